From an optimization exercise on the open Yosys and OpenROAD flow, aimed at small area and few clock cycles; shortcuts taken in it are not production practice.
RTL that was checked went through simulation tests only; none was proved equivalent to the original.
Runs are listed by start time; runs that overlapped did not see each other's results, and the first one shown may already differ from the original design.
Not every run is shown, and edits may drop behaviour that the tests do not exercise.
No functional check of the RTL was part of runs 2, 15 and 18.

<file path="flow/design.v">
`default_nettype none
package tile_pkg;
    localparam int PIXEL_W = 8;
    localparam int DEF_CHANNELS = 3;
    localparam int DEF_WIDTH    = 10;
    localparam int DEF_TILE     = 4;
    localparam int DEF_STRIDE   = 2;
    localparam logic [0:0] SEQ_INIT_FILL = 1'd0;
    localparam logic [0:0] SEQ_STREAM    = 1'd1;
    localparam logic [1:0] HS_IDLE         = 2'd0;
    localparam logic [1:0] HS_REQ          = 2'd1;
    localparam logic [1:0] HS_WAIT_ACK_LOW = 2'd2;
endpackage
`default_nettype wire
`timescale 1ns/100ps
`default_nettype none
import tile_pkg::*;
module row_buffer #(
    parameter int CHANNELS = DEF_CHANNELS,
    parameter int WIDTH    = DEF_WIDTH,
    parameter int TILE     = DEF_TILE
) (
    input  wire logic                                i_clk,
    input  wire logic                                i_rst,
    input  wire logic                                i_wr_en,
    input  wire logic [$clog2(CHANNELS*WIDTH)-1:0]   i_wr_addr,
    input  wire logic [PIXEL_W-1:0]                  i_wr_pixel,
    input  wire logic                                i_rd_en,
    input  wire logic [$clog2(WIDTH)-1:0]            i_rd_col,
    output logic      [CHANNELS*TILE*PIXEL_W-1:0]    o_rd_data
);
    localparam int ROW_PIX = CHANNELS * WIDTH;
    logic [PIXEL_W-1:0] row_mem [0:ROW_PIX-1];
    always_ff @(posedge i_clk) begin
        if (i_wr_en) begin
            row_mem[i_wr_addr] <= i_wr_pixel;
        end
    end
    always_ff @(posedge i_clk) begin
        if (i_rd_en) begin
            for (int ch = 0; ch < CHANNELS; ch++) begin
                for (int k = 0; k < TILE; k++) begin
                    o_rd_data[(ch*TILE + k)*PIXEL_W +: PIXEL_W] <=
                        row_mem[ch*WIDTH + int'(i_rd_col) + k];
                end
            end
        end
    end
endmodule
`default_nettype wire
`timescale 1ns/100ps
`default_nettype none
import tile_pkg::*;
module row_bank #(
    parameter int CHANNELS = DEF_CHANNELS,
    parameter int WIDTH    = DEF_WIDTH,
    parameter int TILE     = DEF_TILE,
    parameter int STRIDE   = DEF_STRIDE
) (
    input wire logic i_clk,
    input  wire logic                                   i_rst,
    input  wire logic                                   i_wr_en,
    input  wire logic [$clog2(TILE+STRIDE)-1:0]         i_wr_slot,
    input  wire logic [$clog2(CHANNELS*WIDTH)-1:0]      i_wr_addr,
    input  wire logic [PIXEL_W-1:0]                     i_wr_pixel,
    input  wire logic                                   i_rd_en,
    input  wire logic [$clog2(TILE+STRIDE)-1:0]         i_rd_base_slot,
    input  wire logic [$clog2(WIDTH)-1:0]               i_rd_col,
    output logic      [CHANNELS*TILE*TILE*PIXEL_W-1:0]  o_rd_rows,
    output logic                                        o_rd_valid
);
    localparam int SLOTS    = TILE + STRIDE;
    localparam int SLOT_W   = $clog2(SLOTS);
    localparam int SLICE_W  = CHANNELS * TILE * PIXEL_W;
    typedef logic [SLOT_W-1:0]  slot_t;
    typedef logic [SLICE_W-1:0] slice_t;
    slice_t slot_data [0:SLOTS-1];
    slot_t  base_q;
    for (genvar s = 0; s < SLOTS; s++) begin : g_slot
        row_buffer #(
            .CHANNELS (CHANNELS),
            .WIDTH    (WIDTH),
            .TILE     (TILE)
        ) u_row_buffer (
            .i_clk      (i_clk),
            .i_rst      (i_rst),
            .i_wr_en    (i_wr_en && (i_wr_slot == slot_t'(s))),
            .i_wr_addr  (i_wr_addr),
            .i_wr_pixel (i_wr_pixel),
            .i_rd_en    (i_rd_en),
            .i_rd_col   (i_rd_col),
            .o_rd_data  (slot_data[s])
        );
    end
    always_ff @(posedge i_clk or posedge i_rst) begin
        if (i_rst) begin
            base_q       <= '0;
            o_rd_valid   <= 1'b0;
        end else begin
            o_rd_valid <= i_rd_en;
            if (i_rd_en) begin
                base_q <= i_rd_base_slot;
            end
        end
    end
    always_comb begin
        int slot;
        for (int r = 0; r < TILE; r++) begin
            slot = int'(base_q) + r;
            if (slot >= SLOTS) begin
                slot = slot - SLOTS;
            end
            for (int ch = 0; ch < CHANNELS; ch++) begin
                for (int k = 0; k < TILE; k++) begin
                    o_rd_rows[((ch*TILE + r)*TILE + k)*PIXEL_W +: PIXEL_W] =
                        slot_data[slot][(ch*TILE + k)*PIXEL_W +: PIXEL_W];
                end
            end
        end
    end
endmodule
`default_nettype wire
`timescale 1ns/100ps
`default_nettype none
import tile_pkg::*;
module bank_sequencer #(
    parameter int CHANNELS = DEF_CHANNELS,
    parameter int WIDTH    = DEF_WIDTH,
    parameter int TILE     = DEF_TILE,
    parameter int STRIDE   = DEF_STRIDE
) (
    input  wire logic   i_clk,
    input  wire logic   i_rst,
    input  wire logic   i_restart,
    input  wire logic [PIXEL_W-1:0] i_pixel,
    input  wire logic   i_pixel_valid,
    output logic        o_pixel_ready,
    input  wire logic   i_free,
    output logic                                  o_wr_en,
    output logic [$clog2(TILE+STRIDE)-1:0]        o_wr_slot,
    output logic [$clog2(CHANNELS*WIDTH)-1:0]     o_wr_addr,
    output logic [PIXEL_W-1:0]                    o_wr_pixel,
    output logic                                  o_rd_en,
    output logic [$clog2(TILE+STRIDE)-1:0]        o_rd_base_slot,
    output logic [$clog2(WIDTH)-1:0]              o_rd_col
);
    localparam int SLOTS   = TILE + STRIDE;
    localparam int PHASES  = SLOTS / STRIDE;
    localparam int ROW_PIX = CHANNELS * WIDTH;
    localparam int COL_END = WIDTH - TILE + STRIDE;
    typedef logic [$clog2(SLOTS)-1:0]          slot_t;
    typedef logic [$clog2(PHASES)-1:0]         phase_t;
    typedef logic [$clog2(ROW_PIX)-1:0]        addr_t;
    typedef logic [$clog2(TILE+1)-1:0]         fill_t;
    typedef logic [$clog2(WIDTH+STRIDE)-1:0]   cnt_t;
    typedef logic [$clog2(WIDTH)-1:0]          col_t;
    logic [0:0] state_q;
    addr_t      pix_q;
    fill_t      fill_q;
    slot_t      wr_slot_q;
    phase_t     phase_q;
    cnt_t       col_q;
    slot_t      base_slot;
    logic       accept;
    logic       row_end;
    logic       fills_done;
    logic       reads_done;
    logic       advance;
    assign base_slot  = slot_t'(int'(phase_q) * STRIDE);
    assign fills_done = (fill_q == fill_t'(STRIDE));
    assign reads_done = (col_q == cnt_t'(COL_END));
    assign advance    = (state_q == SEQ_STREAM) && fills_done && reads_done;
    assign o_pixel_ready = (state_q == SEQ_INIT_FILL) || !fills_done;
    assign accept        = i_pixel_valid && o_pixel_ready;
    assign row_end       = accept && (pix_q == addr_t'(ROW_PIX - 1));
    assign o_wr_en     = accept;
    assign o_wr_slot   = wr_slot_q;
    assign o_wr_addr   = pix_q;
    assign o_wr_pixel  = i_pixel;
    assign o_rd_en          = (state_q == SEQ_STREAM) && !reads_done && i_free;
    assign o_rd_base_slot   = base_slot;
    assign o_rd_col         = col_t'(col_q);
    always_ff @(posedge i_clk or posedge i_rst) begin
        if (i_rst) begin
            state_q   <= SEQ_INIT_FILL;
            pix_q     <= '0;
            fill_q    <= '0;
            wr_slot_q <= '0;
            phase_q   <= '0;
            col_q     <= '0;
        end else if (i_restart) begin
            state_q   <= SEQ_INIT_FILL;
            pix_q     <= '0;
            fill_q    <= '0;
            wr_slot_q <= '0;
            phase_q   <= '0;
            col_q     <= '0;
        end else begin
            if (accept) begin
                pix_q <= row_end ? '0 : addr_t'(pix_q + 1'b1);
            end
            if (row_end) begin
                wr_slot_q <= (wr_slot_q == slot_t'(SLOTS - 1)) ? '0 : slot_t'(wr_slot_q + 1'b1);
            end
            if (o_rd_en) begin
                col_q <= cnt_t'(col_q + STRIDE);
            end
            case (state_q)
                SEQ_INIT_FILL: begin
                    if (row_end) begin
                        if (fill_q == fill_t'(TILE - 1)) begin
                            fill_q  <= '0;
                            state_q <= SEQ_STREAM;
                        end else begin
                            fill_q <= fill_t'(fill_q + 1'b1);
                        end
                    end
                end
                SEQ_STREAM: begin
                    if (advance) begin
                        fill_q  <= '0;
                        col_q   <= '0;
                        phase_q <= (phase_q == phase_t'(PHASES - 1)) ?
                                   '0 : phase_t'(phase_q + 1'b1);
                    end else if (row_end) begin
                        fill_q <= fill_t'(fill_q + 1'b1);
                    end
                end
                default: state_q <= SEQ_INIT_FILL;
            endcase
        end
    end
endmodule
`default_nettype wire
`timescale 1ns/100ps
`default_nettype none
import tile_pkg::*;
module tile_assembler #(
    parameter int CHANNELS = DEF_CHANNELS,
    parameter int TILE     = DEF_TILE
) (
    input  wire logic                                   i_clk,
    input  wire logic                                   i_rst,
    input  wire logic                                   i_rd_valid,
    input  wire logic [CHANNELS*TILE*TILE*PIXEL_W-1:0]  i_rd_rows,
    output logic                                        o_free,
    output logic      [CHANNELS*TILE*TILE*PIXEL_W-1:0]  o_tile,
    output logic                                        o_tile_req,
    input  wire logic                                   i_tile_ack
);
    logic [1:0] state_q;
    logic      pending_q;
    always_ff @(posedge i_clk) begin
        if (i_rd_valid) begin
            o_tile <= i_rd_rows;
        end
    end
    always_ff @(posedge i_clk or posedge i_rst) begin
        if (i_rst) begin
            state_q   <= HS_IDLE;
            pending_q <= 1'b0;
        end else begin
            case (state_q)
                HS_IDLE: begin
                    if (i_rd_valid) begin
                        state_q <= HS_REQ;
                    end
                end
                HS_REQ: begin
                    if (i_tile_ack) begin
                        state_q <= HS_WAIT_ACK_LOW;
                    end
                end
                HS_WAIT_ACK_LOW: begin
                    if (!i_tile_ack) begin
                        state_q   <= (pending_q || i_rd_valid) ? HS_REQ : HS_IDLE;
                        pending_q <= 1'b0;
                    end else if (i_rd_valid) begin
                        pending_q <= 1'b1;
                    end
                end
                default: state_q <= HS_IDLE;
            endcase
        end
    end
    assign o_tile_req = (state_q == HS_REQ);
    assign o_free = ((state_q == HS_IDLE) || (state_q == HS_WAIT_ACK_LOW)) &&
                    !pending_q && !i_rd_valid;
endmodule
`default_nettype wire
`timescale 1ns/100ps
`default_nettype none
import tile_pkg::*;
module tile_window_unit #(
    parameter int CHANNELS = DEF_CHANNELS,
    parameter int WIDTH    = DEF_WIDTH,
    parameter int TILE     = DEF_TILE,
    parameter int STRIDE   = DEF_STRIDE
) (
    input  wire logic                                   i_clk,
    input  wire logic                                   i_rst,
    input  wire logic                                   i_restart,
    input  wire logic [PIXEL_W-1:0]                     i_pixel,
    input  wire logic                                   i_pixel_valid,
    output logic                                        o_pixel_ready,
    output logic      [CHANNELS*TILE*TILE*PIXEL_W-1:0]  o_tile,
    output logic                                        o_tile_req,
    input  wire logic                                   i_tile_ack
);
    localparam int SLOT_W = $clog2(TILE + STRIDE);
    localparam int ADDR_W = $clog2(CHANNELS * WIDTH);
    localparam int COL_W  = $clog2(WIDTH);
    localparam int ROWS_W = CHANNELS * TILE * TILE * PIXEL_W;
    logic free;
    logic              wr_en;
    logic [SLOT_W-1:0] wr_slot;
    logic [ADDR_W-1:0] wr_addr;
    logic [PIXEL_W-1:0] wr_pixel;
    logic              rd_en;
    logic [SLOT_W-1:0] rd_base_slot;
    logic [COL_W-1:0]  rd_col;
    logic [ROWS_W-1:0] rd_rows;
    logic              rd_valid;
    bank_sequencer #(
        .CHANNELS (CHANNELS),
        .WIDTH    (WIDTH),
        .TILE     (TILE),
        .STRIDE   (STRIDE)
    ) u_sequencer (
        .i_clk         (i_clk),
        .i_rst         (i_rst),
        .i_restart     (i_restart),
        .i_pixel       (i_pixel),
        .i_pixel_valid (i_pixel_valid),
        .o_pixel_ready (o_pixel_ready),
        .i_free        (free),
        .o_wr_en        (wr_en),
        .o_wr_slot      (wr_slot),
        .o_wr_addr      (wr_addr),
        .o_wr_pixel     (wr_pixel),
        .o_rd_en        (rd_en),
        .o_rd_base_slot (rd_base_slot),
        .o_rd_col       (rd_col)
    );
    row_bank #(
        .CHANNELS (CHANNELS),
        .WIDTH    (WIDTH),
        .TILE     (TILE),
        .STRIDE   (STRIDE)
    ) u_row_bank (
        .i_clk (i_clk),
        .i_rst (i_rst),
        .i_wr_en        (wr_en),
        .i_wr_slot      (wr_slot),
        .i_wr_addr      (wr_addr),
        .i_wr_pixel     (wr_pixel),
        .i_rd_en        (rd_en),
        .i_rd_base_slot (rd_base_slot),
        .i_rd_col       (rd_col),
        .o_rd_rows      (rd_rows),
        .o_rd_valid     (rd_valid)
    );
    tile_assembler #(
        .CHANNELS (CHANNELS),
        .TILE     (TILE)
    ) u_assembler (
        .i_clk      (i_clk),
        .i_rst      (i_rst),
        .i_rd_valid (rd_valid),
        .i_rd_rows  (rd_rows),
        .o_free     (free),
        .o_tile     (o_tile),
        .o_tile_req (o_tile_req),
        .i_tile_ack (i_tile_ack)
    );
endmodule
`default_nettype wire
</file>
<file path="flow/run.sh">
#!/bin/bash
# synth_recipe.tcl (not shown) runs the flow's synth.tcl, then flattens the netlist and writes it again
# the make line also repeats each setting of config.mk as NAME=value (left out here)
make -C /OpenROAD-flow-scripts/flow DESIGN_CONFIG=/design/flow/config.mk WORK_HOME=/design/flow/orfs CLKGATE_MAP_FILE= SYNTH_SCRIPT=/design/flow/synth_recipe.tcl finish
</file>
<file path="flow/config.mk">
export PLATFORM = sky130hd
export DESIGN_NAME = tile_window_unit
export DESIGN_NICKNAME = tile_window_unit
export VERILOG_FILES = /design/flow/design.v
export SDC_FILE = /design/flow/constraint.sdc
export NUM_CORES = 4
export LEC_CHECK = 0
export CAP_MARGIN = 20
export CORE_MARGIN = 2
export CORE_UTILIZATION = 40
export SLEW_MARGIN = 20
</file>
<file path="flow/constraint.sdc">
create_clock -name core_clock -period 5.0 [get_ports {i_clk}]
set_input_delay 1.0000 -clock core_clock [delete_from_list [all_inputs] [get_ports {i_clk}]]
set_output_delay 1.0000 -clock core_clock [all_outputs]
set_load 0.01 [all_outputs]
</file>
==> impl_metrics.tcl, run 1 <==
set metrics [dict create \
    gp_congestion 0.954 \
    status "no timing/DRC/antenna violations" \
    drtAntennaViolNets 0 \
    fill_cells 28600 \
    rsz0062_at_grt "false" \
    firstDrtPassIters 9 \
    io_buffers 398 \
    multiInputGateArea_um2 58300 \
    wire_per_inst_um 38.3 \
    critPathArrivalTime_ns 4.54 \
    fin_skew_ns 0.0593 \
    core_region_area_um2 336000 \
    clk_latency_ns 0.94 \
    period_minus_slack_ns 3.89 \
    die_h_um 584 \
    layout_common_cells "2,400 x edfxtp_1, 1,658 x mux4_2, 920 x nor2_1" \
    worstPathRequired_ns 5.65 \
    grt_first_pass_wirelength_mm 704 \
    ys_types 51 \
    hold_path_class "in2async" \
    routed_via_density 6.89 \
    critPathLaunchType "flop" \
    h-tree-depth 5 \
    syn-num-nets 8623 \
    critical-path-slowest-cell "buf_4" \
    area_growth_syn_to_layout_pct 14.1 \
    mostFrequentLayoutCell "edfxtp_1" \
    wl_mm 516 \
    whs_ns 0.483 \
    crit_fanout 39 \
    r2r_slack_ns 1.11 \
    cts_setup_buffers 0 \
    fp.dieArea_um2 341000 \
    yosysWarningCount 5 \
    postSynth.topFlopCell "edfxtp_1" \
    fmax_ghz 0.257 \
    end_kind "flop" \
    grtUsageTotal_pct 29.7 \
    io_pins 399 \
    drcViolationCount 0 \
    via_count 92800 \
    dp_hpwl_mm 350 \
    drive_gt1_share_pct 28.3 \
    final-seq-area_um2 72700 \
    grt_overflow 0 \
    worst_slew_pin_slew_ns 1.31 \
    maxCapViolations 0 \
    cts_tree "done" \
    ctsResizeCount 0 \
    hold_buffers 0 \
    synth_edf_count 2400 \
    grt_pass1_vias 84700 \
    die_w_um 584 \
    drt_iter0_drc 16200 \
    clockBufferDepth 4 \
    hold_viol_final 0 \
    slew_viol_final 0 \
    ys_ff_latch 2423 \
    synthCells 8587 \
    initial_core_util_pct 40.1 \
    max_stage_delay_ns 0.93 \
    nets 8858 \
    antenna_found_initial 65 \
    path_class "reg2reg" \
    numCtsBuffers 275 \
    finalCritPeriodShare_pct 77.8 \
    startpoint "u_sequencer.col_q[2]" \
    root_buffer "clkbuf_16" \
    rows 213 \
    cts_sinks 2423 \
    r2r_end "u_row_bank.g_slot[1].u_row_buffer.o_rd_data[53]" \
    syn-cell-area_um2 135000 \
    slew_headroom_pct 12.7 \
    reg2reg_from "u_sequencer.col_q[2]" \
    ys_seq_area_share_pct 53.9 \
    path_clk_slew_ns 0.06 \
    setup_viol 0 \
    crit_chain "inv_6, ha_4, nor2_1, o31ai_4, buf_4, mux4_2" \
    avgSynthCellArea_um2 15.7 \
    async_reset_ff_share_pct 0.949 \
    rr_worst_depth 6 \
    grt_max_degree 183 \
]
## routing by layer
metal  wire (um)  GRT usage (%)  part of all wire [%]
met5         379              0                 0.073
met4       23200           11.8                   4.5
met3       85700           13.0                    17
met2      218000           41.6                    42
met1      189000           40.3                    37
## worst max-delay path, delay by kind of cell, from the launching register on
kind                     cells  cell delay, ns
flip-flops                   1            0.52
AO/OA/AOI/OAI                1            0.32
AND/OR/NAND/NOR              1            0.19
multiplexers                 1            0.43
buffers and inverters        2            1.26
adder cells (fa/ha/maj)      1            0.82
## synth_stat cells, types with 112 or more instances
master,count,share of area [%]
nor2_1,925,2.6
nand2_1,583,1.6
clkbuf_1,340,0.95
a22oi_1,192,1.1
buf_2,290,1.1
o21ai_0,241,0.90
mux4_2,1658,28
nor2b_1,186,0.86
a211oi_1,153,0.85
edfxtp_1,2400,54
inv_1,112,0.31
a21oi_1,452,1.7
mux2i_1,270,2.0
## state kept, by name, summed over array words and instances (netlist names)
signal                                    count
u_row_bank.g_slot.u_row_buffer.row_mem     1440
u_row_bank.g_slot.u_row_buffer.o_rd_data    576
u_assembler.o_tile                          384
u_sequencer.pix_q                             5
u_sequencer.col_q                             3
u_sequencer.fill_q                            3
u_sequencer.wr_slot_q                         3
u_assembler.state_q                           2
u_row_bank.base_q                             2
u_sequencer.phase_q                           2
u_assembler.pending_q                         1
u_row_bank.o_rd_valid                         1
u_sequencer.state_q                           1
## stage by stage
| step | std cells | TNS [ns] | setup WS [ns] | cell area, um2 | utilization, % |
|---|---|---|---|---|---|
| floorplan | 8587 | -5593.69 | -9.59 | 135000 | - |
| global placement | 12900 | 0 | 0.332 | 144000 | 43.0 |
| detailed placement | 13000 | 0 | 0.611 | 144000 | 43.0 |
| CTS | 13400 | 0 | 1.10 | 154000 | 45.7 |
| global route | 13400 | 0 | 0.928 | 154000 | 45.7 |
| finish | 13500 | 0 | 1.11 | 154000 | 45.7 |
## how the worst max path moves through the flow
stage,end,depth (start not counted),slack [ns]
final,u_row_bank.g_slot[1].u_row_buffer.o_rd_data[53],6,1.11
after global placement,u_row_bank.g_slot[5].u_row_buffer.row_mem[7][5],6,0.33
after floorplan,u_row_bank.g_slot[0].u_row_buffer.o_rd_data[0],3,-9.59
after CTS,u_row_bank.g_slot[2].u_row_buffer.o_rd_data[23],4,1.10
after detailed placement,u_row_bank.g_slot[1].u_row_buffer.row_mem[18][6],6,0.61
after global routing,u_row_bank.g_slot[2].u_row_buffer.o_rd_data[21],4,0.93
## cell families (layout without fill, tap and decap cells)
kind of cell,after synthesis,in the layout,share of synthesized area [%]
flip-flops,2423,2423,53.9
multiplexers,2031,2031,30.6
AND/OR/NAND/NOR,1821,1821,5.61
AO/OA/AOI/OAI,1371,1371,6.53
buffers and inverters,906,1346,3.00
adder cells (fa/ha/maj),23,23,0.214
XOR/XNOR,12,12,0.100
other,0,24,0
## final cells by class
class / instances / area share [%]
sequential: 2423 / 47.3
timing repair buffer: 749 / 4.92
clock inverter: 157 / 1.24
clock buffer: 325 / 4.70
tap: 4407 / 3.59
multi-input combinational: 5258 / 37.9
inverter: 115 / 0.293
antenna: 24 / 0.0391
Testbench counts, summed over its fixed seeds: cycles 7,938.
Power of run 1 is not shown: the default activity estimate is doubtful for this run.
==> run 2, diff against run 1 <==
==> flow/design.v (replaced) <==
`default_nettype none
package tile_pkg;
    localparam int PIXEL_W = 8;
    localparam int DEF_CHANNELS = 3;
    localparam int DEF_WIDTH    = 10;
    localparam int DEF_TILE     = 4;
    localparam int DEF_STRIDE   = 2;
    localparam logic [1:0] HS_IDLE         = 2'd0;
    localparam logic [1:0] HS_REQ          = 2'd1;
    localparam logic [1:0] HS_WAIT_ACK_LOW = 2'd2;
endpackage
`default_nettype wire
`timescale 1ns/100ps
`default_nettype none
import tile_pkg::*;
module row_buffer #(
    parameter int DEPTH = 10,
    parameter int EW    = 2 * PIXEL_W,
    parameter int SHOW  = 7
) (
    input  wire logic                 i_clk,
    input  wire logic                 i_rst,
    input  wire logic                 i_clear,
    input  wire logic                 i_push,
    input  wire logic [EW-1:0]        i_data,
    input  wire logic                 i_pop,
    output logic                      o_full,
    output logic                      o_front_valid,
    output logic [SHOW*EW-1:0]        o_front
);
    logic [EW-1:0]    data_q [0:DEPTH-1];
    logic [DEPTH-1:0] valid_q;
    logic [DEPTH-1:0] load;
    logic [DEPTH:0]   vac;
    always_comb begin
        vac[0] = i_pop;
        for (int i = 0; i < DEPTH - 1; i++) begin
            load[i]  = (!valid_q[i] || vac[i]) && valid_q[i+1];
            vac[i+1] = load[i];
        end
        load[DEPTH-1] = i_push;
        vac[DEPTH]    = 1'b0;
    end
    always_ff @(posedge i_clk or posedge i_rst) begin
        if (i_rst) begin
            valid_q <= '0;
        end else if (i_clear) begin
            valid_q <= '0;
        end else begin
            for (int i = 0; i < DEPTH; i++) begin
                valid_q[i] <= (valid_q[i] && !vac[i]) || load[i];
            end
        end
    end
    always_ff @(posedge i_clk) begin
        for (int i = 0; i < DEPTH - 1; i++) begin
            if (load[i]) begin
                data_q[i] <= data_q[i+1];
            end
        end
        if (load[DEPTH-1]) begin
            data_q[DEPTH-1] <= i_data;
        end
    end
    assign o_full        = valid_q[DEPTH-1];
    assign o_front_valid = &valid_q[SHOW-1:0];
    for (genvar s = 0; s < SHOW; s++) begin : g_front
        assign o_front[s*EW +: EW] = data_q[s];
    end
endmodule
`default_nettype wire
`timescale 1ns/100ps
`default_nettype none
import tile_pkg::*;
module row_bank #(
    parameter int CHANNELS = DEF_CHANNELS,
    parameter int TILE     = DEF_TILE,
    parameter int D_E0     = 14,
    parameter int D_E1     = 12,
    parameter int D_E2     = 10,
    parameter int D_O      = 10
) (
    input  wire logic                                   i_clk,
    input  wire logic                                   i_rst,
    input  wire logic                                   i_clear,
    input  wire logic [1:0]                             i_push_ch,
    input  wire logic                                   i_push_par,
    input  wire logic                                   i_push,
    input  wire logic [2*PIXEL_W-1:0]                   i_push_data,
    input  wire logic                                   i_pop,
    output logic                                        o_full_sel,
    output logic                                        o_front_valid,
    output logic      [CHANNELS*TILE*TILE*PIXEL_W-1:0]  o_tile
);
    localparam int EW = 2 * PIXEL_W;
    logic [2*CHANNELS-1:0] full;
    logic [2*CHANNELS-1:0] fvalid;
    for (genvar p = 0; p < 2; p++) begin : g_par
        for (genvar ch = 0; ch < CHANNELS; ch++) begin : g_ch
            localparam int Q = p * CHANNELS + ch;
            localparam int DEPTH = (p == 1) ? D_O :
                                   (ch == 0) ? D_E0 : (ch == 1) ? D_E1 : D_E2;
            logic [7*EW-1:0] front;
            row_buffer #(
                .DEPTH (DEPTH),
                .EW    (EW),
                .SHOW  (7)
            ) u_q (
                .i_clk         (i_clk),
                .i_rst         (i_rst),
                .i_clear       (i_clear),
                .i_push        (i_push && (i_push_par == p[0]) && (i_push_ch == ch[1:0])),
                .i_data        (i_push_data),
                .i_pop         (i_pop),
                .o_full        (full[Q]),
                .o_front_valid (fvalid[Q]),
                .o_front       (front)
            );
            assign o_tile[((ch*TILE + p)*TILE + 0)*PIXEL_W +: EW]     = front[0*EW +: EW];
            assign o_tile[((ch*TILE + p)*TILE + 2)*PIXEL_W +: EW]     = front[1*EW +: EW];
            assign o_tile[((ch*TILE + p + 2)*TILE + 0)*PIXEL_W +: EW] = front[5*EW +: EW];
            assign o_tile[((ch*TILE + p + 2)*TILE + 2)*PIXEL_W +: EW] = front[6*EW +: EW];
        end
    end
    assign o_full_sel    = full[int'(i_push_par) * CHANNELS + int'(i_push_ch)];
    assign o_front_valid = &fvalid;
endmodule
`default_nettype wire
`timescale 1ns/100ps
`default_nettype none
import tile_pkg::*;
module bank_sequencer #(
    parameter int CHANNELS = DEF_CHANNELS,
    parameter int WIDTH    = DEF_WIDTH
) (
    input  wire logic                   i_clk,
    input  wire logic                   i_rst,
    input  wire logic                   i_restart,
    input  wire logic [PIXEL_W-1:0]     i_pixel,
    input  wire logic                   i_pixel_valid,
    output logic                        o_pixel_ready,
    input  wire logic                   i_full_sel,
    output logic [1:0]                  o_push_ch,
    output logic                        o_push_par,
    output logic                        o_push,
    output logic [2*PIXEL_W-1:0]        o_push_data,
    output logic                        o_band_set
);
    logic [$clog2(WIDTH)-1:0] col_q;
    logic [1:0]               ch_q;
    logic                     par_q;
    logic                     primed_q;
    logic [PIXEL_W-1:0]       even_q;
    logic accept;
    logic row_end;
    assign o_pixel_ready = !col_q[0] || !i_full_sel;
    assign accept        = i_pixel_valid && o_pixel_ready && !i_restart;
    assign row_end       = accept && (col_q == WIDTH - 1) && (ch_q == CHANNELS - 1);
    assign o_push_ch   = ch_q;
    assign o_push_par  = par_q;
    assign o_push      = accept && col_q[0];
    assign o_push_data = {i_pixel, even_q};
    assign o_band_set  = row_end && par_q && primed_q;
    always_ff @(posedge i_clk) begin
        if (accept && !col_q[0]) begin
            even_q <= i_pixel;
        end
    end
    always_ff @(posedge i_clk or posedge i_rst) begin
        if (i_rst) begin
            col_q    <= '0;
            ch_q     <= '0;
            par_q    <= 1'b0;
            primed_q <= 1'b0;
        end else if (i_restart) begin
            col_q    <= '0;
            ch_q     <= '0;
            par_q    <= 1'b0;
            primed_q <= 1'b0;
        end else if (accept) begin
            if (col_q == WIDTH - 1) begin
                col_q <= '0;
                if (ch_q == CHANNELS - 1) begin
                    ch_q  <= '0;
                    par_q <= !par_q;
                    if (par_q) begin
                        primed_q <= 1'b1;
                    end
                end else begin
                    ch_q <= ch_q + 1'b1;
                end
            end else begin
                col_q <= col_q + 1'b1;
            end
        end
    end
endmodule
`default_nettype wire
`timescale 1ns/100ps
`default_nettype none
import tile_pkg::*;
module tile_assembler (
    input  wire logic   i_clk,
    input  wire logic   i_rst,
    input  wire logic   i_restart,
    input  wire logic   i_band_set,
    input  wire logic   i_front_valid,
    output logic        o_pop,
    output logic        o_tile_req,
    input  wire logic   i_tile_ack
);
    logic [1:0] state_q;
    logic [1:0] step_q;
    logic       owed_q;
    logic       flush_q;
    logic       ready;
    logic       done;
    assign ready = (owed_q || i_band_set) && i_front_valid && !flush_q;
    assign done  = (state_q == HS_REQ) && i_tile_ack;
    assign o_pop = done || flush_q;
    always_ff @(posedge i_clk or posedge i_rst) begin
        if (i_rst) begin
            state_q <= HS_IDLE;
            step_q  <= '0;
            owed_q  <= 1'b0;
            flush_q <= 1'b0;
        end else begin
            flush_q <= done && (step_q == 2'd3);
            if (i_restart) begin
                step_q <= '0;
            end else if (done) begin
                step_q <= step_q + 1'b1;
            end
            if (i_restart) begin
                owed_q <= 1'b0;
            end else if (i_band_set) begin
                owed_q <= 1'b1;
            end else if (done && (step_q == 2'd3)) begin
                owed_q <= 1'b0;
            end
            case (state_q)
                HS_IDLE: begin
                    if (ready && !i_tile_ack) begin
                        state_q <= HS_REQ;
                    end
                end
                HS_REQ: begin
                    if (i_tile_ack) begin
                        state_q <= HS_WAIT_ACK_LOW;
                    end
                end
                HS_WAIT_ACK_LOW: begin
                    if (!i_tile_ack) begin
                        state_q <= ready ? HS_REQ : HS_IDLE;
                    end
                end
                default: state_q <= HS_IDLE;
            endcase
        end
    end
    assign o_tile_req = (state_q == HS_REQ);
endmodule
`default_nettype wire
`timescale 1ns/100ps
`default_nettype none
import tile_pkg::*;
module tile_window_unit #(
    parameter int CHANNELS = DEF_CHANNELS,
    parameter int WIDTH    = DEF_WIDTH,
    parameter int TILE     = DEF_TILE,
    parameter int STRIDE   = DEF_STRIDE
) (
    input  wire logic                                   i_clk,
    input  wire logic                                   i_rst,
    input  wire logic                                   i_restart,
    input  wire logic [PIXEL_W-1:0]                     i_pixel,
    input  wire logic                                   i_pixel_valid,
    output logic                                        o_pixel_ready,
    output logic      [CHANNELS*TILE*TILE*PIXEL_W-1:0]  o_tile,
    output logic                                        o_tile_req,
    input  wire logic                                   i_tile_ack
);
    logic [1:0]           push_ch;
    logic                 push_par;
    logic                 push;
    logic [2*PIXEL_W-1:0] push_data;
    logic                 full_sel;
    logic                 band_set;
    logic                 front_valid;
    logic                 pop;
    bank_sequencer #(
        .CHANNELS (CHANNELS),
        .WIDTH    (WIDTH)
    ) u_sequencer (
        .i_clk         (i_clk),
        .i_rst         (i_rst),
        .i_restart     (i_restart),
        .i_pixel       (i_pixel),
        .i_pixel_valid (i_pixel_valid),
        .o_pixel_ready (o_pixel_ready),
        .i_full_sel    (full_sel),
        .o_push_ch     (push_ch),
        .o_push_par    (push_par),
        .o_push        (push),
        .o_push_data   (push_data),
        .o_band_set    (band_set)
    );
    row_bank #(
        .CHANNELS (CHANNELS),
        .TILE     (TILE)
    ) u_row_bank (
        .i_clk         (i_clk),
        .i_rst         (i_rst),
        .i_clear       (i_restart),
        .i_push_ch     (push_ch),
        .i_push_par    (push_par),
        .i_push        (push),
        .i_push_data   (push_data),
        .i_pop         (pop),
        .o_full_sel    (full_sel),
        .o_front_valid (front_valid),
        .o_tile        (o_tile)
    );
    tile_assembler u_assembler (
        .i_clk         (i_clk),
        .i_rst         (i_rst),
        .i_restart     (i_restart),
        .i_band_set    (band_set),
        .i_front_valid (front_valid),
        .o_pop         (pop),
        .o_tile_req    (o_tile_req),
        .i_tile_ack    (i_tile_ack)
    );
endmodule
`default_nettype wire
==> run 2 against run 1 <==
Effect of this change:
- sequential cell count down 1279
- fmax down 12%
- cell count down 74%
- non-clock buffer count down 303
==> impl_metrics.tcl, run 2 <==
set metrics [dict create \
    status "no timing/DRC/antenna violations" \
    grtUsageTotal_pct 14.0 \
    slew_viol_final 0 \
    end_kind "output pin" \
    wl_mm 69.9 \
    synthCells 1908 \
    die_h_um 316 \
    io_pins 399 \
    r2r_slack_ns 1.78 \
    via_count 15300 \
    syn-num-nets 1926 \
    wire_per_inst_um 20.4 \
    largest_register_ffs 1056 \
    synth_top_area_share_pct 81.9 \
    die_w_um 316 \
    slew_headroom_pct 28.2 \
    grt_overflow 0 \
    layout_common_cells "1,064 x edfxtp_1, 397 x clkdlybuf4s50_1, 111 x clkbuf_16" \
    synth.area.top_cells "edfxtp_1 82%, buf_4 7.4%, dfrtp_1 5.1%, a21oi_1 0.81%, nor2_1 0.55%" \
    cts_tree "done" \
    fin_skew_ns 0.0323 \
    ys_ff_latch 1144 \
    dp_hpwl_mm 49.0 \
    path_clk_slew_ns 0.06 \
    worst_slew_pin_slew_ns 1.07 \
    fin_area_um2 45800 \
    tns_ns 0 \
    synth_edf_count 1064 \
    drt_iter0_drc 1021 \
    crit_fanout 13 \
    path_class "reg2out" \
    hold_path_class "reg2reg" \
    finalCritPeriodShare_pct 88.7 \
    drcViolationCount 0 \
    initial_core_util_pct 40.3 \
    h-tree-depth 3 \
    drtAntennaViolNets 0 \
    critPathArrivalTime_ns 3.43 \
    yosys.area.top_type "edfxtp_1" \
    avgSynthCellArea_um2 20.4 \
    ys_types 48 \
    grt_pass1_vias 15500 \
    gp_congestion 0.845 \
    synth.most_common_cell "edfxtp_1" \
    fmax_ghz 0.226 \
    crit_end "o_pixel_ready" \
    syn-cell-area_um2 39000 \
    ys_seq_area_share_pct 87.0 \
    mostFrequentLayoutCell "edfxtp_1" \
    period_minus_slack_ns 4.43 \
    firstDrtPassIters 5 \
    fp.dieArea_um2 100000 \
    reg_top3 "u_row_bank.g_par.g_ch.u_q.data_q x1056, u_row_bank.g_par.g_ch.u_q.valid_q x66, u_sequencer.even_q x8" \
    maxCapViolations 0 \
    area_growth_syn_to_layout_pct 17.5 \
    root_buffer "clkbuf_16" \
    grt_first_pass_wirelength_mm 102 \
    cts_setup_buffers 0 \
    startpoint "u_sequencer.par_q" \
    critPathLaunchType "flop" \
    yosysWarningCount 8 \
    ys_top_cells_by_count "1,064 x edfxtp_1, 387 x buf_4, 80 x dfrtp_1, 63 x a21oi_1, 57 x nor2_1" \
    ctsResizeCount 0 \
    n_antenna_cell 0 \
    setup_viol 0 \
    routed_via_density 4.44 \
    rows 114 \
    hold_viol_final 0 \
    grt_max_degree 61 \
    dpl-instance-area_um2 42000 \
    rsz0062_at_grt "false" \
    core_region_area_um2 96700 \
    nets 2078 \
    r2r_end "u_row_bank.g_par[0].g_ch[1].u_q.data_q[11][14]" \
    largest-register "u_row_bank.g_par.g_ch.u_q.data_q" \
    numCtsBuffers 110 \
    io_buffers 398 \
    cts_sinks 1144 \
    hold_buffers 0 \
    reg2reg_from "u_sequencer.par_q" \
    rr_worst_depth 7 \
    clk_latency_ns 0.70 \
    async_reset_ff_share_pct 6.99 \
    postSynth.topFlopCell "edfxtp_1" \
    antenna_found_initial 9 \
    clockBufferDepth 3 \
    drive_gt1_share_pct 11.8 \
    worstPathRequired_ns 4.00 \
]
==> run 2: per-layer routing <==
metal  track usage, %  vias up  part of all wire, %
met2             23.5      422                   51
met3             2.85      128                  4.8
met4             5.79        4                  3.4
met1             17.8     7632                   41
li1                 -     7073                    -
met5                0        -                0.030
==> run 2: final cells by class <==
cell class / instances / area [um2]
Clock buffer: 143 / 2980
Clock inverter: 67 / 787
Fill cell: 7866 / 50900
Inverter: 43 / 164
Multi-Input combinational cell: 315 / 2010
Sequential cell: 1144 / 34000
Tap cell: 1276 / 1600
Timing Repair Buffer: 446 / 4340
==> run 2: worst min path at each step <==
stage	startpoint	end	depth (start not counted)
final	u_row_bank.g_par[0].g_ch[0].u_q.data_q[7][11]	u_row_bank.g_par[0].g_ch[0].u_q.data_q[6][11]	0
after floorplan	u_row_bank.g_par[0].g_ch[0].u_q.data_q[11][0]	u_row_bank.g_par[0].g_ch[0].u_q.data_q[10][0]	0
after global placement	u_row_bank.g_par[1].g_ch[0].u_q.data_q[3][13]	u_row_bank.g_par[1].g_ch[0].u_q.data_q[2][13]	0
after detailed placement	u_row_bank.g_par[0].g_ch[0].u_q.data_q[11][5]	u_row_bank.g_par[0].g_ch[0].u_q.data_q[10][5]	0
after global routing	u_row_bank.g_par[0].g_ch[0].u_q.data_q[7][11]	u_row_bank.g_par[0].g_ch[0].u_q.data_q[6][11]	0
after CTS	u_row_bank.g_par[0].g_ch[0].u_q.data_q[3][7]	u_row_bank.g_par[0].g_ch[0].u_q.data_q[2][7]	0
==> run 2: cell families (layout without fill, tap and decap cells) <==
| group | count (synthesis) | count (layout) | synth area share (%) |
|---|---|---|---|
| flip-flops | 1144 | 1144 | 87.0 |
| AND/OR/NAND/NOR | 187 | 187 | 2.82 |
| buffers and inverters | 449 | 699 | 8.07 |
| XOR/XNOR | 1 | 1 | 0.0225 |
| AO/OA/AOI/OAI | 117 | 117 | 1.76 |
| multiplexers | 5 | 5 | 0.128 |
| adder cells (fa/ha/maj) | 5 | 5 | 0.180 |
==> run 2: worst max-delay path: stages, from the launching register on <==
cell,delay [ns]
dfrtp_1,0.48
ha_1,0.21
inv_1,0.06
fa_1,0.44
mux2i_1,0.27
o22a_1,0.49
and2_1,0.26
clkdlybuf4s50_1,0.56
==> run 2: per-stage QoR <==
stage	worst slack [ns]	util [%]	hold slack, ns	cells
floorplan	1.70	-	0.400	1908
global placement	1.39	43.5	0.400	3223
detailed placement	1.27	43.5	0.405	3223
CTS	0.560	47.4	0.397	3433
global route	0.432	47.4	0.403	3434
finish	0.566	47.4	0.399	3434
Power of run 2 is not shown: the default activity estimate is doubtful for this run.
==> run 3, diff against run 2 <==
--- a/flow/design.v
+++ b/flow/design.v
@@ -76,5 +76,5 @@
     parameter int CHANNELS = DEF_CHANNELS,
     parameter int TILE     = DEF_TILE,
-    parameter int D_E0     = 14,
+    parameter int D_E0     = 13,
     parameter int D_E1     = 12,
     parameter int D_E2     = 10,
==> flow/flow/run.sh (new file) <==
#!/bin/bash
# Standard layout, with the smallest buffer on the ports.
set -euo pipefail
export BUFFER_PORTS_ARGS="-buffer_cell sky130_fd_sc_hd__buf_1"
bash standard.sh > standard_flow.log 2>&1
==> flow/standard.sh (new file) <==
#!/bin/bash
# synth_recipe.tcl (not shown) runs the flow's synth.tcl, then flattens the netlist and writes it again
# the make line also repeats each setting of config.mk as NAME=value (left out here)
make -C /OpenROAD-flow-scripts/flow DESIGN_CONFIG=/design/flow/config.mk WORK_HOME=/design/flow/orfs CLKGATE_MAP_FILE= SYNTH_SCRIPT=/design/flow/synth_recipe.tcl "${@:-finish}"
removed: flow/run.sh
==> run 3 against run 2 <==
Effect of this change:
- critical endpoint unchanged
- register-to-register slack got worse by 0.11 ns
- first-iteration DRC count increased by 16%
- core utilization decreased by 2.9 points
- global-route usage shrank 0.071 points
- synthesized cell count is 1.0% lower
- critical path depth did not move
- highest routed layer unchanged
- sequential share of layout area increased by 4.9 points
- die area shrank 1.5%
- cell count shrank 1.3%
==> impl_metrics.tcl, run 3 <==
set metrics [dict create \
    critical-path-slowest-cell "dfrtp_1" \
    min_to "u_row_bank.g_par[1].g_ch[2].u_q.data_q[6][0]" \
    tns_ns 0 \
    fp.dieArea_um2 98600 \
    yosys.area.top_type "edfxtp_1" \
    synth.most_common_cell "edfxtp_1" \
    async_reset_ff_share_pct 7.01 \
    io_pins 399 \
    wl_mm 69.9 \
    largest_register_ffs 1040 \
    worstPathRequired_ns 4.00 \
    drcViolationCount 0 \
    syn-cell-area_um2 38400 \
    avgSynthCellArea_um2 20.3 \
    r2r_end "u_row_bank.g_par[0].g_ch[0].u_q.data_q[12][13]" \
    slew_headroom_pct 26.8 \
    routed_via_density 4.52 \
    reg2reg_from "u_sequencer.par_q" \
    r2r_slack_ns 1.67 \
    via_count 15300 \
    setup_viol 0 \
    fin_skew_ns 0.0261 \
    hold_viol_final 0 \
    path_class "reg2out" \
    ys_ff_latch 1127 \
    finalCritPeriodShare_pct 81.2 \
    whs_path_depth 0 \
    yosysWarningCount 8 \
    drt_iter0_drc 1183 \
    grtUsageTotal_pct 13.9 \
    syn-num-nets 1907 \
    synthCells 1889 \
    fmax_ghz 0.246 \
    initial_core_util_pct 40.4 \
    critPathArrivalTime_ns 3.06 \
    core_region_area_um2 95200 \
    status "no timing/DRC/antenna violations" \
    dp_hpwl_mm 48.8 \
    postSynth.topFlopCell "edfxtp_1" \
    h-tree-depth 3 \
    grt_overflow 0 \
    ys_top_cells_by_count "1,048 x edfxtp_1, 384 x buf_4, 79 x dfrtp_1, 66 x a21oi_1, 55 x nor2_1" \
    grt_max_degree 77 \
    layout_common_cells "1,048 x edfxtp_1, 397 x buf_1, 108 x clkbuf_16" \
    critical-path-top-delay-family "adder cells" \
    multiInputGateArea_um2 1950 \
    largest-register "u_row_bank.g_par.g_ch.u_q.data_q" \
    cts_sinks 1127 \
    antenna_found_initial 7 \
    ctsResizeCount 0 \
    hold_path_class "reg2reg" \
    worst_slew_pin_slew_ns 1.10 \
    slew_viol_final 0 \
    min_from "u_row_bank.g_par[1].g_ch[2].u_q.data_q[7][0]" \
    grt_pass1_vias 15600 \
    cts_tree "done" \
    max_stage_delay_ns 0.59 \
    grt_first_pass_wirelength_mm 101 \
    firstDrtPassIters 5 \
    drtAntennaViolNets 0 \
    rr_worst_depth 7 \
    fill_cells 8029 \
    hold_buffers 0 \
    clockBufferDepth 3 \
    ys_types 50 \
    ys_seq_area_share_pct 87.0 \
    root_buffer "clkbuf_16" \
    synth.area.top_cells "edfxtp_1 82%, buf_4 7.5%, dfrtp_1 5.1%, a21oi_1 0.86%, nor2_1 0.54%" \
    maxCapViolations 0 \
    crit_chain "ha_1, inv_1, fa_1, nand2_1, o32a_2, and2_1, buf_1" \
    path_clk_slew_ns 0.06 \
    wire_per_inst_um 20.6 \
    end_kind "output pin" \
    rows 113 \
    mostFrequentLayoutCell "edfxtp_1" \
    rsz0062_at_grt "false" \
    cp_num_buf_inv 2 \
    area_growth_syn_to_layout_pct 10.2 \
    gp_congestion 0.841 \
    die_w_um 314 \
    crit_fanout 11 \
    period_minus_slack_ns 4.06 \
    reg_top3 "u_row_bank.g_par.g_ch.u_q.data_q x1040, u_row_bank.g_par.g_ch.u_q.valid_q x65, u_sequencer.even_q x8" \
    final-seq-area_um2 33400 \
    io_buffers 398 \
    numCtsBuffers 108 \
    synth_top_area_share_pct 81.9 \
    synth_edf_count 1048 \
    cts_setup_buffers 0 \
    dpl-instance-area_um2 38900 \
    critPathLaunchType "flop" \
    nets 2054 \
    fin_area_um2 42300 \
    die_h_um 314 \
    clk_latency_ns 0.67 \
    drive_gt1_share_pct 10.7 \
]
[run 3: cell types whose count changed in the layout (fill, tap and decap cells not counted), moves of 6 or more]
cell and change:
edfxtp_1 -16, buf_4 -7, clkdlybuf4s50_1 -397, nor4_1 +7, buf_1 +397, and3_1 -7
nand2_1 +6
[run 3: kinds of logic after synthesis]
kind of cell	after synthesis	share of synthesized area, %
flops	1127	87.0
mux	5	0.143
simple gates	183	2.54
fa+ha+maj	5	0.182
compound gates	120	1.90
buf+inv	448	8.18
xor+xnor	1	0.0228
[run 3: worst max-delay path by stage]
stage | start | endpoint | slack (ns) | depth (start not counted)
after global routing | u_sequencer.par_q | o_pixel_ready | 0.79 | 7
after CTS | u_sequencer.par_q | o_pixel_ready | 0.94 | 7
after detailed placement | u_sequencer.par_q | u_row_bank.g_par[0].g_ch[0].u_q.data_q[12][12] | 1.47 | 7
after floorplan | u_sequencer.par_q | u_row_bank.g_par[1].g_ch[1].u_q.data_q[9][0] | 1.54 | 7
final | u_sequencer.par_q | o_pixel_ready | 0.94 | 7
after global placement | i_tile_ack | u_row_bank.g_par[1].g_ch[2].u_q.data_q[0][3] | 1.26 | 5
[run 3: final cells by class]
| type | instances | share of cell area (%) |
|---|---|---|
| sequential | 1127 | 79.0 |
| clock buffer | 135 | 6.72 |
| multi-input combinational | 314 | 4.61 |
| timing repair buffer | 440 | 4.28 |
| tap | 1265 | 3.74 |
| clock inverter | 60 | 1.22 |
| inverter | 45 | 0.405 |
| antenna | 2 | 0.0118 |
[run 3: routing by layer]
layer	up-vias	global-route usage, %	wire, um
li1	6989	-	-
met1	7783	16.7	27500
met2	412	24.5	36900
met3	129	2.82	3380
met4	6	5.57	2080
met5	-	0	42
[run 3: stage by stage]
step	std cells	hold WS [ns]	utilization (%)	setup WS, ns
after CTS	3386	0.408	44.5	0.941
after floorplan	1889	0.400	-	1.54
after detailed placement	3191	0.405	40.9	1.47
after global routing	3386	0.417	44.5	0.795
after global placement	3191	0.401	40.9	1.26
final	3388	0.413	44.5	0.939
Testbench counts for the RTL of run 3, summed over its fixed seeds: cycles 7,841.
Power of run 3 is not shown: the default activity estimate is doubtful for this run.
==> run 4, diff against run 3 <==
==> flow/run.sh (new file) <==
#!/bin/bash
# synth_recipe.tcl (not shown) runs the flow's synth.tcl, then flattens the netlist and writes it again
# the make line also repeats each setting of config.mk as NAME=value (left out here)
make -C /OpenROAD-flow-scripts/flow DESIGN_CONFIG=/design/flow/config.mk WORK_HOME=/design/flow/orfs CLKGATE_MAP_FILE= SYNTH_SCRIPT=/design/flow/synth_recipe.tcl finish
--- a/flow/config.mk
+++ b/flow/config.mk
@@ -8,4 +8,7 @@
 export CAP_MARGIN = 20
 export CORE_MARGIN = 2
-export CORE_UTILIZATION = 40
+export CORE_UTILIZATION = 65
+export CTS_BUF_LIST = sky130_fd_sc_hd__clkbuf_8
+export CTS_CLUSTER_DIAMETER = 50
+export CTS_CLUSTER_SIZE = 18
 export SLEW_MARGIN = 20
removed: flow/flow/run.sh
removed: flow/standard.sh
==> run 4 against run 3 <==
Effect of this change:
- count of clock-buffer cells in the layout shrank 48
- global-route usage grew 7.2 points
- critical path depth unchanged
- die area is 38% lower
- non-clock buffer count up 6
- clock skew grew 0.0039 ns
- hold slack got worse by 0.0072 ns
==> impl_metrics.tcl, run 4 <==
set metrics [dict create \
    root_buffer "clkbuf_8" \
    end_kind "output pin" \
    mostFrequentLayoutCell "edfxtp_1" \
    fill_cells 3463 \
    multiInputGateArea_um2 1930 \
    rows 89 \
    routed_via_density 5.27 \
    gp_congestion 0.857 \
    die_w_um 247 \
    rsz0062_at_grt "false" \
    fp.dieArea_um2 61100 \
    ys_top_cells_by_count "1,048 x edfxtp_1, 384 x buf_4, 79 x dfrtp_1, 66 x a21oi_1, 55 x nor2_1" \
    firstDrtPassIters 5 \
    io_pins 399 \
    path_class "reg2out" \
    area_growth_syn_to_layout_pct 10.8 \
    max_stage_delay_ns 0.56 \
    wl_mm 63.3 \
    critical-path-slowest-cell "dfrtp_1" \
    slew_headroom_pct 31.5 \
    finalCritPeriodShare_pct 87.6 \
    numCtsBuffers 85 \
    setup_ws_ns 0.620 \
    grtUsageTotal_pct 21.1 \
    grt_overflow 0 \
    cp_num_buf_inv 2 \
    drtAntennaViolNets 0 \
    dp_slack_ns 1.25 \
    drcViolationCount 0 \
    ctsResizeCount 0 \
    whs_path_depth 0 \
    synth_edf_count 1048 \
    slew_viol_final 0 \
    hold_viol_final 0 \
    core_region_area_um2 58700 \
    setup_viol 0 \
    cts_sinks 1127 \
    syn-num-nets 1907 \
    via_count 15100 \
    die_h_um 247 \
    drt_iter0_drc 1301 \
    io_buffers 398 \
    drive_gt1_share_pct 9.85 \
    status "no timing/DRC/antenna violations" \
    fmax_ghz 0.228 \
    cts_setup_buffers 0 \
    async_reset_ff_share_pct 7.01 \
    crit_fanout 11 \
    synth.area.top_cells "edfxtp_1 82%, buf_4 7.5%, dfrtp_1 5.1%, a21oi_1 0.86%, nor2_1 0.54%" \
    maxCapViolations 0 \
    clk_latency_ns 0.71 \
    crit_chain "ha_1, inv_1, fa_1, nand2_1, o32a_2, and2_1, clkdlybuf4s50_1" \
    worst_slew_pin_slew_ns 1.02 \
    critPathLaunchType "flop" \
    dp_hpwl_mm 44.3 \
    grt_max_degree 77 \
    ys_types 50 \
    critPathArrivalTime_ns 3.38 \
    layout_common_cells "1,048 x edfxtp_1, 397 x clkdlybuf4s50_1, 87 x clkbuf_8" \
    postSynth.topFlopCell "edfxtp_1" \
    period_minus_slack_ns 4.38 \
    tns_ns 0 \
    yosysWarningCount 8 \
    worstPathRequired_ns 4.00 \
    syn-cell-area_um2 38400 \
    ys_seq_area_share_pct 87.0 \
    nets 2037 \
    clockBufferDepth 3 \
    rr_worst_depth 7 \
    final-seq-area_um2 33400 \
    synthCells 1889 \
    hold_path_class "reg2reg" \
    wire_per_inst_um 22.1 \
    initial_core_util_pct 65.5 \
    grt_pass1_vias 14600 \
    largest_register_ffs 1040 \
    largest-register "u_row_bank.g_par.g_ch.u_q.data_q" \
    critical-path-top-delay-family "adder cells" \
    grt_first_pass_wirelength_mm 92.1 \
    r2r_slack_ns 1.83 \
    avgSynthCellArea_um2 20.3 \
    h-tree-depth 3 \
    reg_top3 "u_row_bank.g_par.g_ch.u_q.data_q x1040, u_row_bank.g_par.g_ch.u_q.valid_q x65, u_sequencer.even_q x8" \
    synth_top_area_share_pct 81.9 \
    hold_buffers 0 \
    cp.depth 7 \
    antenna_found_initial 4 \
    ys_ff_latch 1127 \
    path_clk_slew_ns 0.11 \
    synth.most_common_cell "edfxtp_1" \
    yosys.area.top_type "edfxtp_1" \
    cts_tree "done" \
    fin_skew_ns 0.0300 \
]
==> run 4: cell counts after synthesis <==
Identical to the previous run, type by type.
==> run 4: cells by family (layout without fill, tap and decap cells) <==
group	Yosys count	count (layout)	synth area share [%]
flops	1127	1127	87.0
buf+inv	448	651	8.18
simple gates	183	183	2.54
compound gates	120	120	1.90
fa+ha+maj	5	5	0.182
mux	5	5	0.143
xor+xnor	1	1	0.0228
other cells	0	1	0
==> run 4: per-layer routing <==
metal / vias up / track usage (%) / part of all wire (%)
met3: 99 / 3.48 / 6.5
met4: 0 / 7.23 / 2.7
met2: 532 / 33.3 / 49
li1: 6912 / - / -
met5: - / 0 / 0
met1: 7553 / 30.6 / 42
==> run 4: path summary, 6_finish.rpt <==
kind | end | from
worst max-delay path | o_pixel_ready | u_sequencer.par_q
worst min-delay path | u_row_bank.g_par[1].g_ch[2].u_q.data_q[1][12] | u_row_bank.g_par[1].g_ch[2].u_q.data_q[2][12]
worst max register to register | u_row_bank.g_par[1].g_ch[1].u_q.data_q[9][8] | u_sequencer.par_q
worst min register to register | u_row_bank.g_par[1].g_ch[2].u_q.data_q[1][12] | u_row_bank.g_par[1].g_ch[2].u_q.data_q[2][12]
max in group asynchronous | u_row_bank.g_par[1].g_ch[0].u_q.valid_q[4] | i_rst
min in group asynchronous | u_row_bank.g_par[0].g_ch[2].u_q.valid_q[4] | i_rst
==> run 4: layout make-up <==
cell class / instances / share of cell area (%)
Clock inverter: 73 / 1.26
Inverter: 45 / 0.402
Clock buffer: 87 / 2.81
Tap cell: 773 / 2.27
Antenna cell: 1 / 0.00588
Multi-Input combinational cell: 314 / 4.53
Timing Repair Buffer: 446 / 10.2
Sequential cell: 1127 / 78.5
==> run 4: per-stage QoR <==
stage	utilization, %	cells	hold slack [ns]	cell area [um2]
finish	72.6	2866	0.405	42600
global route	72.6	2866	0.410	42600
CTS	72.5	2865	0.408	42600
detailed placement	69.6	2705	0.405	40800
global placement	69.6	2705	0.401	40800
floorplan	-	1889	0.400	38400
Power of run 4 is not shown: the default activity estimate is doubtful for this run.
==> run 5, diff against run 4 <==
--- a/flow/config.mk
+++ b/flow/config.mk
@@ -9,6 +9,6 @@
 export CORE_MARGIN = 2
 export CORE_UTILIZATION = 65
-export CTS_BUF_LIST = sky130_fd_sc_hd__clkbuf_8
-export CTS_CLUSTER_DIAMETER = 50
-export CTS_CLUSTER_SIZE = 18
+export CTS_BUF_LIST = sky130_fd_sc_hd__clkbuf_16
+export CTS_CLUSTER_DIAMETER = 60
+export CTS_CLUSTER_SIZE = 36
 export SLEW_MARGIN = 20
==> run 5 against run 4 <==
Effect of this change:
- synthesized cell count unchanged
- first-iteration DRC count increased by 1.5%
- core utilization increased by 0.19 points
- largest cell class unchanged
==> impl_metrics.tcl, run 5 <==
set metrics [dict create \
    syn-num-nets 1907 \
    h-tree-depth 2 \
    synth_edf_count 1048 \
    cts_sinks 1127 \
    grt_first_pass_wirelength_mm 90.9 \
    hold_buffers 0 \
    slew_viol_final 0 \
    grt_max_degree 77 \
    layout_common_cells "1,048 x edfxtp_1, 397 x clkdlybuf4s50_1, 79 x dfrtp_1" \
    via_count 14900 \
    numCtsBuffers 49 \
    async_reset_ff_share_pct 7.01 \
    hold_viol_final 0 \
    postSynth.topFlopCell "edfxtp_1" \
    routed_via_density 5.32 \
    rows 89 \
    critPathLaunchType "flop" \
    ctsResizeCount 0 \
    core_region_area_um2 58700 \
    mostFrequentLayoutCell "edfxtp_1" \
    clk_latency_ns 0.63 \
    ys_types 50 \
    multiInputGateArea_um2 1930 \
    path_clk_slew_ns 0.12 \
    drive_gt1_share_pct 8.15 \
    root_buffer "clkbuf_16" \
    gp_congestion 0.857 \
    cts_setup_buffers 0 \
    final-seq-area_um2 33400 \
    largest-register "u_row_bank.g_par.g_ch.u_q.data_q" \
    io_buffers 398 \
    hold_path_class "reg2reg" \
    yosysWarningCount 8 \
    drt_iter0_drc 1320 \
    fill_cells 3422 \
    synthCells 1889 \
    wl_mm 62.6 \
    reg_top3 "u_row_bank.g_par.g_ch.u_q.data_q x1040, u_row_bank.g_par.g_ch.u_q.valid_q x65, u_sequencer.even_q x8" \
    syn-cell-area_um2 38400 \
    drtAntennaViolNets 0 \
    n_antenna_cell 0 \
    grt_overflow 0 \
    largest_register_ffs 1040 \
    yosys.area.top_type "edfxtp_1" \
    nets 2001 \
    synth.area.top_cells "edfxtp_1 82%, buf_4 7.5%, dfrtp_1 5.1%, a21oi_1 0.86%, nor2_1 0.54%" \
    end_kind "output pin" \
    finalCritPeriodShare_pct 86.6 \
    firstDrtPassIters 6 \
    wire_per_inst_um 22.4 \
    rsz0062_at_grt "false" \
    dp_hpwl_mm 44.3 \
    worstPathRequired_ns 4.00 \
    synth.most_common_cell "edfxtp_1" \
    worst_slew_pin_slew_ns 1.01 \
    die_w_um 247 \
    avgSynthCellArea_um2 20.3 \
    initial_core_util_pct 65.5 \
    io_pins 399 \
    setup_viol 0 \
    cts_tree "done" \
    period_minus_slack_ns 4.33 \
    fmax_ghz 0.231 \
    ys_ff_latch 1127 \
    ys_top_cells_by_count "1,048 x edfxtp_1, 384 x buf_4, 79 x dfrtp_1, 66 x a21oi_1, 55 x nor2_1" \
    synth_top_area_share_pct 81.9 \
    fp.dieArea_um2 61100 \
    clockBufferDepth 3 \
    critPathArrivalTime_ns 3.33 \
    grtUsageTotal_pct 20.7 \
    crit_fanout 11 \
    drcViolationCount 0 \
    path_class "reg2out" \
    maxCapViolations 0 \
    antenna_found_initial 4 \
    tns_ns 0 \
    status "no timing/DRC/antenna violations" \
    ys_seq_area_share_pct 87.0 \
    die_h_um 247 \
    area_growth_syn_to_layout_pct 11.1 \
    grt_pass1_vias 14200 \
    fin_skew_ns 0.0330 \
    slew_headroom_pct 32.3 \
]
## run 5: cell types whose count changed in the layout (fill, tap and decap cells not counted), moves of 3 or more
cell        previous run  this run
clkbuf_8              87         0
clkbuf_16              0        51
inv_1                 73        47
clkinv_4              10         1
inv_6                 10         3
clkinvlp_4             8         2
inv_16                 0         5
inv_12                 2         6
clkinv_16              0         3
clkinv_8               1         4
## run 5: kinds of logic after synthesis
family	share of synthesized area (%)
xor+xnor	0.0228
mux	0.143
simple gates	2.54
flops	87.0
fa+ha+maj	0.182
buf+inv	8.18
compound gates	1.90
## run 5: final cells by class
class | instances | area share [%]
Inverter | 45 | 0.401
Multi-Input combinational cell | 314 | 4.52
Clock inverter | 41 | 1.33
Sequential cell | 1127 | 78.3
Tap cell | 773 | 2.27
Timing Repair Buffer | 446 | 10.2
Clock buffer | 51 | 2.99
## run 5: worst paths after layout
check	startpoint	endpoint	slack, ns	cells past startpoint
max in group asynchronous	i_rst	u_row_bank.g_par[1].g_ch[1].u_q.valid_q[2]	3.25	3
worst min-delay path	u_row_bank.g_par[1].g_ch[0].u_q.data_q[9][3]	u_row_bank.g_par[1].g_ch[0].u_q.data_q[8][3]	0.41	0
worst min register to register	u_row_bank.g_par[1].g_ch[0].u_q.data_q[9][3]	u_row_bank.g_par[1].g_ch[0].u_q.data_q[8][3]	0.41	0
worst max register to register	u_sequencer.par_q	u_row_bank.g_par[1].g_ch[1].u_q.data_q[9][11]	1.79	7
min in group asynchronous	i_rst	u_row_bank.g_par[0].g_ch[2].u_q.valid_q[5]	0.85	2
worst max-delay path	u_sequencer.par_q	o_pixel_ready	0.67	7
## run 5: per-layer routing
metal / global-route usage, % / routed length, um
met1: 30.2 / 26600
met2: 33.2 / 30600
met3: 3.39 / 3820
met4: 5.67 / 1610
met5: 0 / 13
## run 5: metrics by stage
stage               hold WS (ns)  setup WS [ns]  cell area [um2]  instances  util (%)
floorplan                  0.400           1.54            38400       1889         -
global placement           0.401          0.854            40800       2705      69.6
detailed placement         0.405           1.25            40800       2705      69.6
CTS                        0.408          0.672            42700       2797      72.7
global route               0.418          0.505            42700       2797      72.8
finish                     0.412          0.672            42700       2797      72.8
## run 5: critical path, stage by stage, from the launching register on
cell and delay, ns:
dfrtp_1 0.57, ha_1 0.22, inv_1 0.05, fa_1 0.57, nand2_1 0.10, o32a_2 0.48
and2_1 0.24, clkdlybuf4s50_1 0.49
Power of run 5 is not shown: the default activity estimate is doubtful for this run.
==> run 6, diff against run 5 <==
==> flow/flow/run.sh (new file) <==
#!/bin/bash
# Standard layout, with the smallest buffer on the ports.
set -euo pipefail
export BUFFER_PORTS_ARGS="-buffer_cell sky130_fd_sc_hd__buf_1"
bash standard.sh > standard_flow.log 2>&1
==> flow/standard.sh (new file) <==
#!/bin/bash
# synth_recipe.tcl (not shown) runs the flow's synth.tcl, then flattens the netlist and writes it again
# the make line also repeats each setting of config.mk as NAME=value (left out here)
make -C /OpenROAD-flow-scripts/flow DESIGN_CONFIG=/design/flow/config.mk WORK_HOME=/design/flow/orfs CLKGATE_MAP_FILE= SYNTH_SCRIPT=/design/flow/synth_recipe.tcl "${@:-finish}"
--- a/flow/config.mk
+++ b/flow/config.mk
@@ -9,6 +9,6 @@
 export CORE_MARGIN = 2
 export CORE_UTILIZATION = 65
-export CTS_BUF_LIST = sky130_fd_sc_hd__clkbuf_16
-export CTS_CLUSTER_DIAMETER = 60
-export CTS_CLUSTER_SIZE = 36
+export CTS_BUF_LIST = sky130_fd_sc_hd__clkbuf_8
+export CTS_CLUSTER_DIAMETER = 50
+export CTS_CLUSTER_SIZE = 18
 export SLEW_MARGIN = 20
removed: flow/run.sh
==> run 6 against run 5 <==
Effect of this change:
- still clean on timing, DRC and antenna
- worst setup slack improved by 0.26 ns
- cell count grew 2.0%
- synthesized area unchanged
- non-clock buffer count is 3 higher
- critical path type unchanged
==> impl_metrics.tcl, run 6 <==
set metrics [dict create \
    rows 89 \
    root_buffer "clkbuf_8" \
    fp.dieArea_um2 61100 \
    hold_viol_final 0 \
    drcViolationCount 0 \
    crit_fanout 11 \
    gp_congestion 0.885 \
    io_pins 399 \
    syn-num-nets 1907 \
    clk_latency_ns 0.69 \
    clockBufferDepth 3 \
    r2r_slack_ns 1.82 \
    path_class "reg2out" \
    status "no timing/DRC/antenna violations" \
    numCtsBuffers 84 \
    synth_top_area_share_pct 81.9 \
    die_h_um 247 \
    antenna_found_initial 4 \
    period_minus_slack_ns 4.07 \
    critical-path-slowest-cell "dfrtp_1" \
    cts_setup_buffers 0 \
    synth.most_common_cell "edfxtp_1" \
    multiInputGateArea_um2 1920 \
    ctsResizeCount 0 \
    hold_path_class "reg2reg" \
    grt_pass1_vias 14400 \
    synth_edf_count 1048 \
    grtUsageTotal_pct 20.9 \
    rsz0062_at_grt "false" \
    core_region_area_um2 58700 \
    h-tree-depth 3 \
    nets 2039 \
    routed_via_density 5.32 \
    synthCells 1889 \
    synth.area.top_cells "edfxtp_1 82%, buf_4 7.5%, dfrtp_1 5.1%, a21oi_1 0.86%, nor2_1 0.54%" \
    io_buffers 398 \
    postSynth.topFlopCell "edfxtp_1" \
    grt_first_pass_wirelength_mm 91.7 \
    grt_max_degree 77 \
    ys_ff_latch 1127 \
    ys_seq_area_share_pct 87.0 \
    drtAntennaViolNets 0 \
    final_util_pct 68.3 \
    wl_mm 64.0 \
    yosys.area.top_type "edfxtp_1" \
    ys_types 50 \
    final-seq-area_um2 33400 \
    cts_tree "done" \
    reg_top3 "u_row_bank.g_par.g_ch.u_q.data_q x1040, u_row_bank.g_par.g_ch.u_q.valid_q x65, u_sequencer.even_q x8" \
    mostFrequentLayoutCell "edfxtp_1" \
    cts_sinks 1127 \
    layout_common_cells "1,048 x edfxtp_1, 397 x buf_1, 89 x clkbuf_8" \
    dp_hpwl_mm 43.8 \
    yosysWarningCount 8 \
    slew_headroom_pct 31.9 \
    drive_gt1_share_pct 9.72 \
    largest_register_ffs 1040 \
    finalCritPeriodShare_pct 81.4 \
    path_clk_slew_ns 0.10 \
    worstPathRequired_ns 4.00 \
    drt_iter0_drc 1212 \
    setup_viol 0 \
    crit_chain "ha_1, inv_1, fa_1, nand2_1, o32a_2, and2_1, buf_1" \
    max_stage_delay_ns 0.57 \
    slew_viol_final 0 \
    via_count 15200 \
    firstDrtPassIters 7 \
    wire_per_inst_um 22.4 \
    critPathLaunchType "flop" \
    end_kind "output pin" \
    fmax_ghz 0.246 \
    largest-register "u_row_bank.g_par.g_ch.u_q.data_q" \
    fill_cells 3766 \
    worst_slew_pin_slew_ns 1.02 \
    syn-cell-area_um2 38400 \
    fin_skew_ns 0.0314 \
    area_growth_syn_to_layout_pct 4.36 \
    initial_core_util_pct 65.5 \
    critPathArrivalTime_ns 3.07 \
    grt_overflow 0 \
    ys_top_cells_by_count "1,048 x edfxtp_1, 384 x buf_4, 79 x dfrtp_1, 66 x a21oi_1, 55 x nor2_1" \
    maxCapViolations 0 \
    die_w_um 247 \
    tns_ns 0 \
    async_reset_ff_share_pct 7.01 \
    hold_buffers 0 \
    avgSynthCellArea_um2 20.3 \
]
==> run 6: changes by cell type in the layout (fill, tap and decap cells not counted), moves of 3 or more <==
| cell | previous run | this run |
|---|---|---|
| inv_16 | 5 | 0 |
| inv_1 | 47 | 63 |
| inv_12 | 6 | 0 |
| clkbuf_16 | 51 | 0 |
| clkinv_4 | 1 | 4 |
| clkinv_16 | 3 | 0 |
| clkdlybuf4s50_1 | 397 | 0 |
| bufinv_16 | 2 | 5 |
| buf_1 | 0 | 397 |
| inv_6 | 3 | 10 |
| clkbuf_8 | 0 | 89 |
==> run 6: cell families (layout without fill, tap and decap cells) <==
group                    after synthesis  count (layout)  synth area share, %
flip-flops                          1127            1127                 87.0
other                                  0               2                    0
AND/OR/NAND/NOR                      183             183                 2.54
adder cells (fa/ha/maj)                5               5                0.182
XOR/XNOR                               1               1               0.0228
AO/OA/AOI/OAI                        120             120                 1.90
buffers and inverters                448             638                 8.18
multiplexers                           5               5                0.143
==> run 6: path summary, 6_finish.rpt <==
path                                                              start                                            to  cells after the start
min in group asynchronous                                         i_rst    u_row_bank.g_par[0].g_ch[2].u_q.valid_q[6]                      2
max in group asynchronous                                         i_rst    u_row_bank.g_par[1].g_ch[1].u_q.valid_q[4]                      3
setup / recovery                                      u_sequencer.par_q                                 o_pixel_ready                      7
setup reg to reg                                      u_sequencer.par_q  u_row_bank.g_par[1].g_ch[0].u_q.data_q[9][0]                      7
hold / removal             u_row_bank.g_par[0].g_ch[0].u_q.data_q[4][4]  u_row_bank.g_par[0].g_ch[0].u_q.data_q[3][4]                      0
hold reg to reg            u_row_bank.g_par[0].g_ch[0].u_q.data_q[4][4]  u_row_bank.g_par[0].g_ch[0].u_q.data_q[3][4]                      0
==> run 6: metrics by stage <==
stage / cell area, um2 / worst slack [ns] / cells / hold slack [ns]
6_report: 40100 / 0.930 / 2854 / 0.407
5_1_grt: 40100 / 0.790 / 2853 / 0.417
4_1_cts: 40100 / 0.906 / 2851 / 0.398
3_5_place_dp: 38400 / 1.42 / 2707 / 0.405
3_3_place_gp: 38400 / 1.49 / 2706 / 0.400
2_1_floorplan: 38400 / 1.54 / 1889 / 0.400
==> run 6: layout make-up <==
class | instances | share of cell area [%]
Antenna cell | 2 | 0.0125
Clock buffer | 89 | 3.05
Clock inverter | 55 | 1.21
Inverter | 45 | 0.424
Multi-Input combinational cell | 314 | 4.80
Sequential cell | 1127 | 83.4
Tap cell | 773 | 2.41
Timing Repair Buffer | 449 | 4.69
==> run 6: routing by layer <==
metal  vias to the layer above  GRT usage [%]  part of all wire [%]
met4                         2           6.63                   1.9
met2                       533           32.2                    48
li1                       6927              -                     -
met1                      7644           30.7                    43
met5                         -              0                 0.020
met3                        81           4.27                   7.2
==> run 6: critical path: cells and delay by family, from the launching register on <==
family	cells	cell delay [ns]
adders and majority gates	2	0.77
DFF	1	0.57
AOI/OAI and AO/OA	1	0.49
and+or+nand+nor	2	0.36
buffers and inverters	2	0.19
Power of run 6 is not shown: the default activity estimate is doubtful for this run.
==> run 7, diff against run 6 <==
--- a/flow/config.mk
+++ b/flow/config.mk
@@ -6,9 +6,10 @@
 export NUM_CORES = 4
 export LEC_CHECK = 0
+export ABC_AREA = 1
 export CAP_MARGIN = 20
 export CORE_MARGIN = 2
-export CORE_UTILIZATION = 65
+export CORE_UTILIZATION = 70
 export CTS_BUF_LIST = sky130_fd_sc_hd__clkbuf_8
 export CTS_CLUSTER_DIAMETER = 50
-export CTS_CLUSTER_SIZE = 18
+export CTS_CLUSTER_SIZE = 22
 export SLEW_MARGIN = 20
==> run 7 against run 6 <==
Effect of this change:
- count of clock-buffer cells in the layout decreased by 8
- synthesized area about the same
- critical path depth grew 3
==> impl_metrics.tcl, run 7 <==
set metrics [dict create \
    routed_via_density 5.18 \
    setup_ws_ns 1.47 \
    grtUsageTotal_pct 20.4 \
    wl_mm 57.5 \
    synth.most_common_cell "edfxtp_1" \
    drive_gt1_share_pct 8.39 \
    fill_cells 3157 \
    crit_fanout 6 \
    fp.dieArea_um2 56800 \
    mostFrequentLayoutCell "edfxtp_1" \
    drt_iter0_drc 1079 \
    core_region_area_um2 54000 \
    clk_latency_ns 0.69 \
    ctsResizeCount 0 \
    hold_buffers 0 \
    worstPathRequired_ns 4.00 \
    synth_edf_count 1048 \
    ys_types 33 \
    yosysWarningCount 8 \
    firstDrtPassIters 7 \
    final_util_pct 73.6 \
    cts_tree "done" \
    max_stage_delay_ns 0.48 \
    period_minus_slack_ns 3.53 \
    layout_common_cells "1,048 x edfxtp_1, 397 x buf_1, 137 x inv_1" \
    io_buffers 398 \
    finalCritPeriodShare_pct 70.6 \
    ys_seq_area_share_pct 87.0 \
    yosys.area.top_type "edfxtp_1" \
    synthCells 1960 \
    multiInputGateArea_um2 1590 \
    drcViolationCount 0 \
    grt_first_pass_wirelength_mm 83.7 \
    fin_skew_ns 0.0304 \
    tns_ns 0 \
    cts_setup_buffers 0 \
    antenna_found_initial 2 \
    critical-path-top-delay-family "adder cells" \
    end_kind "output pin" \
    grt_max_degree 69 \
    postSynth.topFlopCell "edfxtp_1" \
    gp_congestion 0.865 \
    syn-cell-area_um2 38400 \
    worst_slew_pin_slew_ns 0.984 \
    die_h_um 238 \
    crit_chain "ha_1, inv_1, fa_1, inv_1, a21oi_1, o21ai_0, nand2_1, nand2_1, nand3_1, buf_1" \
    syn-num-nets 1978 \
    critPathLaunchType "flop" \
    io_pins 399 \
    reg_top3 "u_row_bank.g_par.g_ch.u_q.data_q x1040, u_row_bank.g_par.g_ch.u_q.valid_q x65, u_sequencer.even_q x8" \
    largest-register "u_row_bank.g_par.g_ch.u_q.data_q" \
    wire_per_inst_um 20.4 \
    nets 2081 \
    path_clk_slew_ns 0.12 \
    synth.area.top_cells "edfxtp_1 82%, buf_4 7.5%, dfrtp_1 5.1%, inv_1 1.3%, nand2_1 0.81%" \
    fmax_ghz 0.283 \
    hold_viol_final 0 \
    clockBufferDepth 3 \
    hold_path_class "reg2reg" \
    largest_register_ffs 1040 \
    cp_num_buf_inv 3 \
    maxCapViolations 0 \
    grt_pass1_vias 13900 \
    area_growth_syn_to_layout_pct 3.42 \
    synth_top_area_share_pct 81.9 \
    avgSynthCellArea_um2 19.6 \
    whs_ns 0.409 \
    initial_core_util_pct 71.1 \
    dp_hpwl_mm 39.9 \
    drtAntennaViolNets 0 \
    slew_headroom_pct 34.4 \
    die_w_um 238 \
    critical-path-slowest-cell "fa_1" \
    h-tree-depth 3 \
    slew_viol_final 0 \
    rsz0062_at_grt "false" \
    root_buffer "clkbuf_8" \
    status "no timing/DRC/antenna violations" \
    via_count 14600 \
    path_class "reg2out" \
    rows 85 \
    async_reset_ff_share_pct 7.01 \
    final-seq-area_um2 33400 \
    ys_ff_latch 1127 \
    numCtsBuffers 76 \
    grt_overflow 0 \
    critPathArrivalTime_ns 2.53 \
    cts_sinks 1127 \
    setup_viol 0 \
    dp_slack_ns 1.60 \
    ys_top_cells_by_count "1,048 x edfxtp_1, 384 x buf_4, 130 x inv_1, 83 x nand2_1, 83 x nor2_1" \
]
[run 7: cell types whose count changed in the layout (fill, tap and decap cells not counted), sizes merged, moves of 14 or more]
cell   before  now
nand2      24   89
nor2       56   91
buf       449  416
inv        79  153
a21oi      66   52
a31oi      19    1
[run 7: per-stage QoR]
stage,area [um2],std cells
6_report,39700,2819
5_1_grt,39700,2819
4_1_cts,39700,2817
3_5_place_dp,38000,2680
3_3_place_gp,38000,2678
2_1_floorplan,38400,1960
[run 7: cell type report]
class | count | area share (%)
Antenna cell | 1 | 0.00630
Clock buffer | 81 | 2.81
Clock inverter | 56 | 1.45
Inverter | 133 | 1.28
Multi-Input combinational cell | 309 | 4.00
Sequential cell | 1127 | 84.2
Tap cell | 696 | 2.19
Timing Repair Buffer | 416 | 4.11
[run 7: worst paths after layout]
check	from	to	slack, ns	cells after the start
max	u_sequencer.par_q	o_pixel_ready	1.47	10
min	u_row_bank.g_par[0].g_ch[2].u_q.data_q[9][9]	u_row_bank.g_par[0].g_ch[2].u_q.data_q[8][9]	0.41	0
max reg2reg	u_sequencer.par_q	u_row_bank.g_par[0].g_ch[2].u_q.data_q[9][15]	1.98	13
min reg2reg	u_row_bank.g_par[0].g_ch[2].u_q.data_q[9][9]	u_row_bank.g_par[0].g_ch[2].u_q.data_q[8][9]	0.41	0
max in group asynchronous	i_rst	u_row_bank.g_par[0].g_ch[2].u_q.valid_q[1]	3.64	3
min in group asynchronous	i_rst	u_row_bank.g_par[1].g_ch[0].u_q.valid_q[8]	0.46	2
[run 7: logic make-up after synthesis]
group | share of synthesized area (%)
buf+inv | 8.88
xor+xnor | 0.0456
flops | 87.0
compound gates | 1.04
fa+ha+maj | 0.182
simple gates | 2.81
[run 7: layer usage]
metal	global-route usage, %	part of all wire (%)	wire (um)	vias to the layer above
met5	0	0	0	-
met4	6.74	2.2	1260	0
met3	4.00	5.9	3420	76
met2	33.0	50	28700	442
met1	28.6	42	24100	7226
li1	-	-	-	6857
[run 7: worst reg2reg max path, stage by stage (launching register included)]
cell and delay [ns]:
dfrtp_1 0.45, ha_1 0.17, inv_1 0.04, fa_1 0.49
inv_1 0.06, a21oi_1 0.10, o21ai_0 0.09, nand2_1 0.07
nand2_1 0.05, nand3_1 0.11, nand4_1 0.14, nor2_1 0.26
nand2_1 0.10, inv_1 0.52
Power of run 7 is not shown: the default activity estimate is doubtful for this run.
==> run 8, diff against run 7 <==
--- a/flow/config.mk
+++ b/flow/config.mk
@@ -12,4 +12,4 @@
 export CTS_BUF_LIST = sky130_fd_sc_hd__clkbuf_8
 export CTS_CLUSTER_DIAMETER = 50
-export CTS_CLUSTER_SIZE = 22
+export CTS_CLUSTER_SIZE = 18
 export SLEW_MARGIN = 20
==> run 8 against run 7 <==
Effect of this change:
- still clean
- global-route usage about the same
- count of clock-buffer cells in the layout up 10
- core utilization barely moved
- cell count grew 0.18%
- fmax grew 0.33%
- via count about the same
- first-iteration DRC count fell by 11%
- clock skew shrank 0.00052 ns
- critical path type unchanged
==> impl_metrics.tcl, run 8 <==
set metrics [dict create \
    synth.area.top_cells "edfxtp_1 82%, buf_4 7.5%, dfrtp_1 5.1%, inv_1 1.3%, nand2_1 0.81%" \
    ys_types 33 \
    mostFrequentLayoutCell "edfxtp_1" \
    cts_tree "done" \
    yosys.area.top_type "edfxtp_1" \
    fin_skew_ns 0.0298 \
    cts_sinks 1127 \
    avgSynthCellArea_um2 19.6 \
    routed_via_density 5.17 \
    synth.most_common_cell "edfxtp_1" \
    fin_area_um2 39700 \
    clockBufferDepth 3 \
    dpl-instance-area_um2 38000 \
    fmax_ghz 0.284 \
    postSynth.topFlopCell "edfxtp_1" \
    finalCritPeriodShare_pct 70.4 \
    clk_latency_ns 0.67 \
    grt_pass1_vias 14000 \
    drive_gt1_share_pct 7.99 \
    largest-register "u_row_bank.g_par.g_ch.u_q.data_q" \
    grt_overflow 0 \
    slew_viol_final 0 \
    worstPathRequired_ns 4.00 \
    ys_seq_area_share_pct 87.0 \
    syn-num-nets 1978 \
    largest_register_ffs 1040 \
    maxCapViolations 0 \
    tns_ns 0 \
    critPathLaunchType "flop" \
    firstDrtPassIters 5 \
    hold_viol_final 0 \
    worst_slew_pin_slew_ns 1.04 \
    rows 85 \
    ys_ff_latch 1127 \
    die_w_um 238 \
    root_buffer "clkbuf_8" \
    core_region_area_um2 54000 \
    reg_top3 "u_row_bank.g_par.g_ch.u_q.data_q x1040, u_row_bank.g_par.g_ch.u_q.valid_q x65, u_sequencer.even_q x8" \
    wl_mm 57.6 \
    layout_common_cells "1,048 x edfxtp_1, 397 x buf_1, 155 x inv_1" \
    initial_core_util_pct 71.1 \
    nets 2085 \
    status "no timing/DRC/antenna violations" \
    syn-cell-area_um2 38400 \
    area_growth_syn_to_layout_pct 3.35 \
    grt_max_degree 69 \
    period_minus_slack_ns 3.52 \
    grt_first_pass_wirelength_mm 83.9 \
    fp.dieArea_um2 56800 \
    die_h_um 238 \
    synthCells 1960 \
    via_count 14600 \
    drt_iter0_drc 964 \
    h-tree-depth 3 \
    ys_top_cells_by_count "1,048 x edfxtp_1, 384 x buf_4, 130 x inv_1, 83 x nand2_1, 83 x nor2_1" \
    setup_viol 0 \
    numCtsBuffers 80 \
    critPathArrivalTime_ns 2.52 \
    io_buffers 398 \
    dp_hpwl_mm 39.9 \
    crit_fanout 6 \
    async_reset_ff_share_pct 7.01 \
    cts_setup_buffers 0 \
    yosysWarningCount 8 \
    synth_top_area_share_pct 81.9 \
    hold_buffers 0 \
    wire_per_inst_um 20.4 \
    synth_edf_count 1048 \
    io_pins 399 \
    drcViolationCount 0 \
    gp_congestion 0.865 \
    grtUsageTotal_pct 20.4 \
    antenna_found_initial 1 \
    ctsResizeCount 0 \
    whs_ns 0.412 \
    path_clk_slew_ns 0.11 \
    fill_cells 3161 \
    drtAntennaViolNets 0 \
    path_class "reg2out" \
    rsz0062_at_grt "false" \
    hold_path_class "reg2reg" \
    slew_headroom_pct 30.5 \
    end_kind "output pin" \
]
[run 8: cell types whose count changed in the layout (fill, tap and decap cells not counted), sizes merged]
cell / delta
bufinv: +1
clkbuf: +10
clkinv: -17
clkinvlp: -1
inv: +12
[run 8: cells by family after synthesis]
family          Yosys count  synth area share [%]
simple gates            226                  2.81
buf+inv                 524                  8.88
flops                  1127                  87.0
xor+xnor                  2                0.0456
fa+ha+maj                 5                 0.182
compound gates           76                  1.04
[run 8: final cells by class]
type | instances | area, um2 | share of cell area (%)
Antenna cell | 1 | 2.50 | 0.00630
Clock buffer | 91 | 1250 | 3.15
Clock inverter | 51 | 414 | 1.04
Inverter | 133 | 507 | 1.28
Multi-Input combinational cell | 309 | 1590 | 4.00
Sequential cell | 1127 | 33400 | 84.2
Tap cell | 696 | 871 | 2.19
Timing Repair Buffer | 416 | 1630 | 4.11
[run 8: routing by layer]
metal  wire, um  GRT usage (%)  share of wire (%)  vias up
li1           -              -                  -     6856
met1      23900           28.3                 41     7196
met2      28700           33.1                 50      455
met3       3840           4.67                6.7       92
met4       1220           6.46                2.1        0
met5          0              0                  0        -
[run 8: per-stage QoR]
| stage | std cells | utilization (%) | worst slack (ns) |
|---|---|---|---|
| floorplan | 1960 | - | 1.98 |
| global placement | 2678 | 70.3 | 1.62 |
| detailed placement | 2680 | 70.4 | 1.60 |
| CTS | 2822 | 73.5 | 1.42 |
| global route | 2823 | 73.5 | 1.30 |
| finish | 2824 | 73.5 | 1.48 |
[run 8: critical path, cell delays in order (launching register included)]
cell	delay, ns
dfrtp_1	0.44
ha_1	0.17
inv_1	0.04
fa_1	0.49
inv_1	0.05
a21oi_1	0.10
o21ai_0	0.09
nand2_1	0.06
nand2_1	0.05
nand3_1	0.12
buf_1	0.23
[run 8: final timing paths]
path,cells past startpoint,to,start,slack [ns]
max in group asynchronous,3,u_row_bank.g_par[0].g_ch[2].u_q.valid_q[4],i_rst,3.64
min in group asynchronous,2,u_row_bank.g_par[1].g_ch[0].u_q.valid_q[9],i_rst,0.47
max reg2reg,13,u_row_bank.g_par[0].g_ch[2].u_q.data_q[9][14],u_sequencer.par_q,2.00
min reg2reg,0,u_row_bank.g_par[0].g_ch[0].u_q.data_q[11][8],u_row_bank.g_par[0].g_ch[0].u_q.data_q[12][8],0.41
max,10,o_pixel_ready,u_sequencer.par_q,1.48
min,0,u_row_bank.g_par[0].g_ch[0].u_q.data_q[11][8],u_row_bank.g_par[0].g_ch[0].u_q.data_q[12][8],0.41
Power of run 8 is not shown: the default activity estimate is doubtful for this run.
==> run 9, diff against run 8 <==
--- a/flow/design.v
+++ b/flow/design.v
@@ -77,5 +77,5 @@
     parameter int TILE     = DEF_TILE,
     parameter int D_E0     = 13,
-    parameter int D_E1     = 12,
+    parameter int D_E1     = 11,
     parameter int D_E2     = 10,
     parameter int D_O      = 10
==> run 9 against run 8 <==
Effect of this change:
- still clean on timing, DRC and antenna
- fmax barely moved
- sequential cell count fell by 17
- first-iteration DRC count rose by 31%
- via count fell by 0.42%
- non-clock buffer count fell by 2
- largest cell class unchanged
- highest routed layer is now met5
==> impl_metrics.tcl, run 9 <==
set metrics [dict create \
    status "no timing/DRC/antenna violations" \
    numCtsBuffers 80 \
    tns_ns 0 \
    cts_sinks 1110 \
    die_w_um 237 \
    rows 85 \
    hold_path_class "in2async" \
    layout_common_cells "1,032 x edfxtp_1, 397 x buf_1, 152 x inv_1" \
    synth_top_area_share_pct 81.7 \
    antenna_found_initial 3 \
    ys_top_cells_by_count "1,032 x edfxtp_1, 384 x buf_4, 124 x inv_1" \
    slew_viol_final 0 \
    crit_fanout 5 \
    maxCapViolations 0 \
    gp_congestion 0.829 \
    ctsResizeCount 0 \
    avgSynthCellArea_um2 19.6 \
    yosysWarningCount 8 \
    grt_max_degree 67 \
    wire_per_inst_um 20.9 \
    mostFrequentLayoutCell "edfxtp_1" \
    initial_core_util_pct 70.6 \
    end_kind "output pin" \
    whs_ns 0.330 \
    drtAntennaViolNets 0 \
    fin_skew_ns 0.0307 \
    dp_slack_ns 1.42 \
    hold_buffers 0 \
    drcViolationCount 0 \
    grt_first_pass_wirelength_mm 86.5 \
    h-tree-depth 3 \
    grtUsageTotal_pct 21.2 \
    area_growth_syn_to_layout_pct 3.12 \
    critPathLaunchType "flop" \
    period_minus_slack_ns 3.52 \
    ys_seq_area_share_pct 86.8 \
    core_region_area_um2 53700 \
    dp_hpwl_mm 40.4 \
    synthCells 1931 \
    postSynth.topFlopCell "edfxtp_1" \
    drt_iter0_drc 1265 \
    cts_setup_buffers 0 \
    cts_tree "done" \
    io_buffers 398 \
    drive_gt1_share_pct 8.38 \
    firstDrtPassIters 5 \
    finalCritPeriodShare_pct 70.4 \
    syn-cell-area_um2 37900 \
    fmax_ghz 0.284 \
    synth_edf_count 1032 \
    slew_headroom_pct 27.6 \
    syn-num-nets 1949 \
    io_pins 399 \
    async_reset_ff_share_pct 7.03 \
    synth.area.top_cells "edfxtp_1 82%, buf_4 7.6%, dfrtp_1 5.1%, inv_1 1.2%, nand2_1 0.77%" \
    worst_slew_pin_slew_ns 1.08 \
    clockBufferDepth 3 \
    nets 2053 \
    grt_pass1_vias 14200 \
    clk_latency_ns 0.69 \
    setup_ws_ns 1.48 \
    synth.most_common_cell "edfxtp_1" \
    routed_via_density 5.20 \
    reg_top3 "u_row_bank.g_par.g_ch.u_q.data_q x1024, u_row_bank.g_par.g_ch.u_q.valid_q x64, u_sequencer.even_q x8" \
    hold_viol_final 0 \
    root_buffer "clkbuf_8" \
    path_clk_slew_ns 0.10 \
    wl_mm 58.6 \
    worstPathRequired_ns 4.00 \
    critPathArrivalTime_ns 2.52 \
    ys_ff_latch 1110 \
    fp.dieArea_um2 56100 \
    largest_register_ffs 1024 \
    die_h_um 237 \
    yosys.area.top_type "edfxtp_1" \
    setup_viol 0 \
    grt_overflow 0 \
    final_util_pct 72.8 \
    ys_types 36 \
    path_class "reg2out" \
    largest-register "u_row_bank.g_par.g_ch.u_q.data_q" \
    via_count 14500 \
    rsz0062_at_grt "false" \
]
-- run 9: cell families (layout without fill, tap and decap cells) --
family	Yosys count	count (layout)	share of synthesized area (%)
other	0	1	0
adders and majority gates	5	5	0.185
and+or+nand+nor	220	220	2.91
AOI/OAI and AO/OA	75	75	1.06
xor gates and xnor gates	1	1	0.0231
buffers and inverters	520	689	8.98
DFF	1110	1110	86.8
-- run 9: worst paths after layout --
path	start	endpoint	slack [ns]	cells after the start
worst max-delay path	u_sequencer.par_q	o_pixel_ready	1.48	10
worst min-delay path	i_rst	u_row_bank.g_par[0].g_ch[0].u_q.valid_q[11]	0.33	2
worst max register to register	u_sequencer.par_q	u_row_bank.g_par[1].g_ch[1].u_q.data_q[9][7]	2.09	13
worst min register to register	u_row_bank.g_par[1].g_ch[0].u_q.data_q[9][5]	u_row_bank.g_par[1].g_ch[0].u_q.data_q[8][5]	0.40	0
max in group asynchronous	i_rst	u_row_bank.g_par[1].g_ch[0].u_q.valid_q[6]	3.60	3
min in group core_clock	u_row_bank.g_par[1].g_ch[0].u_q.data_q[9][5]	u_row_bank.g_par[1].g_ch[0].u_q.data_q[8][5]	0.40	0
-- run 9: worst max-delay path, stage by stage, from the launching register on --
cell and delay [ns]:
dfrtp_1 0.43, ha_1 0.17, inv_1 0.05, fa_1 0.49
inv_1 0.05, a21oi_1 0.09, o21ai_0 0.08, nand2_1 0.06
nand2_1 0.06, nand3_2 0.09, buf_1 0.24
-- run 9: per-stage QoR --
stage | cell area (um2) | std cells
global route | 39100 | 2796
detailed placement | 37500 | 2649
global placement | 37500 | 2648
finish | 39100 | 2797
floorplan | 37900 | 1931
CTS | 39100 | 2796
-- run 9: cell type report --
cell class,instances,area (um2)
flip-flops and latches,1110,32900
multi-input cells,301,1610
clock inverters,60,397
diodes,1,2.50
well taps,696,871
inverters,128,483
repair buffers,414,1620
fillers,3146,14600
clock buffers,87,1200
-- run 9: layer usage --
layer	up-vias	routed length, um	track usage [%]
li1	6767	-	-
met1	7229	24800	30.0
met2	445	28800	34.3
met3	94	3600	4.22
met4	2	1310	6.73
met5	-	13	0
Testbench counts for the RTL of run 9, summed over its fixed seeds: cycles 7,899.
Power of run 9 is not shown: the default activity estimate is doubtful for this run.
==> run 10, diff against run 9 <==
--- a/flow/config.mk
+++ b/flow/config.mk
@@ -9,6 +9,6 @@
 export CAP_MARGIN = 20
 export CORE_MARGIN = 2
-export CORE_UTILIZATION = 70
-export CTS_BUF_LIST = sky130_fd_sc_hd__clkbuf_8
+export CORE_UTILIZATION = 60
+export CTS_BUF_LIST = sky130_fd_sc_hd__clkbuf_4 sky130_fd_sc_hd__clkbuf_8
 export CTS_CLUSTER_DIAMETER = 50
 export CTS_CLUSTER_SIZE = 18
==> run 10 against run 9 <==
Effect of this change:
- register-to-register slack got worse by 0.08 ns
- design area is 1.5% higher
- global-route usage shrank 2.5 points
- fmax down 0.36%
- critical path depth did not move
- highest routed layer unchanged
- synthesized cell count unchanged
- worst setup slack got worse by 0.013 ns
- sequential cell count unchanged
- still clean on timing, DRC and antenna
- wire length is 4.5% higher
- cell count up 5.9%
- sequential share of layout area decreased by 1.2 points
==> impl_metrics.tcl, run 10 <==
set metrics [dict create \
    r2r_end "u_row_bank.g_par[1].g_ch[1].u_q.data_q[9][13]" \
    clk_latency_ns 0.70 \
    clockBufferDepth 3 \
    yosys.area.top_type "edfxtp_1" \
    hold_path_class "reg2reg" \
    rsz0062_at_grt "false" \
    end_kind "output pin" \
    layout_common_cells "1,032 x edfxtp_1, 397 x buf_1, 123 x inv_1" \
    period_minus_slack_ns 3.53 \
    grt_overflow 0 \
    initial_core_util_pct 60.5 \
    grt_pass1_vias 14500 \
    whs_path_depth 0 \
    routed_via_density 4.96 \
    via_count 14700 \
    numCtsBuffers 88 \
    ys_seq_area_share_pct 86.8 \
    io_buffers 398 \
    cts_sinks 1110 \
    ys_types 36 \
    ys_top_cells_by_count "1,032 x edfxtp_1, 384 x buf_4, 124 x inv_1" \
    worst_slew_pin_slew_ns 1.01 \
    mostFrequentLayoutCell "edfxtp_1" \
    hold_viol_final 0 \
    dp_hpwl_mm 41.9 \
    max_stage_delay_ns 0.49 \
    syn-cell-area_um2 37900 \
    cts_tree "done" \
    cts_setup_buffers 0 \
    fin_skew_ns 0.0353 \
    antenna_found_initial 7 \
    area_growth_syn_to_layout_pct 4.63 \
    rr_worst_depth 13 \
    maxCapViolations 0 \
    critical-path-slowest-cell "fa_1" \
    path_clk_slew_ns 0.11 \
    worstPathRequired_ns 4.00 \
    synth.most_common_cell "edfxtp_1" \
    gp_congestion 0.823 \
    grt_max_degree 79 \
    die_w_um 255 \
    wire_per_inst_um 20.7 \
    yosysWarningCount 8 \
    fmax_ghz 0.283 \
    firstDrtPassIters 5 \
    critPathArrivalTime_ns 2.53 \
    slew_headroom_pct 33.0 \
    crit_chain "ha_1, inv_1, fa_1, inv_1, a21oi_1, o21ai_0, nand2_1, nand2_1, nand3_2, buf_1" \
    crit_fanout 5 \
    min_from "u_row_bank.g_par[1].g_ch[0].u_q.data_q[7][10]" \
    finalCritPeriodShare_pct 70.6 \
    drive_gt1_share_pct 10.3 \
    drcViolationCount 0 \
    drtAntennaViolNets 0 \
    postSynth.topFlopCell "edfxtp_1" \
    avgSynthCellArea_um2 19.6 \
    r2r_slack_ns 2.01 \
    syn-num-nets 1949 \
    reg2reg_from "u_sequencer.par_q" \
    io_pins 399 \
    setup_viol 0 \
    ys_ff_latch 1110 \
    synthCells 1931 \
    die_h_um 255 \
    core_region_area_um2 62700 \
    grtUsageTotal_pct 18.7 \
    min_to "u_row_bank.g_par[1].g_ch[0].u_q.data_q[6][10]" \
    grt_first_pass_wirelength_mm 90.3 \
    largest-register "u_row_bank.g_par.g_ch.u_q.data_q" \
    tns_ns 0 \
    drt_iter0_drc 1100 \
    synth_top_area_share_pct 81.7 \
    largest_register_ffs 1024 \
    reg_top3 "u_row_bank.g_par.g_ch.u_q.data_q x1024, u_row_bank.g_par.g_ch.u_q.valid_q x64, u_sequencer.even_q x8" \
    rows 92 \
    status "no timing/DRC/antenna violations" \
    hold_buffers 0 \
    ctsResizeCount 0 \
    path_class "reg2out" \
    critPathLaunchType "flop" \
    synth.area.top_cells "edfxtp_1 82%, buf_4 7.6%, dfrtp_1 5.1%, inv_1 1.2%, nand2_1 0.77%" \
    slew_viol_final 0 \
    h-tree-depth 3 \
    async_reset_ff_share_pct 7.03 \
    synth_edf_count 1032 \
    root_buffer "clkbuf_8" \
    fp.dieArea_um2 65200 \
    fill_cells 4396 \
    wl_mm 61.2 \
    nets 2059 \
]
==> run 10: worst max-delay path: cells and delay by family, from the launching register on <==
family	cells	cell delay [ns]
buf+inv	3	0.33
fa+ha+maj	2	0.66
flops	1	0.43
simple gates	3	0.22
compound gates	2	0.19
==> run 10: cell families after synthesis <==
group | after synthesis | share of synthesized area, %
AO/OA/AOI/OAI | 75 | 1.06
XOR/XNOR | 1 | 0.0231
adder cells (fa/ha/maj) | 5 | 0.185
buffers and inverters | 520 | 8.98
flip-flops | 1110 | 86.8
AND/OR/NAND/NOR | 220 | 2.91
==> run 10: area by class of cell <==
| type | count | area [um2] | share of cell area (%) |
|---|---|---|---|
| Antenna cell | 3 | 7.51 | 0.0189 |
| Sequential cell | 1110 | 32900 | 83.0 |
| Clock inverter | 51 | 571 | 1.44 |
| Tap cell | 846 | 1060 | 2.67 |
| Multi-Input combinational cell | 301 | 1620 | 4.07 |
| Clock buffer | 110 | 1410 | 3.55 |
| Inverter | 128 | 487 | 1.23 |
| Timing Repair Buffer | 412 | 1600 | 4.03 |
==> run 10: worst max-delay path by stage <==
stage                      startpoint                                           end  slack (ns)  depth (start not counted)
detailed placement         i_tile_ack  u_row_bank.g_par[0].g_ch[1].u_q.data_q[6][9]        1.38                          9
floorplan                       i_rst                           u_assembler.flush_q        2.00                          1
global route        u_sequencer.par_q                                 o_pixel_ready        1.29                         10
global placement           i_tile_ack  u_row_bank.g_par[0].g_ch[2].u_q.data_q[3][0]        1.50                          9
finish              u_sequencer.par_q                                 o_pixel_ready        1.47                         10
CTS                 u_sequencer.par_q                                 o_pixel_ready        1.41                         10
==> run 10: per-stage QoR <==
stage          hold slack [ns]  setup WS, ns  cells  utilization, %  instance area, um2
6_report                 0.405          1.47   2961            63.3               39700
5_1_grt                  0.402          1.29   2959            63.3               39700
4_1_cts                  0.407          1.41   2958            63.2               39700
3_5_place_dp             0.405          1.38   2797            60.1               37700
3_3_place_gp             0.400          1.50   2797            60.1               37700
2_1_floorplan            0.400          2.00   1931               -               37900
==> run 10: layer usage <==
layer | vias to the layer above | wire length, um | global-route usage, %
met3 | 90 | 3170 | 3.16
met5 | - | 16 | 0
met2 | 422 | 30900 | 31.1
met4 | 2 | 1320 | 6.13
met1 | 7363 | 25800 | 25.7
li1 | 6797 | - | -
Power of run 10 is not shown: the default activity estimate is doubtful for this run.
==> run 11, diff against run 10 <==
--- a/flow/config.mk
+++ b/flow/config.mk
@@ -9,7 +9,7 @@
 export CAP_MARGIN = 20
 export CORE_MARGIN = 2
-export CORE_UTILIZATION = 60
-export CTS_BUF_LIST = sky130_fd_sc_hd__clkbuf_4 sky130_fd_sc_hd__clkbuf_8
-export CTS_CLUSTER_DIAMETER = 50
-export CTS_CLUSTER_SIZE = 18
+export CORE_UTILIZATION = 70
+export CTS_BUF_LIST = sky130_fd_sc_hd__clkbuf_8
+export CTS_CLUSTER_DIAMETER = 60
+export CTS_CLUSTER_SIZE = 16
 export SLEW_MARGIN = 20
==> run 11 against run 10 <==
Effect of this change:
- hold slack got worse by 0.065 ns
- critical endpoint unchanged
- non-clock buffer count is 3 higher
- critical path depth unchanged
- register-to-register slack better by 0.06 ns
- highest routed layer unchanged
- design area decreased by 2.1%
- count of clock-buffer cells in the layout decreased by 31
- critical path type unchanged
- fmax grew 1.1%
- wire length is 4.3% lower
- cell count is 5.9% lower
==> impl_metrics.tcl, run 11 <==
set metrics [dict create \
    clockBufferDepth 3 \
    critPathArrivalTime_ns 2.49 \
    status "no timing/DRC/antenna violations" \
    cts_tree "done" \
    hold_buffers 0 \
    ys_ff_latch 1110 \
    synth.area.top_cells "edfxtp_1 82%, buf_4 7.6%, dfrtp_1 5.1%, inv_1 1.2%, nand2_1 0.77%" \
    avgSynthCellArea_um2 19.6 \
    layout_common_cells "1,032 x edfxtp_1, 397 x buf_1, 175 x inv_1" \
    grt_pass1_vias 14100 \
    synth.most_common_cell "edfxtp_1" \
    dp_hpwl_mm 40.4 \
    maxCapViolations 0 \
    finalCritPeriodShare_pct 69.8 \
    numCtsBuffers 79 \
    io_buffers 398 \
    rows 85 \
    worstPathRequired_ns 4.00 \
    path_class "reg2out" \
    setup_viol 0 \
    ctsResizeCount 0 \
    fp.dieArea_um2 56100 \
    grt_overflow 0 \
    largest-register "u_row_bank.g_par.g_ch.u_q.data_q" \
    n_antenna_cell 0 \
    period_minus_slack_ns 3.49 \
    wire_per_inst_um 21.0 \
    nets 2053 \
    yosysWarningCount 8 \
    drtAntennaViolNets 0 \
    largest_register_ffs 1024 \
    grt_first_pass_wirelength_mm 86.1 \
    hold_viol_final 0 \
    drive_gt1_share_pct 6.85 \
    syn-num-nets 1949 \
    fin_skew_ns 0.0325 \
    ys_seq_area_share_pct 86.8 \
    h-tree-depth 3 \
    end_kind "output pin" \
    die_h_um 237 \
    hold_path_class "in2async" \
    postSynth.topFlopCell "edfxtp_1" \
    routed_via_density 5.22 \
    reg_top3 "u_row_bank.g_par.g_ch.u_q.data_q x1024, u_row_bank.g_par.g_ch.u_q.valid_q x64, u_sequencer.even_q x8" \
    mostFrequentLayoutCell "edfxtp_1" \
    yosys.area.top_type "edfxtp_1" \
    gp_congestion 0.829 \
    cts_setup_buffers 0 \
    drcViolationCount 0 \
    clk_latency_ns 0.68 \
    syn-cell-area_um2 37900 \
    crit_fanout 5 \
    synth_top_area_share_pct 81.7 \
    grtUsageTotal_pct 21.1 \
    ys_top_cells_by_count "1,032 x edfxtp_1, 384 x buf_4, 124 x inv_1" \
    wl_mm 58.6 \
    tns_ns 0 \
    critPathLaunchType "flop" \
    cts_sinks 1110 \
    antenna_found_initial 3 \
    path_clk_slew_ns 0.10 \
    die_w_um 237 \
    area_growth_syn_to_layout_pct 2.44 \
    synth_edf_count 1032 \
    initial_core_util_pct 70.6 \
    async_reset_ff_share_pct 7.03 \
    rsz0062_at_grt "false" \
    io_pins 399 \
    root_buffer "clkbuf_8" \
    grt_max_degree 67 \
    ys_types 36 \
    core_region_area_um2 53700 \
    slew_headroom_pct 39.2 \
    worst_slew_pin_slew_ns 0.912 \
    drt_iter0_drc 1160 \
    slew_viol_final 0 \
    fmax_ghz 0.286 \
    firstDrtPassIters 6 \
    via_count 14500 \
    synthCells 1931 \
]
-- run 11: area by class of cell --
class / count / area [um2]
Tap cell: 696 / 871
Clock inverter: 56 / 243
Timing Repair Buffer: 415 / 1620
Multi-Input combinational cell: 301 / 1610
Sequential cell: 1110 / 32900
Fill cell: 3223 / 14800
Clock buffer: 79 / 1090
Inverter: 128 / 483
-- run 11: logic make-up after synthesis --
group	synth area share (%)
and+or+nand+nor	2.91
DFF	86.8
xor gates and xnor gates	0.0231
AOI/OAI and AO/OA	1.06
adders and majority gates	0.185
buffers and inverters	8.98
-- run 11: layer usage --
metal / track usage (%) / up-vias / part of all wire [%]
met5: 0 / - / 0.051
met4: 6.19 / 4 / 2.1
met3: 4.31 / 82 / 6.7
met2: 34.0 / 469 / 49
met1: 30.1 / 7238 / 42
li1: - / 6754 / -
-- run 11: worst max-delay path: stages (launching register included) --
cell and delay [ns]:
dfrtp_1 0.43, ha_1 0.17, inv_1 0.05, fa_1 0.49, inv_1 0.05, a21oi_1 0.09
o21ai_0 0.09, nand2_1 0.07, nand2_1 0.06, nand3_2 0.09, buf_1 0.24
-- run 11: final timing paths --
check / start / end / slack, ns / cells past startpoint
min in group core_clock: u_row_bank.g_par[0].g_ch[0].u_q.data_q[3][2] / u_row_bank.g_par[0].g_ch[0].u_q.data_q[2][2] / 0.41 / 0
worst max register to register: u_sequencer.par_q / u_row_bank.g_par[1].g_ch[1].u_q.data_q[9][15] / 2.07 / 13
max in group asynchronous: i_rst / u_row_bank.g_par[1].g_ch[0].u_q.valid_q[2] / 3.59 / 3
worst min-delay path: i_rst / u_row_bank.g_par[0].g_ch[0].u_q.valid_q[10] / 0.34 / 2
worst min register to register: u_row_bank.g_par[0].g_ch[0].u_q.data_q[3][2] / u_row_bank.g_par[0].g_ch[0].u_q.data_q[2][2] / 0.41 / 0
worst max-delay path: u_sequencer.par_q / o_pixel_ready / 1.51 / 10
-- run 11: metrics by stage --
stage               area (um2)  hold slack (ns)  instances  setup WS, ns  utilization (%)
finish                   38900            0.340       2785          1.51             72.4
global route             38900            0.357       2785          1.32             72.4
CTS                      38800            0.310       2784          1.45             72.3
detailed placement       37500            0.405       2649          1.42             69.8
global placement         37500            0.400       2648          1.55             69.8
floorplan                37900            0.400       1931          2.00                -
Power of run 11 is not shown: the default activity estimate is doubtful for this run.
==> run 12, diff against run 11 <==
==> flow/flow/run.sh (replaced) <==
#!/bin/bash
# Standard layout, with the smallest buffer on the ports and no dummy
# loads in the clock tree.
set -euo pipefail
export BUFFER_PORTS_ARGS="-buffer_cell sky130_fd_sc_hd__buf_1"
export CTS_ARGS="-sink_clustering_enable -repair_clock_nets -sink_clustering_size 16 -sink_clustering_max_diameter 60 -buf_list sky130_fd_sc_hd__clkbuf_8 -dont_use_dummy_load"
bash standard.sh > standard_flow.log 2>&1
==> run 12 against run 11 <==
Effect of this change:
- sequential share of layout area up 0.53 points
- synthesized area unchanged
- global-route usage down 0.062 points
- worst setup slack better by 0.0093 ns
- critical path type unchanged
==> impl_metrics.tcl, run 12 <==
set metrics [dict create \
    clockBufferDepth 3 \
    final_util_pct 71.9 \
    drtAntennaViolNets 0 \
    setup_viol 0 \
    ys_types 36 \
    firstDrtPassIters 5 \
    area_growth_syn_to_layout_pct 1.80 \
    largest-register "u_row_bank.g_par.g_ch.u_q.data_q" \
    syn-num-nets 1949 \
    drcViolationCount 0 \
    synth.area.top_cells "edfxtp_1 82%, buf_4 7.6%, dfrtp_1 5.1%, inv_1 1.2%, nand2_1 0.77%" \
    end_kind "output pin" \
    cts_setup_buffers 0 \
    mostFrequentLayoutCell "edfxtp_1" \
    gp_congestion 0.829 \
    ctsResizeCount 0 \
    grtUsageTotal_pct 21.0 \
    syn-cell-area_um2 37900 \
    slew_headroom_pct 39.4 \
    hold_path_class "in2async" \
    grt_pass1_vias 14100 \
    layout_common_cells "1,032 x edfxtp_1, 397 x buf_1, 123 x inv_1" \
    reg_top3 "u_row_bank.g_par.g_ch.u_q.data_q x1024, u_row_bank.g_par.g_ch.u_q.valid_q x64, u_sequencer.even_q x8" \
    dp_hpwl_mm 40.4 \
    h-tree-depth 3 \
    ys_top_cells_by_count "1,032 x edfxtp_1, 384 x buf_4, 124 x inv_1" \
    fmax_ghz 0.287 \
    n_antenna_cell 0 \
    fp.dieArea_um2 56100 \
    worstPathRequired_ns 4.00 \
    rsz0062_at_grt "false" \
    synth.most_common_cell "edfxtp_1" \
    hold_buffers 0 \
    async_reset_ff_share_pct 7.03 \
    io_buffers 398 \
    die_h_um 237 \
    path_class "reg2out" \
    numCtsBuffers 79 \
    via_count 14500 \
    ys_ff_latch 1110 \
    routed_via_density 5.31 \
    r2r_slack_ns 2.07 \
    wl_mm 58.2 \
    critPathArrivalTime_ns 2.48 \
    status "no timing/DRC/antenna violations" \
    fin_skew_ns 0.0418 \
    synth_top_area_share_pct 81.7 \
    cts_sinks 1110 \
    ys_seq_area_share_pct 86.8 \
    avgSynthCellArea_um2 19.6 \
    wire_per_inst_um 21.3 \
    grt_max_degree 67 \
    drt_iter0_drc 1182 \
    synth_edf_count 1032 \
    grt_first_pass_wirelength_mm 85.7 \
    critPathLaunchType "flop" \
    postSynth.topFlopCell "edfxtp_1" \
    reg2reg_from "u_sequencer.par_q" \
    rr_worst_depth 13 \
    grt_overflow 0 \
    yosys.area.top_type "edfxtp_1" \
    tns_ns 0 \
    crit_fanout 5 \
    initial_core_util_pct 70.6 \
    antenna_found_initial 3 \
    clk_latency_ns 0.67 \
    r2r_end "u_row_bank.g_par[0].g_ch[0].u_q.data_q[12][12]" \
    largest_register_ffs 1024 \
    rows 85 \
    synthCells 1931 \
    io_pins 399 \
    maxCapViolations 0 \
    cts_tree "done" \
    die_w_um 237 \
    root_buffer "clkbuf_8" \
    slew_viol_final 0 \
    nets 2053 \
    path_clk_slew_ns 0.10 \
    drive_gt1_share_pct 6.84 \
    hold_viol_final 0 \
    core_region_area_um2 53700 \
    worst_slew_pin_slew_ns 0.909 \
    yosysWarningCount 8 \
    finalCritPeriodShare_pct 69.7 \
    period_minus_slack_ns 3.48 \
]
## run 12: worst max-delay path, stage by stage (launching register included)
cell,delay [ns]
dfrtp_1,0.43
ha_1,0.17
inv_1,0.05
fa_1,0.49
inv_1,0.05
a21oi_1,0.09
o21ai_0,0.08
nand2_1,0.07
nand2_1,0.06
nand3_2,0.10
buf_1,0.26
## run 12: area by class of cell
type                       instances  area [um2]
clock buffer                      79        1090
inverter                         128         483
sequential                      1110       32900
fill                            3218       15100
tap                              696         871
multi-input combinational        301        1610
timing repair buffer             415        1620
## run 12: stage by stage
step / cells / setup slack (ns) / area (um2) / hold slack, ns
2_1_floorplan: 1931 / 2.00 / 37900 / 0.400
5_1_grt: 2729 / 1.35 / 38600 / 0.357
3_5_place_dp: 2649 / 1.42 / 37500 / 0.405
4_1_cts: 2728 / 1.48 / 38600 / 0.315
3_3_place_gp: 2648 / 1.55 / 37500 / 0.400
6_report: 2729 / 1.52 / 38600 / 0.352
## run 12: kinds of logic after synthesis
logic type      share of synthesized area [%]
compound gates                           1.06
xor+xnor                               0.0231
fa+ha+maj                               0.185
buf+inv                                  8.98
flops                                    86.8
simple gates                             2.91
## run 12: per-layer routing
metal	GRT usage, %	up-vias	share of wire (%)
li1	-	6703	-
met1	29.9	7239	42
met2	33.9	466	49
met3	4.37	80	6.9
met4	6.27	4	2.1
met5	0	-	0.052
## run 12: how the worst max path moves through the flow
stage | from | end | slack [ns] | depth (start not counted)
2_1_floorplan | i_rst | u_assembler.flush_q | 2.00 | 1
4_1_cts | u_sequencer.par_q | o_pixel_ready | 1.48 | 10
6_report | u_sequencer.par_q | o_pixel_ready | 1.52 | 10
5_1_grt | u_sequencer.par_q | o_pixel_ready | 1.35 | 10
3_3_place_gp | i_tile_ack | u_row_bank.g_par[0].g_ch[2].u_q.data_q[6][10] | 1.55 | 9
3_5_place_dp | i_tile_ack | u_row_bank.g_par[1].g_ch[2].u_q.data_q[4][8] | 1.42 | 9
Power of run 12 is not shown: the default activity estimate is doubtful for this run.
==> run 13, diff against run 12 <==
==> flow/flow/run.sh (replaced) <==
#!/bin/bash
# Standard layout, with the smallest buffer on the ports and no dummy
# loads in the clock tree.
set -euo pipefail
export BUFFER_PORTS_ARGS="-buffer_cell sky130_fd_sc_hd__buf_1"
export CTS_ARGS="-sink_clustering_enable -repair_clock_nets -sink_clustering_size 20 -sink_clustering_max_diameter 60 -buf_list sky130_fd_sc_hd__clkbuf_8 -dont_use_dummy_load"
bash standard.sh > standard_flow.log 2>&1
==> run 13 against run 12 <==
Effect of this change:
- count of clock-buffer cells in the layout decreased by 13
- cell count decreased by 0.51%
- via count decreased by 0.91%
- highest routed layer unchanged
- critical path type unchanged
- wire length decreased by 0.27%
==> impl_metrics.tcl, run 13 <==
set metrics [dict create \
    n_antenna_cell 0 \
    path_clk_slew_ns 0.11 \
    postSynth.topFlopCell "edfxtp_1" \
    grt_first_pass_wirelength_mm 85.5 \
    ctsResizeCount 0 \
    worst_slew_pin_slew_ns 1.10 \
    hold_buffers 0 \
    critPathArrivalTime_ns 2.48 \
    ys_ff_latch 1110 \
    rsz0062_at_grt "false" \
    io_pins 399 \
    drive_gt1_share_pct 6.19 \
    syn-cell-area_um2 37900 \
    clk_latency_ns 0.66 \
    rows 85 \
    async_reset_ff_share_pct 7.03 \
    maxCapViolations 0 \
    drt_iter0_drc 1154 \
    yosysWarningCount 8 \
    setup_viol 0 \
    nets 2039 \
    core_region_area_um2 53700 \
    gp_congestion 0.829 \
    ys_top_cells_by_count "1,032 x edfxtp_1, 384 x buf_4, 124 x inv_1" \
    antenna_found_initial 3 \
    slew_headroom_pct 26.6 \
    slew_viol_final 0 \
    cts_setup_buffers 0 \
    cts_sinks 1110 \
    grt_max_degree 67 \
    synth.area.top_cells "edfxtp_1 82%, buf_4 7.6%, dfrtp_1 5.1%, inv_1 1.2%, nand2_1 0.77%" \
    syn-num-nets 1949 \
    tns_ns 0 \
    synthCells 1931 \
    drcViolationCount 0 \
    period_minus_slack_ns 3.48 \
    firstDrtPassIters 5 \
    synth_top_area_share_pct 81.7 \
    dp_hpwl_mm 40.4 \
    clockBufferDepth 3 \
    crit_fanout 5 \
    hold_path_class "in2async" \
    largest-register "u_row_bank.g_par.g_ch.u_q.data_q" \
    root_buffer "clkbuf_8" \
    finalCritPeriodShare_pct 69.6 \
    startpoint "u_sequencer.par_q" \
    path_class "reg2out" \
    reg_top3 "u_row_bank.g_par.g_ch.u_q.data_q x1024, u_row_bank.g_par.g_ch.u_q.valid_q x64, u_sequencer.even_q x8" \
    layout_common_cells "1,032 x edfxtp_1, 397 x buf_1, 123 x inv_1" \
    largest_register_ffs 1024 \
    die_w_um 237 \
    wire_per_inst_um 21.4 \
    io_buffers 398 \
    drtAntennaViolNets 0 \
    numCtsBuffers 66 \
    hold_viol_final 0 \
    worstPathRequired_ns 4.00 \
    grt_pass1_vias 14000 \
    yosys.area.top_type "edfxtp_1" \
    area_growth_syn_to_layout_pct 1.31 \
    end_kind "output pin" \
    grtUsageTotal_pct 21.0 \
    avgSynthCellArea_um2 19.6 \
    routed_via_density 5.29 \
    ys_types 36 \
    h-tree-depth 3 \
    final_util_pct 71.6 \
    wl_mm 58.1 \
    grt_overflow 0 \
    initial_core_util_pct 70.6 \
    fin_skew_ns 0.0661 \
    via_count 14400 \
    reg2reg_from "u_sequencer.par_q" \
    critPathLaunchType "flop" \
    fp.dieArea_um2 56100 \
    fmax_ghz 0.287 \
    cts_tree "done" \
    synth.most_common_cell "edfxtp_1" \
    die_h_um 237 \
    ys_seq_area_share_pct 86.8 \
    synth_edf_count 1032 \
    status "no timing/DRC/antenna violations" \
    mostFrequentLayoutCell "edfxtp_1" \
]
## run 13: layout make-up
class                           instances  area [um2]
Sequential cell                      1110       32900
Fill cell                            3233       15300
Timing Repair Buffer                  414        1620
Multi-Input combinational cell        301        1610
Clock buffer                           66         908
Tap cell                              696         871
Inverter                              128         483
## run 13: worst paths after layout
path | to | slack [ns] | cells past startpoint
max | o_pixel_ready | 1.52 | 10
min | u_row_bank.g_par[0].g_ch[0].u_q.valid_q[10] | 0.35 | 2
max reg2reg | u_row_bank.g_par[1].g_ch[1].u_q.data_q[9][7] | 2.08 | 13
min reg2reg | u_row_bank.g_par[0].g_ch[0].u_q.data_q[7][10] | 0.37 | 0
max in group asynchronous | u_row_bank.g_par[1].g_ch[1].u_q.valid_q[7] | 3.59 | 3
min in group core_clock | u_row_bank.g_par[0].g_ch[0].u_q.data_q[7][10] | 0.37 | 0
## run 13: routing by layer
layer | vias up | wire [um] | track usage [%]
li1 | 6662 | - | -
met1 | 7175 | 24500 | 29.8
met2 | 442 | 28700 | 34.1
met3 | 77 | 3680 | 4.12
met4 | 4 | 1200 | 6.25
met5 | - | 26 | 0
## run 13: cell families after synthesis
kind of cell	share of synthesized area [%]
adder cells (fa/ha/maj)	0.185
buffers and inverters	8.98
AND/OR/NAND/NOR	2.91
flip-flops	86.8
AO/OA/AOI/OAI	1.06
XOR/XNOR	0.0231
## run 13: worst max-delay path: stages (launching register included)
cell and delay (ns):
dfrtp_1 0.44, ha_1 0.17, inv_1 0.05, fa_1 0.49, inv_1 0.05, a21oi_1 0.09
o21ai_0 0.08, nand2_1 0.06, nand2_1 0.06, nand3_2 0.10, buf_1 0.24
## run 13: metrics by stage
stage	setup WS, ns	area [um2]	hold WS (ns)	std cells
2_1_floorplan	2.00	37900	0.400	1931
3_3_place_gp	1.55	37500	0.400	2648
3_5_place_dp	1.42	37500	0.405	2649
4_1_cts	1.46	38400	0.309	2715
5_1_grt	1.33	38400	0.351	2715
6_report	1.52	38400	0.349	2715
Power of run 13 is not shown: the default activity estimate is doubtful for this run.
==> run 14, diff against run 13 <==
--- a/flow/config.mk
+++ b/flow/config.mk
@@ -12,4 +12,4 @@
 export CTS_BUF_LIST = sky130_fd_sc_hd__clkbuf_8
 export CTS_CLUSTER_DIAMETER = 60
-export CTS_CLUSTER_SIZE = 16
+export CTS_CLUSTER_SIZE = 20
 export SLEW_MARGIN = 20
==> run 14 against run 13 <==
Effect of this change:
- critical path depth is the same
- largest cell class unchanged
- non-clock buffer count is the same
- via count is the same
- synthesized cell count is the same
- critical endpoint unchanged
- synthesized area is the same
- critical path type unchanged
- first-iteration DRC count is the same
- hold slack is the same
- clock skew is the same
==> impl_metrics.tcl, run 14 <==
set metrics [dict create \
    critical-path-top-delay-family "adder cells" \
    synth.most_common_cell "edfxtp_1" \
    cts_tree "done" \
    path_class "reg2out" \
    synthCells 1931 \
    reg_top3 "u_row_bank.g_par.g_ch.u_q.data_q x1024, u_row_bank.g_par.g_ch.u_q.valid_q x64, u_sequencer.even_q x8" \
    drcViolationCount 0 \
    r2r_slack_ns 2.08 \
    yosysWarningCount 8 \
    maxCapViolations 0 \
    firstDrtPassIters 5 \
    final_util_pct 71.6 \
    io_buffers 398 \
    critPathLaunchType "flop" \
    cp_num_buf_inv 3 \
    r2r_end "u_row_bank.g_par[1].g_ch[1].u_q.data_q[9][7]" \
    slew_viol_final 0 \
    path_clk_slew_ns 0.11 \
    dp_cells 2649 \
    die_w_um 237 \
    initial_core_util_pct 70.6 \
    reg2reg_from "u_sequencer.par_q" \
    wl_mm 58.1 \
    hold_viol_final 0 \
    via_count 14400 \
    core_region_area_um2 53700 \
    grtUsageTotal_pct 21.0 \
    fp.dieArea_um2 56100 \
    drtAntennaViolNets 0 \
    drt_iter0_drc 1154 \
    crit_chain "ha_1, inv_1, fa_1, inv_1, a21oi_1, o21ai_0, nand2_1, nand2_1, nand3_2, buf_1" \
    numCtsBuffers 66 \
    max_stage_delay_ns 0.49 \
    h-tree-depth 3 \
    ys_ff_latch 1110 \
    syn-cell-area_um2 37900 \
    fill_cells 3233 \
    ctsResizeCount 0 \
    grt_max_degree 67 \
    ys_seq_area_share_pct 86.8 \
    rows 85 \
    dp_hpwl_mm 40.4 \
    fin_area_um2 38400 \
    async_reset_ff_share_pct 7.03 \
    synth_top_area_share_pct 81.7 \
    end_kind "output pin" \
    n_antenna_cell 0 \
    wire_per_inst_um 21.4 \
    area_growth_syn_to_layout_pct 1.31 \
    hold_path_class "in2async" \
    period_minus_slack_ns 3.48 \
    yosys.area.top_type "edfxtp_1" \
    setup_viol 0 \
    io_pins 399 \
    root_buffer "clkbuf_8" \
    crit_fanout 5 \
    fin_skew_ns 0.0661 \
    largest_register_ffs 1024 \
    rr_worst_depth 13 \
    critPathArrivalTime_ns 2.48 \
    instances_no_fill 2715 \
    tns_ns 0 \
    layout_common_cells "1,032 x edfxtp_1, 397 x buf_1, 123 x inv_1" \
    cts_sinks 1110 \
    postSynth.topFlopCell "edfxtp_1" \
    gp_congestion 0.829 \
    clk_latency_ns 0.66 \
    ys_types 36 \
    drive_gt1_share_pct 6.19 \
    ys_top_cells_by_count "1,032 x edfxtp_1, 384 x buf_4, 124 x inv_1" \
    routed_via_density 5.29 \
    mostFrequentLayoutCell "edfxtp_1" \
    rsz0062_at_grt "false" \
    dpl-instance-area_um2 37500 \
    grt_first_pass_wirelength_mm 85.5 \
    hold_buffers 0 \
    status "no timing/DRC/antenna violations" \
    critical-path-slowest-cell "fa_1" \
    synth.area.top_cells "edfxtp_1 82%, buf_4 7.6%, dfrtp_1 5.1%, inv_1 1.2%, nand2_1 0.77%" \
    largest-register "u_row_bank.g_par.g_ch.u_q.data_q" \
    nets 2039 \
    avgSynthCellArea_um2 19.6 \
    grt_pass1_vias 14000 \
    die_h_um 237 \
    clockBufferDepth 3 \
    fmax_ghz 0.287 \
    finalCritPeriodShare_pct 69.6 \
    synth_edf_count 1032 \
    syn-num-nets 1949 \
    antenna_found_initial 3 \
    grt_overflow 0 \
    worst_slew_pin_slew_ns 1.10 \
    worstPathRequired_ns 4.00 \
    cts_setup_buffers 0 \
    slew_headroom_pct 26.6 \
]
==> run 14: worst register-to-register path, stage by stage, from the launching register on <==
cell and delay, ns:
dfrtp_1 0.44, ha_1 0.17, inv_1 0.05, fa_1 0.49, inv_1 0.05, a21oi_1 0.09, o21ai_0 0.08, nand2_1 0.06
nand2_1 0.06, nand3_2 0.10, nand4_1 0.12, nor2_1 0.21, nand2_1 0.14, inv_1 0.49
==> run 14: cell families (layout without fill, tap and decap cells) <==
kind of cell / Yosys count / count (layout) / share of synthesized area [%]
fa+ha+maj: 5 / 5 / 0.185
simple gates: 220 / 220 / 2.91
compound gates: 75 / 75 / 1.06
buf+inv: 520 / 608 / 8.98
flops: 1110 / 1110 / 86.8
xor+xnor: 1 / 1 / 0.0231
==> run 14: worst max path at each step <==
stage | from | to | slack, ns | cells after the start
floorplan | i_rst | u_assembler.flush_q | 2.00 | 1
global placement | i_tile_ack | u_row_bank.g_par[0].g_ch[2].u_q.data_q[6][10] | 1.55 | 9
detailed placement | i_tile_ack | u_row_bank.g_par[1].g_ch[2].u_q.data_q[4][8] | 1.42 | 9
CTS | u_sequencer.par_q | o_pixel_ready | 1.46 | 10
global route | u_sequencer.par_q | o_pixel_ready | 1.33 | 10
finish | u_sequencer.par_q | o_pixel_ready | 1.52 | 10
==> run 14: layout make-up <==
class | instances | area, um2 | share of cell area, %
Sequential cell | 1110 | 32900 | 85.7
Timing Repair Buffer | 414 | 1620 | 4.20
Multi-Input combinational cell | 301 | 1610 | 4.19
Clock buffer | 66 | 908 | 2.36
Tap cell | 696 | 871 | 2.27
Inverter | 128 | 483 | 1.26
==> run 14: per-stage QoR <==
stage	setup slack (ns)	hold slack, ns
6_report	1.52	0.349
5_1_grt	1.33	0.351
4_1_cts	1.46	0.309
3_5_place_dp	1.42	0.405
3_3_place_gp	1.55	0.400
2_1_floorplan	2.00	0.400
==> run 14: routing by layer <==
metal,GRT usage [%],share of wire [%],up-vias
li1,-,-,6662
met1,29.8,42,7175
met2,34.1,49,442
met3,4.12,6.3,77
met4,6.25,2.1,4
met5,0,0.045,-
Power of run 14 is not shown: the default activity estimate is doubtful for this run.
==> run 15, diff against run 14 <==
--- a/flow/design.v
+++ b/flow/design.v
@@ -16,6 +16,5 @@
 module row_buffer #(
     parameter int DEPTH = 10,
-    parameter int EW    = 2 * PIXEL_W,
-    parameter int SHOW  = 7
+    parameter int EW    = 2 * PIXEL_W
 ) (
     input  wire logic                 i_clk,
@@ -25,47 +24,76 @@
     input  wire logic [EW-1:0]        i_data,
     input  wire logic                 i_pop,
+    input  wire logic [1:0]           i_phase,
     output logic                      o_full,
-    output logic                      o_front_valid,
-    output logic [SHOW*EW-1:0]        o_front
+    output logic                      o_show_valid,
+    output logic                      o_next_valid,
+    output logic [2*EW-1:0]           o_top,
+    output logic [2*EW-1:0]           o_bottom
 );
-    logic [EW-1:0]    data_q [0:DEPTH-1];
-    logic [DEPTH-1:0] valid_q;
-    logic [DEPTH-1:0] load;
-    logic [DEPTH:0]   vac;
+    localparam int BD = DEPTH - 5;
+    logic [EW-1:0]    top_q [0:1];
+    logic [EW-1:0]    ring_q [0:2];
+    logic [2:0]       fill_q;
+    logic [1:0]       fill_ph;
+    logic             filled;
+    logic             fill;
+    logic             pop;
+    logic [EW-1:0]    data_q [0:BD-1];
+    logic [BD-1:0]    valid_q;
+    logic [BD-1:0]    load;
+    logic [BD:0]      vac;
+    assign filled  = (fill_q == 3'd5);
+    assign fill_ph = (fill_q >= 3'd3) ? 2'(fill_q - 3'd3) : fill_q[1:0];
+    assign fill    = !filled && valid_q[0] && (i_phase == fill_ph);
+    assign pop     = i_pop || fill;
     always_comb begin
-        vac[0] = i_pop;
-        for (int i = 0; i < DEPTH - 1; i++) begin
+        vac[0] = pop;
+        for (int i = 0; i < BD - 1; i++) begin
             load[i]  = (!valid_q[i] || vac[i]) && valid_q[i+1];
             vac[i+1] = load[i];
         end
-        load[DEPTH-1] = i_push;
-        vac[DEPTH]    = 1'b0;
+        load[BD-1] = i_push;
+        vac[BD]    = 1'b0;
     end
     always_ff @(posedge i_clk or posedge i_rst) begin
         if (i_rst) begin
             valid_q <= '0;
+            fill_q  <= '0;
         end else if (i_clear) begin
             valid_q <= '0;
+            fill_q  <= '0;
         end else begin
-            for (int i = 0; i < DEPTH; i++) begin
+            for (int i = 0; i < BD; i++) begin
                 valid_q[i] <= (valid_q[i] && !vac[i]) || load[i];
             end
+            if (fill) begin
+                fill_q <= fill_q + 3'd1;
+            end
         end
     end
     always_ff @(posedge i_clk) begin
-        for (int i = 0; i < DEPTH - 1; i++) begin
+        for (int i = 0; i < BD - 1; i++) begin
             if (load[i]) begin
                 data_q[i] <= data_q[i+1];
             end
         end
-        if (load[DEPTH-1]) begin
-            data_q[DEPTH-1] <= i_data;
+        if (load[BD-1]) begin
+            data_q[BD-1] <= i_data;
         end
     end
-    assign o_full        = valid_q[DEPTH-1];
-    assign o_front_valid = &valid_q[SHOW-1:0];
-    for (genvar s = 0; s < SHOW; s++) begin : g_front
-        assign o_front[s*EW +: EW] = data_q[s];
+    always_ff @(posedge i_clk) begin
+        if (pop) begin
+            top_q[0] <= top_q[1];
+            top_q[1] <= ring_q[0];
+        end
+        ring_q[0] <= ring_q[1];
+        ring_q[1] <= ring_q[2];
+        ring_q[2] <= pop ? data_q[0] : ring_q[0];
     end
+    assign o_full       = valid_q[BD-1];
+    assign o_show_valid = filled && valid_q[0] && valid_q[1];
+    assign o_next_valid = filled && valid_q[1] && valid_q[2];
+    assign o_top        = {top_q[1], top_q[0]};
+    assign o_bottom     = {data_q[1], data_q[0]};
 endmodule
 `default_nettype wire
@@ -89,11 +117,14 @@
     input  wire logic [2*PIXEL_W-1:0]                   i_push_data,
     input  wire logic                                   i_pop,
+    input  wire logic [1:0]                             i_phase,
     output logic                                        o_full_sel,
-    output logic                                        o_front_valid,
+    output logic                                        o_show_valid,
+    output logic                                        o_next_valid,
     output logic      [CHANNELS*TILE*TILE*PIXEL_W-1:0]  o_tile
 );
     localparam int EW = 2 * PIXEL_W;
     logic [2*CHANNELS-1:0] full;
-    logic [2*CHANNELS-1:0] fvalid;
+    logic [2*CHANNELS-1:0] svalid;
+    logic [2*CHANNELS-1:0] nvalid;
     for (genvar p = 0; p < 2; p++) begin : g_par
         for (genvar ch = 0; ch < CHANNELS; ch++) begin : g_ch
@@ -101,9 +132,9 @@
             localparam int DEPTH = (p == 1) ? D_O :
                                    (ch == 0) ? D_E0 : (ch == 1) ? D_E1 : D_E2;
-            logic [7*EW-1:0] front;
+            logic [2*EW-1:0] top;
+            logic [2*EW-1:0] bottom;
             row_buffer #(
                 .DEPTH (DEPTH),
-                .EW    (EW),
-                .SHOW  (7)
+                .EW    (EW)
             ) u_q (
                 .i_clk         (i_clk),
@@ -113,16 +144,18 @@
                 .i_data        (i_push_data),
                 .i_pop         (i_pop),
+                .i_phase       (i_phase),
                 .o_full        (full[Q]),
-                .o_front_valid (fvalid[Q]),
-                .o_front       (front)
+                .o_show_valid  (svalid[Q]),
+                .o_next_valid  (nvalid[Q]),
+                .o_top         (top),
+                .o_bottom      (bottom)
             );
-            assign o_tile[((ch*TILE + p)*TILE + 0)*PIXEL_W +: EW]     = front[0*EW +: EW];
-            assign o_tile[((ch*TILE + p)*TILE + 2)*PIXEL_W +: EW]     = front[1*EW +: EW];
-            assign o_tile[((ch*TILE + p + 2)*TILE + 0)*PIXEL_W +: EW] = front[5*EW +: EW];
-            assign o_tile[((ch*TILE + p + 2)*TILE + 2)*PIXEL_W +: EW] = front[6*EW +: EW];
+            assign o_tile[((ch*TILE + p)*TILE)*PIXEL_W +: 2*EW]     = top;
+            assign o_tile[((ch*TILE + p + 2)*TILE)*PIXEL_W +: 2*EW] = bottom;
         end
     end
     assign o_full_sel    = full[int'(i_push_par) * CHANNELS + int'(i_push_ch)];
-    assign o_front_valid = &fvalid;
+    assign o_show_valid  = &svalid;
+    assign o_next_valid  = &nvalid;
 endmodule
 `default_nettype wire
@@ -205,6 +238,8 @@
     input  wire logic   i_restart,
     input  wire logic   i_band_set,
-    input  wire logic   i_front_valid,
+    input  wire logic   i_show_valid,
+    input  wire logic   i_next_valid,
     output logic        o_pop,
+    output logic [1:0]  o_phase,
     output logic        o_tile_req,
     input  wire logic   i_tile_ack
@@ -213,10 +248,16 @@
     logic [1:0] step_q;
     logic       owed_q;
-    logic       flush_q;
+    logic [1:0] pend_q;
+    logic [1:0] phase_q;
+    logic       aligned;
     logic       ready;
     logic       done;
-    assign ready = (owed_q || i_band_set) && i_front_valid && !flush_q;
-    assign done  = (state_q == HS_REQ) && i_tile_ack;
-    assign o_pop = done || flush_q;
+    assign done    = (state_q == HS_REQ) && i_tile_ack;
+    assign aligned = (phase_q == 2'd2);
+    assign o_pop   = aligned && ((pend_q != 2'd0) || done);
+    assign o_phase = phase_q;
+    assign ready = (owed_q || i_band_set) &&
+                   (((pend_q == 2'd0) && i_show_valid) ||
+                    ((pend_q == 2'd1) && aligned && i_next_valid));
     always_ff @(posedge i_clk or posedge i_rst) begin
         if (i_rst) begin
@@ -224,11 +265,20 @@
             step_q  <= '0;
             owed_q  <= 1'b0;
-            flush_q <= 1'b0;
+            pend_q  <= '0;
+            phase_q <= '0;
         end else begin
-            flush_q <= done && (step_q == 2'd3);
             if (i_restart) begin
-                step_q <= '0;
-            end else if (done) begin
-                step_q <= step_q + 1'b1;
+                step_q  <= '0;
+                pend_q  <= '0;
+                phase_q <= '0;
+            end else begin
+                if (done) begin
+                    step_q <= step_q + 1'b1;
+                end
+                pend_q <= pend_q + (done ? ((step_q == 2'd3) ? 2'd2 : 2'd1) : 2'd0)
+                                 - (o_pop ? 2'd1 : 2'd0);
+                if (!o_pop) begin
+                    phase_q <= aligned ? 2'd0 : phase_q + 2'd1;
+                end
             end
             if (i_restart) begin
@@ -287,6 +337,8 @@
     logic                 full_sel;
     logic                 band_set;
-    logic                 front_valid;
+    logic                 show_valid;
+    logic                 next_valid;
     logic                 pop;
+    logic [1:0]           phase;
     bank_sequencer #(
         .CHANNELS (CHANNELS),
@@ -318,6 +370,8 @@
         .i_push_data   (push_data),
         .i_pop         (pop),
+        .i_phase       (phase),
         .o_full_sel    (full_sel),
-        .o_front_valid (front_valid),
+        .o_show_valid  (show_valid),
+        .o_next_valid  (next_valid),
         .o_tile        (o_tile)
     );
@@ -327,6 +381,8 @@
         .i_restart     (i_restart),
         .i_band_set    (band_set),
-        .i_front_valid (front_valid),
+        .i_show_valid  (show_valid),
+        .i_next_valid  (next_valid),
         .o_pop         (pop),
+        .o_phase       (phase),
         .o_tile_req    (o_tile_req),
         .i_tile_ack    (i_tile_ack)
==> run 15 against run 14 <==
Effect of this change:
- synthesized cell count is 12% lower
- hold slack worse by 0.079 ns
- critical path type unchanged
- synthesized area fell by 11%
- global-route usage grew 1.0 points
- first-iteration DRC count up 9.6%
- critical path depth down 1
- via count increased by 2.9%
==> impl_metrics.tcl, run 15 <==
set metrics [dict create \
    cts_tree "done" \
    die_h_um 224 \
    firstDrtPassIters 5 \
    gr-usage-met1_pct 30.3 \
    postSynth.topFlopCell "edfxtp_1" \
    grtUsageMet3_pct 4.30 \
    synth.most_common_cell "edfxtp_1" \
    h-tree-depth 3 \
    hold_viol_final 0 \
    slew_headroom_pct 34.9 \
    grt_pass1_vias 14400 \
    rows 80 \
    ys_seq_area_share_pct 88.2 \
    gp_congestion 0.873 \
    period_minus_slack_ns 3.44 \
    drive_gt1_share_pct 10.4 \
    synthCells 1693 \
    rr_worst_depth 16 \
    root_buffer "clkbuf_8" \
    core_region_area_um2 47700 \
    path_clk_slew_ns 0.11 \
    end_kind "output pin" \
    syn-num-nets 1731 \
    clockBufferDepth 3 \
    ys_top_cells_by_count "744 x edfxtp_1, 288 x dfxtp_1, 132 x nand2_1, 97 x inv_1, 69 x dfrtp_1" \
    worstPathRequired_ns 4.00 \
    slew_viol_final 0 \
    layout_common_cells "744 x edfxtp_1, 397 x buf_1, 288 x dfxtp_1" \
    yosys.area.top_type "edfxtp_1" \
    io_pins 399 \
    async_reset_ff_share_pct 6.27 \
    tns_ns 0 \
    largest_register_ffs 544 \
    yosysWarningCount 14 \
    cts_sinks 1101 \
    synth_top_area_share_pct 66.1 \
    fin_skew_ns 0.0451 \
    final-seq-area_um2 29800 \
    worst_slew_pin_slew_ns 0.977 \
    grt_max_degree 51 \
    drt_iter0_drc 1265 \
    fin_area_um2 37000 \
    reg_top3 "u_row_bank.g_par.g_ch.u_q.data_q x544, u_row_bank.g_par.g_ch.u_q.ring_q x288, u_row_bank.g_par.g_ch.u_q.top_q x192" \
    grt_first_pass_wirelength_mm 81.7 \
    maxCapViolations 0 \
    fill_cells 2695 \
    nets 2196 \
    ys_types 49 \
    fmax_ghz 0.291 \
    wl_mm 55.0 \
    initial_core_util_pct 70.8 \
    grtUsageTotal_pct 22.0 \
    wire_per_inst_um 19.9 \
    drtAntennaViolNets 0 \
    routed_via_density 5.33 \
    synth_edf_count 744 \
    multiInputGateArea_um2 3480 \
    largest-register "u_row_bank.g_par.g_ch.u_q.data_q" \
    critPathArrivalTime_ns 2.44 \
    drcViolationCount 0 \
    grt_overflow 0 \
    rsz0062_at_grt "false" \
    synth.area.top_cells "edfxtp_1 66%, dfxtp_1 17%, dfrtp_1 5.1%, mux2_4 2.0%, nand2_1 1.5%" \
    area_growth_syn_to_layout_pct 9.37 \
    antenna_found_initial 6 \
    critPathLaunchType "flop" \
    via_count 14800 \
    avgSynthCellArea_um2 20.0 \
    finalCritPeriodShare_pct 68.8 \
    dpl-instance-area_um2 36100 \
    setup_viol 0 \
    fp.dieArea_um2 50100 \
    dp_hpwl_mm 37.5 \
    met2_usage_pct 35.8 \
    die_w_um 224 \
    io_buffers 398 \
    path_class "reg2out" \
    numCtsBuffers 66 \
    status "no timing/DRC/antenna violations" \
    clk_latency_ns 0.67 \
    syn-cell-area_um2 33800 \
    crit_fanout 4 \
    hold_path_class "in2async" \
    r2r_slack_ns 1.76 \
    whs_ns 0.271 \
    grt_busiest_layer "met2" \
    hold_buffers 0 \
    cts_setup_buffers 0 \
    ys_ff_latch 1101 \
    mostFrequentLayoutCell "edfxtp_1" \
    ctsResizeCount 0 \
]
[run 15: worst max-delay path, stage by stage, from the launching register on]
cell	delay [ns]
dfrtp_1	0.44
ha_1	0.21
inv_1	0.06
fa_1	0.43
a21oi_1	0.12
o21ai_1	0.07
o21ai_0	0.08
nand2_1	0.07
nand3_1	0.12
buf_1	0.21
[run 15: cell type report]
cell class	count	area share, %
repair buffers	412	4.36
multi-input cells	477	9.41
clock buffers	66	2.46
diodes	1	0.00677
inverters	100	1.03
flip-flops and latches	1101	80.7
well taps	615	2.08
[run 15: per-stage QoR]
stage               instances  setup slack [ns]  utilization, %
floorplan                1693              1.97               -
global placement         2704              1.58            75.5
detailed placement       2704              1.40            75.5
CTS                      2770              1.48            77.4
global route             2772              1.35            77.5
finish                   2772              1.56            77.5
[run 15: kinds of logic after synthesis]
| group | Yosys count | share of synthesized area [%] |
|---|---|---|
| simple gates | 264 | 4.05 |
| buf+inv | 115 | 1.54 |
| fa+ha+maj | 25 | 0.947 |
| compound gates | 91 | 1.60 |
| xor+xnor | 17 | 0.507 |
| mux | 80 | 3.15 |
| flops | 1101 | 88.2 |
[run 15: routing by layer]
metal	routed length (um)	up-vias	part of all wire (%)
met5	26	-	0.047
met4	1780	4	3.2
met3	2990	102	5.4
met2	27200	427	49
met1	23100	7318	42
li1	-	6922	-
[run 15: final timing paths]
| check | start | endpoint |
|---|---|---|
| worst min-delay path | i_rst | u_sequencer.col_q[2] |
| worst max register to register | u_row_bank.g_par[0].g_ch[0].u_q.fill_q[0] | u_row_bank.g_par[0].g_ch[0].u_q.data_q[5][9] |
| max in group asynchronous | i_rst | u_row_bank.g_par[0].g_ch[1].u_q.valid_q[1] |
| worst min register to register | u_row_bank.g_par[1].g_ch[1].u_q.ring_q[2][0] | u_row_bank.g_par[1].g_ch[1].u_q.ring_q[1][0] |
| worst max-delay path | u_sequencer.ch_q[0] | o_pixel_ready |
| min in group core_clock | u_row_bank.g_par[1].g_ch[1].u_q.ring_q[2][0] | u_row_bank.g_par[1].g_ch[1].u_q.ring_q[1][0] |
Power of run 15 is not shown: the default activity estimate is doubtful for this run.
==> run 16, diff against run 15 <==
--- a/flow/design.v
+++ b/flow/design.v
@@ -34,6 +34,6 @@
     logic [EW-1:0]    top_q [0:1];
     logic [EW-1:0]    ring_q [0:2];
-    logic [2:0]       fill_q;
-    logic [1:0]       fill_ph;
+    logic             fill_hi_q;
+    logic [1:0]       fill_ph_q;
     logic             filled;
     logic             fill;
@@ -43,7 +43,6 @@
     logic [BD-1:0]    load;
     logic [BD:0]      vac;
-    assign filled  = (fill_q == 3'd5);
-    assign fill_ph = (fill_q >= 3'd3) ? 2'(fill_q - 3'd3) : fill_q[1:0];
-    assign fill    = !filled && valid_q[0] && (i_phase == fill_ph);
+    assign filled  = fill_hi_q && (fill_ph_q == 2'd2);
+    assign fill    = !filled && valid_q[0] && (i_phase == fill_ph_q);
     assign pop     = i_pop || fill;
     always_comb begin
@@ -58,9 +57,11 @@
     always_ff @(posedge i_clk or posedge i_rst) begin
         if (i_rst) begin
-            valid_q <= '0;
-            fill_q  <= '0;
+            valid_q   <= '0;
+            fill_hi_q <= 1'b0;
+            fill_ph_q <= '0;
         end else if (i_clear) begin
-            valid_q <= '0;
-            fill_q  <= '0;
+            valid_q   <= '0;
+            fill_hi_q <= 1'b0;
+            fill_ph_q <= '0;
         end else begin
             for (int i = 0; i < BD; i++) begin
@@ -68,5 +69,8 @@
             end
             if (fill) begin
-                fill_q <= fill_q + 3'd1;
+                fill_ph_q <= (fill_ph_q == 2'd2) ? 2'd0 : fill_ph_q + 2'd1;
+                if (fill_ph_q == 2'd2) begin
+                    fill_hi_q <= 1'b1;
+                end
             end
         end
--- a/flow/config.mk
+++ b/flow/config.mk
@@ -7,4 +7,5 @@
 export LEC_CHECK = 0
 export ABC_AREA = 1
+export ABC_CLOCK_PERIOD_IN_PS = 5000
 export CAP_MARGIN = 20
 export CORE_MARGIN = 2
==> run 16 against run 15 <==
Effect of this change:
- wire length is 1.4% higher
- global-route usage grew 0.74 points
- non-clock buffer count unchanged
- register-to-register slack better by 0.19 ns
- critical path type unchanged
- clock skew grew 0.0085 ns
- highest routed layer is now met4
- first-iteration DRC count shrank 2.2%
- core utilization is 0.17 points higher
==> impl_metrics.tcl, run 16 <==
set metrics [dict create \
    clockBufferDepth 3 \
    drive_gt1_share_pct 5.12 \
    root_buffer "clkbuf_8" \
    die_w_um 221 \
    die_h_um 221 \
    cts_tree "done" \
    fmax_ghz 0.289 \
    reg_top3 "u_row_bank.g_par.g_ch.u_q.data_q x544, u_row_bank.g_par.g_ch.u_q.ring_q x288, u_row_bank.g_par.g_ch.u_q.top_q x192" \
    dp_hpwl_mm 37.8 \
    h-tree-depth 2 \
    area_growth_syn_to_layout_pct 9.37 \
    grt_pass1_vias 14600 \
    syn-cell-area_um2 33100 \
    slew_viol_final 0 \
    wire_per_inst_um 19.4 \
    crit_fanout 4 \
    synth_top_area_share_pct 67.6 \
    maxCapViolations 0 \
    whs_ns 0.166 \
    synthCells 1812 \
    synth_edf_count 744 \
    routed_via_density 5.30 \
    synth.most_common_cell "edfxtp_1" \
    yosysWarningCount 14 \
    antenna_found_initial 5 \
    firstDrtPassIters 5 \
    drcViolationCount 0 \
    cts_sinks 1101 \
    syn-num-nets 1832 \
    hold_path_class "in2async" \
    end_kind "output pin" \
    io_pins 399 \
    fp.dieArea_um2 49000 \
    ys_types 42 \
    critPathArrivalTime_ns 2.46 \
    largest-register "u_row_bank.g_par.g_ch.u_q.data_q" \
    clk_latency_ns 0.69 \
    worst_slew_pin_slew_ns 1.02 \
    path_class "reg2out" \
    async_reset_ff_share_pct 6.27 \
    grt_overflow 0 \
    rsz0062_at_grt "false" \
    finalCritPeriodShare_pct 69.2 \
    grtUsageMet3_pct 4.69 \
    rows 79 \
    met2_usage_pct 35.6 \
    grt_max_degree 64 \
    tns_ns 0 \
    hold_buffers 0 \
    setup_viol 0 \
    gr-usage-met1_pct 33.6 \
    hold_viol_final 0 \
    grt_busiest_layer "met2" \
    avgSynthCellArea_um2 18.2 \
    ys_top_cells_by_count "744 x edfxtp_1, 382 x nand2_1, 288 x dfxtp_1, 87 x inv_1, 69 x dfrtp_1" \
    numCtsBuffers 61 \
    synth-simple-area-share_pct 6.52 \
    synthAdderAreaFrac_pct 0.288 \
    fin_skew_ns 0.0536 \
    ctsResizeCount 0 \
    cts_setup_buffers 0 \
    via_count 15200 \
    synth.mux.area_fraction_pct 0.0303 \
    postSynth.topFlopCell "edfxtp_1" \
    gp_congestion 0.875 \
    worstPathRequired_ns 4.00 \
    ys_seq_area_share_pct 90.3 \
    core_region_area_um2 46600 \
    layout_common_cells "744 x edfxtp_1, 397 x buf_1, 382 x nand2_1" \
    grtUsageTotal_pct 22.8 \
    path_clk_slew_ns 0.12 \
    grt_first_pass_wirelength_mm 83.9 \
    slew_headroom_pct 31.2 \
    status "no timing/DRC/antenna violations" \
    wl_mm 55.8 \
    ys_ff_latch 1101 \
    drt_iter0_drc 1237 \
    drtAntennaViolNets 0 \
    synth_comb_area_leader "simple AND/OR/NAND/NOR gates" \
    period_minus_slack_ns 3.46 \
    synth_compound_area_share_pct 1.27 \
    synth-xor-area-share_pct 0.133 \
    yosys.area.top_type "edfxtp_1" \
    synth.area.top_cells "edfxtp_1 68%, dfxtp_1 17%, dfrtp_1 5.2%, nand2_1 4.3%, inv_1 0.99%" \
    initial_core_util_pct 71.0 \
    largest_register_ffs 544 \
    critPathLaunchType "flop" \
    nets 2287 \
    mostFrequentLayoutCell "edfxtp_1" \
    io_buffers 398 \
]
## run 16: cell count changes after synthesis, moves of 8 or more
cell,change
inv_1,-10
mux2_2,-36
mux2_4,-44
xor2_1,-8
nand2_1,+250
ha_1,-18
nand4_1,+9
o21ai_0,-13
## run 16: layout make-up
cell class	count	area [um2]
clock buffers	61	840
well taps	607	759
inverters	98	380
flip-flops and latches	1101	29800
diodes	2	5.00
fillers	2620	10400
multi-input cells	593	2730
repair buffers	412	1600
## run 16: critical path, stage by stage (launching register included)
cell and delay [ns]:
dfrtp_1 0.43, ha_1 0.21, inv_1 0.07, fa_1 0.45, nor2_1 0.12, nand2_1 0.05, nand2_1 0.06, nand2_1 0.05
nand3_1 0.12, buf_1 0.22
## run 16: routing by layer
layer,up-vias,routed length (um)
met2,553,26700
met3,102,4040
met1,7405,23700
met5,-,0
li1,7166,-
met4,0,1340
## run 16: worst paths after layout
| kind | start | endpoint | slack [ns] | cells after the start |
|---|---|---|---|---|
| worst max-delay path | u_sequencer.ch_q[0] | o_pixel_ready | 1.54 | 9 |
| worst min-delay path | i_rst | u_row_bank.g_par[0].g_ch[1].u_q.valid_q[3] | 0.17 | 2 |
| worst max register to register | u_assembler.phase_q[1] | u_row_bank.g_par[0].g_ch[1].u_q.data_q[4][11] | 1.95 | 11 |
| worst min register to register | u_row_bank.g_par[0].g_ch[1].u_q.ring_q[1][11] | u_row_bank.g_par[0].g_ch[1].u_q.ring_q[0][11] | 0.27 | 0 |
| max in group asynchronous | i_rst | u_row_bank.g_par[1].g_ch[2].u_q.valid_q[3] | 3.79 | 3 |
| min in group core_clock | u_row_bank.g_par[0].g_ch[1].u_q.ring_q[1][11] | u_row_bank.g_par[0].g_ch[1].u_q.ring_q[0][11] | 0.27 | 0 |
## run 16: cells by family after synthesis
| kind of cell | after synthesis |
|---|---|
| flip-flops | 1101 |
| XOR/XNOR | 5 |
| AO/OA/AOI/OAI | 76 |
| adder cells (fa/ha/maj) | 7 |
| multiplexers | 1 |
| AND/OR/NAND/NOR | 504 |
| buffers and inverters | 118 |
## run 16: per-stage QoR
stage / cells / setup slack, ns / util (%) / area, um2
2_1_floorplan: 1812 / 2.09 / - / 33100
3_3_place_gp: 2809 / 1.50 / 75.8 / 35300
3_5_place_dp: 2811 / 1.34 / 75.8 / 35300
4_1_cts: 2872 / 1.49 / 77.6 / 36100
5_1_grt: 2872 / 1.38 / 77.6 / 36100
6_report: 2874 / 1.54 / 77.6 / 36100
Testbench counts for the RTL of run 16, summed over its fixed seeds: cycles 7,978.
Power of run 16 is not shown: the default activity estimate is doubtful for this run.
==> run 17, diff against run 16 <==
--- a/flow/config.mk
+++ b/flow/config.mk
@@ -7,5 +7,4 @@
 export LEC_CHECK = 0
 export ABC_AREA = 1
-export ABC_CLOCK_PERIOD_IN_PS = 5000
 export CAP_MARGIN = 20
 export CORE_MARGIN = 2
==> run 17 against run 16 <==
Effect of this change:
- still clean on timing, DRC and antenna
- design area did not move
- fmax did not move
- critical path type unchanged
- sequential cell count did not move
- register-to-register slack about the same
- non-clock buffer count is the same
- sequential share of layout area is the same
- worst setup slack did not move
- cell count unchanged
==> impl_metrics.tcl, run 17 <==
set metrics [dict create \
    r2r_slack_ns 1.95 \
    hold_path_class "in2async" \
    reg_top3 "u_row_bank.g_par.g_ch.u_q.data_q x544, u_row_bank.g_par.g_ch.u_q.ring_q x288, u_row_bank.g_par.g_ch.u_q.top_q x192" \
    end_kind "output pin" \
    rsz0062_at_grt "false" \
    worst_slew_pin_slew_ns 1.02 \
    io_buffers 398 \
    synthCells 1812 \
    clk_latency_ns 0.69 \
    synth_edf_count 744 \
    dp_hpwl_mm 37.8 \
    ys_top_cells_by_count "744 x edfxtp_1, 382 x nand2_1, 288 x dfxtp_1, 87 x inv_1, 69 x dfrtp_1" \
    ys_types 42 \
    synth_top_area_share_pct 67.6 \
    root_buffer "clkbuf_8" \
    ys_seq_area_share_pct 90.3 \
    crit_path_frequent_cell "nand2_1" \
    worstPathRequired_ns 4.00 \
    synth.area.top_cells "edfxtp_1 68%, dfxtp_1 17%, dfrtp_1 5.2%, nand2_1 4.3%, inv_1 0.99%" \
    critical-path-slowest-cell "fa_1" \
    drtAntennaViolNets 0 \
    wire_per_inst_um 19.4 \
    async_reset_ff_share_pct 6.27 \
    rows 79 \
    path_class "reg2out" \
    initial_core_util_pct 71.0 \
    status "no timing/DRC/antenna violations" \
    crit_fanout 4 \
    cts_sinks 1101 \
    ctsResizeCount 0 \
    die_h_um 221 \
    die_w_um 221 \
    tns_ns 0 \
    grt_max_degree 64 \
    drcViolationCount 0 \
    grt_pass1_vias 14600 \
    h-tree-depth 2 \
    syn-num-nets 1832 \
    largest_register_ffs 544 \
    rr_worst_depth 11 \
    core_region_area_um2 46600 \
    max_stage_delay_ns 0.45 \
    cts_tree "done" \
    firstDrtPassIters 5 \
    reg2reg_from "u_assembler.phase_q[1]" \
    postSynth.topFlopCell "edfxtp_1" \
    cts_setup_buffers 0 \
    io_pins 399 \
    critPathArrivalTime_ns 2.46 \
    gp_congestion 0.875 \
    path_clk_slew_ns 0.12 \
    maxCapViolations 0 \
    layout_common_cells "744 x edfxtp_1, 397 x buf_1, 382 x nand2_1" \
    fin_skew_ns 0.0536 \
    slew_headroom_pct 31.2 \
    slew_viol_final 0 \
    hold_buffers 0 \
    yosys.area.top_type "edfxtp_1" \
    grtUsageTotal_pct 22.8 \
    setup_viol 0 \
    fmax_ghz 0.289 \
    drive_gt1_share_pct 5.12 \
    area_growth_syn_to_layout_pct 9.37 \
    wl_mm 55.8 \
    r2r_end "u_row_bank.g_par[0].g_ch[1].u_q.data_q[4][11]" \
    nets 2287 \
    numCtsBuffers 61 \
    antenna_found_initial 5 \
    syn-cell-area_um2 33100 \
    critPathLaunchType "flop" \
    routed_via_density 5.30 \
    fp.dieArea_um2 49000 \
    finalCritPeriodShare_pct 69.2 \
    grt_first_pass_wirelength_mm 83.9 \
    ys_ff_latch 1101 \
    avgSynthCellArea_um2 18.2 \
    mostFrequentLayoutCell "edfxtp_1" \
    yosysWarningCount 14 \
    hold_viol_final 0 \
    drt_iter0_drc 1237 \
    synth.most_common_cell "edfxtp_1" \
    grt_overflow 0 \
    final_util_pct 77.6 \
    period_minus_slack_ns 3.46 \
    clockBufferDepth 3 \
    largest-register "u_row_bank.g_par.g_ch.u_q.data_q" \
    via_count 15200 \
    crit_chain "ha_1, inv_1, fa_1, nor2_1, nand2_1, nand2_1, nand2_1, nand3_1, buf_1" \
]
-- run 17: cell counts after synthesis --
No cell type changed its count.
-- run 17: how the worst max path moves through the flow --
stage,startpoint,endpoint,slack (ns)
after global placement,i_tile_ack,u_row_bank.g_par[0].g_ch[1].u_q.data_q[4][11],1.50
after global routing,u_sequencer.ch_q[0],o_pixel_ready,1.38
after CTS,u_sequencer.ch_q[0],o_pixel_ready,1.49
after detailed placement,i_tile_ack,u_row_bank.g_par[0].g_ch[1].u_q.data_q[4][10],1.34
final,u_sequencer.ch_q[0],o_pixel_ready,1.54
after floorplan,i_tile_ack,u_row_bank.g_par[0].g_ch[1].u_q.data_q[3][0],2.09
-- run 17: layer usage --
metal / up-vias / routed length [um] / GRT usage, %
met3: 102 / 4040 / 4.69
li1: 7166 / - / -
met5: - / 0 / 0
met4: 0 / 1340 / 6.30
met1: 7405 / 23700 / 33.6
met2: 553 / 26700 / 35.6
-- run 17: logic make-up after synthesis --
group,after synthesis,synth area share [%]
fa+ha+maj,7,0.288
buf+inv,118,1.49
flops,1101,90.3
mux,1,0.0303
xor+xnor,5,0.133
simple gates,504,6.52
compound gates,76,1.27
-- run 17: final cells by class --
cell class / instances / area (um2)
flip-flops and latches: 1101 / 29800
fillers: 2620 / 10400
multi-input cells: 593 / 2730
repair buffers: 412 / 1600
clock buffers: 61 / 840
well taps: 607 / 759
inverters: 98 / 380
diodes: 2 / 5.00
-- run 17: per-stage QoR --
stage	cells	area, um2	worst slack [ns]	hold WS (ns)
floorplan	1812	33100	2.09	0.310
global placement	2809	35300	1.50	0.310
detailed placement	2811	35300	1.34	0.312
CTS	2872	36100	1.49	0.109
global route	2872	36100	1.38	0.136
finish	2874	36100	1.54	0.166
-- run 17: worst max-delay path: cells and delay by family (launching register included) --
kind / cells / cell delay (ns)
flops: 1 / 0.43
simple gates: 5 / 0.40
fa+ha+maj: 2 / 0.66
buf+inv: 2 / 0.29
Power of run 17 is not shown: the default activity estimate is doubtful for this run.
==> run 18, diff against run 17 <==
==> flow/design.v (replaced) <==
`default_nettype none
package tile_pkg;
    localparam int PIXEL_W = 8;
    localparam int DEF_CHANNELS = 3;
    localparam int DEF_WIDTH    = 10;
    localparam int DEF_TILE     = 4;
    localparam int DEF_STRIDE   = 2;
    localparam logic [1:0] HS_IDLE         = 2'd0;
    localparam logic [1:0] HS_REQ          = 2'd1;
    localparam logic [1:0] HS_WAIT_ACK_LOW = 2'd2;
endpackage
`default_nettype wire
`timescale 1ns/100ps
`default_nettype none
import tile_pkg::*;
module row_buffer #(
    parameter int TD = 0,
    parameter int EW = 2 * PIXEL_W
) (
    input  wire logic                 i_clk,
    input  wire logic                 i_rst,
    input  wire logic                 i_clear,
    input  wire logic [1:0]           i_phase,
    input  wire logic                 i_in_valid,
    input  wire logic [EW-1:0]        i_in_data,
    output logic                      o_in_take,
    input  wire logic                 i_done,
    input  wire logic                 i_last,
    output logic                      o_settled,
    output logic [2*EW-1:0]           o_top,
    output logic [2*EW-1:0]           o_bottom
);
    logic [EW-1:0] top_q [0:1];
    logic [EW-1:0] bot_q [0:1];
    logic [EW-1:0] r_q   [0:2];
    logic [EW-1:0] s_q   [0:2];
    logic [1:0]    off_q;
    logic [1:0]    cnt_q;
    logic [2:0]    fill_q;
    logic [1:0]    pend_q;
    logic          filled;
    logic          aligned;
    logic          pop;
    logic          w_avail;
    logic [EW-1:0] w_data;
    logic          s_write;
    logic [1:0]    w_phase;
    assign filled  = (fill_q == 3'd7);
    assign aligned = (i_phase == off_q);
    assign pop     = aligned && (cnt_q != 2'd0) && (filled ? (pend_q != 2'd0) : 1'b1);
    always_comb begin
        case (cnt_q)
            2'd1:    w_phase = (off_q == 2'd0) ? 2'd2 : off_q - 2'd1;
            2'd2:    w_phase = (off_q == 2'd2) ? 2'd0 : off_q + 2'd1;
            default: w_phase = off_q;
        endcase
    end
    assign s_write = w_avail && (pop ? (cnt_q == 2'd3)
                                     : ((cnt_q != 2'd3) && (i_phase == w_phase)));
    localparam int TN = (TD > 0) ? TD : 1;
    logic [TN*EW-1:0] t_q;
    logic [TN-1:0]    tv_q;
    logic [TN-1:0]    t_load;
    logic [TN:0]      t_vac;
    always_comb begin
        t_vac[0] = s_write;
        for (int i = 0; i < TN - 1; i++) begin
            t_load[i]  = (!tv_q[i] || t_vac[i]) && tv_q[i+1];
            t_vac[i+1] = t_load[i];
        end
        t_load[TN-1] = (TD > 0) && i_in_valid && (!tv_q[TN-1] || t_vac[TN-1]);
        t_vac[TN]    = 1'b0;
    end
    always_ff @(posedge i_clk or posedge i_rst) begin
        if (i_rst) begin
            tv_q <= '0;
        end else if (i_clear) begin
            tv_q <= '0;
        end else begin
            for (int i = 0; i < TN; i++) begin
                tv_q[i] <= (tv_q[i] && !t_vac[i]) || t_load[i];
            end
        end
    end
    always_ff @(posedge i_clk) begin
        for (int i = 0; i < TN - 1; i++) begin
            if (t_load[i]) begin
                t_q[i*EW +: EW] <= t_q[(i+1)*EW +: EW];
            end
        end
        if (t_load[TN-1]) begin
            t_q[(TN-1)*EW +: EW] <= i_in_data;
        end
    end
    assign w_avail   = (TD > 0) ? tv_q[0] : i_in_valid;
    assign w_data    = (TD > 0) ? t_q[EW-1:0] : i_in_data;
    assign o_in_take = (TD > 0) ? t_load[TN-1] : s_write;
    always_ff @(posedge i_clk or posedge i_rst) begin
        if (i_rst) begin
            off_q  <= '0;
            cnt_q  <= '0;
            fill_q <= '0;
            pend_q <= '0;
        end else if (i_clear) begin
            off_q  <= '0;
            cnt_q  <= '0;
            fill_q <= '0;
            pend_q <= '0;
        end else begin
            if (pop) begin
                off_q <= (off_q == 2'd0) ? 2'd2 : off_q - 2'd1;
                if (!filled) begin
                    fill_q <= fill_q + 3'd1;
                end
            end
            if (pop && !s_write) begin
                cnt_q <= cnt_q - 2'd1;
            end else if (!pop && s_write) begin
                cnt_q <= cnt_q + 2'd1;
            end
            pend_q <= pend_q + (i_done ? (i_last ? 2'd2 : 2'd1) : 2'd0)
                             - ((pop && filled) ? 2'd1 : 2'd0);
        end
    end
    always_ff @(posedge i_clk) begin
        if (pop) begin
            top_q[0] <= top_q[1];
            top_q[1] <= r_q[0];
            bot_q[0] <= bot_q[1];
            bot_q[1] <= s_q[0];
        end
        r_q[0] <= r_q[2];
        r_q[1] <= pop ? bot_q[0] : r_q[0];
        r_q[2] <= r_q[1];
        s_q[0] <= s_q[2];
        s_q[1] <= s_write ? w_data : s_q[0];
        s_q[2] <= s_q[1];
    end
    assign o_settled = filled && ((pend_q == 2'd0) || ((pend_q == 2'd1) && pop));
    assign o_top     = {top_q[1], top_q[0]};
    assign o_bottom  = {bot_q[1], bot_q[0]};
endmodule
`default_nettype wire
`timescale 1ns/100ps
`default_nettype none
import tile_pkg::*;
module row_bank #(
    parameter int CHANNELS = DEF_CHANNELS,
    parameter int TILE     = DEF_TILE,
    parameter int TD_E0    = 3,
    parameter int TD_E1    = 1
) (
    input  wire logic                                   i_clk,
    input  wire logic                                   i_rst,
    input  wire logic                                   i_clear,
    input  wire logic [1:0]                             i_phase,
    input  wire logic                                   i_in_valid,
    input  wire logic [1:0]                             i_in_ch,
    input  wire logic                                   i_in_par,
    input  wire logic [2*PIXEL_W-1:0]                   i_in_data,
    output logic                                        o_in_take,
    input  wire logic                                   i_done,
    input  wire logic                                   i_last,
    output logic                                        o_settled,
    output logic      [CHANNELS*TILE*TILE*PIXEL_W-1:0]  o_tile
);
    localparam int EW = 2 * PIXEL_W;
    logic [2*CHANNELS-1:0] take;
    logic [2*CHANNELS-1:0] settled;
    for (genvar p = 0; p < 2; p++) begin : g_par
        for (genvar ch = 0; ch < CHANNELS; ch++) begin : g_ch
            localparam int Q  = p * CHANNELS + ch;
            localparam int TD = (p == 1) ? 0 : (ch == 0) ? TD_E0 : (ch == 1) ? TD_E1 : 0;
            logic [2*EW-1:0] top;
            logic [2*EW-1:0] bottom;
            row_buffer #(
                .TD (TD),
                .EW (EW)
            ) u_q (
                .i_clk      (i_clk),
                .i_rst      (i_rst),
                .i_clear    (i_clear),
                .i_phase    (i_phase),
                .i_in_valid (i_in_valid && (i_in_par == p[0]) && (i_in_ch == ch[1:0])),
                .i_in_data  (i_in_data),
                .o_in_take  (take[Q]),
                .i_done     (i_done),
                .i_last     (i_last),
                .o_settled  (settled[Q]),
                .o_top      (top),
                .o_bottom   (bottom)
            );
            assign o_tile[((ch*TILE + p)*TILE)*PIXEL_W +: 2*EW]     = top;
            assign o_tile[((ch*TILE + p + 2)*TILE)*PIXEL_W +: 2*EW] = bottom;
        end
    end
    assign o_in_take = |take;
    assign o_settled = &settled;
endmodule
`default_nettype wire
`timescale 1ns/100ps
`default_nettype none
import tile_pkg::*;
module bank_sequencer #(
    parameter int CHANNELS = DEF_CHANNELS,
    parameter int WIDTH    = DEF_WIDTH
) (
    input  wire logic                   i_clk,
    input  wire logic                   i_rst,
    input  wire logic                   i_restart,
    input  wire logic [PIXEL_W-1:0]     i_pixel,
    input  wire logic                   i_pixel_valid,
    output logic                        o_pixel_ready,
    output logic                        o_hold_valid,
    output logic [1:0]                  o_hold_ch,
    output logic                        o_hold_par,
    output logic [2*PIXEL_W-1:0]        o_hold_data,
    input  wire logic                   i_hold_take,
    output logic                        o_band_set
);
    logic [$clog2(WIDTH)-1:0] col_q;
    logic [1:0]               ch_q;
    logic                     par_q;
    logic                     primed_q;
    logic [PIXEL_W-1:0]       even_q;
    logic                     hold_v_q;
    logic [1:0]               hold_ch_q;
    logic                     hold_par_q;
    logic [2*PIXEL_W-1:0]     hold_q;
    logic accept;
    logic row_end;
    assign o_pixel_ready = !col_q[0] || !hold_v_q || i_hold_take;
    assign accept        = i_pixel_valid && o_pixel_ready && !i_restart;
    assign row_end       = accept && (col_q == WIDTH - 1) && (ch_q == CHANNELS - 1);
    assign o_band_set    = row_end && par_q && primed_q;
    assign o_hold_valid = hold_v_q;
    assign o_hold_ch    = hold_ch_q;
    assign o_hold_par   = hold_par_q;
    assign o_hold_data  = hold_q;
    always_ff @(posedge i_clk) begin
        if (accept && !col_q[0]) begin
            even_q <= i_pixel;
        end
        if (accept && col_q[0]) begin
            hold_q     <= {i_pixel, even_q};
            hold_ch_q  <= ch_q;
            hold_par_q <= par_q;
        end
    end
    always_ff @(posedge i_clk or posedge i_rst) begin
        if (i_rst) begin
            col_q    <= '0;
            ch_q     <= '0;
            par_q    <= 1'b0;
            primed_q <= 1'b0;
            hold_v_q <= 1'b0;
        end else if (i_restart) begin
            col_q    <= '0;
            ch_q     <= '0;
            par_q    <= 1'b0;
            primed_q <= 1'b0;
            hold_v_q <= 1'b0;
        end else begin
            if (accept && col_q[0]) begin
                hold_v_q <= 1'b1;
            end else if (i_hold_take) begin
                hold_v_q <= 1'b0;
            end
            if (accept) begin
                if (col_q == WIDTH - 1) begin
                    col_q <= '0;
                    if (ch_q == CHANNELS - 1) begin
                        ch_q  <= '0;
                        par_q <= !par_q;
                        if (par_q) begin
                            primed_q <= 1'b1;
                        end
                    end else begin
                        ch_q <= ch_q + 1'b1;
                    end
                end else begin
                    col_q <= col_q + 1'b1;
                end
            end
        end
    end
endmodule
`default_nettype wire
`timescale 1ns/100ps
`default_nettype none
import tile_pkg::*;
module tile_assembler (
    input  wire logic   i_clk,
    input  wire logic   i_rst,
    input  wire logic   i_restart,
    input  wire logic   i_band_set,
    input  wire logic   i_settled,
    output logic        o_done,
    output logic        o_last,
    output logic [1:0]  o_phase,
    output logic        o_tile_req,
    input  wire logic   i_tile_ack
);
    logic [1:0] state_q;
    logic [1:0] step_q;
    logic       owed_q;
    logic [1:0] phase_q;
    logic       ready;
    assign o_done  = (state_q == HS_REQ) && i_tile_ack;
    assign o_last  = (step_q == 2'd3);
    assign o_phase = phase_q;
    assign ready   = (owed_q || i_band_set) && i_settled;
    always_ff @(posedge i_clk or posedge i_rst) begin
        if (i_rst) begin
            state_q <= HS_IDLE;
            step_q  <= '0;
            owed_q  <= 1'b0;
            phase_q <= '0;
        end else begin
            phase_q <= (phase_q == 2'd2) ? 2'd0 : phase_q + 2'd1;
            if (i_restart) begin
                step_q <= '0;
            end else if (o_done) begin
                step_q <= step_q + 1'b1;
            end
            if (i_restart) begin
                owed_q <= 1'b0;
            end else if (i_band_set) begin
                owed_q <= 1'b1;
            end else if (o_done && o_last) begin
                owed_q <= 1'b0;
            end
            case (state_q)
                HS_IDLE: begin
                    if (ready && !i_tile_ack) begin
                        state_q <= HS_REQ;
                    end
                end
                HS_REQ: begin
                    if (i_tile_ack) begin
                        state_q <= HS_WAIT_ACK_LOW;
                    end
                end
                HS_WAIT_ACK_LOW: begin
                    if (!i_tile_ack) begin
                        state_q <= ready ? HS_REQ : HS_IDLE;
                    end
                end
                default: state_q <= HS_IDLE;
            endcase
        end
    end
    assign o_tile_req = (state_q == HS_REQ);
endmodule
`default_nettype wire
`timescale 1ns/100ps
`default_nettype none
import tile_pkg::*;
module tile_window_unit #(
    parameter int CHANNELS = DEF_CHANNELS,
    parameter int WIDTH    = DEF_WIDTH,
    parameter int TILE     = DEF_TILE,
    parameter int STRIDE   = DEF_STRIDE
) (
    input  wire logic                                   i_clk,
    input  wire logic                                   i_rst,
    input  wire logic                                   i_restart,
    input  wire logic [PIXEL_W-1:0]                     i_pixel,
    input  wire logic                                   i_pixel_valid,
    output logic                                        o_pixel_ready,
    output logic      [CHANNELS*TILE*TILE*PIXEL_W-1:0]  o_tile,
    output logic                                        o_tile_req,
    input  wire logic                                   i_tile_ack
);
    logic                 hold_valid;
    logic [1:0]           hold_ch;
    logic                 hold_par;
    logic [2*PIXEL_W-1:0] hold_data;
    logic                 hold_take;
    logic                 band_set;
    logic                 settled;
    logic                 done;
    logic                 last;
    logic [1:0]           phase;
    bank_sequencer #(
        .CHANNELS (CHANNELS),
        .WIDTH    (WIDTH)
    ) u_sequencer (
        .i_clk         (i_clk),
        .i_rst         (i_rst),
        .i_restart     (i_restart),
        .i_pixel       (i_pixel),
        .i_pixel_valid (i_pixel_valid),
        .o_pixel_ready (o_pixel_ready),
        .o_hold_valid  (hold_valid),
        .o_hold_ch     (hold_ch),
        .o_hold_par    (hold_par),
        .o_hold_data   (hold_data),
        .i_hold_take   (hold_take),
        .o_band_set    (band_set)
    );
    row_bank #(
        .CHANNELS (CHANNELS),
        .TILE     (TILE)
    ) u_row_bank (
        .i_clk      (i_clk),
        .i_rst      (i_rst),
        .i_clear    (i_restart),
        .i_phase    (phase),
        .i_in_valid (hold_valid),
        .i_in_ch    (hold_ch),
        .i_in_par   (hold_par),
        .i_in_data  (hold_data),
        .o_in_take  (hold_take),
        .i_done     (done),
        .i_last     (last),
        .o_settled  (settled),
        .o_tile     (o_tile)
    );
    tile_assembler u_assembler (
        .i_clk      (i_clk),
        .i_rst      (i_rst),
        .i_restart  (i_restart),
        .i_band_set (band_set),
        .i_settled  (settled),
        .o_done     (done),
        .o_last     (last),
        .o_phase    (phase),
        .o_tile_req (o_tile_req),
        .i_tile_ack (i_tile_ack)
    );
endmodule
`default_nettype wire
==> run 18 against run 17 <==
Effect of this change:
- fmax decreased by 21%
- hold slack gained 0.14 ns
- clock skew rose by 0.0071 ns
- core utilization decreased by 0.54 points
- worst setup slack got worse by 0.92 ns
- wire length grew 8.5%
- synthesized cell count grew 28%
- die area increased by 1.2%
- sequential cell count up 24
- register-to-register slack worse by 0.62 ns
- synthesized area rose by 1.2%
- critical path depth is 4 higher
==> impl_metrics.tcl, run 18 <==
set metrics [dict create \
    io_pins 399 \
    rows 80 \
    grtUsageTotal_pct 24.5 \
    cts_tree "done" \
    ys_seq_area_share_pct 82.6 \
    synth.area.top_cells "edfxtp_1 43%, dfxtp_1 34%, nand2_1 6.8%, dfrtp_1 5.5%, ha_1 2.6%" \
    critPathArrivalTime_ns 3.38 \
    drive_gt1_share_pct 5.45 \
    reg_top3 "u_row_bank.g_par.g_ch.u_q.r_q x288, u_row_bank.g_par.g_ch.u_q.s_q x288" \
    synth_compound_area_share_pct 2.41 \
    rsz0062_at_grt "false" \
    fmax_ghz 0.228 \
    cts_setup_buffers 0 \
    core_region_area_um2 47400 \
    yosys.area.top_type "edfxtp_1" \
    grt_max_degree 86 \
    hold_viol_final 0 \
    routed_via_density 5.23 \
    syn-num-nets 2408 \
    grt_overflow 0 \
    finalCritPeriodShare_pct 87.6 \
    worst_slew_pin_slew_ns 1.01 \
    synth-xor-area-share_pct 0.696 \
    slew_headroom_pct 32.7 \
    ys_types 38 \
    path_clk_slew_ns 0.11 \
    hold_buffers 0 \
    worstPathRequired_ns 4.00 \
    yosysWarningCount 17 \
    period_minus_slack_ns 4.38 \
    slew_viol_final 0 \
    area_growth_syn_to_layout_pct 9.35 \
    avgSynthCellArea_um2 14.4 \
    synth_comb_area_leader "simple AND/OR/NAND/NOR gates" \
    synth.most_common_cell "nand2_1" \
    clk_latency_ns 0.68 \
    hold_path_class "reg2reg" \
    path_class "reg2out" \
    dp_hpwl_mm 41.1 \
    h-tree-depth 3 \
    synth-simple-area-share_pct 9.51 \
    mostFrequentLayoutCell "nand2_1" \
    die_h_um 223 \
    synthCells 2326 \
    crit_fanout 33 \
    synth_edf_count 475 \
    synth_top_area_share_pct 42.6 \
    clockBufferDepth 3 \
    synthAdderAreaFrac_pct 2.58 \
    syn-cell-area_um2 33500 \
    via_count 17600 \
    tns_ns 0 \
    grt_first_pass_wirelength_mm 92.7 \
    die_w_um 223 \
    ys_top_cells_by_count "606 x nand2_1, 576 x dfxtp_1, 475 x edfxtp_1, 117 x inv_1, 100 x o21ai_0" \
    setup_viol 0 \
    io_buffers 398 \
    end_kind "output pin" \
    ys_ff_latch 1125 \
    root_buffer "clkbuf_8" \
    drt_iter0_drc 1407 \
    postSynth.topFlopCell "dfxtp_1" \
    numCtsBuffers 67 \
    critPathLaunchType "flop" \
    drtAntennaViolNets 0 \
    async_reset_ff_share_pct 6.58 \
    fin_skew_ns 0.0607 \
    status "no timing/DRC/antenna violations" \
    drcViolationCount 0 \
    nets 2838 \
    synth.mux.area_fraction_pct 0.0299 \
    fp.dieArea_um2 49600 \
    layout_common_cells "606 x nand2_1, 576 x dfxtp_1, 475 x edfxtp_1" \
    initial_core_util_pct 70.5 \
    antenna_found_initial 2 \
    cts_sinks 1125 \
    wl_mm 60.5 \
    maxCapViolations 0 \
    firstDrtPassIters 7 \
    gp_congestion 0.879 \
    ctsResizeCount 0 \
    grt_pass1_vias 17000 \
    wire_per_inst_um 18.0 \
]
[run 18: cell types whose count changed after synthesis, moves of 30 or more]
cell      before  now
o21ai_0       16  100
nand3_1       18   65
nand2_1      382  606
dfxtp_1      288  576
clkbuf_1       4   40
edfxtp_1     744  475
ha_1           6   69
inv_1         87  117
[run 18: area by class of cell]
class | count | area, um2
fill | 2954 | 10900
inverter | 130 | 490
clock buffer | 67 | 922
multi-input combinational | 1018 | 5110
timing repair buffer | 414 | 1640
sequential | 1125 | 27600
tap | 615 | 769
antenna | 1 | 2.50
[run 18: critical path: stages, from the launching register on]
cell	delay (ns)
dfrtp_1	0.37
ha_1	0.17
ha_1	0.17
inv_1	0.06
or2_2	0.30
nor2_1	0.20
nor2_4	0.08
inv_2	0.32
o21ai_2	0.15
nand2_4	0.27
nand3_2	0.13
nor2_4	0.16
nand3_4	0.14
buf_1	0.17
[run 18: stage by stage]
stage	std cells	area [um2]	utilization [%]	worst slack, ns	hold slack [ns]
2_1_floorplan	2326	33500	-	1.22	0.310
3_3_place_gp	3301	35600	75.1	1.37	0.310
3_5_place_dp	3301	35600	75.1	1.18	0.312
4_1_cts	3368	36500	77.0	0.538	0.306
5_1_grt	3370	36600	77.1	0.362	0.317
6_report	3370	36600	77.1	0.621	0.310
[run 18: worst paths after layout]
kind / from / end / slack [ns] / depth (start not counted)
setup / recovery: u_row_bank.g_par[0].g_ch[2].u_q.fill_q[0] / o_pixel_ready / 0.62 / 13
hold / removal: u_row_bank.g_par[1].g_ch[2].u_q.s_q[1][2] / u_row_bank.g_par[1].g_ch[2].u_q.s_q[2][2] / 0.31 / 0
setup reg to reg: u_assembler.phase_q[1] / u_sequencer.hold_q[12] / 1.33 / 14
hold reg to reg: u_row_bank.g_par[1].g_ch[2].u_q.s_q[1][2] / u_row_bank.g_par[1].g_ch[2].u_q.s_q[2][2] / 0.31 / 0
max in group asynchronous: i_rst / u_row_bank.g_par[0].g_ch[1].u_q.off_q[0] / 3.44 / 3
min in group asynchronous: i_rst / u_row_bank.g_par[1].g_ch[2].u_q.off_q[1] / 0.54 / 2
[run 18: cell families (layout without fill, tap and decap cells)]
group / after synthesis / count (layout)
mux: 1 / 1
other cells: 0 / 1
flops: 1125 / 1125
fa+ha+maj: 69 / 69
compound gates: 152 / 152
buf+inv: 183 / 611
simple gates: 772 / 772
xor+xnor: 24 / 24
[run 18: metal layers]
metal,part of all wire [%],GRT usage [%]
met1,45,35.7
met5,0.026,0
met3,6.1,4.38
met4,2.4,8.23
met2,46,37.9
Power of run 18 is not shown: the default activity estimate is doubtful for this run.
==> run 19, diff against run 18 <==
==> flow/design.v: back to that of run 16 <==
--- a/flow/config.mk
+++ b/flow/config.mk
@@ -9,5 +9,5 @@
 export CAP_MARGIN = 20
 export CORE_MARGIN = 2
-export CORE_UTILIZATION = 70
+export CORE_UTILIZATION = 62
 export CTS_BUF_LIST = sky130_fd_sc_hd__clkbuf_8
 export CTS_CLUSTER_DIAMETER = 60
==> run 19 against run 18 <==
Effect of this change:
- die area is 11% higher
- global-route usage decreased by 4.1 points
- synthesized area down 1.2%
- non-clock buffer count fell by 3
- sequential cell count shrank 24
- count of clock-buffer cells in the layout decreased by 1
- critical path depth down 4
- wire length is 6.6% lower
- register-to-register slack gained 0.55 ns
==> impl_metrics.tcl, run 19 <==
set metrics [dict create \
    status "no timing/DRC/antenna violations" \
    fin_area_um2 36300 \
    crit_chain "ha_1, inv_1, fa_1, nor2_1, nand2_1, nand2_1, nand2_1, nand3_1, buf_1" \
    synth-simple-area-share_pct 6.52 \
    gp_congestion 0.833 \
    fill_cells 3524 \
    path_clk_slew_ns 0.12 \
    syn-cell-area_um2 33100 \
    slew_viol_final 0 \
    ys_seq_area_share_pct 90.3 \
    io_buffers 398 \
    grt_max_degree 50 \
    critPathArrivalTime_ns 2.46 \
    h-tree-depth 3 \
    grt_overflow 0 \
    fmax_ghz 0.289 \
    root_buffer "clkbuf_8" \
    rows 84 \
    avgSynthCellArea_um2 18.2 \
    synth_comb_area_leader "simple AND/OR/NAND/NOR gates" \
    end_kind "output pin" \
    area_growth_syn_to_layout_pct 9.88 \
    dpl-instance-area_um2 35400 \
    critPathLaunchType "flop" \
    layout_common_cells "744 x edfxtp_1, 397 x buf_1, 382 x nand2_1" \
    yosysWarningCount 14 \
    routed_via_density 5.14 \
    drcViolationCount 0 \
    grt_busiest_layer "met2" \
    io_pins 399 \
    final_util_pct 69.0 \
    via_count 15200 \
    die_h_um 235 \
    wire_per_inst_um 19.1 \
    synth.mux.area_fraction_pct 0.0303 \
    hold_viol_final 0 \
    setup_viol 0 \
    grtUsageTotal_pct 20.4 \
    synth.most_common_cell "edfxtp_1" \
    critical-path-slowest-cell "fa_1" \
    fin_skew_ns 0.0393 \
    grt_pass1_vias 14500 \
    drtAntennaViolNets 0 \
    numCtsBuffers 66 \
    ys_ff_latch 1101 \
    clk_latency_ns 0.66 \
    grtUsageMet3_pct 3.81 \
    slew_headroom_pct 34.6 \
    initial_core_util_pct 62.8 \
    largest-register "u_row_bank.g_par.g_ch.u_q.data_q" \
    synthCells 1812 \
    ctsResizeCount 0 \
    finalCritPeriodShare_pct 69.1 \
    wl_mm 56.6 \
    crit_path_frequent_cell "nand2_1" \
    postSynth.topFlopCell "edfxtp_1" \
    synthAdderAreaFrac_pct 0.288 \
    drt_iter0_drc 1219 \
    ys_types 42 \
    dp_hpwl_mm 38.0 \
    synth-xor-area-share_pct 0.133 \
    synth.area.top_cells "edfxtp_1 68%, dfxtp_1 17%, dfrtp_1 5.2%, nand2_1 4.3%, inv_1 0.99%" \
    drive_gt1_share_pct 5.38 \
    hold_path_class "reg2reg" \
    async_reset_ff_share_pct 6.27 \
    synth_edf_count 744 \
    cts_setup_buffers 0 \
    tns_ns 0 \
    syn-num-nets 1832 \
    rsz0062_at_grt "false" \
    clockBufferDepth 3 \
    largest_register_ffs 544 \
    path_class "reg2out" \
    met2_usage_pct 32.3 \
    antenna_found_initial 4 \
    reg_top3 "u_row_bank.g_par.g_ch.u_q.data_q x544, u_row_bank.g_par.g_ch.u_q.ring_q x288, u_row_bank.g_par.g_ch.u_q.top_q x192" \
    cts_tree "done" \
    yosys.area.top_type "edfxtp_1" \
    whs_ns 0.301 \
    die_w_um 235 \
    mostFrequentLayoutCell "edfxtp_1" \
    worst_slew_pin_slew_ns 0.981 \
    maxCapViolations 0 \
    firstDrtPassIters 5 \
    cts_sinks 1101 \
    synth_top_area_share_pct 67.6 \
    core_region_area_um2 52700 \
    synth_compound_area_share_pct 1.27 \
    hold_buffers 0 \
    worstPathRequired_ns 4.00 \
    gr-usage-met1_pct 28.9 \
    crit_fanout 4 \
    nets 2291 \
    fp.dieArea_um2 55200 \
    ys_top_cells_by_count "744 x edfxtp_1, 382 x nand2_1, 288 x dfxtp_1, 87 x inv_1, 69 x dfrtp_1" \
    max_stage_delay_ns 0.46 \
    period_minus_slack_ns 3.46 \
    grt_first_pass_wirelength_mm 85.0 \
]
[run 19: area by class of cell]
| type | instances | area, um2 | share of cell area, % |
|---|---|---|---|
| sequential | 1101 | 29800 | 82.1 |
| timing repair buffer | 411 | 1590 | 4.39 |
| clock buffer | 66 | 908 | 2.50 |
| inverter | 98 | 380 | 1.05 |
| antenna | 1 | 2.50 | 0.00689 |
| tap | 688 | 861 | 2.37 |
| multi-input combinational | 593 | 2740 | 7.54 |
[run 19: per-layer routing]
| metal | vias to the layer above | part of all wire (%) |
|---|---|---|
| met2 | 410 | 48 |
| met1 | 7528 | 44 |
| li1 | 7183 | - |
| met3 | 96 | 5.5 |
| met4 | 0 | 2.9 |
| met5 | - | 0 |
[run 19: cells by family (layout without fill, tap and decap cells)]
kind of cell / Yosys count / count (layout)
compound gates: 76 / 76
xor+xnor: 5 / 5
fa+ha+maj: 7 / 7
buf+inv: 118 / 575
flops: 1101 / 1101
mux: 1 / 1
other cells: 0 / 1
simple gates: 504 / 504
[run 19: stage by stage]
| stage | worst slack (ns) | instances |
|---|---|---|
| after CTS | 1.49 | 2957 |
| final | 1.54 | 2958 |
| after global routing | 1.32 | 2957 |
| after detailed placement | 1.32 | 2891 |
| after global placement | 1.44 | 2891 |
| after floorplan | 2.09 | 1812 |
[run 19: worst paths after layout]
check / start / end / slack [ns] / cells after the start
worst min-delay path: u_row_bank.g_par[0].g_ch[2].u_q.ring_q[1][0] / u_row_bank.g_par[0].g_ch[2].u_q.ring_q[0][0] / 0.30 / 0
worst min register to register: u_row_bank.g_par[0].g_ch[2].u_q.ring_q[1][0] / u_row_bank.g_par[0].g_ch[2].u_q.ring_q[0][0] / 0.30 / 0
worst max-delay path: u_sequencer.ch_q[0] / o_pixel_ready / 1.54 / 9
worst max register to register: u_sequencer.ch_q[0] / u_row_bank.g_par[1].g_ch[1].u_q.data_q[4][14] / 1.88 / 12
max in group asynchronous: i_rst / u_row_bank.g_par[1].g_ch[2].u_q.valid_q[2] / 3.63 / 3
min in group asynchronous: i_rst / u_row_bank.g_par[1].g_ch[1].u_q.valid_q[3] / 0.36 / 2
[run 19: worst max-delay path, delay by kind of cell, from the launching register on]
| kind | cells | cell delay [ns] |
|---|---|---|
| adder cells (fa/ha/maj) | 2 | 0.67 |
| buffers and inverters | 2 | 0.28 |
| flip-flops | 1 | 0.44 |
| AND/OR/NAND/NOR | 5 | 0.42 |
Testbench counts for the RTL of run 19, summed over its fixed seeds: cycles 7,978.
Power of run 19 is not shown: the default activity estimate is doubtful for this run.
==> run 20, diff against run 19 <==
--- a/flow/config.mk
+++ b/flow/config.mk
@@ -9,5 +9,5 @@
 export CAP_MARGIN = 20
 export CORE_MARGIN = 2
-export CORE_UTILIZATION = 62
+export CORE_UTILIZATION = 78
 export CTS_BUF_LIST = sky130_fd_sc_hd__clkbuf_8
 export CTS_CLUSTER_DIAMETER = 60
==> run 20 against run 19 <==
Effect of this change:
- first-iteration DRC count rose by 30%
- synthesized cell count did not move
- wire length rose by 3.4%
==> impl_metrics.tcl, run 20 <==
set metrics [dict create \
    die_h_um 210 \
    firstDrtPassIters 6 \
    grt_overflow 0 \
    finalCritPeriodShare_pct 68.6 \
    numCtsBuffers 61 \
    via_count 15700 \
    initial_core_util_pct 79.0 \
    max_stage_delay_ns 0.44 \
    hold_path_class "reg2reg" \
    ctsResizeCount 0 \
    rsz0062_at_grt "false" \
    drcViolationCount 0 \
    end_kind "output pin" \
    layout_common_cells "744 x edfxtp_1, 397 x buf_1, 382 x nand2_1" \
    critical-path-slowest-cell "fa_1" \
    synth.area.top_cells "edfxtp_1 68%, dfxtp_1 17%, dfrtp_1 5.2%, nand2_1 4.3%, inv_1 0.99%" \
    nets 2283 \
    path_class "reg2out" \
    grt_max_degree 50 \
    cts_tree "done" \
    yosysWarningCount 14 \
    drtAntennaViolNets 0 \
    synth_edf_count 744 \
    tns_ns 0 \
    io_buffers 398 \
    wire_per_inst_um 20.9 \
    fp.dieArea_um2 44000 \
    largest_register_ffs 544 \
    worstPathRequired_ns 4.00 \
    syn-cell-area_um2 33100 \
    worst_slew_pin_slew_ns 0.993 \
    fin_area_um2 36000 \
    cts_sinks 1101 \
    status "no timing/DRC/antenna violations" \
    dpl-instance-area_um2 35200 \
    rows 75 \
    gp_congestion 0.868 \
    clk_latency_ns 0.69 \
    h-tree-depth 2 \
    ys_ff_latch 1101 \
    drive_gt1_share_pct 5.13 \
    dp_hpwl_mm 40.4 \
    critPathLaunchType "flop" \
    synth.most_common_cell "edfxtp_1" \
    grt_first_pass_wirelength_mm 86.2 \
    die_w_um 210 \
    hold_buffers 0 \
    avgSynthCellArea_um2 18.2 \
    synth_top_area_share_pct 67.6 \
    largest-register "u_row_bank.g_par.g_ch.u_q.data_q" \
    async_reset_ff_share_pct 6.27 \
    slew_viol_final 0 \
    antenna_found_initial 2 \
    grt_pass1_vias 14900 \
    wl_mm 58.5 \
    yosys.area.top_type "edfxtp_1" \
    drt_iter0_drc 1579 \
    ys_top_cells_by_count "744 x edfxtp_1, 382 x nand2_1, 288 x dfxtp_1, 87 x inv_1, 69 x dfrtp_1" \
    crit_fanout 4 \
    crit_chain "ha_1, inv_1, fa_1, nor2_1, nand2_1, nand2_1, nand2_1, nand3_1, buf_1" \
    path_clk_slew_ns 0.12 \
    core_region_area_um2 41900 \
    cp_num_buf_inv 2 \
    n_antenna_cell 0 \
    setup_viol 0 \
    postSynth.topFlopCell "edfxtp_1" \
    critical-path-top-delay-family "adder cells" \
    slew_headroom_pct 33.3 \
    reg_top3 "u_row_bank.g_par.g_ch.u_q.data_q x544, u_row_bank.g_par.g_ch.u_q.ring_q x288, u_row_bank.g_par.g_ch.u_q.top_q x192" \
    ys_seq_area_share_pct 90.3 \
    routed_via_density 5.60 \
    period_minus_slack_ns 3.43 \
    area_growth_syn_to_layout_pct 9.04 \
    root_buffer "clkbuf_8" \
    crit_path_frequent_cell "nand2_1" \
    synthCells 1812 \
    clockBufferDepth 3 \
    mostFrequentLayoutCell "edfxtp_1" \
    critPathArrivalTime_ns 2.43 \
    fin_skew_ns 0.0760 \
    grtUsageTotal_pct 26.7 \
    maxCapViolations 0 \
    cts_setup_buffers 0 \
    io_pins 399 \
    syn-num-nets 1832 \
    ys_types 42 \
    fmax_ghz 0.291 \
    hold_viol_final 0 \
]
run 20: cell counts after synthesis:
No cell type changed its count.
run 20: metrics by stage:
step	setup slack, ns	utilization [%]	hold WS (ns)	instances
finish	1.57	86.1	0.325	2800
global route	1.36	86.1	0.329	2800
CTS	1.52	86.1	0.327	2800
detailed placement	1.39	84.1	0.312	2739
global placement	1.53	84.1	0.310	2739
floorplan	2.09	-	0.310	1812
run 20: kinds of logic after synthesis:
family | after synthesis | share of synthesized area [%]
fa+ha+maj | 7 | 0.288
simple gates | 504 | 6.52
mux | 1 | 0.0303
flops | 1101 | 90.3
compound gates | 76 | 1.27
xor+xnor | 5 | 0.133
buf+inv | 118 | 1.49
run 20: area by class of cell:
type	count	area, um2
fillers	1756	5810
inverters	98	380
clock buffers	61	840
well taps	539	674
multi-input cells	593	2740
repair buffers	408	1570
flip-flops and latches	1101	29800
run 20: final timing paths:
check	start	endpoint	slack, ns	depth (start not counted)
min	u_row_bank.g_par[0].g_ch[0].u_q.ring_q[1][11]	u_row_bank.g_par[0].g_ch[0].u_q.ring_q[0][11]	0.33	0
min in group asynchronous	i_rst	u_assembler.step_q[0]	0.48	2
min reg2reg	u_row_bank.g_par[0].g_ch[0].u_q.ring_q[1][11]	u_row_bank.g_par[0].g_ch[0].u_q.ring_q[0][11]	0.33	0
max	u_sequencer.ch_q[0]	o_pixel_ready	1.57	9
max reg2reg	u_assembler.phase_q[0]	u_row_bank.g_par[0].g_ch[1].u_q.data_q[4][9]	1.87	11
max in group asynchronous	i_rst	u_row_bank.g_par[1].g_ch[0].u_q.valid_q[4]	3.61	3
run 20: worst register-to-register path, delay by kind of cell, from the launching register on:
| family | cells | cell delay [ns] |
|---|---|---|
| DFF | 1 | 0.55 |
| AOI/OAI and AO/OA | 2 | 0.35 |
| and+or+nand+nor | 7 | 1.04 |
| buffers and inverters | 2 | 0.74 |
run 20: routing by layer:
metal | vias up | routed length [um] | track usage, %
met2 | 717 | 29200 | 44.0
met4 | 0 | 1970 | 9.34
met1 | 7666 | 22700 | 36.9
li1 | 7159 | - | -
met5 | - | 0 | 0
met3 | 137 | 4680 | 5.24
Power of run 20 is not shown: the default activity estimate is doubtful for this run.
==> run 21, diff against run 20 <==
--- a/flow/config.mk
+++ b/flow/config.mk
@@ -6,8 +6,8 @@
 export NUM_CORES = 4
 export LEC_CHECK = 0
-export ABC_AREA = 1
+export ABC_AREA = 0
 export CAP_MARGIN = 20
 export CORE_MARGIN = 2
-export CORE_UTILIZATION = 78
+export CORE_UTILIZATION = 70
 export CTS_BUF_LIST = sky130_fd_sc_hd__clkbuf_8
 export CTS_CLUSTER_DIAMETER = 60
==> run 21 against run 20 <==
Effect of this change:
- register-to-register slack lost 0.19 ns
- die area is 12% higher
- sequential share of layout area decreased by 1.2 points
==> impl_metrics.tcl, run 21 <==
set metrics [dict create \
    ys_top_cells_by_count "744 x edfxtp_1, 288 x dfxtp_1, 74 x nand2_1, 69 x dfrtp_1, 55 x nor2_1" \
    drt_iter0_drc 1257 \
    firstDrtPassIters 7 \
    dp_hpwl_mm 37.0 \
    hold_path_class "reg2reg" \
    grt_overflow 0 \
    synthCells 1613 \
    layout_common_cells "744 x edfxtp_1, 397 x buf_1, 288 x dfxtp_1" \
    drive_gt1_share_pct 9.58 \
    die_w_um 222 \
    synth_edf_count 744 \
    slew_headroom_pct 30.8 \
    io_buffers 398 \
    synth.most_common_cell "edfxtp_1" \
    crit_fanout 9 \
    clockBufferDepth 3 \
    async_reset_ff_share_pct 6.27 \
    syn-cell-area_um2 33400 \
    hold_viol_final 0 \
    tns_ns 0 \
    avgSynthCellArea_um2 20.7 \
    reg_top3 "u_row_bank.g_par.g_ch.u_q.data_q x544, u_row_bank.g_par.g_ch.u_q.ring_q x288, u_row_bank.g_par.g_ch.u_q.top_q x192" \
    ys_ff_latch 1101 \
    wl_mm 55.2 \
    cts_sinks 1101 \
    cts_tree "done" \
    grt_max_degree 61 \
    largest_register_ffs 544 \
    hold_buffers 0 \
    critical-path-top-delay-family "adder cells" \
    finalCritPeriodShare_pct 75.9 \
    grt_first_pass_wirelength_mm 82.8 \
    end_kind "output pin" \
    slew_viol_final 0 \
    whs_ns 0.323 \
    n_antenna_cell 0 \
    fmax_ghz 0.264 \
    mostFrequentLayoutCell "edfxtp_1" \
    area_growth_syn_to_layout_pct 9.59 \
    rows 80 \
    initial_core_util_pct 70.3 \
    critPathLaunchType "flop" \
    grt_pass1_vias 14300 \
    synth.area.top_cells "edfxtp_1 67%, dfxtp_1 17%, dfrtp_1 5.2%, mux2_2 1.5%, mux2_4 0.90%" \
    fp.dieArea_um2 49400 \
    period_minus_slack_ns 3.79 \
    h-tree-depth 3 \
    routed_via_density 5.49 \
    ys_types 68 \
    core_region_area_um2 47400 \
    die_h_um 222 \
    yosys.area.top_type "edfxtp_1" \
    yosysWarningCount 14 \
    path_clk_slew_ns 0.11 \
    worst_slew_pin_slew_ns 1.03 \
    synth_top_area_share_pct 66.9 \
    numCtsBuffers 66 \
    wire_per_inst_um 20.6 \
    via_count 14700 \
    postSynth.topFlopCell "edfxtp_1" \
    syn-num-nets 1633 \
    gp_congestion 0.850 \
    rsz0062_at_grt "false" \
    largest-register "u_row_bank.g_par.g_ch.u_q.data_q" \
    status "no timing/DRC/antenna violations" \
    worstPathRequired_ns 4.00 \
    clk_latency_ns 0.69 \
    grtUsageTotal_pct 22.5 \
    crit_chain "ha_1, inv_1, fa_1, nand2_1, nor3b_1, nor3_1, buf_1" \
    ys_seq_area_share_pct 89.4 \
    path_class "reg2out" \
    fin_skew_ns 0.0463 \
    critPathArrivalTime_ns 2.79 \
    critical-path-slowest-cell "fa_1" \
    cp_num_buf_inv 2 \
    maxCapViolations 0 \
    drcViolationCount 0 \
    root_buffer "clkbuf_8" \
    antenna_found_initial 4 \
    cts_setup_buffers 0 \
    ctsResizeCount 0 \
    nets 2088 \
    drtAntennaViolNets 0 \
    setup_viol 0 \
    io_pins 399 \
    max_stage_delay_ns 0.58 \
]
[run 21: cell count changes after synthesis, moves of 10 or more]
cell      delta
mux2_2      +45
mux2_4      +20
a31oi_1     +13
inv_1       -54
o21ai_0     -14
nor2b_1     +10
mux2_1      +15
a21oi_1     -14
a21boi_0    +10
nand2_1    -308
o21a_1      +11
[run 21: through the flow]
stage / instance area [um2] / setup slack [ns] / std cells / utilization [%]
after floorplan: 33400 / 1.47 / 1613 / -
after global placement: 35700 / 1.44 / 2615 / 75.2
after detailed placement: 35700 / 1.34 / 2615 / 75.2
after CTS: 36600 / 1.17 / 2681 / 77.1
after global routing: 36600 / 0.994 / 2681 / 77.1
final: 36600 / 1.21 / 2681 / 77.1
[run 21: cells by family (layout without fill, tap and decap cells)]
family	after synthesis	in the layout	synth area share, %
flops	1101	1101	89.4
fa+ha+maj	7	7	0.285
buf+inv	68	521	1.03
xor+xnor	9	9	0.236
compound gates	102	102	2.21
simple gates	237	237	3.64
mux	89	89	3.19
[run 21: layout make-up]
cell class	instances	area, um2
Sequential cell	1101	29800
Fill cell	2653	10900
Multi-Input combinational cell	444	3270
Timing Repair Buffer	419	1650
Clock buffer	66	908
Tap cell	615	769
Inverter	36	135
[run 21: path summary, 6_finish.rpt]
path | startpoint | end | slack, ns | depth (start not counted)
worst max-delay path | u_sequencer.ch_q[0] | o_pixel_ready | 1.21 | 7
worst min-delay path | u_row_bank.g_par[1].g_ch[2].u_q.ring_q[1][5] | u_row_bank.g_par[1].g_ch[2].u_q.ring_q[0][5] | 0.32 | 0
worst max register to register | u_sequencer.ch_q[0] | u_row_bank.g_par[0].g_ch[2].u_q.data_q[4][12] | 1.68 | 7
worst min register to register | u_row_bank.g_par[1].g_ch[2].u_q.ring_q[1][5] | u_row_bank.g_par[1].g_ch[2].u_q.ring_q[0][5] | 0.32 | 0
max in group asynchronous | i_rst | u_sequencer.ch_q[0] | 3.56 | 3
min in group asynchronous | i_rst | u_row_bank.g_par[0].g_ch[1].u_q.valid_q[1] | 0.49 | 2
[run 21: routing by layer]
layer	GRT usage [%]	share of wire, %	wire length [um]	vias up
met5	0	0	0	-
met4	5.93	2.0	1130	0
met3	4.72	6.2	3420	75
met2	34.7	48	26300	470
met1	33.7	44	24400	7333
li1	-	-	-	6830
Power of run 21 is not shown: the default activity estimate is doubtful for this run.

[re-timing with driven ports]
The flow's constraints put no driver on any port. The routed layouts listed below were extracted and timed again, unchanged, in two steps. Step 1, drivers: a clkbuf_16 drives i_clk and a buf_2 each remaining input, both assumed. Step 2 also shifts input and output timing later by t, the mid clock arrival at the registers, as if the neighbouring blocks saw the same clock. Three values: no drivers, after step 1, after step 2; two values: the first two.
run	t, ns	slack for setup (ns)	latest minus earliest clock arrival (ns)
run 1	1.010	1.112 / 1.070 / 0.514	0.070 / 0.071
run 2	0.742	0.566 / 0.503 / 1.183	0.034 / 0.033
run 3	0.716	0.939 / 0.878 / 1.497	0.026 / 0.026
run 4	0.754	0.620 / 0.560 / 1.256	0.039 / 0.039
run 5	0.680	0.672 / 0.608 / 1.195	0.033 / 0.033
run 6	0.738	0.930 / 0.870 / 1.358	0.033 / 0.034
run 7	0.732	1.468 / 1.410 / 1.828	0.043 / 0.043
run 8	0.722	1.479 / 1.417 / 1.789	0.037 / 0.037
run 9	0.730	1.481 / 1.425 / 1.489	0.036 / 0.037
run 10	0.740	1.468 / 1.413 / 1.607	0.039 / 0.039
run 11	0.718	1.508 / 1.451 / 1.703	0.036 / 0.036
run 12	0.705	1.517 / 1.459 / 1.711	0.041 / 0.042
run 13	0.687	1.519 / 1.462 / 1.495	0.076 / 0.076
run 14	0.687	1.519 / 1.462 / 1.495	0.076 / 0.076
run 15	0.705	1.559 / 1.501 / 1.523	0.053 / 0.053
run 16	0.730	1.539 / 1.476 / 1.290	0.055 / 0.055
run 17	0.730	1.539 / 1.476 / 1.290	0.055 / 0.055
run 18	0.704	0.621 / 0.563 / 1.267	0.061 / 0.061
run 19	0.697	1.545 / 1.487 / 1.254	0.042 / 0.041
run 20	0.710	1.568 / 1.511 / 1.295	0.086 / 0.086
run 21	0.720	1.206 / 1.150 / 1.391	0.047 / 0.047
After both steps every run listed still meets setup and hold. For run 1, which loses most, drivers alone change the setup slack by -0.042 ns; drivers and shift together by -0.598 ns.
